Context: an optimization exercise on an open-source flow, tuned for small area, a short achievable clock period and few clock cycles per item. The choices shown serve that exercise and are no tape-out recipe.
At most, simulation tests tie the RTL to the original design; equivalence was not proved.
Runs are listed by start time; runs that overlapped did not see each other's results, and the first one shown may already differ from the original design.
The series may have gaps, and a smaller design here may also do less where the tests do not look.
Only the layout flow was run in runs 2, 6, 7 and 12; the RTL was not checked for function there.

===== design/flow/config.mk =====
export PLATFORM = sky130hd
export DESIGN_NAME = toroidal_life_grid_engine_core
export DESIGN_NICKNAME = toroidal_life_grid_engine_core
export VERILOG_FILES = /design/flow/design.v
export SDC_FILE = /design/flow/constraint.sdc
export NUM_CORES = 4
export LEC_CHECK = 0
export CAP_MARGIN = 20
export CORE_MARGIN = 2
export CORE_UTILIZATION = 40
export SLEW_MARGIN = 20

===== design/flow/constraint.sdc =====
create_clock -name core_clock -period 5.0 [get_ports {i_clk}]
set_input_delay 1.0000 -clock core_clock [delete_from_list [all_inputs] [get_ports {i_clk}]]
set_output_delay 1.0000 -clock core_clock [all_outputs]
set_load 0.01 [all_outputs]

===== design/flow/design.v =====
package tlg_pkg;
    localparam int GRID_DIM = 16;
    localparam int ROW_W    = $clog2(GRID_DIM);
    localparam int BIRTH_COUNT   = 3;
    localparam int SURVIVE_COUNT = 2;
    localparam int STEP_LAST = GRID_DIM + 2;
    localparam int CLR_LAST  = GRID_DIM - 1;
    localparam int CNT_W     = $clog2(STEP_LAST + 1);
    typedef logic [GRID_DIM-1:0] t_row_word;
    typedef logic [ROW_W-1:0]    t_row_addr;
    typedef logic [CNT_W-1:0]    t_cnt;
    typedef logic [3:0]          t_nbr_cnt;
    typedef enum logic [2:0] {
        REQ_READ   = 3'd0,
        REQ_WRITE  = 3'd1,
        REQ_TOGGLE = 3'd2,
        REQ_STEP   = 3'd3,
        REQ_CLEAR  = 3'd4
    } t_req_type;
    typedef enum logic [2:0] {
        ST_INIT,
        ST_IDLE,
        ST_CELL_RD,
        ST_CELL_WR,
        ST_STEP,
        ST_CLEAR,
        ST_DONE
    } t_state;
    typedef struct packed {
        logic      we;
        t_row_addr waddr;
        t_row_word wdata;
        logic      re;
        t_row_addr raddr;
    } t_ram_req;
endpackage
module tlg_row_ram (
    input  logic              i_clk,
    input  tlg_pkg::t_ram_req i_req,
    output tlg_pkg::t_row_word o_rdata
);
    tlg_pkg::t_row_word r_mem [0:tlg_pkg::GRID_DIM-1];
    tlg_pkg::t_row_word r_rdata;
    always_ff @(posedge i_clk) begin
        if (i_req.we) begin
            r_mem[i_req.waddr] <= i_req.wdata;
        end
    end
    always_ff @(posedge i_clk) begin
        if (i_req.re) begin
            r_rdata <= r_mem[i_req.raddr];
        end
    end
    assign o_rdata = r_rdata;
endmodule
module tlg_row_rule (
    input  tlg_pkg::t_row_word i_above,
    input  tlg_pkg::t_row_word i_center,
    input  tlg_pkg::t_row_word i_below,
    output tlg_pkg::t_row_word o_next
);
    for (genvar c = 0; c < tlg_pkg::GRID_DIM; c++) begin : g_col
        localparam int L = (c + tlg_pkg::GRID_DIM - 1) % tlg_pkg::GRID_DIM;
        localparam int R = (c + 1) % tlg_pkg::GRID_DIM;
        tlg_pkg::t_nbr_cnt n_cnt;
        assign n_cnt = tlg_pkg::t_nbr_cnt'(i_above[L])  + tlg_pkg::t_nbr_cnt'(i_above[c])
                     + tlg_pkg::t_nbr_cnt'(i_above[R])  + tlg_pkg::t_nbr_cnt'(i_center[L])
                     + tlg_pkg::t_nbr_cnt'(i_center[R]) + tlg_pkg::t_nbr_cnt'(i_below[L])
                     + tlg_pkg::t_nbr_cnt'(i_below[c])  + tlg_pkg::t_nbr_cnt'(i_below[R]);
        assign o_next[c] = (n_cnt == tlg_pkg::t_nbr_cnt'(tlg_pkg::BIRTH_COUNT))
                         | (i_center[c] & (n_cnt == tlg_pkg::t_nbr_cnt'(tlg_pkg::SURVIVE_COUNT)));
    end
endmodule
module toroidal_life_grid_engine_core (
    input  logic       i_clk,
    input  logic       i_rst_n,
    input  logic       s_axis_tvalid,
    output logic       s_axis_tready,
    input  logic [15:0] s_axis_tdata,   
    input  logic [2:0] s_axis_tuser,    
    output logic       m_axis_tvalid,
    input  logic       m_axis_tready,
    output logic [7:0] m_axis_tdata     
);
    tlg_pkg::t_state    r_state, n_state;
    tlg_pkg::t_cnt      r_cnt;
    logic [2:0]         r_req;
    tlg_pkg::t_row_addr r_row;
    tlg_pkg::t_row_addr r_col;
    logic      r_value;
    logic      r_res_cell, r_res_prev;
    logic      r_out_valid, r_out_cell, r_out_prev;
    tlg_pkg::t_row_word r_win_prev, r_win_cur, r_row0;
    tlg_pkg::t_ram_req  live_req, prior_req;
    tlg_pkg::t_row_word live_rdata, prior_rdata;
    tlg_pkg::t_row_word rule_below, rule_next;
    logic      accept, out_free, cell_old, cell_new;
    tlg_row_ram u_live_ram (
        .i_clk   (i_clk),
        .i_req   (live_req),
        .o_rdata (live_rdata)
    );
    tlg_row_ram u_prior_ram (
        .i_clk   (i_clk),
        .i_req   (prior_req),
        .o_rdata (prior_rdata)
    );
    assign rule_below = (r_cnt == tlg_pkg::t_cnt'(tlg_pkg::STEP_LAST)) ? r_row0 : live_rdata;
    tlg_row_rule u_rule (
        .i_above  (r_win_prev),
        .i_center (r_win_cur),
        .i_below  (rule_below),
        .o_next   (rule_next)
    );
    assign out_free = !r_out_valid || m_axis_tready;
    assign accept   = s_axis_tvalid && s_axis_tready;
    assign cell_old = live_rdata[r_col];
    always_comb begin
        unique case (r_req)
            tlg_pkg::REQ_WRITE:  cell_new = r_value;
            tlg_pkg::REQ_TOGGLE: cell_new = ~cell_old;
            default:    cell_new = cell_old;
        endcase
    end
    always_comb begin
        n_state = r_state;
        unique case (r_state)
            tlg_pkg::ST_INIT: begin
                if (r_cnt == tlg_pkg::t_cnt'(tlg_pkg::CLR_LAST)) n_state = tlg_pkg::ST_IDLE;
            end
            tlg_pkg::ST_IDLE: begin
                if (s_axis_tvalid) begin
                    unique case (s_axis_tuser)
                        tlg_pkg::REQ_READ, tlg_pkg::REQ_WRITE, tlg_pkg::REQ_TOGGLE: n_state = tlg_pkg::ST_CELL_RD;
                        tlg_pkg::REQ_STEP:                        n_state = tlg_pkg::ST_STEP;
                        tlg_pkg::REQ_CLEAR:                       n_state = tlg_pkg::ST_CLEAR;
                        default:                         n_state = tlg_pkg::ST_DONE;
                    endcase
                end
            end
            tlg_pkg::ST_CELL_RD: n_state = tlg_pkg::ST_CELL_WR;
            tlg_pkg::ST_CELL_WR: n_state = tlg_pkg::ST_DONE;
            tlg_pkg::ST_STEP: begin
                if (r_cnt == tlg_pkg::t_cnt'(tlg_pkg::STEP_LAST)) n_state = tlg_pkg::ST_DONE;
            end
            tlg_pkg::ST_CLEAR: begin
                if (r_cnt == tlg_pkg::t_cnt'(tlg_pkg::CLR_LAST)) n_state = tlg_pkg::ST_DONE;
            end
            tlg_pkg::ST_DONE: begin
                if (out_free) n_state = tlg_pkg::ST_IDLE;
            end
            default: n_state = tlg_pkg::ST_IDLE;
        endcase
    end
    always_comb begin
        live_req      = '0;
        prior_req     = '0;
        s_axis_tready = 1'b0;
        unique case (r_state)
            tlg_pkg::ST_IDLE: s_axis_tready = 1'b1;
            tlg_pkg::ST_INIT, tlg_pkg::ST_CLEAR: begin
                live_req.we     = 1'b1;
                live_req.waddr  = r_cnt[tlg_pkg::ROW_W-1:0];
                prior_req.we    = 1'b1;
                prior_req.waddr = r_cnt[tlg_pkg::ROW_W-1:0];
            end
            tlg_pkg::ST_CELL_RD: begin
                live_req.re     = 1'b1;
                live_req.raddr  = r_row;
                prior_req.re    = 1'b1;
                prior_req.raddr = r_row;
            end
            tlg_pkg::ST_CELL_WR: begin
                live_req.we    = 1'b1;
                live_req.waddr = r_row;
                live_req.wdata = live_rdata;
                live_req.wdata[r_col] = cell_new;
            end
            tlg_pkg::ST_STEP: begin
                live_req.re    = (r_cnt <= tlg_pkg::t_cnt'(tlg_pkg::GRID_DIM));
                live_req.raddr = tlg_pkg::t_row_addr'(r_cnt - tlg_pkg::t_cnt'(1));
                if (r_cnt >= tlg_pkg::t_cnt'(3)) begin
                    live_req.we     = 1'b1;
                    live_req.waddr  = tlg_pkg::t_row_addr'(r_cnt - tlg_pkg::t_cnt'(3));
                    live_req.wdata  = rule_next;
                    prior_req.we    = 1'b1;
                    prior_req.waddr = tlg_pkg::t_row_addr'(r_cnt - tlg_pkg::t_cnt'(3));
                    prior_req.wdata = r_win_cur;
                end
            end
            default: ;
        endcase
    end
    always_ff @(posedge i_clk) begin
        if (!i_rst_n) begin
            r_state     <= tlg_pkg::ST_INIT;
            r_cnt       <= '0;
            r_out_valid <= 1'b0;
        end else begin
            r_state <= n_state;
            if (r_state == tlg_pkg::ST_INIT || r_state == tlg_pkg::ST_STEP || r_state == tlg_pkg::ST_CLEAR) begin
                r_cnt <= r_cnt + tlg_pkg::t_cnt'(1);
            end else begin
                r_cnt <= '0;
            end
            if (r_state == tlg_pkg::ST_DONE && out_free) begin
                r_out_valid <= 1'b1;
            end else if (m_axis_tready) begin
                r_out_valid <= 1'b0;
            end
        end
    end
    always_ff @(posedge i_clk) begin
        if (accept) begin
            r_req      <= s_axis_tuser;
            r_col      <= s_axis_tdata[3:0];
            r_row      <= s_axis_tdata[7:4];
            r_value    <= s_axis_tdata[8];
            r_res_cell <= 1'b0;
            r_res_prev <= 1'b0;
        end
        if (r_state == tlg_pkg::ST_CELL_WR) begin
            r_res_cell <= cell_new;
            r_res_prev <= prior_rdata[r_col];
        end
        if (r_state == tlg_pkg::ST_STEP) begin
            if (r_cnt == tlg_pkg::t_cnt'(1)) begin
                r_win_prev <= live_rdata;
            end else if (r_cnt == tlg_pkg::t_cnt'(2)) begin
                r_win_cur <= live_rdata;
                r_row0    <= live_rdata;
            end else if (r_cnt >= tlg_pkg::t_cnt'(3) && r_cnt < tlg_pkg::t_cnt'(tlg_pkg::STEP_LAST)) begin
                r_win_prev <= r_win_cur;
                r_win_cur  <= live_rdata;
            end
        end
        if (r_state == tlg_pkg::ST_DONE && out_free) begin
            r_out_cell <= r_res_cell;
            r_out_prev <= r_res_prev;
        end
    end
    assign m_axis_tvalid = r_out_valid;
    assign m_axis_tdata  = {6'b0, r_out_prev, r_out_cell};
endmodule

===== design/flow/run.sh =====
#!/bin/bash
# synth_recipe.tcl (not shown) runs the flow's synth.tcl, then flattens the netlist and writes it again
# the make line also repeats each setting of config.mk as NAME=value (left out here)
make -C /OpenROAD-flow-scripts/flow DESIGN_CONFIG=/design/flow/config.mk WORK_HOME=/design/flow/orfs CLKGATE_MAP_FILE= SYNTH_SCRIPT=/design/flow/synth_recipe.tcl finish

==> flow_metrics.env, run 1 <==
export IMPL_start_util_pct=40.4
export IMPL_num_rows=98
export IMPL_ant_nets=0
export IMPL_dieArea_um2=74500
export IMPL_drtIter0Drc=1627
export IMPL_cp_start_kind="register"
export IMPL_vias=18100
export IMPL_finalHoldViolations=0
export IMPL_hold_class="reg2reg"
export IMPL_fin_skew_ps=24.0
export IMPL_die_height_um=273
export IMPL_ios=33
export IMPL_cts_setup_buffers=0
export IMPL_drv_cap=0
export IMPL_reg2reg_setup_slack_ps=250
export IMPL_final_cells=3193
export IMPL_grt_pass1_vias=18200
export IMPL_seq_area_frac_synth_pct=63.7
export IMPL_drc=0
export IMPL_synth_ff_type="edfxtp_1"
export IMPL_antenna_found_initial=3
export IMPL_root_buffer="clkbuf_16"
export IMPL_cp_arrival_ps=4990
export IMPL_required_ps=5240
export IMPL_syn_instance_count=2161
export IMPL_fin_crit_sh_pct=94.9
export IMPL_tns_ps=0
export IMPL_rsz0062_at_grt="no"
export IMPL_avgSynthCellArea_um2=13.4
export IMPL_final_util_pct=45.7
export IMPL_io_buffers=19
export IMPL_synth_edf_count=608
export IMPL_critPathCaptureType="register"
export IMPL_fin_nets=2333
export IMPL_timing_hold_ws_ps=424
export IMPL_ys_warn_count=2
export IMPL_dp_cells=3071
export IMPL_async_reset_ff_share_pct=0
export IMPL_grt_max_degree=129
export IMPL_final_fill_count=6333
export IMPL_grt_pass1_wl_um=111000
export IMPL_wl_per_cell_um=23.2
export IMPL_num_antenna_cells=0
export IMPL_min_period_ps=4750
export IMPL_report_final_setup_viol=0
export IMPL_crit_fanout=16
export IMPL_relSlewSlack_pct=23.4
export IMPL_hpwl_um=44300
export IMPL_clk_latency_ps=620
export IMPL_place_gp_congestion=0.833
export IMPL_slew_viol_final=0
export IMPL_ys_types=79
export IMPL_clk_pin_slew_ps=60
export IMPL_worstSetupPathType="reg2reg"
export IMPL_overflow=0
export IMPL_outcome="finished clean"
export IMPL_syn_cell_area_um2=28900
export IMPL_worstMarginPinSlew_ps=1150
export IMPL_routed_via_density=5.68
export IMPL_wl_um=74200
export IMPL_fmax_ghz=0.211
export IMPL_grt_usage_pct=19.7
export IMPL_ys_ff_latch=617
export IMPL_cts_tree="done"
export IMPL_layout_drive_gt1_share_pct=15.4
export IMPL_clk_path_buf_depth=3
export IMPL_hold_buffers=0
export IMPL_cts_resized=0
export IMPL_cts_sinks=617
export IMPL_htreeDepth=3
export IMPL_core_area_um2=71600
export IMPL_area_growth_pct=13.2
export IMPL_dr_pass1_iters=5
export IMPL_cts_buffers_inserted=67
export IMPL_die_w_um=273
[area by class of cell]
type	count	area [um2]	area share, %
Tap cell	950	1190	3.63
Inverter	141	529	1.62
Multi-Input combinational cell	1267	9580	29.2
Timing Repair Buffer	96	818	2.50
Sequential cell	617	18400	56.3
Clock inverter	39	434	1.33
Clock buffer	83	1770	5.40
[path summary, 6_finish.rpt]
kind | end | depth (start not counted) | start
worst min-delay path | r_out_prev | 0 | r_res_prev
worst max-delay path | u_live_ram.r_mem[6][13] | 12 | r_cnt[3]
worst max register to register | u_live_ram.r_mem[6][13] | 12 | r_cnt[3]
worst min register to register | r_out_prev | 0 | r_res_prev
[stage by stage]
step	setup WS (ps)	area, um2
floorplan	783	29000
global placement	300	30500
detailed placement	251	30500
CTS	198	32700
global route	19.1	32800
finish	254	32800
[metal layers]
metal  GRT usage (%)  vias to the layer above  share of wire, %  routed length, um
met4            7.36                        2               3.4               2510
met3            3.22                      126               6.5               4850
met5               0                        -             0.018                 13
met2            32.4                      619                48              35400
met1            26.4                     9189                42              31400
li1                -                     8198                 -                  -
[placed cells by master (no fill, tap or decap), drive strengths merged, types with 7 or more instances in the layout]
cell type      instances
o31ai                 29
o221ai                16
ha                    73
dfxtp                  9
mux2i                 57
xor2                  14
o22ai                 25
buf                   77
nand2b                11
nor4                  11
nand2                205
fa                    47
nor3                  17
a21oi                 69
a211oi                64
nor2b                 27
clkdlybuf4s50         19
inv                  145
clkbuf                83
o21ai                 73
edfxtp               608
xnor2                 15
bufinv                 7
clkinv                28
a21o                   7
a221o                 18
and3                  67
and2                   9
a31o                  34
mux2                  69
nand3                 34
a31oi                 75
nor2                 104
a221oi                16
nand3b                 7
or2                    8
[registers in the layout, indices dropped and copies added (netlist names), 3 cells and up]
| register | count |
|---|---|
| u_live_ram.r_rdata | 16 |
| r_win_cur | 16 |
| r_win_prev | 16 |
| u_prior_ram.r_rdata | 16 |
| r_cnt | 5 |
| r_row | 4 |
| r_row0 | 16 |
| r_req | 3 |
| r_state | 3 |
| r_col | 4 |
| u_live_ram.r_mem | 256 |
| u_prior_ram.r_mem | 256 |
[synth_stat cells, types with 8 or more instances]
cell / n / area share, %
a211oi_1: 64 / 1.7
a21oi_1: 69 / 1.2
a221o_1: 18 / 0.62
a221oi_1: 16 / 0.48
a31o_1: 17 / 0.51
a31o_2: 17 / 0.51
a31oi_1: 75 / 1.6
and2_1: 8 / 0.17
and3_1: 67 / 1.4
buf_1: 13 / 0.17
buf_2: 43 / 0.74
buf_4: 13 / 0.34
buf_6: 8 / 0.31
clkbuf_1: 63 / 0.82
dfxtp_1: 9 / 0.62
edfxtp_1: 608 / 63
fa_1: 47 / 3.3
ha_1: 73 / 3.2
inv_1: 139 / 1.8
mux2_2: 68 / 2.6
mux2i_1: 56 / 1.9
nand2_1: 204 / 2.6
nand2b_1: 11 / 0.24
nand3_1: 34 / 0.59
nor2_1: 104 / 1.3
nor2b_1: 27 / 0.58
nor3_1: 16 / 0.28
nor4_1: 10 / 0.22
o21ai_0: 71 / 1.2
o221ai_1: 16 / 0.48
o22ai_1: 25 / 0.54
o31ai_1: 29 / 0.75
or2_2: 8 / 0.17
xnor2_1: 15 / 0.45
xor2_1: 14 / 0.42
[worst max-delay path, stage by stage (launching register included)]
cell and delay [ps]:
dfxtp_1 420, nor3b_2 280, nand2_1 440, buf_12 320, mux2i_1 630, xnor2_1 180, xnor2_1 160, ha_1 190
a311oi_1 390, fa_1 500, nor4_1 250, o21ai_0 240, o311ai_2 360
[kinds of logic (layout without fill, tap and decap cells)]
logic type	Yosys count	in the layout	synth area share, %
other	1	6	0.0130
DFF	617	617	63.7
and+or+nand+nor	515	515	8.57
buffers and inverters	282	359	4.22
muxes	132	132	5.15
AOI/OAI and AO/OA	462	462	10.9
xor gates and xnor gates	29	29	0.878
adders and majority gates	123	123	6.51
Testbench counts, summed over its fixed seeds: cycles 36,935, items 4,800.
Power of run 1 is not shown: the default activity estimate is doubtful for this run.
==> inputs of run 2 (changes only) <==
==> design/flow/design.v (replaced) <==
package tlg_pkg;
    localparam int GRID_DIM = 16;
    localparam int ROW_W    = $clog2(GRID_DIM);
    localparam int BIRTH_COUNT   = 3;
    localparam int SURVIVE_COUNT = 2;
    localparam int STEP_LAST = GRID_DIM + 2;
    localparam int CLR_LAST  = GRID_DIM - 1;
    localparam int CNT_W     = $clog2(STEP_LAST + 1);
    typedef logic [GRID_DIM-1:0] t_row_word;
    typedef logic [ROW_W-1:0]    t_row_addr;
    typedef logic [CNT_W-1:0]    t_cnt;
    typedef logic [3:0]          t_nbr_cnt;
    typedef enum logic [2:0] {
        REQ_READ   = 3'd0,
        REQ_WRITE  = 3'd1,
        REQ_TOGGLE = 3'd2,
        REQ_STEP   = 3'd3,
        REQ_CLEAR  = 3'd4
    } t_req_type;
    typedef enum logic [2:0] {
        ST_INIT,
        ST_IDLE,
        ST_CELL_RD,
        ST_CELL_WR,
        ST_STEP,
        ST_CLEAR,
        ST_DONE
    } t_state;
    typedef struct packed {
        logic      we;
        t_row_addr waddr;
        t_row_word wdata;
        logic      re;
        t_row_addr raddr;
    } t_ram_req;
endpackage
module tlg_row_ram (
    input  logic              i_clk,
    input  tlg_pkg::t_ram_req i_req,
    output tlg_pkg::t_row_word o_rdata
);
    tlg_pkg::t_row_word r_mem [0:tlg_pkg::GRID_DIM-1];
    tlg_pkg::t_row_word r_rdata;
    always_ff @(posedge i_clk) begin
        if (i_req.we) begin
            r_mem[i_req.waddr] <= i_req.wdata;
        end
    end
    always_ff @(posedge i_clk) begin
        if (i_req.re) begin
            r_rdata <= r_mem[i_req.raddr];
        end
    end
    assign o_rdata = r_rdata;
endmodule
module tlg_row_rule (
    input  tlg_pkg::t_row_word i_above,
    input  tlg_pkg::t_row_word i_center,
    input  tlg_pkg::t_row_word i_below,
    output tlg_pkg::t_row_word o_next
);
    localparam int N = tlg_pkg::GRID_DIM;
    tlg_pkg::t_row_word s, k;
    assign s = i_above ^ i_center ^ i_below;
    assign k = (i_above & i_center) | (i_above & i_below) | (i_center & i_below);
    for (genvar c = 0; c < N; c++) begin : g_col
        localparam int L = (c + N - 1) % N;
        localparam int R = (c + 1) % N;
        logic x0, x1, y0, y1;
        assign x0 = s[L] ^ s[c] ^ s[R];
        assign x1 = (s[L] & s[c]) | (s[L] & s[R]) | (s[c] & s[R]);
        assign y0 = k[L] ^ k[c] ^ k[R];
        assign y1 = (k[L] & k[c]) | (k[L] & k[R]) | (k[c] & k[R]);
        assign o_next[c] = (!y1 && x0 && (x1 ^ y0))
                         | (i_center[c] && !x0 && ((!y1 && x1 && y0) || (y1 && !y0 && !x1)));
    end
endmodule
module toroidal_life_grid_engine_core (
    input  logic       i_clk,
    input  logic       i_rst_n,
    input  logic       s_axis_tvalid,
    output logic       s_axis_tready,
    input  logic [15:0] s_axis_tdata,   
    input  logic [2:0] s_axis_tuser,    
    output logic       m_axis_tvalid,
    input  logic       m_axis_tready,
    output logic [7:0] m_axis_tdata     
);
    localparam int N = tlg_pkg::GRID_DIM;
    tlg_pkg::t_row_word r_live  [0:N-1];
    tlg_pkg::t_row_word r_prior [0:N-1];
    logic       x_valid;     
    logic       x_cell;      
    logic       x_step;
    logic       x_tog;
    logic       x_wr;
    logic       x_val;
    logic       x_pclr;      
    logic [3:0] x_row, x_col;
    logic [N-1:0] x_rsel;    
    logic [N-1:0] x_csel;    
    logic       r_pclr;
    logic [1:0] r_cnt;       
    logic       r_ready;
    logic       r_ovalid;
    logic [1:0] r_q0, r_q1, r_q2;
    logic       accept, deliver;
    logic [2:0] code;
    logic       in_cell;
    assign accept  = s_axis_tvalid && r_ready;
    assign deliver = r_ovalid && m_axis_tready;
    assign code    = s_axis_tuser;
    assign in_cell = (code == tlg_pkg::REQ_READ) || (code == tlg_pkg::REQ_WRITE)
                   || (code == tlg_pkg::REQ_TOGGLE);
    always_ff @(posedge i_clk) begin
        x_row <= s_axis_tdata[7:4];
        x_col <= s_axis_tdata[3:0];
        x_val <= i_rst_n && (code == tlg_pkg::REQ_WRITE) && s_axis_tdata[8];
        x_tog <= i_rst_n && (code == tlg_pkg::REQ_TOGGLE);
        x_wr  <= !i_rst_n || (code == tlg_pkg::REQ_WRITE) || (code == tlg_pkg::REQ_CLEAR);
        for (int i = 0; i < N; i++) begin
            x_rsel[i] <= !i_rst_n || (accept && (code == tlg_pkg::REQ_CLEAR))
                       || (accept && ((code == tlg_pkg::REQ_WRITE) || (code == tlg_pkg::REQ_TOGGLE))
                           && (s_axis_tdata[7:4] == 4'(i)));
            x_csel[i] <= !i_rst_n || (code == tlg_pkg::REQ_CLEAR) || (s_axis_tdata[3:0] == 4'(i));
        end
        if (!i_rst_n) begin
            x_valid <= 1'b0;
            x_cell  <= 1'b0;
            x_step  <= 1'b0;
            x_pclr  <= 1'b1;
            r_pclr  <= 1'b0;
        end else begin
            x_valid <= accept;
            x_cell  <= accept && in_cell;
            x_step  <= accept && (code == tlg_pkg::REQ_STEP);
            x_pclr  <= accept && (code == tlg_pkg::REQ_CLEAR);
            r_pclr  <= x_pclr;
        end
    end
    tlg_pkg::t_row_word live_row, prior_row, new_row, rule_row [0:N-1];
    assign live_row  = r_live[x_row];
    assign prior_row = r_prior[x_row];
    assign new_row   = x_tog ? ~live_row : (x_wr ? {N{x_val}} : live_row);
    for (genvar r = 0; r < N; r++) begin : g_rule
        tlg_row_rule u_rule (
            .i_above  (r_live[(r + N - 1) % N]),
            .i_center (r_live[r]),
            .i_below  (r_live[(r + 1) % N]),
            .o_next   (rule_row[r])
        );
    end
    always_ff @(posedge i_clk) begin
        for (int r = 0; r < N; r++) begin
            for (int c = 0; c < N; c++) begin
                if (x_step) begin
                    r_live[r][c] <= rule_row[r][c];
                end else if (x_rsel[r] && x_csel[c]) begin
                    r_live[r][c] <= new_row[c];
                end
            end
            if (x_step || r_pclr) begin
                r_prior[r] <= r_live[r];
            end
        end
    end
    logic [1:0] res;
    assign res = {x_cell && !r_pclr && prior_row[x_col], x_cell && new_row[x_col]};
    logic [1:0] cnt_next;
    always_comb begin
        cnt_next = r_cnt;
        if (x_valid && !deliver) cnt_next = r_cnt + 2'd1;
        if (!x_valid && deliver) cnt_next = r_cnt - 2'd1;
    end
    always_ff @(posedge i_clk) begin
        if (!i_rst_n) begin
            r_cnt    <= '0;
            r_ovalid <= 1'b0;
            r_ready  <= 1'b1;
        end else begin
            r_cnt    <= cnt_next;
            r_ovalid <= (cnt_next != 2'd0);
            r_ready  <= ({1'b0, cnt_next} + 3'(accept)) < 3'd3;
        end
    end
    always_ff @(posedge i_clk) begin
        if (deliver) begin
            r_q0 <= r_q1;
            r_q1 <= r_q2;
        end
        if (x_valid) begin
            unique case (r_cnt - 2'(deliver))
                2'd0:    r_q0 <= res;
                2'd1:    r_q1 <= res;
                default: r_q2 <= res;
            endcase
        end
    end
    assign s_axis_tready = r_ready;
    assign m_axis_tvalid = r_ovalid;
    assign m_axis_tdata  = {6'b0, r_q0};
endmodule
==> flow_metrics.env, run 2 <==
export IMPL_relSlewSlack_pct=17.0
export IMPL_rsz0062_at_grt="no"
export IMPL_vias=42900
export IMPL_seq_area_frac_synth_pct=30.6
export IMPL_critPathCaptureType="register"
export IMPL_drtIter0Drc=5580
export IMPL_area_growth_pct=10.2
export IMPL_die_w_um=372
export IMPL_drv_cap=0
export IMPL_synth_top_cell_area_share_pct=28.5
export IMPL_fin_skew_ps=41.8
export IMPL_synth_top_area_cell="edfxtp_1"
export IMPL_ant_nets=0
export IMPL_final_util_pct=44.5
export IMPL_fin_crit_sh_pct=85.7
export IMPL_cts_setup_buffers=0
export IMPL_setup_slack_ps=715
export IMPL_synth_edf_count=514
export IMPL_dr_pass1_iters=7
export IMPL_crit_fanout=43
export IMPL_crit_start="x_row[1]"
export IMPL_post_place_ws_ps=955
export IMPL_dieArea_um2=138000
export IMPL_min_period_ps=4280
export IMPL_wl_um=225000
export IMPL_largest_registers="r_live x256, r_prior x256"
export IMPL_syn_instance_count=5109
export IMPL_holdCritStartpoint="x_pclr"
export IMPL_ys_types=87
export IMPL_synth_area_leaders="edfxtp_1 29%, fa_1 28%, nand3b_1 4.5%, xor2_1 3.8%, inv_1 3.7%"
export IMPL_cts_tree="done"
export IMPL_avgSynthCellArea_um2=10.6
export IMPL_antenna_found_initial=22
export IMPL_grt_pass1_vias=41400
export IMPL_tns_ps=0
export IMPL_synth_ff_type="edfxtp_1"
export IMPL_cp_arrival_ps=4690
export IMPL_worstMarginPinSlew_ps=1240
export IMPL_overflow=0
export IMPL_report_final_setup_viol=0
export IMPL_grt_usage_pct=33.0
export IMPL_routed_via_density=6.16
export IMPL_layout_common_cells="768 x fa_1, 530 x inv_1, 514 x edfxtp_1"
export IMPL_async_reset_ff_share_pct=0
export IMPL_hpwl_um=166000
export IMPL_final_common_cell="fa_1"
export IMPL_required_ps=5400
export IMPL_clk_pin_slew_ps=60
export IMPL_finalHoldViolations=0
export IMPL_synth_common_cells="768 x fa_1, 530 x inv_1, 514 x edfxtp_1, 343 x nand2_1, 325 x nand3b_1"
export IMPL_layout_drive_gt1_share_pct=7.46
export IMPL_htreeDepth=3
export IMPL_synthMostInstantiatedCell="fa_1"
export IMPL_io_buffers=19
export IMPL_root_buffer="clkbuf_16"
export IMPL_hold_class="reg2reg"
export IMPL_place_gp_congestion=1.06
export IMPL_hold_buffers=0
export IMPL_fmax_ghz=0.233
export IMPL_clk_latency_ps=690
export IMPL_core_area_um2=134000
export IMPL_grt_pass1_wl_um=317000
export IMPL_slew_viol_final=0
export IMPL_clk_path_buf_depth=3
export IMPL_ys_ff_latch=570
export IMPL_worstReg2RegStart="x_row[1]"
export IMPL_cp_start_kind="register"
export IMPL_worstSetupPathType="reg2reg"
export IMPL_final_fill_count=12500
export IMPL_ys_warn_count=6
export IMPL_syn_cell_area_um2=54100
export IMPL_cts_buffers_inserted=75
export IMPL_ios=33
export IMPL_die_height_um=372
export IMPL_grt_max_degree=148
export IMPL_drc=0
export IMPL_outcome="finished clean"
export IMPL_start_util_pct=40.4
export IMPL_cts_sinks=570
export IMPL_wl_per_cell_um=32.3
export IMPL_num_rows=134
export IMPL_cts_resized=0
export IMPL_fin_nets=5923
[run 2: area by class of cell]
cell class | instances | area, um2 | share of cell area (%)
antenna | 5 | 12.5 | 0.0210
clock buffer | 104 | 2200 | 3.70
clock inverter | 34 | 479 | 0.804
inverter | 531 | 1990 | 3.34
multi-input combinational | 3773 | 34500 | 58.0
sequential | 570 | 16600 | 27.8
tap | 1768 | 2210 | 3.71
timing repair buffer | 178 | 1560 | 2.62
[run 2: worst paths after layout]
path | to | slack, ps | cells past startpoint
worst min register to register | r_pclr | 440 | 1
worst max register to register | r_q2[0] | 720 | 9
worst min-delay path | r_pclr | 440 | 1
worst max-delay path | r_q2[0] | 720 | 9
[run 2: metal layers]
layer  vias up  global-route usage [%]  wire [um]
li1      18000                       -          -
met1     22000                    45.2      89700
met2      2424                    48.8      96700
met3       500                    7.38      25200
met4         8                    17.1      13600
met5         -                       0         52
[run 2: worst max-delay path: stages, from the launching register on]
cell and delay, ps:
dfxtp_4 800, nor2b_2 1090, a22oi_1 250, o22a_1 270
a31oi_1 480, mux2i_1 220, mux2i_1 240, o22ai_1 120
o22ai_2 380, inv_1 90
[run 2: cells by family (layout without fill, tap and decap cells)]
logic type / after synthesis / in the layout / share of synthesized area, %
simple gates: 1424 / 1424 / 14.2
xor+xnor: 237 / 237 / 3.84
compound gates: 1216 / 1216 / 14.8
mux: 119 / 119 / 2.34
fa+ha+maj: 771 / 771 / 28.5
other cells: 1 / 11 / 0.00693
flops: 570 / 570 / 30.6
buf+inv: 771 / 847 / 5.72
[run 2: per-stage QoR]
stage / cells / instance area (um2) / hold slack (ps)
after floorplan: 5114 / 54100 / 412
after global placement: 6820 / 56900 / 421
after detailed placement: 6820 / 56900 / 428
after CTS: 6958 / 59600 / 442
after global routing: 6958 / 59600 / 458
final: 6963 / 59600 / 437
Power of run 2 is not shown: the default activity estimate is doubtful for this run.
==> inputs of run 3 (changes only) <==
==> design/flow/design.v (replaced) <==
package tlg_pkg;
    localparam int GRID_DIM = 16;
    localparam int ROW_W    = $clog2(GRID_DIM);
    localparam int BIRTH_COUNT   = 3;
    localparam int SURVIVE_COUNT = 2;
    localparam int STEP_LAST = GRID_DIM + 2;
    localparam int CLR_LAST  = GRID_DIM - 1;
    localparam int CNT_W     = $clog2(STEP_LAST + 1);
    typedef logic [GRID_DIM-1:0] t_row_word;
    typedef logic [ROW_W-1:0]    t_row_addr;
    typedef logic [CNT_W-1:0]    t_cnt;
    typedef logic [3:0]          t_nbr_cnt;
    typedef enum logic [2:0] {
        REQ_READ   = 3'd0,
        REQ_WRITE  = 3'd1,
        REQ_TOGGLE = 3'd2,
        REQ_STEP   = 3'd3,
        REQ_CLEAR  = 3'd4
    } t_req_type;
    typedef enum logic [2:0] {
        ST_INIT,
        ST_IDLE,
        ST_CELL_RD,
        ST_CELL_WR,
        ST_STEP,
        ST_CLEAR,
        ST_DONE
    } t_state;
    typedef struct packed {
        logic      we;
        t_row_addr waddr;
        t_row_word wdata;
        logic      re;
        t_row_addr raddr;
    } t_ram_req;
endpackage
module tlg_row_ram (
    input  logic              i_clk,
    input  tlg_pkg::t_ram_req i_req,
    output tlg_pkg::t_row_word o_rdata
);
    tlg_pkg::t_row_word r_mem [0:tlg_pkg::GRID_DIM-1];
    tlg_pkg::t_row_word r_rdata;
    always_ff @(posedge i_clk) begin
        if (i_req.we) begin
            r_mem[i_req.waddr] <= i_req.wdata;
        end
    end
    always_ff @(posedge i_clk) begin
        if (i_req.re) begin
            r_rdata <= r_mem[i_req.raddr];
        end
    end
    assign o_rdata = r_rdata;
endmodule
module tlg_fa (
    input  logic i_a,
    input  logic i_b,
    input  logic i_c,
    output logic o_s,
    output logic o_k
);
    assign o_s = i_a ^ i_b ^ i_c;
    assign o_k = (i_a & i_b) | (i_a & i_c) | (i_b & i_c);
endmodule
module tlg_row_rule (
    input  tlg_pkg::t_row_word i_above,
    input  tlg_pkg::t_row_word i_center,
    input  tlg_pkg::t_row_word i_below,
    output tlg_pkg::t_row_word o_next
);
    localparam int N = tlg_pkg::GRID_DIM;
    tlg_pkg::t_row_word s, k;
    for (genvar c = 0; c < N; c++) begin : g_v
        tlg_fa u_v (.i_a(i_above[c]), .i_b(i_center[c]), .i_c(i_below[c]), .o_s(s[c]), .o_k(k[c]));
    end
    for (genvar c = 0; c < N; c++) begin : g_col
        localparam int L = (c + N - 1) % N;
        localparam int R = (c + 1) % N;
        logic x0, x1, y0, y1, u;
        tlg_fa u_x (.i_a(s[L]), .i_b(s[c]), .i_c(s[R]), .o_s(x0), .o_k(x1));
        tlg_fa u_y (.i_a(k[L]), .i_b(k[c]), .i_c(k[R]), .o_s(y0), .o_k(y1));
        assign u = x1 ^ y0;
        assign o_next[c] = x0 ? (u && !y1) : (i_center[c] && !u && (x1 ^ y1));
    end
endmodule
module toroidal_life_grid_engine_core (
    input  logic       i_clk,
    input  logic       i_rst_n,
    input  logic       s_axis_tvalid,
    output logic       s_axis_tready,
    input  logic [15:0] s_axis_tdata,   
    input  logic [2:0] s_axis_tuser,    
    output logic       m_axis_tvalid,
    input  logic       m_axis_tready,
    output logic [7:0] m_axis_tdata     
);
    localparam int N = tlg_pkg::GRID_DIM;
    localparam int H = N / 2;
    localparam int QD = 4;               
    tlg_pkg::t_row_word r_live  [0:N-1];
    tlg_pkg::t_row_word r_prior [0:N-1];
    logic         x_valid;     
    logic         x_cell;      
    logic         x_step;      
    logic         x_tog;
    logic         x_wr;        
    logic         x_val;       
    logic         x_pclr;      
    logic [3:0]   x_col;
    logic [N-1:0] x_rsel;      
    logic [N-1:0] x_rrow;      
    logic [N-1:0] x_csel;      
    logic         r_step2;     
    logic         r_pclr;      
    logic         z_valid, z_cell;
    logic [3:0]   z_col;
    tlg_pkg::t_row_word z_live, z_prior;
    logic [2:0]   r_cnt;
    logic         r_ready;
    logic         r_ovalid;
    logic [1:0]   r_q [0:QD-1];
    logic         accept, deliver;
    logic [2:0]   code;
    assign accept  = s_axis_tvalid && r_ready;
    assign deliver = r_ovalid && m_axis_tready;
    assign code    = s_axis_tuser;
    always_ff @(posedge i_clk) begin
        x_col <= s_axis_tdata[3:0];
        x_tog <= i_rst_n && (code == tlg_pkg::REQ_TOGGLE);
        x_wr  <= !i_rst_n || (code == tlg_pkg::REQ_WRITE) || (code == tlg_pkg::REQ_CLEAR);
        x_val <= i_rst_n && (code == tlg_pkg::REQ_WRITE) && s_axis_tdata[8];
        for (int i = 0; i < N; i++) begin
            x_rsel[i] <= !i_rst_n || (accept && (code == tlg_pkg::REQ_CLEAR))
                       || (accept && ((code == tlg_pkg::REQ_WRITE) || (code == tlg_pkg::REQ_TOGGLE))
                           && (s_axis_tdata[7:4] == 4'(i)));
            x_csel[i] <= !i_rst_n || (code == tlg_pkg::REQ_CLEAR) || (s_axis_tdata[3:0] == 4'(i));
            x_rrow[i] <= (s_axis_tdata[7:4] == 4'(i));
        end
        if (!i_rst_n) begin
            x_valid <= 1'b0;
            x_cell  <= 1'b0;
            x_step  <= 1'b0;
            x_pclr  <= 1'b1;
            r_step2 <= 1'b0;
            r_pclr  <= 1'b0;
        end else begin
            x_valid <= accept;
            x_cell  <= accept && ((code == tlg_pkg::REQ_READ) || (code == tlg_pkg::REQ_WRITE)
                                  || (code == tlg_pkg::REQ_TOGGLE));
            x_step  <= accept && (code == tlg_pkg::REQ_STEP);
            x_pclr  <= accept && (code == tlg_pkg::REQ_CLEAR);
            r_step2 <= x_step;
            r_pclr  <= x_pclr;
        end
    end
    tlg_pkg::t_row_word live_row, prior_row, new_row, wr_row;
    always_comb begin
        live_row  = '0;
        prior_row = '0;
        for (int r = 0; r < N; r++) begin
            live_row  = live_row  | ({N{x_rrow[r]}} & r_live[r]);
            prior_row = prior_row | ({N{x_rrow[r]}} & r_prior[r]);
        end
    end
    assign new_row  = x_tog ? ~live_row : (x_wr ? {N{x_val}} : live_row);
    assign wr_row   = (x_csel & new_row) | (~x_csel & live_row);
    tlg_pkg::t_row_word r_halo_a, r_halo_b;
    tlg_pkg::t_row_word half_next [0:H-1];
    for (genvar j = 0; j < H; j++) begin : g_rule
        tlg_row_rule u_rule (
            .i_above  ((j == 0)     ? r_halo_a : r_live[j - 1]),
            .i_center (r_live[j]),
            .i_below  ((j == H - 1) ? r_halo_b : r_live[j + 1]),
            .o_next   (half_next[j])
        );
    end
    logic stepping;
    assign stepping = x_step || r_step2;
    always_ff @(posedge i_clk) begin
        for (int r = 0; r < N; r++) begin
            if (stepping) begin
                r_live[r] <= (r < H) ? r_live[r + H] : half_next[r - H];
            end else if (x_rsel[r]) begin
                r_live[r] <= wr_row;
            end
            if (((r < H) ? x_step : r_step2) || r_pclr) begin
                r_prior[r] <= r_live[r % H];
            end
        end
        if (x_step) begin
            r_halo_a <= r_live[H-1];
            r_halo_b <= r_live[0];
        end else if (r_step2) begin
            r_halo_a <= half_next[H-1];
            r_halo_b <= half_next[0];
        end else begin
            if (x_rsel[N-1]) r_halo_a <= wr_row;
            if (x_rsel[H])   r_halo_b <= wr_row;
        end
    end
    always_ff @(posedge i_clk) begin
        z_col   <= x_col;
        z_cell  <= x_cell;
        z_live  <= wr_row;
        z_prior <= r_pclr ? '0 : prior_row;
        if (!i_rst_n) begin
            z_valid <= 1'b0;
        end else begin
            z_valid <= x_valid;
        end
    end
    logic [1:0] res;
    assign res = {z_cell && z_prior[z_col], z_cell && z_live[z_col]};
    logic [2:0] cnt_next;
    logic [3:0] owed_next;
    always_comb begin
        cnt_next = r_cnt;
        if (z_valid && !deliver) cnt_next = r_cnt + 3'd1;
        if (!z_valid && deliver) cnt_next = r_cnt - 3'd1;
        owed_next = 4'(cnt_next) + 4'(x_valid) + 4'(accept);
    end
    always_ff @(posedge i_clk) begin
        if (!i_rst_n) begin
            r_cnt    <= '0;
            r_ovalid <= 1'b0;
            r_ready  <= 1'b1;
        end else begin
            r_cnt    <= cnt_next;
            r_ovalid <= (cnt_next != 3'd0);
            r_ready  <= (owed_next < 4'(QD)) && !(accept && (code == tlg_pkg::REQ_STEP));
        end
    end
    always_ff @(posedge i_clk) begin
        for (int i = 0; i < QD; i++) begin
            if (z_valid && (3'(i) == r_cnt - 3'(deliver))) begin
                r_q[i] <= res;
            end else if (deliver && i < QD - 1) begin
                r_q[i] <= r_q[i+1];
            end
        end
    end
    assign s_axis_tready = r_ready;
    assign m_axis_tvalid = r_ovalid;
    assign m_axis_tdata  = {6'b0, r_q[0]};
endmodule
--- a/design/flow/config.mk
+++ b/design/flow/config.mk
@@ -8,4 +8,7 @@
 export CAP_MARGIN = 20
 export CORE_MARGIN = 2
 export CORE_UTILIZATION = 40
+export SETUP_SLACK_MARGIN = 2.4
 export SLEW_MARGIN = 20
+export SYNTH_HIERARCHICAL = 1
+export SYNTH_MINIMUM_KEEP_SIZE = 0
==> flow_metrics.env, run 3 <==
export IMPL_synth_top_area_cell="edfxtp_1"
export IMPL_critPathCaptureType="register"
export IMPL_antenna_found_initial=2
export IMPL_placed_area_um2=41100
export IMPL_seq_area_frac_synth_pct=47.2
export IMPL_fin_crit_sh_pct=55.1
export IMPL_hpwl_um=92000
export IMPL_grt_max_degree=116
export IMPL_ys_ff_latch=656
export IMPL_layout_drive_gt1_share_pct=29.0
export IMPL_grt_pass1_wl_um=196000
export IMPL_synth_ff_type="edfxtp_1"
export IMPL_use_met2_pct=41.7
export IMPL_area_growth_pct=21.1
export IMPL_htreeDepth=3
export IMPL_relSlewSlack_pct=33.8
export IMPL_regArea_um2=18700
export IMPL_worstSetupPathType="reg2reg"
export IMPL_die_w_um=318
export IMPL_grt_met3_usage_pct=6.46
export IMPL_worstMarginPinSlew_ps=994
export IMPL_cts_tree="done"
export IMPL_cts_sinks=656
export IMPL_num_rows=115
export IMPL_hold_class="reg2reg"
export IMPL_worstReg2RegStart="r_live[6][9]"
export IMPL_crit_start="r_live[6][9]"
export IMPL_report_final_setup_viol=0
export IMPL_required_ps=5370
export IMPL_fin_skew_ps=37.5
export IMPL_finalHoldViolations=0
export IMPL_final_common_cell="edfxtp_1"
export IMPL_reg2reg_setup_slack_ps=2250
export IMPL_vias=29700
export IMPL_async_reset_ff_share_pct=0
export IMPL_die_height_um=318
export IMPL_timing_critical_path_to="r_halo_a[9]"
export IMPL_rsz0062_at_grt="yes"
export IMPL_core_area_um2=98100
export IMPL_dieArea_um2=101000
export IMPL_final_fill_count=8463
export IMPL_syn_instance_count=2839
export IMPL_ios=33
export IMPL_cts_buffers_inserted=74
export IMPL_num_antenna_cells=0
export IMPL_tns_ps=0
export IMPL_met1_usage_pct=33.5
export IMPL_largest_registers="r_live x256, r_prior x256"
export IMPL_r2r_end="r_halo_a[9]"
export IMPL_dr_pass1_iters=5
export IMPL_clk_latency_ps=630
export IMPL_outcome="finished clean"
export IMPL_crit_fanout=4
export IMPL_reg2regPathDepth=6
export IMPL_multi_input_area_um2=21400
export IMPL_ys_types=53
export IMPL_cp_start_kind="register"
export IMPL_synth_top_cell_area_share_pct=41.9
export IMPL_wl_um=136000
export IMPL_ant_nets=0
export IMPL_root_buffer="clkbuf_16"
export IMPL_wl_per_cell_um=29.8
export IMPL_clk_pin_slew_ps=60
export IMPL_layout_common_cells="552 x edfxtp_1, 387 x a21o_1, 352 x buf_4"
export IMPL_synth_area_leaders="edfxtp_1 42%, fa_1 19%, a21o_1 7.4%, dfxtp_1 5.3%, a311oi_1 2.9%"
export IMPL_cp_arrival_ps=3120
export IMPL_fmax_ghz=0.363
export IMPL_ys_warn_count=14
export IMPL_synth_edf_count=552
export IMPL_synth_common_cells="552 x edfxtp_1, 387 x a21o_1, 384 x fa_1, 150 x a21oi_1, 139 x nand2b_1"
export IMPL_routed_via_density=6.49
export IMPL_drc=0
export IMPL_hold_buffers=0
export IMPL_drv_cap=0
export IMPL_place_gp_congestion=0.929
export IMPL_slew_viol_final=0
export IMPL_grt_usage_pct=26.2
export IMPL_timing_hold_ws_ps=328
export IMPL_min_period_ps=2750
export IMPL_start_util_pct=40.3
export IMPL_clk_path_buf_depth=3
export IMPL_grt_busiest_layer="met2"
export IMPL_grt_pass1_vias=29800
export IMPL_syn_cell_area_um2=39500
export IMPL_overflow=0
export IMPL_stdcell_area_um2=47800
export IMPL_io_buffers=19
export IMPL_fin_nets=3639
export IMPL_avgSynthCellArea_um2=13.9
export IMPL_synthMostInstantiatedCell="edfxtp_1"
export IMPL_drtIter0Drc=3171
==> run 3: changes by cell type in the layout (fill, tap and decap cells not counted), moves of 228 or more <==
cell and change:
inv_1 -526, nand2_1 -282, o21ai_0 -255, xor2_1 -231, a31oi_1 -228, fa_1 -610
==> run 3: how the worst min path moves through the flow <==
stage	from	slack, ps	endpoint	cells past startpoint
floorplan	x_cell	310	z_cell	0
global placement	x_col[3]	310	z_col[3]	0
detailed placement	x_col[3]	310	z_col[3]	0
CTS	x_col[0]	330	z_col[0]	0
global route	x_col[0]	330	z_col[0]	0
finish	x_col[2]	330	z_col[2]	0
==> run 3: critical path: stages, from the launching register on <==
cell and delay [ps]:
edfxtp_1 520, fa_2 740, fa_2 520, a21oi_2 180, a311oi_2 60, a21o_1 190, a221o_1 300
==> run 3: cells by family after synthesis <==
family,after synthesis,synth area share [%]
xor+xnor,6,0.133
simple gates,581,9.98
flops,656,47.2
mux,38,1.42
other cells,1,0.00949
fa+ha+maj,389,19.6
compound gates,1034,19.7
buf+inv,134,1.96
==> run 3: layout make-up <==
class,instances,share of cell area (%)
multi-input cells,2055,44.7
clock buffers,102,4.39
well taps,1287,3.37
repair buffers,435,7.94
inverters,5,0.0497
clock inverters,33,0.518
flip-flops and latches,656,39.1
==> run 3: stage by stage <==
| step | utilization (%) | setup WS (ps) | std cells |
|---|---|---|---|
| global placement | 41.9 | 1820 | 4071 |
| floorplan | - | 2420 | 2844 |
| finish | 48.8 | 2250 | 4573 |
| detailed placement | 41.9 | 1790 | 4071 |
| global route | 48.8 | 2190 | 4573 |
| CTS | 47.1 | 2270 | 4495 |
==> run 3: modules after synthesis, one instance, submodules excluded <==
module / flip-flops and latches / cell area [um2] / cells / copies in the design
toroidal_life_grid_engine_core: 656 / 26200 / 1687 / 1
tlg_row_rule: 0 / 701 / 96 / 8
tlg_fa: 0 / 20.0 / 1 / 384
==> run 3: routing by layer <==
metal,wire length [um],vias up
met3,14100,369
met2,63400,1759
met1,51400,15400
met5,13,-
met4,7570,2
li1,-,12100
==> run 3: what timing repair did <==
action | in CTS | in global routing
pin swaps | 122 | 156
cloned | 1 | 0
setup endpoints to repair | 388 | 288
setup buffers | 288 | 78
resized for setup | 158 | 236
Testbench counts for the RTL of run 3, summed over its fixed seeds: cycles 5,851, items 4,800.
Power of run 3 is not shown: the default activity estimate is doubtful for this run.
==> inputs of run 4 (changes only) <==
--- a/design/flow/config.mk
+++ b/design/flow/config.mk
@@ -8,7 +8,6 @@
 export CAP_MARGIN = 20
 export CORE_MARGIN = 2
 export CORE_UTILIZATION = 40
-export SETUP_SLACK_MARGIN = 2.4
 export SLEW_MARGIN = 20
 export SYNTH_HIERARCHICAL = 1
 export SYNTH_MINIMUM_KEEP_SIZE = 0
==> flow_metrics.env, run 4 <==
export IMPL_reg2reg_setup_slack_ps=1920
export IMPL_r2r_end="r_halo_a[6]"
export IMPL_largest_registers="r_live x256, r_prior x256"
export IMPL_reg2regPathDepth=6
export IMPL_routed_via_density=6.69
export IMPL_final_cells=4213
export IMPL_wl_per_cell_um=31.2
export IMPL_drv_cap=0
export IMPL_min_period_ps=3080
export IMPL_cts_setup_buffers=0
export IMPL_start_util_pct=40.3
export IMPL_grt_usage_pct=25.7
export IMPL_ios=33
export IMPL_drc=0
export IMPL_hold_buffers=0
export IMPL_clk_latency_ps=640
export IMPL_synthMostInstantiatedCell="edfxtp_1"
export IMPL_syn_instance_count=2839
export IMPL_fin_nets=3276
export IMPL_clk_pin_slew_ps=60
export IMPL_outcome="finished clean"
export IMPL_overflow=0
export IMPL_report_final_setup_viol=0
export IMPL_synth_top_area_cell="edfxtp_1"
export IMPL_synth_area_leaders="edfxtp_1 42%, fa_1 19%, a21o_1 7.4%, dfxtp_1 5.3%, a311oi_1 2.9%"
export IMPL_layout_drive_gt1_share_pct=8.44
export IMPL_core_area_um2=98100
export IMPL_worstMarginPinSlew_ps=1180
export IMPL_dr_pass1_iters=5
export IMPL_ys_ff_latch=656
export IMPL_antenna_found_initial=0
export IMPL_layout_common_cells="552 x edfxtp_1, 387 x a21o_1, 384 x fa_1"
export IMPL_vias=28200
export IMPL_ys_types=53
export IMPL_cts_tree="done"
export IMPL_final_common_cell="edfxtp_1"
export IMPL_cp_arrival_ps=3570
export IMPL_drtIter0Drc=3288
export IMPL_tns_ps=0
export IMPL_synth_top_cell_area_share_pct=41.9
export IMPL_avgSynthCellArea_um2=13.9
export IMPL_relSlewSlack_pct=21.3
export IMPL_hold_class="reg2reg"
export IMPL_ant_nets=0
export IMPL_area_growth_pct=10.3
export IMPL_multi_input_area_um2=20100
export IMPL_fmax_ghz=0.325
export IMPL_worstSetupPathType="reg2reg"
export IMPL_rsz0062_at_grt="no"
export IMPL_num_antenna_cells=0
export IMPL_grt_pass1_vias=28400
export IMPL_cts_buffers_inserted=75
export IMPL_fin_skew_ps=34.0
export IMPL_dp_cells=4074
export IMPL_finalHoldViolations=0
export IMPL_regArea_um2=18700
export IMPL_fin_crit_sh_pct=61.5
export IMPL_timing_critical_path_to="r_halo_a[6]"
export IMPL_synth_edf_count=552
export IMPL_clk_path_buf_depth=3
export IMPL_grt_pass1_wl_um=192000
export IMPL_cp_start_kind="register"
export IMPL_die_height_um=318
export IMPL_async_reset_ff_share_pct=0
export IMPL_io_buffers=19
export IMPL_seq_area_frac_synth_pct=47.2
export IMPL_worstReg2RegStart="x_rrow[4]"
export IMPL_die_w_um=318
export IMPL_syn_cell_area_um2=39500
export IMPL_synth_common_cells="552 x edfxtp_1, 387 x a21o_1, 384 x fa_1, 150 x a21oi_1, 139 x nand2b_1"
export IMPL_dieArea_um2=101000
export IMPL_slew_viol_final=0
export IMPL_place_gp_congestion=0.928
export IMPL_hpwl_um=91800
export IMPL_wl_um=132000
export IMPL_critPathCaptureType="register"
export IMPL_required_ps=5490
export IMPL_crit_start="x_rrow[4]"
export IMPL_grt_max_degree=130
export IMPL_num_rows=115
export IMPL_root_buffer="clkbuf_16"
export IMPL_htreeDepth=3
export IMPL_final_fill_count=8759
export IMPL_cts_resized=0
export IMPL_ys_warn_count=14
export IMPL_synth_ff_type="edfxtp_1"
export IMPL_crit_fanout=19
export IMPL_cts_sinks=656
run 4: changes by cell type in the layout (fill, tap and decap cells not counted), moves of 6 or more:
cell | previous run | this run
a21oi_1 | 106 | 150
a311oi_1 | 58 | 129
fa_2 | 226 | 0
buf_4 | 352 | 50
buf_12 | 28 | 3
fa_1 | 158 | 384
a311oi_2 | 71 | 0
a21oi_2 | 44 | 0
buf_6 | 36 | 0
clkinv_1 | 11 | 5
run 4: worst max-delay path, cell delays in order (launching register included):
cell      delay (ps)
dfxtp_2          570
buf_4            380
a22o_1           250
a221oi_1         430
and4_4           390
mux2i_4          670
a221o_1          210
run 4: final cells by class:
type | count | area share [%]
multi-input combinational | 2054 | 46.2
sequential | 656 | 42.9
clock buffer | 101 | 4.81
tap | 1287 | 3.69
timing repair buffer | 72 | 1.44
clock inverter | 38 | 0.927
inverter | 5 | 0.0431
run 4: Yosys stat by module, one instance, submodules excluded:
module	cells inside	cell area, um2	copies in the design
toroidal_life_grid_engine_core	1687	26200	1
tlg_fa	1	20.0	384
tlg_row_rule	96	701	8
run 4: logic make-up after synthesis:
kind of cell,after synthesis,synth area share (%)
mux,38,1.42
buf+inv,134,1.96
compound gates,1034,19.7
other cells,1,0.00949
flops,656,47.2
fa+ha+maj,389,19.6
simple gates,581,9.98
xor+xnor,6,0.133
run 4: layer usage:
metal  GRT usage [%]  wire, um
met4            11.8      6400
met3            5.42     13000
met2            40.7     61800
met1            33.9     50400
met5               0         0
run 4: worst min-delay path by stage:
stage | start | endpoint | slack (ps) | depth (start not counted)
after CTS | x_cell | z_cell | 330 | 0
after global routing | x_cell | z_cell | 330 | 0
after global placement | x_col[3] | z_col[3] | 310 | 0
final | x_cell | z_cell | 320 | 0
after detailed placement | x_col[0] | z_col[0] | 310 | 0
after floorplan | x_cell | z_cell | 310 | 0
run 4: metrics by stage:
step                      cell area [um2]  hold WS [ps]  utilization [%]  setup slack (ps)
after floorplan                     39500           310                -              2150
after global placement              41100           310             41.8              1480
after detailed placement            41100           312             41.8              1500
after CTS                           43600           326             44.4              1710
after global routing                43600           332             44.4              1850
final                               43600           325             44.4              1920
Power of run 4 is not shown: the default activity estimate is doubtful for this run.
==> inputs of run 5 (changes only) <==
--- a/design/flow/design.v
+++ b/design/flow/design.v
@@ -97,7 +97,7 @@
 );
     localparam int N = tlg_pkg::GRID_DIM;
     localparam int H = N / 2;
-    localparam int QD = 4;               
+    localparam int QD = 3;               
     tlg_pkg::t_row_word r_live  [0:N-1];
     tlg_pkg::t_row_word r_prior [0:N-1];
     logic         x_valid;     
@@ -108,15 +108,15 @@
     logic         x_val;       
     logic         x_pclr;      
     logic [3:0]   x_col;
+    logic [N-1:0] x_rrow;      
+    logic         x_wt;        
+    logic         x_all;       
     logic [N-1:0] x_rsel;      
-    logic [N-1:0] x_rrow;      
     logic [N-1:0] x_csel;      
     logic         r_step2;     
     logic         r_pclr;      
-    logic         z_valid, z_cell;
-    logic [3:0]   z_col;
-    tlg_pkg::t_row_word z_live, z_prior;
-    logic [2:0]   r_cnt;
+    logic [2:0]   r_cnt;       
+    logic [2:0]   r_owed;      
     logic         r_ready;
     logic         r_ovalid;
     logic [1:0]   r_q [0:QD-1];
@@ -128,13 +128,11 @@
     always_ff @(posedge i_clk) begin
         x_col <= s_axis_tdata[3:0];
         x_tog <= i_rst_n && (code == tlg_pkg::REQ_TOGGLE);
+        x_wt  <= accept && ((code == tlg_pkg::REQ_WRITE) || (code == tlg_pkg::REQ_TOGGLE));
+        x_all <= !i_rst_n || (accept && (code == tlg_pkg::REQ_CLEAR));
         x_wr  <= !i_rst_n || (code == tlg_pkg::REQ_WRITE) || (code == tlg_pkg::REQ_CLEAR);
         x_val <= i_rst_n && (code == tlg_pkg::REQ_WRITE) && s_axis_tdata[8];
         for (int i = 0; i < N; i++) begin
-            x_rsel[i] <= !i_rst_n || (accept && (code == tlg_pkg::REQ_CLEAR))
-                       || (accept && ((code == tlg_pkg::REQ_WRITE) || (code == tlg_pkg::REQ_TOGGLE))
-                           && (s_axis_tdata[7:4] == 4'(i)));
-            x_csel[i] <= !i_rst_n || (code == tlg_pkg::REQ_CLEAR) || (s_axis_tdata[3:0] == 4'(i));
             x_rrow[i] <= (s_axis_tdata[7:4] == 4'(i));
         end
         if (!i_rst_n) begin
@@ -164,6 +162,10 @@
         end
     end
     assign new_row  = x_tog ? ~live_row : (x_wr ? {N{x_val}} : live_row);
+    for (genvar i = 0; i < N; i++) begin : g_sel
+        assign x_rsel[i] = x_all || (x_wt && x_rrow[i]);
+        assign x_csel[i] = x_all || (x_col == 4'(i));
+    end
     assign wr_row   = (x_csel & new_row) | (~x_csel & live_row);
     tlg_pkg::t_row_word r_halo_a, r_halo_b;
     tlg_pkg::t_row_word half_next [0:H-1];
@@ -199,41 +201,33 @@
             if (x_rsel[H])   r_halo_b <= wr_row;
         end
     end
-    always_ff @(posedge i_clk) begin
-        z_col   <= x_col;
-        z_cell  <= x_cell;
-        z_live  <= wr_row;
-        z_prior <= r_pclr ? '0 : prior_row;
-        if (!i_rst_n) begin
-            z_valid <= 1'b0;
-        end else begin
-            z_valid <= x_valid;
-        end
-    end
     logic [1:0] res;
-    assign res = {z_cell && z_prior[z_col], z_cell && z_live[z_col]};
-    logic [2:0] cnt_next;
-    logic [3:0] owed_next;
+    assign res = {x_cell && !r_pclr && prior_row[x_col], x_cell && wr_row[x_col]};
+    logic [2:0] cnt_next, owed_next;
     always_comb begin
         cnt_next = r_cnt;
-        if (z_valid && !deliver) cnt_next = r_cnt + 3'd1;
-        if (!z_valid && deliver) cnt_next = r_cnt - 3'd1;
-        owed_next = 4'(cnt_next) + 4'(x_valid) + 4'(accept);
+        if (x_valid && !deliver) cnt_next = r_cnt + 3'd1;
+        if (!x_valid && deliver) cnt_next = r_cnt - 3'd1;
+        owed_next = r_owed;
+        if (accept && !deliver) owed_next = r_owed + 3'd1;
+        if (!accept && deliver) owed_next = r_owed - 3'd1;
     end
     always_ff @(posedge i_clk) begin
         if (!i_rst_n) begin
             r_cnt    <= '0;
+            r_owed   <= '0;
             r_ovalid <= 1'b0;
             r_ready  <= 1'b1;
         end else begin
             r_cnt    <= cnt_next;
+            r_owed   <= owed_next;
             r_ovalid <= (cnt_next != 3'd0);
-            r_ready  <= (owed_next < 4'(QD)) && !(accept && (code == tlg_pkg::REQ_STEP));
+            r_ready  <= (owed_next < 3'(QD)) && !(accept && (code == tlg_pkg::REQ_STEP));
         end
     end
     always_ff @(posedge i_clk) begin
         for (int i = 0; i < QD; i++) begin
-            if (z_valid && (3'(i) == r_cnt - 3'(deliver))) begin
+            if (x_valid && (3'(i) == r_cnt - 3'(deliver))) begin
                 r_q[i] <= res;
             end else if (deliver && i < QD - 1) begin
                 r_q[i] <= r_q[i+1];
--- a/design/flow/config.mk
+++ b/design/flow/config.mk
@@ -7,7 +7,9 @@
 export LEC_CHECK = 0
 export CAP_MARGIN = 20
 export CORE_MARGIN = 2
-export CORE_UTILIZATION = 40
+export CORE_UTILIZATION = 60
+export PLACE_DENSITY = 0.75
+export SETUP_SLACK_MARGIN = 2.0
 export SLEW_MARGIN = 20
 export SYNTH_HIERARCHICAL = 1
 export SYNTH_MINIMUM_KEEP_SIZE = 0
==> flow_metrics.env, run 5 <==
export IMPL_outcome="finished clean"
export IMPL_drc=0
export IMPL_min_period_ps=3060
export IMPL_path_cells="buf_4 > a22oi_1 > nand2_1 > a2111oi_0 > nor4_2 > o22ai_2 > nor4b_2 > mux2_2"
export IMPL_synth_top_cell_area_share_pct=43.4
export IMPL_seq_area_frac_synth_pct=45.5
export IMPL_hold_buffers=0
export IMPL_place_gp_congestion=0.956
export IMPL_fin_nets=3364
export IMPL_worstMarginPinSlew_ps=1050
export IMPL_grt_max_degree=83
export IMPL_htreeDepth=2
export IMPL_required_ps=5510
export IMPL_ys_ff_latch=589
export IMPL_overflow=0
export IMPL_syn_cell_area_um2=38000
export IMPL_start_util_pct=60.5
export IMPL_antenna_found_initial=3
export IMPL_async_reset_ff_share_pct=0
export IMPL_synth_simple_area_share_pct=11.3
export IMPL_crit_fanout=14
export IMPL_grt_pass1_wl_um=183000
export IMPL_num_antenna_cells=0
export IMPL_synth_common_cells="550 x edfxtp_1, 384 x fa_1, 213 x a21o_1, 178 x o21a_1, 156 x a21oi_1"
export IMPL_die_w_um=256
export IMPL_final_common_cell="edfxtp_1"
export IMPL_report_final_setup_viol=0
export IMPL_cts_tree="done"
export IMPL_wl_um=127000
export IMPL_clk_latency_ps=640
export IMPL_placed_area_um2=39000
export IMPL_drtIter0Drc=4177
export IMPL_fin_crit_sh_pct=61.2
export IMPL_hpwl_um=88300
export IMPL_fin_skew_ps=18.0
export IMPL_synth_top_area_cell="edfxtp_1"
export IMPL_cp_start_kind="register"
export IMPL_path_delay_family="simple AND/OR/NAND/NOR gates"
export IMPL_layout_drive_gt1_share_pct=12.2
export IMPL_stdcell_area_um2=42300
export IMPL_clk_pin_slew_ps=60
export IMPL_timing_hold_ws_ps=429
export IMPL_clk_path_buf_depth=3
export IMPL_synth_ff_type="edfxtp_1"
export IMPL_ys_warn_count=14
export IMPL_synth_comb_area_leader="adder cells"
export IMPL_dr_pass1_iters=7
export IMPL_largest_registers="r_live x256, r_prior x256"
export IMPL_synth_xor_area_share_pct=0.207
export IMPL_wl_per_cell_um=32.9
export IMPL_synth_compound_area_share_pct=20.0
export IMPL_critPathCaptureType="register"
export IMPL_area_growth_pct=11.3
export IMPL_cp_arrival_ps=3570
export IMPL_grt_pass1_vias=29000
export IMPL_final_fill_count=4423
export IMPL_synth_area_leaders="edfxtp_1 43%, fa_1 20%, a21o_1 4.2%, o21a_1 3.5%, a311oi_1 2.9%"
export IMPL_slowest_stage="dfxtp_2"
export IMPL_critPathBufInv=1
export IMPL_cts_buffers_inserted=61
export IMPL_ios=33
export IMPL_cts_sinks=589
export IMPL_die_height_um=256
export IMPL_syn_instance_count=2836
export IMPL_fmax_ghz=0.327
export IMPL_dieArea_um2=65400
export IMPL_vias=29000
export IMPL_synthMostInstantiatedCell="edfxtp_1"
export IMPL_relSlewSlack_pct=30.3
export IMPL_rsz0062_at_grt="no"
export IMPL_num_rows=92
export IMPL_synth_edf_count=550
export IMPL_ys_types=64
export IMPL_finalHoldViolations=0
export IMPL_grt_usage_pct=37.9
export IMPL_ant_nets=0
export IMPL_synth_area_mux_share_pct=0.411
export IMPL_synth_fa_ha_area_share_pct=20.4
export IMPL_slew_viol_final=0
export IMPL_hold_class="reg2reg"
export IMPL_avgSynthCellArea_um2=13.4
export IMPL_io_buffers=19
export IMPL_root_buffer="clkbuf_16"
export IMPL_layout_common_cells="550 x edfxtp_1, 357 x fa_1, 213 x a21o_1"
export IMPL_slowest_delay_ps=730
export IMPL_drv_cap=0
export IMPL_core_area_um2=62900
export IMPL_routed_via_density=7.53
export IMPL_worstSetupPathType="reg2reg"
export IMPL_tns_ps=0
-- run 5: area by class of cell --
type / instances / area (um2) / share of cell area (%)
clock buffers: 74 / 1640 / 3.88
clock inverters: 37 / 384 / 0.908
inverters: 9 / 33.8 / 0.0798
multi-input cells: 2106 / 20200 / 47.8
flip-flops and latches: 589 / 17400 / 41.0
well taps: 846 / 1060 / 2.50
repair buffers: 184 / 1630 / 3.84
-- run 5: stage by stage --
stage	cells	util, %	worst slack, ps
3_5_place_dp	3633	62.1	1480
6_report	3845	67.3	1940
2_1_floorplan	2841	-	2120
4_1_cts	3744	65.5	2010
5_1_grt	3845	67.3	1990
3_3_place_gp	3633	62.1	1530
-- run 5: logic make-up after synthesis --
| group | after synthesis |
|---|---|
| simple gates | 663 |
| flops | 589 |
| compound gates | 1023 |
| xor+xnor | 9 |
| fa+ha+maj | 390 |
| mux | 15 |
| buf+inv | 146 |
| other cells | 1 |
-- run 5: Yosys stat by module, one instance, submodules excluded --
module	flip-flops and latches	cell area (um2)	cells
toroidal_life_grid_engine_core	589	24700	1684
tlg_row_rule	0	701	96
tlg_fa	0	20.0	1
-- run 5: path summary, 6_finish.rpt --
| kind | start | endpoint | slack [ps] | cells after the start |
|---|---|---|---|---|
| worst max-delay path | x_rrow[8] | r_q[1][1] | 1940 | 8 |
| worst min-delay path | x_pclr | r_pclr | 430 | 1 |
| worst max register to register | x_rrow[8] | r_q[1][1] | 1940 | 8 |
| worst min register to register | x_pclr | r_pclr | 430 | 1 |
-- run 5: layer usage --
layer	track usage [%]	part of all wire, %	up-vias
met5	0	0.027	-
met4	21.4	7.0	4
met3	10.2	14	555
met2	57.7	44	2292
met1	49.7	34	14500
li1	-	-	11600
-- run 5: what timing repair did --
item,4_1_cts,5_1_grt
resized for setup,44,64
gates cloned,0,0
pin swaps,2,5
setup buffers,0,101
endpoints found under the setup margin,199,178
Testbench counts for the RTL of run 5, summed over its fixed seeds: cycles 5,843, items 4,800.
Power of run 5 is not shown: the default activity estimate is doubtful for this run.
==> inputs of run 6 (changes only) <==
--- a/design/flow/design.v
+++ b/design/flow/design.v
@@ -67,6 +67,8 @@
     input  tlg_pkg::t_row_word i_above,
     input  tlg_pkg::t_row_word i_center,
     input  tlg_pkg::t_row_word i_below,
+    input  logic               i_step,
+    input  tlg_pkg::t_row_word i_other,
     output tlg_pkg::t_row_word o_next
 );
     localparam int N = tlg_pkg::GRID_DIM;
@@ -81,7 +83,8 @@
         tlg_fa u_x (.i_a(s[L]), .i_b(s[c]), .i_c(s[R]), .o_s(x0), .o_k(x1));
         tlg_fa u_y (.i_a(k[L]), .i_b(k[c]), .i_c(k[R]), .o_s(y0), .o_k(y1));
         assign u = x1 ^ y0;
-        assign o_next[c] = x0 ? (u && !y1) : (i_center[c] && !u && (x1 ^ y1));
+        assign o_next[c] = !i_step ? i_other[c]
+                         : x0 ? (u && !y1) : (i_center[c] && !u && (x1 ^ y1));
     end
 endmodule
 module toroidal_life_grid_engine_core (
@@ -168,23 +171,29 @@
     end
     assign wr_row   = (x_csel & new_row) | (~x_csel & live_row);
     tlg_pkg::t_row_word r_halo_a, r_halo_b;
-    tlg_pkg::t_row_word half_next [0:H-1];
+    tlg_pkg::t_row_word half_next [0:H-1];    
+    logic stepping;
+    assign stepping = x_step || r_step2;
     for (genvar j = 0; j < H; j++) begin : g_rule
         tlg_row_rule u_rule (
             .i_above  ((j == 0)     ? r_halo_a : r_live[j - 1]),
             .i_center (r_live[j]),
             .i_below  ((j == H - 1) ? r_halo_b : r_live[j + 1]),
+            .i_step   (stepping),
+            .i_other  (wr_row),
             .o_next   (half_next[j])
         );
     end
-    logic stepping;
-    assign stepping = x_step || r_step2;
     always_ff @(posedge i_clk) begin
         for (int r = 0; r < N; r++) begin
-            if (stepping) begin
-                r_live[r] <= (r < H) ? r_live[r + H] : half_next[r - H];
-            end else if (x_rsel[r]) begin
-                r_live[r] <= wr_row;
+            if (r < H) begin
+                if (stepping) begin
+                    r_live[r] <= r_live[r + H];
+                end else if (x_rsel[r]) begin
+                    r_live[r] <= wr_row;
+                end
+            end else if (stepping || x_rsel[r]) begin
+                r_live[r] <= half_next[r - H];
             end
             if (((r < H) ? x_step : r_step2) || r_pclr) begin
                 r_prior[r] <= r_live[r % H];
@@ -193,12 +202,9 @@
         if (x_step) begin
             r_halo_a <= r_live[H-1];
             r_halo_b <= r_live[0];
-        end else if (r_step2) begin
-            r_halo_a <= half_next[H-1];
-            r_halo_b <= half_next[0];
         end else begin
-            if (x_rsel[N-1]) r_halo_a <= wr_row;
-            if (x_rsel[H])   r_halo_b <= wr_row;
+            if (r_step2 || x_rsel[N-1]) r_halo_a <= half_next[H-1];
+            if (r_step2 || x_rsel[H])   r_halo_b <= half_next[0];
         end
     end
     logic [1:0] res;
--- a/design/flow/config.mk
+++ b/design/flow/config.mk
@@ -7,9 +7,10 @@
 export LEC_CHECK = 0
 export CAP_MARGIN = 20
 export CORE_MARGIN = 2
-export CORE_UTILIZATION = 60
-export PLACE_DENSITY = 0.75
-export SETUP_SLACK_MARGIN = 2.0
+export CORE_UTILIZATION = 40
+export CTS_BUF_LIST = sky130_fd_sc_hd__clkbuf_8
+export CTS_CLUSTER_SIZE = 24
+export SETUP_SLACK_MARGIN = 2.3
 export SLEW_MARGIN = 20
 export SYNTH_HIERARCHICAL = 1
 export SYNTH_MINIMUM_KEEP_SIZE = 0
==> flow_metrics.env, run 6 <==
export IMPL_outcome="finished clean"
export IMPL_place_gp_congestion=0.941
export IMPL_layout_drive_gt1_share_pct=31.5
export IMPL_crit_fanout=12
export IMPL_synth_area_leaders="edfxtp_1 44%, fa_1 20%, a311o_1 3.4%, nor4b_1 3.0%, nand3b_1 2.6%"
export IMPL_cts_buffers_inserted=100
export IMPL_seq_area_frac_synth_pct=45.8
export IMPL_overflow=0
export IMPL_grt_pass1_wl_um=209000
export IMPL_fmax_ghz=0.352
export IMPL_reg2regPathDepth=9
export IMPL_tns_ps=0
export IMPL_required_ps=5480
export IMPL_drtIter0Drc=4291
export IMPL_num_rows=112
export IMPL_hold_depth=1
export IMPL_synth_top_cell_area_share_pct=43.7
export IMPL_core_area_um2=93500
export IMPL_async_reset_ff_share_pct=0
export IMPL_critPathCaptureType="register"
export IMPL_grt_usage_pct=29.7
export IMPL_syn_instance_count=2892
export IMPL_syn_cell_area_um2=37800
export IMPL_ys_warn_count=14
export IMPL_synthMostInstantiatedCell="edfxtp_1"
export IMPL_start_util_pct=40.4
export IMPL_ys_ff_latch=589
export IMPL_report_final_setup_viol=0
export IMPL_hold_class="reg2reg"
export IMPL_final_cells=4788
export IMPL_root_buffer="clkbuf_8"
export IMPL_min_period_ps=2840
export IMPL_dr_pass1_iters=11
export IMPL_synth_top_area_cell="edfxtp_1"
export IMPL_layout_common_cells="550 x edfxtp_1, 440 x buf_4, 213 x nand2_1"
export IMPL_htreeDepth=3
export IMPL_die_height_um=311
export IMPL_dp_cells=4116
export IMPL_ant_nets=0
export IMPL_clk_pin_slew_ps=60
export IMPL_wl_per_cell_um=30.8
export IMPL_drc=0
export IMPL_synth_ff_type="edfxtp_1"
export IMPL_io_buffers=19
export IMPL_cp_start_kind="register"
export IMPL_fin_nets=3866
export IMPL_cts_tree="done"
export IMPL_cts_sinks=589
export IMPL_finalHoldViolations=0
export IMPL_final_fill_count=7914
export IMPL_cp_arrival_ps=3330
export IMPL_fin_crit_sh_pct=56.9
export IMPL_hpwl_um=95700
export IMPL_final_common_cell="edfxtp_1"
export IMPL_avgSynthCellArea_um2=13.1
export IMPL_dieArea_um2=96900
export IMPL_rsz0062_at_grt="yes"
export IMPL_worstSetupPathType="reg2reg"
export IMPL_fin_skew_ps=49.8
export IMPL_antenna_found_initial=4
export IMPL_die_w_um=311
export IMPL_worstMarginPinSlew_ps=996
export IMPL_grt_pass1_vias=31000
export IMPL_slew_viol_final=0
export IMPL_vias=31200
export IMPL_routed_via_density=6.52
export IMPL_area_growth_pct=25.7
export IMPL_grt_max_degree=180
export IMPL_relSlewSlack_pct=32.7
export IMPL_clk_latency_ps=770
export IMPL_ys_types=69
export IMPL_largest_registers="r_live x256, r_prior x256"
export IMPL_ios=33
export IMPL_synth_common_cells="550 x edfxtp_1, 384 x fa_1, 223 x nand2_1, 161 x nor2_1, 143 x a21oi_1"
export IMPL_wl_um=148000
export IMPL_drv_cap=0
export IMPL_synth_edf_count=550
export IMPL_final_util_pct=50.8
export IMPL_clk_path_buf_depth=3
==> run 6: metal layers <==
layer	track usage [%]	wire length, um	share of wire (%)
met1	38.7	54600	37
met2	45.2	66100	45
met5	0	20	0.014
met4	16.8	9460	6.4
met3	7.37	17500	12
==> run 6: logic make-up (layout without fill, tap and decap cells) <==
group / after synthesis / in the layout / share of synthesized area, %
flip-flops: 589 / 589 / 45.8
other: 1 / 8 / 0.00993
AO/OA/AOI/OAI: 821 / 821 / 16.6
AND/OR/NAND/NOR: 896 / 897 / 13.5
adder cells (fa/ha/maj): 390 / 390 / 20.6
buffers and inverters: 137 / 771 / 1.91
XOR/XNOR: 9 / 9 / 0.209
multiplexers: 49 / 49 / 1.43
==> run 6: worst paths after layout <==
path / start / to / slack (ps)
worst max-delay path: x_rrow[8] / r_halo_a[5] / 2160
worst min-delay path: x_pclr / r_pclr / 460
worst max register to register: x_rrow[8] / r_halo_a[5] / 2160
worst min register to register: x_pclr / r_pclr / 460
==> run 6: through the flow <==
| step | hold WS, ps | worst slack (ps) | cell area [um2] |
|---|---|---|---|
| after floorplan | 412 | 2350 | 37800 |
| after global placement | 431 | 1530 | 39500 |
| after detailed placement | 425 | 1460 | 39500 |
| after CTS | 453 | 2220 | 45400 |
| after global routing | 493 | 2100 | 47500 |
| final | 460 | 2160 | 47500 |
==> run 6: what timing repair did <==
item	CTS	global route
setup buffers	333	151
gates resized for setup	292	223
setup endpoints to repair	368	262
pin swaps	96	204
hold buffers	0	0
gates cloned	3	2
==> run 6: final cells by class <==
| cell class | count | area (um2) | share of cell area [%] |
|---|---|---|---|
| clock buffers | 110 | 1510 | 3.19 |
| flip-flops and latches | 589 | 17400 | 36.6 |
| multi-input cells | 2172 | 21100 | 44.4 |
| diodes | 2 | 5.00 | 0.0105 |
| clock inverters | 71 | 567 | 1.19 |
| well taps | 1254 | 1570 | 3.31 |
| repair buffers | 574 | 5280 | 11.1 |
| inverters | 16 | 78.8 | 0.166 |
==> run 6: critical path: stages, from the launching register on <==
cell and delay [ps]:
dfxtp_4 400, buf_6 190, a22o_1 220, a221oi_1 240, nand4_1 380, mux2_4 440, buf_6 160, nor2_1 130
a31oi_2 70, mux2_4 330
==> run 6: per-module statistics from Yosys (local to each module, per instance) <==
module / cell area [um2] / cells
toroidal_life_grid_engine_core: 23400 / 1460
tlg_fa: 20.0 / 1
tlg_row_rule: 832 / 131
Power of run 6 is not shown: the default activity estimate is doubtful for this run.
==> inputs of run 7 (changes only) <==
--- a/design/flow/config.mk
+++ b/design/flow/config.mk
@@ -10,7 +10,7 @@
 export CORE_UTILIZATION = 40
 export CTS_BUF_LIST = sky130_fd_sc_hd__clkbuf_8
 export CTS_CLUSTER_SIZE = 24
-export SETUP_SLACK_MARGIN = 2.3
+export SETUP_SLACK_MARGIN = 2.0
 export SLEW_MARGIN = 20
 export SYNTH_HIERARCHICAL = 1
 export SYNTH_MINIMUM_KEEP_SIZE = 0
==> flow_metrics.env, run 7 <==
export IMPL_place_gp_congestion=0.927
export IMPL_synth_edf_count=550
export IMPL_cp_start_kind="register"
export IMPL_finalHoldViolations=0
export IMPL_ant_nets=0
export IMPL_synth_common_cells="550 x edfxtp_1, 384 x fa_1, 223 x nand2_1, 161 x nor2_1, 143 x a21oi_1"
export IMPL_io_buffers=19
export IMPL_grt_pass1_vias=29000
export IMPL_synth_top_cell_area_share_pct=43.7
export IMPL_die_height_um=311
export IMPL_hold_depth=1
export IMPL_htreeDepth=3
export IMPL_fmax_ghz=0.320
export IMPL_clk_path_buf_depth=3
export IMPL_hold_buffers=0
export IMPL_reg2regPathDepth=9
export IMPL_report_final_setup_viol=0
export IMPL_wl_um=136000
export IMPL_holdCritStartpoint="x_pclr"
export IMPL_worstSetupPathType="reg2reg"
export IMPL_grt_pass1_wl_um=195000
export IMPL_overflow=0
export IMPL_holdPathEnd="r_pclr"
export IMPL_synth_ff_type="edfxtp_1"
export IMPL_async_reset_ff_share_pct=0
export IMPL_seq_area_frac_synth_pct=45.8
export IMPL_vias=29400
export IMPL_area_growth_pct=14.9
export IMPL_drv_cap=0
export IMPL_hold_class="reg2reg"
export IMPL_ys_warn_count=14
export IMPL_crit_fanout=17
export IMPL_final_common_cell="edfxtp_1"
export IMPL_worstMarginPinSlew_ps=1220
export IMPL_cts_sinks=589
export IMPL_ys_ff_latch=589
export IMPL_required_ps=5490
export IMPL_reg2reg_setup_slack_ps=1880
export IMPL_drc=0
export IMPL_layout_drive_gt1_share_pct=15.9
export IMPL_synthMostInstantiatedCell="edfxtp_1"
export IMPL_hpwl_um=95600
export IMPL_fin_crit_sh_pct=62.4
export IMPL_syn_instance_count=2892
export IMPL_final_fill_count=8236
export IMPL_fin_nets=3543
export IMPL_core_area_um2=93500
export IMPL_critPathCaptureType="register"
export IMPL_ys_types=69
export IMPL_synth_area_leaders="edfxtp_1 44%, fa_1 20%, a311o_1 3.4%, nor4b_1 3.0%, nand3b_1 2.6%"
export IMPL_clk_pin_slew_ps=60
export IMPL_drtIter0Drc=4171
export IMPL_rsz0062_at_grt="yes"
export IMPL_clk_latency_ps=760
export IMPL_slew_viol_final=0
export IMPL_relSlewSlack_pct=19.0
export IMPL_dieArea_um2=96900
export IMPL_wl_per_cell_um=30.4
export IMPL_antenna_found_initial=7
export IMPL_synth_top_area_cell="edfxtp_1"
export IMPL_fin_skew_ps=56.3
export IMPL_start_util_pct=40.4
export IMPL_r2r_end="r_halo_b[0]"
export IMPL_worstReg2RegStart="x_rrow[15]"
export IMPL_cts_tree="done"
export IMPL_grt_max_degree=166
export IMPL_tns_ps=0
export IMPL_root_buffer="clkbuf_8"
export IMPL_syn_cell_area_um2=37800
export IMPL_die_w_um=311
export IMPL_min_period_ps=3120
export IMPL_cp_arrival_ps=3610
export IMPL_dr_pass1_iters=6
export IMPL_largest_registers="r_live x256, r_prior x256"
export IMPL_routed_via_density=6.57
export IMPL_num_rows=112
export IMPL_ios=33
export IMPL_grt_usage_pct=27.4
export IMPL_cts_buffers_inserted=103
export IMPL_layout_common_cells="550 x edfxtp_1, 358 x fa_1, 221 x nand2_1"
export IMPL_outcome="finished clean"
export IMPL_avgSynthCellArea_um2=13.1
[run 7: kinds of logic (layout without fill, tap and decap cells)]
family	Yosys count	count (layout)	share of synthesized area, %
AND/OR/NAND/NOR	896	896	13.5
adder cells (fa/ha/maj)	390	390	20.6
buffers and inverters	137	455	1.91
other	1	8	0.00993
multiplexers	49	49	1.43
AO/OA/AOI/OAI	821	821	16.6
XOR/XNOR	9	9	0.209
flip-flops	589	589	45.8
[run 7: worst max-delay path, cell delays in order, from the launching register on]
cell,delay (ps)
dfxtp_4,440
buf_8,230
a22o_1,240
a221oi_1,320
nand4_1,420
mux2i_4,370
inv_1,240
nor2_1,160
a31oi_1,90
mux2_2,340
[run 7: cell type report]
cell class / instances / area (um2) / area share [%]
antenna: 2 / 5.00 / 0.0115
sequential: 589 / 17400 / 40.0
inverter: 16 / 75.1 / 0.173
multi-input combinational: 2171 / 20100 / 46.4
timing repair buffer: 249 / 2230 / 5.15
clock inverter: 82 / 538 / 1.24
tap: 1254 / 1570 / 3.62
clock buffer: 108 / 1490 / 3.43
[run 7: worst max-delay path by stage]
| stage | start | end | slack, ps |
|---|---|---|---|
| final | x_rrow[15] | r_halo_b[0] | 1880 |
| after global routing | x_rrow[14] | r_q[1][0] | 1940 |
| after CTS | x_col[3] | r_halo_b[9] | 1980 |
| after detailed placement | x_col[0] | r_q[1][1] | 1390 |
| after global placement | x_col[0] | r_q[0][1] | 1400 |
| after floorplan | x_step | r_halo_a[15] | 2010 |
[run 7: metrics by stage]
stage,hold WS [ps],cell area (um2),worst slack [ps],cells,util [%]
3_5_place_dp,444,39600,1390,4125,42.3
2_1_floorplan,412,37800,2010,2897,-
6_report,455,43400,1880,4471,46.4
4_1_cts,465,42200,1980,4348,45.1
3_3_place_gp,437,39600,1400,4125,42.3
5_1_grt,473,43400,1940,4471,46.4
[run 7: per-module statistics from Yosys (local to each module, per instance)]
module	copies in the design	cell area (um2)	flops+latches
toroidal_life_grid_engine_core	1	23400	589
tlg_fa	384	20.0	0
tlg_row_rule	8	832	0
[run 7: metal layers]
layer,routed length [um],share of wire [%],global-route usage (%),up-vias
met5,0,0,0,-
met4,7510,5.5,14.2,0
met3,16300,12,5.79,364
met2,59800,44,41.2,2010
met1,52400,39,37.6,15100
li1,-,-,-,11900
[run 7: repair_timing]
item,in CTS,in global routing
pin swaps,5,15
resized for setup,75,47
setup endpoints to repair,153,82
cloned,0,0
setup buffers,33,119
Power of run 7 is not shown: the default activity estimate is doubtful for this run.
==> inputs of run 8 (changes only) <==
==> design/flow/design.v: back to that of run 5 <==
--- a/design/flow/config.mk
+++ b/design/flow/config.mk
@@ -8,8 +8,6 @@
 export CAP_MARGIN = 20
 export CORE_MARGIN = 2
 export CORE_UTILIZATION = 40
-export CTS_BUF_LIST = sky130_fd_sc_hd__clkbuf_8
-export CTS_CLUSTER_SIZE = 24
 export SETUP_SLACK_MARGIN = 2.0
 export SLEW_MARGIN = 20
 export SYNTH_HIERARCHICAL = 1
==> flow_metrics.env, run 8 <==
export IMPL_outcome="finished clean"
export IMPL_tns_ps=0
export IMPL_slowest_delay_ps=450
export IMPL_num_rows=113
export IMPL_critPathCaptureType="register"
export IMPL_ant_nets=0
export IMPL_slowest_stage="dfxtp_4"
export IMPL_die_w_um=312
export IMPL_cts_buffers_inserted=66
export IMPL_hpwl_um=97100
export IMPL_relSlewSlack_pct=36.2
export IMPL_fin_nets=3390
export IMPL_finalHoldViolations=0
export IMPL_layout_drive_gt1_share_pct=12.6
export IMPL_final_common_cell="edfxtp_1"
export IMPL_path_cells="buf_8 > a22o_1 > a221oi_2 > nand4_1 > mux2i_2 > o21ai_1 > and4b_2 > nor3_4 > buf_4 > mux2_2"
export IMPL_largest_registers="r_live x256, r_prior x256"
export IMPL_clk_pin_slew_ps=60
export IMPL_final_fill_count=8396
export IMPL_syn_instance_count=2836
export IMPL_final_cells=4294
export IMPL_place_gp_congestion=0.945
export IMPL_drc=0
export IMPL_grt_max_degree=109
export IMPL_core_area_um2=94600
export IMPL_synth_top_cell_area_share_pct=43.4
export IMPL_cp_arrival_ps=3360
export IMPL_min_period_ps=3010
export IMPL_layout_common_cells="550 x edfxtp_1, 356 x fa_1, 213 x a21o_1"
export IMPL_root_buffer="clkbuf_16"
export IMPL_area_growth_pct=13.3
export IMPL_start_util_pct=40.2
export IMPL_cts_tree="done"
export IMPL_seq_area_frac_synth_pct=45.5
export IMPL_worstSetupPathType="reg2reg"
export IMPL_clk_path_buf_depth=3
export IMPL_synthMostInstantiatedCell="edfxtp_1"
export IMPL_vias=28500
export IMPL_ys_ff_latch=589
export IMPL_drv_cap=0
export IMPL_avgSynthCellArea_um2=13.4
export IMPL_fmax_ghz=0.333
export IMPL_crit_fanout=15
export IMPL_report_final_setup_viol=0
export IMPL_ios=33
export IMPL_hold_buffers=0
export IMPL_synth_area_leaders="edfxtp_1 43%, fa_1 20%, a21o_1 4.2%, o21a_1 3.5%, a311oi_1 2.9%"
export IMPL_antenna_found_initial=1
export IMPL_die_height_um=312
export IMPL_dp_cells=4068
export IMPL_cp_start_kind="register"
export IMPL_grt_pass1_wl_um=193000
export IMPL_overflow=0
export IMPL_worstMarginPinSlew_ps=958
export IMPL_wl_per_cell_um=31.3
export IMPL_dr_pass1_iters=6
export IMPL_synth_top_area_cell="edfxtp_1"
export IMPL_ys_types=64
export IMPL_wl_um=135000
export IMPL_dieArea_um2=97500
export IMPL_required_ps=5350
export IMPL_synth_ff_type="edfxtp_1"
export IMPL_cts_sinks=589
export IMPL_clk_latency_ps=630
export IMPL_syn_cell_area_um2=38000
export IMPL_fin_crit_sh_pct=60.1
export IMPL_final_util_pct=45.5
export IMPL_io_buffers=19
export IMPL_rsz0062_at_grt="yes"
export IMPL_async_reset_ff_share_pct=0
export IMPL_ys_warn_count=14
export IMPL_synth_edf_count=550
export IMPL_drtIter0Drc=3819
export IMPL_grt_usage_pct=27.2
export IMPL_htreeDepth=3
export IMPL_synth_common_cells="550 x edfxtp_1, 384 x fa_1, 213 x a21o_1, 178 x o21a_1, 156 x a21oi_1"
export IMPL_fin_skew_ps=29.0
export IMPL_hold_class="reg2reg"
export IMPL_routed_via_density=6.63
export IMPL_slew_viol_final=0
export IMPL_grt_pass1_vias=28400
[run 8: changes by cell type after synthesis, moves of 9 or more]
cell,before,now
a311oi_1,0,128
o21a_1,97,178
o21ai_0,7,47
a31oi_1,132,6
a22o_1,61,70
nand2_1,223,87
a21o_1,34,213
a22oi_1,102,86
nor2_1,161,53
a21oi_1,143,156
mux2_2,37,5
a311o_1,128,1
a221oi_1,57,67
[run 8: metal layers]
metal | global-route usage [%] | part of all wire, %
met1 | 35.4 | 37
met2 | 42.7 | 46
met3 | 5.80 | 11
met4 | 14.4 | 5.9
met5 | 0 | 0
[run 8: worst paths after layout]
kind | to | start | slack, ps | cells past startpoint
max | r_q[1][0] | x_rrow[1] | 1990 | 10
min | r_pclr | x_pclr | 470 | 1
max reg2reg | r_q[1][0] | x_rrow[1] | 1990 | 10
min reg2reg | r_pclr | x_pclr | 470 | 1
[run 8: what timing repair did]
action / CTS / global route
setup buffers: 14 / 92
pin swaps: 7 / 8
resized for setup: 62 / 55
endpoints found under the setup margin: 172 / 133
[run 8: critical path, delay by kind of cell, from the launching register on]
kind / cells / cell delay (ps)
buffers and inverters: 2 / 380
flip-flops: 1 / 450
AO/OA/AOI/OAI: 3 / 660
AND/OR/NAND/NOR: 3 / 670
multiplexers: 2 / 560
[run 8: logic make-up (layout without fill, tap and decap cells)]
group | after synthesis | count (layout) | share of synthesized area, %
compound gates | 1023 | 1023 | 20.0
simple gates | 663 | 663 | 11.3
flops | 589 | 589 | 45.5
fa+ha+maj | 390 | 390 | 20.4
buf+inv | 146 | 333 | 2.20
mux | 15 | 15 | 0.411
xor+xnor | 9 | 9 | 0.207
other cells | 1 | 7 | 0.00986
[run 8: cell type report]
| cell class | instances | area [um2] | area share (%) |
|---|---|---|---|
| diodes | 1 | 2.50 | 0.00581 |
| clock buffers | 86 | 1810 | 4.20 |
| clock inverters | 33 | 354 | 0.822 |
| inverters | 9 | 33.8 | 0.0784 |
| multi-input cells | 2106 | 20200 | 46.9 |
| flip-flops and latches | 589 | 17300 | 40.3 |
| well taps | 1265 | 1580 | 3.68 |
| repair buffers | 205 | 1730 | 4.01 |
[run 8: modules after synthesis, one instance, submodules excluded]
module | area (um2) | flip-flops and latches | cells
toroidal_life_grid_engine_core | 24700 | 589 | 1684
tlg_fa | 20.0 | 0 | 1
tlg_row_rule | 701 | 0 | 96
[run 8: per-stage QoR]
step           hold WS [ps]  worst slack (ps)  instance area (um2)
2_1_floorplan           412              2120                38000
3_3_place_gp            429              1280                39700
3_5_place_dp            449              1260                39700
4_1_cts                 472              2000                42200
5_1_grt                 471              1950                43100
6_report                467              1990                43100
Testbench counts for the RTL of run 8, summed over its fixed seeds: cycles 5,843, items 4,800.
Power of run 8 is not shown: the default activity estimate is doubtful for this run.
==> inputs of run 9 (changes only) <==
--- a/design/flow/design.v
+++ b/design/flow/design.v
@@ -67,6 +67,8 @@
     input  tlg_pkg::t_row_word i_above,
     input  tlg_pkg::t_row_word i_center,
     input  tlg_pkg::t_row_word i_below,
+    input  logic               i_step,
+    input  tlg_pkg::t_row_word i_other,
     output tlg_pkg::t_row_word o_next
 );
     localparam int N = tlg_pkg::GRID_DIM;
@@ -81,7 +83,8 @@
         tlg_fa u_x (.i_a(s[L]), .i_b(s[c]), .i_c(s[R]), .o_s(x0), .o_k(x1));
         tlg_fa u_y (.i_a(k[L]), .i_b(k[c]), .i_c(k[R]), .o_s(y0), .o_k(y1));
         assign u = x1 ^ y0;
-        assign o_next[c] = x0 ? (u && !y1) : (i_center[c] && !u && (x1 ^ y1));
+        assign o_next[c] = !i_step ? i_other[c]
+                         : x0 ? (u && !y1) : (i_center[c] && !u && (x1 ^ y1));
     end
 endmodule
 module toroidal_life_grid_engine_core (
@@ -167,38 +170,36 @@
         assign x_csel[i] = x_all || (x_col == 4'(i));
     end
     assign wr_row   = (x_csel & new_row) | (~x_csel & live_row);
-    tlg_pkg::t_row_word r_halo_a, r_halo_b;
-    tlg_pkg::t_row_word half_next [0:H-1];
+    tlg_pkg::t_row_word above0, below7;
+    assign above0 = r_step2 ? r_prior[H-1] : r_live[N-1];
+    assign below7 = r_step2 ? r_prior[0]   : r_live[H];
+    tlg_pkg::t_row_word half_next [0:H-1];    
+    logic stepping;
+    assign stepping = x_step || r_step2;
     for (genvar j = 0; j < H; j++) begin : g_rule
         tlg_row_rule u_rule (
-            .i_above  ((j == 0)     ? r_halo_a : r_live[j - 1]),
+            .i_above  ((j == 0)     ? above0 : r_live[j - 1]),
             .i_center (r_live[j]),
-            .i_below  ((j == H - 1) ? r_halo_b : r_live[j + 1]),
+            .i_below  ((j == H - 1) ? below7 : r_live[j + 1]),
+            .i_step   (stepping),
+            .i_other  (wr_row),
             .o_next   (half_next[j])
         );
     end
-    logic stepping;
-    assign stepping = x_step || r_step2;
     always_ff @(posedge i_clk) begin
         for (int r = 0; r < N; r++) begin
-            if (stepping) begin
-                r_live[r] <= (r < H) ? r_live[r + H] : half_next[r - H];
-            end else if (x_rsel[r]) begin
-                r_live[r] <= wr_row;
+            if (r < H) begin
+                if (stepping) begin
+                    r_live[r] <= r_live[r + H];
+                end else if (x_rsel[r]) begin
+                    r_live[r] <= wr_row;
+                end
+            end else if (stepping || x_rsel[r]) begin
+                r_live[r] <= half_next[r - H];
             end
             if (((r < H) ? x_step : r_step2) || r_pclr) begin
                 r_prior[r] <= r_live[r % H];
             end
-        end
-        if (x_step) begin
-            r_halo_a <= r_live[H-1];
-            r_halo_b <= r_live[0];
-        end else if (r_step2) begin
-            r_halo_a <= half_next[H-1];
-            r_halo_b <= half_next[0];
-        end else begin
-            if (x_rsel[N-1]) r_halo_a <= wr_row;
-            if (x_rsel[H])   r_halo_b <= wr_row;
         end
     end
     logic [1:0] res;
--- a/design/flow/config.mk
+++ b/design/flow/config.mk
@@ -7,7 +7,7 @@
 export LEC_CHECK = 0
 export CAP_MARGIN = 20
 export CORE_MARGIN = 2
-export CORE_UTILIZATION = 40
+export CORE_UTILIZATION = 60
 export SETUP_SLACK_MARGIN = 2.0
 export SLEW_MARGIN = 20
 export SYNTH_HIERARCHICAL = 1
==> flow_metrics.env, run 9 <==
export IMPL_synth_area_leaders="edfxtp_1 42%, fa_1 21%, a311o_1 3.5%, nor4b_1 3.0%, nand3b_1 2.6%"
export IMPL_synth_ff_type="edfxtp_1"
export IMPL_routed_via_density=7.52
export IMPL_die_height_um=252
export IMPL_worstSetupPathType="reg2reg"
export IMPL_grt_pass1_wl_um=193000
export IMPL_io_buffers=19
export IMPL_overflow=0
export IMPL_clk_path_buf_depth=3
export IMPL_ys_warn_count=14
export IMPL_ios=33
export IMPL_fin_skew_ps=28.8
export IMPL_relSlewSlack_pct=34.7
export IMPL_syn_instance_count=2867
export IMPL_synth_xor_area_share_pct=0.191
export IMPL_grt_max_degree=142
export IMPL_cp_arrival_ps=3560
export IMPL_cts_tree="done"
export IMPL_seq_area_frac_synth_pct=44.4
export IMPL_cp_start_kind="register"
export IMPL_ant_nets=0
export IMPL_syn_cell_area_um2=36800
export IMPL_vias=28900
export IMPL_fin_nets=3423
export IMPL_drtIter0Drc=4229
export IMPL_report_final_setup_viol=0
export IMPL_final_util_pct=69.7
export IMPL_die_w_um=252
export IMPL_antenna_found_initial=1
export IMPL_synth_comb_area_leader="adder cells"
export IMPL_required_ps=5440
export IMPL_clk_latency_ps=630
export IMPL_wl_per_cell_um=34.9
export IMPL_finalHoldViolations=0
export IMPL_fin_crit_sh_pct=62.4
export IMPL_root_buffer="clkbuf_16"
export IMPL_synth_fa_ha_area_share_pct=21.1
export IMPL_ys_ff_latch=557
export IMPL_final_common_cell="edfxtp_1"
export IMPL_synth_simple_area_share_pct=13.6
export IMPL_area_growth_pct=14.6
export IMPL_drc=0
export IMPL_synth_edf_count=518
export IMPL_largest_registers="r_live x256, r_prior x256, x_rrow x16"
export IMPL_dieArea_um2=63300
export IMPL_critPathCaptureType="register"
export IMPL_ys_types=62
export IMPL_clk_pin_slew_ps=60
export IMPL_slew_viol_final=0
export IMPL_hold_buffers=0
export IMPL_synth_area_mux_share_pct=1.44
export IMPL_rsz0062_at_grt="yes"
export IMPL_layout_drive_gt1_share_pct=15.3
export IMPL_num_rows=90
export IMPL_slowest_delay_ps=620
export IMPL_synth_compound_area_share_pct=17.4
export IMPL_dr_pass1_iters=8
export IMPL_synth_common_cells="518 x edfxtp_1, 384 x fa_1, 188 x nand2_1, 177 x nor2_1, 162 x a21oi_1"
export IMPL_htreeDepth=3
export IMPL_start_util_pct=60.8
export IMPL_cts_sinks=557
export IMPL_synth_top_area_cell="edfxtp_1"
export IMPL_path_cells="buf_6 > buf_12 > buf_12 > mux2_2 > fa_2 > fa_2 > nand3b_1 > a311o_1 > a31oi_1"
export IMPL_slowest_stage="fa_2"
export IMPL_hpwl_um=94400
export IMPL_async_reset_ff_share_pct=0
export IMPL_tns_ps=0
export IMPL_min_period_ps=3120
export IMPL_fmax_ghz=0.320
export IMPL_synthMostInstantiatedCell="edfxtp_1"
export IMPL_synth_top_cell_area_share_pct=42.3
export IMPL_place_gp_congestion=0.975
export IMPL_hold_class="reg2reg"
export IMPL_cts_buffers_inserted=66
export IMPL_avgSynthCellArea_um2=12.8
export IMPL_core_area_um2=60500
export IMPL_wl_um=134000
export IMPL_layout_common_cells="518 x edfxtp_1, 340 x fa_1, 184 x nand2_1"
export IMPL_crit_fanout=7
export IMPL_worstMarginPinSlew_ps=980
export IMPL_grt_pass1_vias=28500
export IMPL_grt_usage_pct=42.8
export IMPL_outcome="finished clean"
export IMPL_drv_cap=0
-- run 9: changes by cell type after synthesis, moves of 16 or more --
cell,change
a31oi_1,+122
mux2_2,+30
a311o_1,+127
nor2_1,+124
edfxtp_1,-32
o21ai_0,-36
buf_6,-17
nand2_1,+101
a21o_1,-209
clkbuf_1,+16
a311oi_1,-128
o21a_1,-55
-- run 9: final timing paths --
| kind | startpoint | endpoint | slack [ps] | cells after the start |
|---|---|---|---|---|
| max reg2reg | r_step2 | r_live[15][14] | 1880 | 9 |
| max | r_step2 | r_live[15][14] | 1880 | 9 |
| min | x_pclr | r_pclr | 460 | 1 |
| min reg2reg | x_pclr | r_pclr | 460 | 1 |
-- run 9: cell type report --
class	instances	area [um2]
antenna	1	2.50
clock buffer	87	1840
clock inverter	32	365
fill	4257	18300
inverter	16	67.6
multi-input combinational	2166	20400
sequential	557	16400
tap	782	978
timing repair buffer	203	2090
-- run 9: Yosys stat by module, one instance, submodules excluded --
module / flops+latches / cell area, um2
toroidal_life_grid_engine_core: 557 / 22400
tlg_row_rule: 0 / 832
tlg_fa: 0 / 20.0
-- run 9: worst max-delay path: cells and delay by family, from the launching register on --
family                     cells  cell delay (ps)
AOI/OAI and AO/OA              2              520
adders and majority gates      2             1120
buffers and inverters          3              380
DFF                            1              380
muxes                          1              350
and+or+nand+nor                1              190
-- run 9: cell families after synthesis --
group | Yosys count
AOI/OAI and AO/OA | 846
xor gates and xnor gates | 8
adders and majority gates | 390
buffers and inverters | 149
DFF | 557
muxes | 48
other | 1
and+or+nand+nor | 868
-- run 9: layer usage --
layer / GRT usage [%] / vias to the layer above / share of wire, %
li1: - / 11600 / -
met1: 56.3 / 14500 / 35
met2: 62.4 / 2222 / 43
met3: 13.0 / 476 / 14
met4: 27.0 / 2 / 7.5
met5: 0.386 / - / 0.0060
-- run 9: through the flow --
step	instance area (um2)	cells	hold WS, ps	setup WS (ps)
4_1_cts	41500	3807	467	1910
3_3_place_gp	38300	3638	432	1140
6_report	42200	3844	461	1880
3_5_place_dp	38300	3638	424	1190
5_1_grt	42200	3843	491	1830
2_1_floorplan	36800	2872	412	2020
-- run 9: timing repair --
item	in CTS	in global routing
endpoints found under the setup margin	226	75
setup buffers	49	36
gates resized for setup	125	92
pin swaps	63	60
gates cloned	1	0
hold endpoints to repair	0	0
Testbench counts for the RTL of run 9, summed over its fixed seeds: cycles 5,843, items 4,800.
Power of run 9 is not shown: the default activity estimate is doubtful for this run.
==> inputs of run 10 (changes only) <==
==> design/flow/design.v: back to that of run 5 <==
--- a/design/flow/config.mk
+++ b/design/flow/config.mk
@@ -7,8 +7,9 @@
 export LEC_CHECK = 0
 export CAP_MARGIN = 20
 export CORE_MARGIN = 2
-export CORE_UTILIZATION = 60
-export SETUP_SLACK_MARGIN = 2.0
+export CORE_UTILIZATION = 55
+export SETUP_SLACK_MARGIN = 2.2
 export SLEW_MARGIN = 20
 export SYNTH_HIERARCHICAL = 1
 export SYNTH_MINIMUM_KEEP_SIZE = 0
+export TNS_END_PERCENT = 0
==> flow_metrics.env, run 10 <==
export IMPL_core_area_um2=68500
export IMPL_layout_common_cells="550 x edfxtp_1, 316 x buf_4, 286 x fa_1"
export IMPL_synth_top_area_cell="edfxtp_1"
export IMPL_reg2reg_setup_slack_ps=2120
export IMPL_syn_cell_area_um2=38000
export IMPL_stdcell_area_um2=44800
export IMPL_crit_start="x_rrow[13]"
export IMPL_io_buffers=19
export IMPL_start_util_pct=55.5
export IMPL_layout_drive_gt1_share_pct=21.2
export IMPL_fmax_ghz=0.347
export IMPL_die_height_um=267
export IMPL_fin_crit_sh_pct=57.6
export IMPL_cts_buffers_inserted=70
export IMPL_critPathBufInv=5
export IMPL_vias=29300
export IMPL_clk_latency_ps=630
export IMPL_fin_skew_ps=28.0
export IMPL_final_common_cell="edfxtp_1"
export IMPL_synth_top_cell_area_share_pct=43.4
export IMPL_required_ps=5370
export IMPL_cp_arrival_ps=3250
export IMPL_dp_cells=3683
export IMPL_timing_hold_ws_ps=442
export IMPL_synth_edf_count=550
export IMPL_hpwl_um=94600
export IMPL_largest_registers="r_live x256, r_prior x256"
export IMPL_async_reset_ff_share_pct=0
export IMPL_ys_warn_count=14
export IMPL_worstReg2RegStart="x_rrow[13]"
export IMPL_grt_pass1_vias=28400
export IMPL_seq_area_frac_synth_pct=45.5
export IMPL_cp_start_kind="register"
export IMPL_reg2regPathDepth=12
export IMPL_htreeDepth=3
export IMPL_grt_usage_pct=38.3
export IMPL_ant_nets=0
export IMPL_clk_pin_slew_ps=60
export IMPL_slowest_stage="dfxtp_4"
export IMPL_syn_instance_count=2836
export IMPL_worstSetupPathType="reg2reg"
export IMPL_timing_critical_path_to="r_q[0][1]"
export IMPL_routed_via_density=7.15
export IMPL_drv_cap=0
export IMPL_synth_area_leaders="edfxtp_1 43%, fa_1 20%, a21o_1 4.2%, o21a_1 3.5%, a311oi_1 2.9%"
export IMPL_relSlewSlack_pct=33.4
export IMPL_grt_pass1_wl_um=194000
export IMPL_path_cells="buf_12 > buf_12 > clkbuf_16 > a22oi_1 > nand3_1 > a2111oi_4 > nor4_1 > buf_4 > o22ai_4 > nor4b_2 > buf_4 > mux2_2"
export IMPL_finalHoldViolations=0
export IMPL_placed_area_um2=39200
export IMPL_crit_fanout=5
export IMPL_drc=0
export IMPL_final_cells=4095
export IMPL_outcome="finished clean"
export IMPL_overflow=0
export IMPL_synthMostInstantiatedCell="edfxtp_1"
export IMPL_antenna_found_initial=2
export IMPL_rsz0062_at_grt="yes"
export IMPL_slew_viol_final=0
export IMPL_drtIter0Drc=3819
export IMPL_worstMarginPinSlew_ps=999
export IMPL_place_gp_congestion=0.940
export IMPL_r2r_end="r_q[0][1]"
export IMPL_path_delay_family="buffers and inverters"
export IMPL_area_growth_pct=17.8
export IMPL_cts_tree="done"
export IMPL_critPathCaptureType="register"
export IMPL_slowest_delay_ps=360
export IMPL_ios=33
export IMPL_dieArea_um2=71200
export IMPL_crit_cells=12
export IMPL_synth_ff_type="edfxtp_1"
export IMPL_hold_buffers=0
export IMPL_tns_ps=0
export IMPL_synth_common_cells="550 x edfxtp_1, 384 x fa_1, 213 x a21o_1, 178 x o21a_1, 156 x a21oi_1"
export IMPL_avgSynthCellArea_um2=13.4
export IMPL_root_buffer="clkbuf_16"
export IMPL_min_period_ps=2880
export IMPL_clk_path_buf_depth=3
export IMPL_report_final_setup_viol=0
export IMPL_grt_max_degree=129
export IMPL_ys_types=64
export IMPL_cts_sinks=589
export IMPL_wl_um=137000
export IMPL_fin_nets=3569
export IMPL_num_rows=96
export IMPL_ys_ff_latch=589
export IMPL_die_w_um=267
export IMPL_hold_class="reg2reg"
export IMPL_dr_pass1_iters=6
export IMPL_wl_per_cell_um=33.6
run 10: metrics by stage:
step	worst slack, ps	util, %
global placement	1100	57.2
CTS	2060	61.6
global route	2080	65.4
detailed placement	1130	57.2
finish	2120	65.4
floorplan	2130	-
run 10: cells by family after synthesis:
kind of cell               Yosys count  share of synthesized area (%)
other                                1                        0.00986
AOI/OAI and AO/OA                 1023                           20.0
DFF                                589                           45.5
muxes                               15                          0.411
xor gates and xnor gates             9                          0.207
and+or+nand+nor                    663                           11.3
buffers and inverters              146                           2.20
adders and majority gates          390                           20.4
run 10: area by class of cell:
class | count | area (um2)
inverters | 9 | 33.8
well taps | 882 | 1100
flip-flops and latches | 589 | 17400
diodes | 1 | 2.50
clock buffers | 92 | 1990
fillers | 5162 | 23700
multi-input cells | 2107 | 20600
clock inverters | 36 | 350
repair buffers | 379 | 3300
run 10: Yosys stat by module (local to each module, per instance):
| module | times used | flip-flops and latches |
|---|---|---|
| tlg_fa | 384 | 0 |
| tlg_row_rule | 8 | 0 |
| toroidal_life_grid_engine_core | 1 | 589 |
run 10: worst min-delay path by stage:
stage / endpoint / cells past startpoint / from
floorplan: r_pclr / 1 / x_pclr
global placement: r_pclr / 1 / x_pclr
detailed placement: r_pclr / 1 / x_pclr
CTS: r_pclr / 1 / x_pclr
global route: r_pclr / 1 / x_pclr
finish: r_pclr / 1 / x_pclr
run 10: worst register-to-register path: stages (launching register included):
cell	delay (ps)
dfxtp_4	360
buf_12	150
buf_12	130
clkbuf_16	160
a22oi_1	180
nand3_1	190
a2111oi_4	360
nor4_1	150
buf_4	190
o22ai_4	230
nor4b_2	80
buf_4	170
mux2_2	270
run 10: layer usage:
layer	share of wire (%)	GRT usage (%)	routed length [um]	vias up
li1	-	-	-	12000
met1	37	50.5	51100	15100
met2	46	59.4	63100	1815
met3	11	8.95	14600	406
met4	6.2	20.0	8530	4
met5	0.10	0	144	-
run 10: what timing repair did:
item                                    CTS  global route
resized for setup                        96           167
cloned                                    1             1
setup buffers                            32           249
endpoints found under the setup margin  535           271
pin swaps                                10            44
Testbench counts for the RTL of run 10, summed over its fixed seeds: cycles 5,843, items 4,800.
Power of run 10 is not shown: the default activity estimate is doubtful for this run.
==> inputs of run 11 (changes only) <==
--- a/design/flow/config.mk
+++ b/design/flow/config.mk
@@ -8,8 +8,7 @@
 export CAP_MARGIN = 20
 export CORE_MARGIN = 2
 export CORE_UTILIZATION = 55
-export SETUP_SLACK_MARGIN = 2.2
+export SETUP_SLACK_MARGIN = 1.8
 export SLEW_MARGIN = 20
 export SYNTH_HIERARCHICAL = 1
 export SYNTH_MINIMUM_KEEP_SIZE = 0
-export TNS_END_PERCENT = 0
==> flow_metrics.env, run 11 <==
export IMPL_slew_viol_final=0
export IMPL_fin_skew_ps=21.7
export IMPL_clk_pin_slew_ps=70
export IMPL_area_growth_pct=9.08
export IMPL_drtIter0Drc=3608
export IMPL_clk_latency_ps=630
export IMPL_antenna_found_initial=2
export IMPL_critPathCaptureType="register"
export IMPL_path_delay_family="simple AND/OR/NAND/NOR gates"
export IMPL_cts_tree="done"
export IMPL_io_buffers=19
export IMPL_outcome="finished clean"
export IMPL_synth_comb_area_leader="adder cells"
export IMPL_layout_drive_gt1_share_pct=7.73
export IMPL_async_reset_ff_share_pct=0
export IMPL_synth_ff_type="edfxtp_1"
export IMPL_critPathBufInv=1
export IMPL_path_cells="buf_4 > a22oi_1 > nand4_1 > a2111oi_0 > nor4_2 > a211oi_2 > nor4b_4 > mux2_2"
export IMPL_cts_buffers_inserted=68
export IMPL_place_gp_congestion=0.972
export IMPL_avgSynthCellArea_um2=13.4
export IMPL_fin_nets=3269
export IMPL_start_util_pct=55.5
export IMPL_grt_pass1_vias=27900
export IMPL_placed_area_um2=39000
export IMPL_htreeDepth=3
export IMPL_syn_cell_area_um2=38000
export IMPL_cp_arrival_ps=3710
export IMPL_clk_path_buf_depth=3
export IMPL_crit_fanout=20
export IMPL_synth_fa_ha_area_share_pct=20.4
export IMPL_ios=33
export IMPL_finalHoldViolations=0
export IMPL_synth_top_cell_area_share_pct=43.4
export IMPL_synth_top_area_cell="edfxtp_1"
export IMPL_drc=0
export IMPL_wl_per_cell_um=34.8
export IMPL_report_final_setup_viol=0
export IMPL_cts_sinks=589
export IMPL_wl_um=132000
export IMPL_seq_area_frac_synth_pct=45.5
export IMPL_routed_via_density=7.38
export IMPL_min_period_ps=3230
export IMPL_ys_warn_count=14
export IMPL_synthMostInstantiatedCell="edfxtp_1"
export IMPL_fin_crit_sh_pct=64.6
export IMPL_tns_ps=0
export IMPL_ys_ff_latch=589
export IMPL_largest_registers="r_live x256, r_prior x256"
export IMPL_ant_nets=0
export IMPL_synth_area_leaders="edfxtp_1 43%, fa_1 20%, a21o_1 4.2%, o21a_1 3.5%, a311oi_1 2.9%"
export IMPL_die_height_um=267
export IMPL_worstSetupPathType="reg2reg"
export IMPL_worstMarginPinSlew_ps=1070
export IMPL_rsz0062_at_grt="no"
export IMPL_required_ps=5480
export IMPL_ys_types=64
export IMPL_num_antenna_cells=0
export IMPL_synth_xor_area_share_pct=0.207
export IMPL_synth_common_cells="550 x edfxtp_1, 384 x fa_1, 213 x a21o_1, 178 x o21a_1, 156 x a21oi_1"
export IMPL_root_buffer="clkbuf_16"
export IMPL_num_rows=96
export IMPL_grt_max_degree=129
export IMPL_synth_compound_area_share_pct=20.0
export IMPL_synth_area_mux_share_pct=0.411
export IMPL_grt_usage_pct=37.4
export IMPL_overflow=0
export IMPL_slowest_stage="nor4_2"
export IMPL_final_common_cell="edfxtp_1"
export IMPL_hold_class="reg2reg"
export IMPL_drv_cap=0
export IMPL_synth_edf_count=550
export IMPL_slowest_delay_ps=660
export IMPL_synth_simple_area_share_pct=11.3
export IMPL_core_area_um2=68500
export IMPL_cp_start_kind="register"
export IMPL_grt_pass1_wl_um=190000
export IMPL_hold_buffers=0
export IMPL_stdcell_area_um2=41500
export IMPL_hpwl_um=92500
export IMPL_vias=28000
export IMPL_fmax_ghz=0.310
export IMPL_relSlewSlack_pct=28.7
export IMPL_dr_pass1_iters=6
export IMPL_syn_instance_count=2836
export IMPL_die_w_um=267
export IMPL_layout_common_cells="550 x edfxtp_1, 383 x fa_1, 213 x a21o_1"
export IMPL_dieArea_um2=71200
[run 11: cell counts after synthesis]
Identical to the previous run, type by type.
[run 11: modules after synthesis (local to each module, per instance)]
module / area, um2 / times used / flops+latches / cells
toroidal_life_grid_engine_core: 24700 / 1 / 589 / 1684
tlg_row_rule: 701 / 8 / 0 / 96
tlg_fa: 20.0 / 384 / 0 / 1
[run 11: worst paths after layout]
kind              slack, ps  cells after the start  startpoint         to
hold reg to reg         440                      1      x_pclr     r_pclr
setup reg to reg       1770                      8   x_rrow[0]  r_q[1][1]
hold / removal          440                      1      x_pclr     r_pclr
setup / recovery       1770                      8   x_rrow[0]  r_q[1][1]
[run 11: per-layer routing]
layer  routed length (um)  global-route usage (%)
met5                   31                       0
met2                59500                    57.2
met3                14800                    9.68
met1                50000                    50.0
met4                 7410                    18.5
[run 11: area by class of cell]
cell class | instances | area, um2
inverters | 9 | 33.8
multi-input cells | 2107 | 20000
clock inverters | 35 | 342
flip-flops and latches | 589 | 17400
clock buffers | 88 | 1880
fillers | 5408 | 27000
well taps | 882 | 1100
repair buffers | 81 | 726
[run 11: kinds of logic after synthesis]
group           Yosys count
xor+xnor                  9
flops                   589
simple gates            663
mux                      15
compound gates         1023
fa+ha+maj               390
other cells               1
buf+inv                 146
[run 11: stage by stage]
| step | std cells | worst slack [ps] | util, % | hold WS (ps) |
|---|---|---|---|---|
| 5_1_grt | 3791 | 1770 | 60.6 | 461 |
| 3_3_place_gp | 3664 | 1300 | 57.0 | 423 |
| 4_1_cts | 3789 | 1800 | 60.4 | 438 |
| 6_report | 3791 | 1770 | 60.6 | 440 |
| 2_1_floorplan | 2841 | 2120 | - | 412 |
| 3_5_place_dp | 3664 | 1320 | 57.0 | 424 |
[run 11: timing repair]
action	CTS	global route
pin swaps	2	1
cloned	1	0
setup buffers	1	2
resized for setup	33	12
setup endpoints to repair	126	124
Power of run 11 is not shown: the default activity estimate is doubtful for this run.
==> inputs of run 12 (changes only) <==
--- a/design/flow/design.v
+++ b/design/flow/design.v
@@ -67,6 +67,8 @@
     input  tlg_pkg::t_row_word i_above,
     input  tlg_pkg::t_row_word i_center,
     input  tlg_pkg::t_row_word i_below,
+    input  logic               i_step,
+    input  tlg_pkg::t_row_word i_other,
     output tlg_pkg::t_row_word o_next
 );
     localparam int N = tlg_pkg::GRID_DIM;
@@ -81,7 +83,8 @@
         tlg_fa u_x (.i_a(s[L]), .i_b(s[c]), .i_c(s[R]), .o_s(x0), .o_k(x1));
         tlg_fa u_y (.i_a(k[L]), .i_b(k[c]), .i_c(k[R]), .o_s(y0), .o_k(y1));
         assign u = x1 ^ y0;
-        assign o_next[c] = x0 ? (u && !y1) : (i_center[c] && !u && (x1 ^ y1));
+        assign o_next[c] = !i_step ? i_other[c]
+                         : x0 ? (u && !y1) : (i_center[c] && !u && (x1 ^ y1));
     end
 endmodule
 module toroidal_life_grid_engine_core (
@@ -97,7 +100,7 @@
 );
     localparam int N = tlg_pkg::GRID_DIM;
     localparam int H = N / 2;
-    localparam int QD = 3;               
+    localparam int QD = 4;               
     tlg_pkg::t_row_word r_live  [0:N-1];
     tlg_pkg::t_row_word r_prior [0:N-1];
     logic         x_valid;     
@@ -167,47 +170,53 @@
         assign x_csel[i] = x_all || (x_col == 4'(i));
     end
     assign wr_row   = (x_csel & new_row) | (~x_csel & live_row);
-    tlg_pkg::t_row_word r_halo_a, r_halo_b;
-    tlg_pkg::t_row_word half_next [0:H-1];
+    tlg_pkg::t_row_word above0, below7;
+    assign above0 = r_step2 ? r_prior[H-1] : r_live[N-1];
+    assign below7 = r_step2 ? r_prior[0]   : r_live[H];
+    tlg_pkg::t_row_word half_next [0:H-1];    
+    logic stepping;
+    assign stepping = x_step || r_step2;
     for (genvar j = 0; j < H; j++) begin : g_rule
         tlg_row_rule u_rule (
-            .i_above  ((j == 0)     ? r_halo_a : r_live[j - 1]),
+            .i_above  ((j == 0)     ? above0 : r_live[j - 1]),
             .i_center (r_live[j]),
-            .i_below  ((j == H - 1) ? r_halo_b : r_live[j + 1]),
+            .i_below  ((j == H - 1) ? below7 : r_live[j + 1]),
+            .i_step   (stepping),
+            .i_other  (wr_row),
             .o_next   (half_next[j])
         );
     end
-    logic stepping;
-    assign stepping = x_step || r_step2;
     always_ff @(posedge i_clk) begin
         for (int r = 0; r < N; r++) begin
-            if (stepping) begin
-                r_live[r] <= (r < H) ? r_live[r + H] : half_next[r - H];
-            end else if (x_rsel[r]) begin
-                r_live[r] <= wr_row;
+            if (r < H) begin
+                if (stepping) begin
+                    r_live[r] <= r_live[r + H];
+                end else if (x_rsel[r]) begin
+                    r_live[r] <= wr_row;
+                end
+            end else if (stepping || x_rsel[r]) begin
+                r_live[r] <= half_next[r - H];
             end
             if (((r < H) ? x_step : r_step2) || r_pclr) begin
                 r_prior[r] <= r_live[r % H];
             end
         end
-        if (x_step) begin
-            r_halo_a <= r_live[H-1];
-            r_halo_b <= r_live[0];
-        end else if (r_step2) begin
-            r_halo_a <= half_next[H-1];
-            r_halo_b <= half_next[0];
+    end
+    logic       z_valid;
+    logic [1:0] res;
+    always_ff @(posedge i_clk) begin
+        res <= {x_cell && !r_pclr && prior_row[x_col], x_cell && wr_row[x_col]};
+        if (!i_rst_n) begin
+            z_valid <= 1'b0;
         end else begin
-            if (x_rsel[N-1]) r_halo_a <= wr_row;
-            if (x_rsel[H])   r_halo_b <= wr_row;
-        end
-    end
-    logic [1:0] res;
-    assign res = {x_cell && !r_pclr && prior_row[x_col], x_cell && wr_row[x_col]};
+            z_valid <= x_valid;
+        end
+    end
     logic [2:0] cnt_next, owed_next;
     always_comb begin
         cnt_next = r_cnt;
-        if (x_valid && !deliver) cnt_next = r_cnt + 3'd1;
-        if (!x_valid && deliver) cnt_next = r_cnt - 3'd1;
+        if (z_valid && !deliver) cnt_next = r_cnt + 3'd1;
+        if (!z_valid && deliver) cnt_next = r_cnt - 3'd1;
         owed_next = r_owed;
         if (accept && !deliver) owed_next = r_owed + 3'd1;
         if (!accept && deliver) owed_next = r_owed - 3'd1;
@@ -227,7 +236,7 @@
     end
     always_ff @(posedge i_clk) begin
         for (int i = 0; i < QD; i++) begin
-            if (x_valid && (3'(i) == r_cnt - 3'(deliver))) begin
+            if (z_valid && (3'(i) == r_cnt - 3'(deliver))) begin
                 r_q[i] <= res;
             end else if (deliver && i < QD - 1) begin
                 r_q[i] <= r_q[i+1];
--- a/design/flow/config.mk
+++ b/design/flow/config.mk
@@ -7,8 +7,8 @@
 export LEC_CHECK = 0
 export CAP_MARGIN = 20
 export CORE_MARGIN = 2
-export CORE_UTILIZATION = 55
-export SETUP_SLACK_MARGIN = 1.8
+export CORE_UTILIZATION = 40
+export SETUP_SLACK_MARGIN = 2.0
 export SLEW_MARGIN = 20
 export SYNTH_HIERARCHICAL = 1
 export SYNTH_MINIMUM_KEEP_SIZE = 0
==> flow_metrics.env, run 12 <==
export IMPL_die_w_um=308
export IMPL_outcome="finished clean"
export IMPL_ant_nets=0
export IMPL_path_cells="buf_6 > buf_12 > buf_12 > mux2_4 > fa_2 > buf_12 > fa_1 > buf_4 > nor4b_1 > nand2_1 > a31oi_1"
export IMPL_dr_pass1_iters=6
export IMPL_worstReg2RegStart="r_step2"
export IMPL_async_reset_ff_share_pct=0
export IMPL_syn_cell_area_um2=36900
export IMPL_synthMostInstantiatedCell="edfxtp_1"
export IMPL_reg2reg_setup_slack_ps=1850
export IMPL_synth_common_cells="520 x edfxtp_1, 384 x fa_1, 275 x nand2_1, 164 x nor2_1, 138 x a21oi_1"
export IMPL_multi_input_area_um2=20100
export IMPL_hold_class="reg2reg"
export IMPL_area_growth_pct=12.7
export IMPL_regArea_um2=16500
export IMPL_clk_latency_ps=630
export IMPL_hold_depth=1
export IMPL_synth_edf_count=520
export IMPL_crit_cells=11
export IMPL_tns_ps=0
export IMPL_overflow=0
export IMPL_critPathCaptureType="register"
export IMPL_crit_start="r_step2"
export IMPL_grt_pass1_vias=28800
export IMPL_grt_max_degree=86
export IMPL_cts_sinks=562
export IMPL_die_height_um=308
export IMPL_fin_nets=3391
export IMPL_largest_registers="r_live x256, r_prior x256, x_rrow x16"
export IMPL_ys_warn_count=14
export IMPL_critPathBufInv=5
export IMPL_report_final_setup_viol=0
export IMPL_worstMarginPinSlew_ps=1080
export IMPL_antenna_found_initial=2
export IMPL_finalHoldViolations=0
export IMPL_num_rows=111
export IMPL_crit_fanout=5
export IMPL_synth_top_cell_area_share_pct=42.3
export IMPL_hpwl_um=95300
export IMPL_cts_buffers_inserted=66
export IMPL_wl_per_cell_um=31.7
export IMPL_place_gp_congestion=0.967
export IMPL_grt_pass1_wl_um=195000
export IMPL_dieArea_um2=94700
export IMPL_layout_common_cells="520 x edfxtp_1, 342 x fa_1, 268 x nand2_1"
export IMPL_layout_drive_gt1_share_pct=12.3
export IMPL_slowest_delay_ps=640
export IMPL_final_fill_count=7962
export IMPL_fin_skew_ps=27.8
export IMPL_drtIter0Drc=4068
export IMPL_fmax_ghz=0.317
export IMPL_rsz0062_at_grt="yes"
export IMPL_crit_top_cell="buf_12"
export IMPL_cp_start_kind="register"
export IMPL_syn_instance_count=2890
export IMPL_ys_types=68
export IMPL_reg2regPathDepth=11
export IMPL_avgSynthCellArea_um2=12.8
export IMPL_io_buffers=19
export IMPL_core_area_um2=91500
export IMPL_seq_area_frac_synth_pct=44.6
export IMPL_routed_via_density=6.80
export IMPL_clk_pin_slew_ps=60
export IMPL_grt_usage_pct=28.2
export IMPL_ys_ff_latch=562
export IMPL_dp_cells=4055
export IMPL_htreeDepth=3
export IMPL_relSlewSlack_pct=27.3
export IMPL_holdPathEnd="z_valid"
export IMPL_ios=33
export IMPL_r2r_end="r_live[15][13]"
export IMPL_root_buffer="clkbuf_16"
export IMPL_drv_cap=0
export IMPL_required_ps=5470
export IMPL_synth_area_leaders="edfxtp_1 42%, fa_1 21%, a311o_1 3.5%, nor4b_1 3.0%, nand2_1 2.8%"
export IMPL_fin_crit_sh_pct=63.0
export IMPL_synth_ff_type="edfxtp_1"
export IMPL_cp_arrival_ps=3620
export IMPL_final_common_cell="edfxtp_1"
export IMPL_vias=28700
export IMPL_clk_path_buf_depth=3
export IMPL_synth_top_area_cell="edfxtp_1"
export IMPL_worstSetupPathType="reg2reg"
export IMPL_drc=0
export IMPL_path_delay_family="adder cells"
export IMPL_wl_um=134000
export IMPL_slew_viol_final=0
export IMPL_holdCritStartpoint="x_valid"
export IMPL_start_util_pct=40.3
export IMPL_cts_tree="done"
export IMPL_slowest_stage="fa_2"
export IMPL_min_period_ps=3150
export IMPL_final_cells=4219
==> run 12: cell types whose count changed after synthesis, sizes merged, moves of 16 or more <==
cell / change
a21o: -205
a21oi: -18
a311o: +127
a311oi: -127
a31oi: +125
buf: -20
edfxtp: -30
mux2: +37
nand2: +188
nand3: +16
nor2: +112
o21a: -80
o21ai: -39
==> run 12: final cells by class <==
cell class / instances / share of cell area [%]
antenna: 3 / 0.0180
clock buffer: 89 / 4.35
clock inverter: 33 / 0.758
inverter: 21 / 0.208
multi-input combinational: 2196 / 48.3
sequential: 562 / 39.7
tap: 1186 / 3.57
timing repair buffer: 129 / 3.08
==> run 12: per-stage QoR <==
step / instance area, um2 / util, % / worst slack, ps / hold slack (ps)
2_1_floorplan: 36900 / - / 2020 / 412
3_3_place_gp: 38600 / 42.2 / 1130 / 421
3_5_place_dp: 38600 / 42.2 / 1110 / 437
4_1_cts: 41200 / 45.0 / 1870 / 449
5_1_grt: 41600 / 45.4 / 1760 / 466
6_report: 41600 / 45.4 / 1850 / 445
==> run 12: layer usage <==
layer | track usage [%] | vias to the layer above | share of wire, %
li1 | - | 11500 | -
met1 | 37.4 | 14700 | 37
met2 | 43.4 | 2032 | 45
met3 | 6.65 | 417 | 12
met4 | 14.3 | 0 | 5.8
met5 | 0 | - | 0
==> run 12: cell families (layout without fill, tap and decap cells) <==
group	after synthesis	in the layout	share of synthesized area [%]
AND/OR/NAND/NOR	946	946	14.3
AO/OA/AOI/OAI	794	794	16.5
flip-flops	562	562	44.6
adder cells (fa/ha/maj)	393	393	21.1
buffers and inverters	137	272	1.89
multiplexers	50	50	1.50
XOR/XNOR	7	7	0.166
other	1	9	0.0102
==> run 12: how the worst max path moves through the flow <==
stage,endpoint,slack [ps]
global placement,r_live[8][13],1130
floorplan,r_live[8][0],2020
finish,r_live[15][13],1850
detailed placement,r_live[8][12],1110
global route,r_live[8][8],1760
CTS,r_live[8][11],1870
==> run 12: per-module statistics from Yosys (local to each module, per instance) <==
module	cells inside	cell area (um2)	flops+latches	times used
tlg_fa	1	20.0	0	384
tlg_row_rule	131	832	0	8
toroidal_life_grid_engine_core	1458	22600	562	1
==> run 12: what timing repair did <==
action / in CTS / in global routing
endpoints found under the setup margin: 329 / 127
hold buffers: 0 / 0
pin swaps: 35 / 40
setup buffers: 18 / 20
gates cloned: 1 / 0
gates resized for setup: 83 / 46
Power of run 12 is not shown: the default activity estimate is doubtful for this run.
==> inputs of run 13 (changes only) <==
--- a/design/flow/design.v
+++ b/design/flow/design.v
@@ -100,7 +100,7 @@
 );
     localparam int N = tlg_pkg::GRID_DIM;
     localparam int H = N / 2;
-    localparam int QD = 4;               
+    localparam int QD = 3;               
     tlg_pkg::t_row_word r_live  [0:N-1];
     tlg_pkg::t_row_word r_prior [0:N-1];
     logic         x_valid;     
@@ -202,21 +202,13 @@
             end
         end
     end
-    logic       z_valid;
     logic [1:0] res;
-    always_ff @(posedge i_clk) begin
-        res <= {x_cell && !r_pclr && prior_row[x_col], x_cell && wr_row[x_col]};
-        if (!i_rst_n) begin
-            z_valid <= 1'b0;
-        end else begin
-            z_valid <= x_valid;
-        end
-    end
+    assign res = {x_cell && !r_pclr && prior_row[x_col], x_cell && wr_row[x_col]};
     logic [2:0] cnt_next, owed_next;
     always_comb begin
         cnt_next = r_cnt;
-        if (z_valid && !deliver) cnt_next = r_cnt + 3'd1;
-        if (!z_valid && deliver) cnt_next = r_cnt - 3'd1;
+        if (x_valid && !deliver) cnt_next = r_cnt + 3'd1;
+        if (!x_valid && deliver) cnt_next = r_cnt - 3'd1;
         owed_next = r_owed;
         if (accept && !deliver) owed_next = r_owed + 3'd1;
         if (!accept && deliver) owed_next = r_owed - 3'd1;
@@ -236,7 +228,7 @@
     end
     always_ff @(posedge i_clk) begin
         for (int i = 0; i < QD; i++) begin
-            if (z_valid && (3'(i) == r_cnt - 3'(deliver))) begin
+            if (x_valid && (3'(i) == r_cnt - 3'(deliver))) begin
                 r_q[i] <= res;
             end else if (deliver && i < QD - 1) begin
                 r_q[i] <= r_q[i+1];
==> flow_metrics.env, run 13 <==
export IMPL_grt_usage_pct=28.5
export IMPL_drv_cap=0
export IMPL_overflow=0
export IMPL_cp_arrival_ps=3450
export IMPL_required_ps=5370
export IMPL_num_rows=111
export IMPL_fin_skew_ps=26.3
export IMPL_report_final_setup_viol=0
export IMPL_ys_ff_latch=557
export IMPL_start_util_pct=40.2
export IMPL_ys_types=62
export IMPL_path_cells="buf_4 > a222oi_1 > nand3_1 > a2111oi_4 > buf_4 > nor4_4 > mux2i_2 > a22o_1 > a2111oi_4 > buf_4 > mux2_2"
export IMPL_largest_registers="r_live x256, r_prior x256, x_rrow x16"
export IMPL_layout_common_cells="518 x edfxtp_1, 338 x fa_1, 185 x nand2_1"
export IMPL_ios=33
export IMPL_async_reset_ff_share_pct=0
export IMPL_antenna_found_initial=5
export IMPL_crit_start="x_rrow[13]"
export IMPL_wl_per_cell_um=32.0
export IMPL_final_common_cell="edfxtp_1"
export IMPL_vias=28700
export IMPL_drc=0
export IMPL_synth_area_leaders="edfxtp_1 42%, fa_1 21%, a311o_1 3.5%, nor4b_1 3.0%, nand3b_1 2.6%"
export IMPL_r2r_end="r_q[0][1]"
export IMPL_syn_cell_area_um2=36800
export IMPL_dr_pass1_iters=8
export IMPL_rsz0062_at_grt="yes"
export IMPL_place_gp_congestion=0.949
export IMPL_io_buffers=19
export IMPL_worstMarginPinSlew_ps=1110
export IMPL_ys_warn_count=14
export IMPL_syn_instance_count=2867
export IMPL_grt_pass1_wl_um=195000
export IMPL_htreeDepth=2
export IMPL_synth_top_cell_area_share_pct=42.3
export IMPL_grt_max_degree=171
export IMPL_fmax_ghz=0.325
export IMPL_synthMostInstantiatedCell="edfxtp_1"
export IMPL_fin_nets=3420
export IMPL_min_period_ps=3080
export IMPL_routed_via_density=6.76
export IMPL_synth_common_cells="518 x edfxtp_1, 384 x fa_1, 188 x nand2_1, 177 x nor2_1, 162 x a21oi_1"
export IMPL_clk_latency_ps=650
export IMPL_worstSetupPathType="reg2reg"
export IMPL_clk_path_buf_depth=3
export IMPL_synth_edf_count=518
export IMPL_seq_area_frac_synth_pct=44.4
export IMPL_relSlewSlack_pct=25.2
export IMPL_drtIter0Drc=4136
export IMPL_wl_um=136000
export IMPL_cp_start_kind="register"
export IMPL_crit_fanout=6
export IMPL_die_height_um=307
export IMPL_fin_crit_sh_pct=61.5
export IMPL_reg2regPathDepth=11
export IMPL_cts_sinks=557
export IMPL_finalHoldViolations=0
export IMPL_outcome="finished clean"
export IMPL_hpwl_um=96800
export IMPL_clk_pin_slew_ps=60
export IMPL_layout_drive_gt1_share_pct=15.2
export IMPL_core_area_um2=91400
export IMPL_slowest_delay_ps=440
export IMPL_hold_class="reg2reg"
export IMPL_ant_nets=0
export IMPL_die_w_um=307
export IMPL_crit_top_cell="buf_4"
export IMPL_slowest_stage="dfxtp_4"
export IMPL_timing_critical_path_to="r_q[0][1]"
export IMPL_critPathCaptureType="register"
export IMPL_root_buffer="clkbuf_16"
export IMPL_synth_top_area_cell="edfxtp_1"
export IMPL_grt_pass1_vias=28400
export IMPL_worstReg2RegStart="x_rrow[13]"
export IMPL_dieArea_um2=94400
export IMPL_cts_tree="done"
export IMPL_area_growth_pct=14.4
export IMPL_avgSynthCellArea_um2=12.8
export IMPL_tns_ps=0
export IMPL_final_util_pct=46.1
export IMPL_synth_ff_type="edfxtp_1"
export IMPL_reg2reg_setup_slack_ps=1920
export IMPL_slew_viol_final=0
export IMPL_final_fill_count=8028
export IMPL_cts_buffers_inserted=61
run 13: cell count changes after synthesis, sizes merged, moves of 9 or more:
cell	previous run	this run
nand3	42	19
a22oi	100	86
clkbuf	60	76
o21a	98	123
a22o	62	71
nand2	275	188
a21oi	140	162
a221oi	62	71
nor2	166	178
run 13: cell type report:
| class | instances | area [um2] | share of cell area [%] |
|---|---|---|---|
| multi-input combinational | 2166 | 20300 | 48.2 |
| timing repair buffer | 205 | 1830 | 4.35 |
| tap | 1186 | 1480 | 3.53 |
| inverter | 16 | 67.6 | 0.161 |
| clock buffer | 75 | 1640 | 3.90 |
| clock inverter | 38 | 378 | 0.898 |
| sequential | 557 | 16400 | 39.0 |
| antenna | 1 | 2.50 | 0.00595 |
run 13: per-module statistics from Yosys, one instance, submodules excluded:
module                          copies in the design  cell area (um2)  cells  flops+latches
tlg_fa                                           384             20.0      1              0
tlg_row_rule                                       8              832    131              0
toroidal_life_grid_engine_core                     1            22400   1435            557
run 13: worst min path at each step:
stage / from / endpoint / slack (ps) / cells past startpoint
floorplan: x_pclr / r_pclr / 410 / 1
global placement: x_pclr / r_pclr / 440 / 1
detailed placement: x_pclr / r_pclr / 430 / 1
CTS: x_pclr / r_pclr / 460 / 1
global route: x_pclr / r_pclr / 470 / 1
finish: x_pclr / r_pclr / 460 / 1
run 13: critical path: cells and delay by family (launching register included):
family	cells	cell delay (ps)
muxes	2	540
buffers and inverters	3	640
AOI/OAI and AO/OA	4	960
and+or+nand+nor	2	230
DFF	1	440
run 13: metal layers:
| layer | wire length [um] | share of wire [%] | up-vias | GRT usage, % |
|---|---|---|---|---|
| met4 | 7190 | 5.3 | 10 | 13.3 |
| li1 | - | - | 11600 | - |
| met3 | 16800 | 12 | 385 | 7.16 |
| met1 | 50300 | 37 | 14700 | 37.4 |
| met2 | 61500 | 45 | 1952 | 44.3 |
| met5 | 128 | 0.094 | - | 0.930 |
run 13: repair_timing:
action	CTS	global route
pin swaps	17	28
gates resized for setup	96	65
setup endpoints to repair	166	57
gates cloned	0	0
hold buffers	0	0
setup buffers	33	47
run 13: cells by family (layout without fill, tap and decap cells):
group / after synthesis / count (layout) / share of synthesized area, %
AOI/OAI and AO/OA: 846 / 846 / 17.4
xor gates and xnor gates: 8 / 8 / 0.191
adders and majority gates: 390 / 390 / 21.1
buffers and inverters: 149 / 334 / 1.85
DFF: 557 / 557 / 44.4
muxes: 48 / 48 / 1.44
other: 1 / 7 / 0.0102
and+or+nand+nor: 868 / 868 / 13.6
run 13: per-stage QoR:
stage,instance area [um2],setup slack (ps),instances,hold WS [ps]
floorplan,36800,2020,2872,412
finish,42100,1920,4244,457
CTS,41400,1990,4196,457
detailed placement,38800,1170,4050,434
global route,42100,1890,4244,466
global placement,38800,1170,4050,438
Testbench counts for the RTL of run 13, summed over its fixed seeds: cycles 5,843, items 4,800.
Power of run 13 is not shown: the default activity estimate is doubtful for this run.
==> inputs of run 14 (changes only) <==
--- a/design/flow/config.mk
+++ b/design/flow/config.mk
@@ -8,7 +8,9 @@
 export CAP_MARGIN = 20
 export CORE_MARGIN = 2
 export CORE_UTILIZATION = 40
-export SETUP_SLACK_MARGIN = 2.0
+export GPL_ROUTABILITY_DRIVEN = 0
+export PLACE_DENSITY = 0.7
+export SETUP_SLACK_MARGIN = 2.1
 export SLEW_MARGIN = 20
 export SYNTH_HIERARCHICAL = 1
 export SYNTH_MINIMUM_KEEP_SIZE = 0
==> flow_metrics.env, run 14 <==
export IMPL_outcome="finished clean"
export IMPL_async_reset_ff_share_pct=0
export IMPL_relSlewSlack_pct=34.8
export IMPL_cts_buffers_inserted=61
export IMPL_path_cells="buf_12 > buf_4 > mux2_2 > fa_2 > fa_1 > nand3b_1 > a311o_1 > a31oi_1"
export IMPL_fin_nets=3430
export IMPL_ys_types=62
export IMPL_hold_buffers=0
export IMPL_grt_max_degree=160
export IMPL_wirelength_met1_um=45300
export IMPL_area_growth_pct=15.7
export IMPL_cp_arrival_ps=3560
export IMPL_critPathCaptureType="register"
export IMPL_hold_class="reg2reg"
export IMPL_dr_pass1_iters=8
export IMPL_grt_usage_pct=26.8
export IMPL_critPathBufInv=2
export IMPL_syn_instance_count=2867
export IMPL_drv_cap=0
export IMPL_antenna_found_initial=2
export IMPL_dr_wl_met3_um=17900
export IMPL_synth_top_cell_area_share_pct=42.3
export IMPL_routed_via_density=6.73
export IMPL_synthMostInstantiatedCell="edfxtp_1"
export IMPL_tns_ps=0
export IMPL_cts_sinks=557
export IMPL_start_util_pct=40.2
export IMPL_rsz0062_at_grt="yes"
export IMPL_avgSynthCellArea_um2=12.8
export IMPL_final_common_cell="edfxtp_1"
export IMPL_final_fill_count=7908
export IMPL_largest_registers="r_live x256, r_prior x256, x_rrow x16"
export IMPL_cts_tree="done"
export IMPL_clk_pin_slew_ps=60
export IMPL_synth_ff_type="edfxtp_1"
export IMPL_met2_length_um=55400
export IMPL_post_place_ws_ps=1220
export IMPL_core_area_um2=91400
export IMPL_cp_start_kind="register"
export IMPL_hpwl_um=89800
export IMPL_layout_common_cells="518 x edfxtp_1, 324 x fa_1, 184 x nand2_1"
export IMPL_grt_pass1_vias=27800
export IMPL_report_final_setup_viol=0
export IMPL_ys_ff_latch=557
export IMPL_die_w_um=307
export IMPL_required_ps=5470
export IMPL_synth_area_leaders="edfxtp_1 42%, fa_1 21%, a311o_1 3.5%, nor4b_1 3.0%, nand3b_1 2.6%"
export IMPL_syn_cell_area_um2=36800
export IMPL_die_height_um=307
export IMPL_layout_drive_gt1_share_pct=16.4
export IMPL_num_antenna_cells=0
export IMPL_seq_area_frac_synth_pct=44.4
export IMPL_drc=0
export IMPL_wl_per_cell_um=30.0
export IMPL_root_buffer="clkbuf_16"
export IMPL_ios=33
export IMPL_placed_area_um2=38700
export IMPL_wl_um=128000
export IMPL_num_rows=111
export IMPL_vias=28600
export IMPL_slowest_delay_ps=640
export IMPL_finalHoldViolations=0
export IMPL_htreeDepth=2
export IMPL_synth_top_area_cell="edfxtp_1"
export IMPL_dieArea_um2=94400
export IMPL_slew_viol_final=0
export IMPL_crit_fanout=16
export IMPL_ys_warn_count=14
export IMPL_clk_path_buf_depth=3
export IMPL_fin_crit_sh_pct=61.7
export IMPL_setup_slack_ps=1920
export IMPL_drtIter0Drc=4557
export IMPL_io_buffers=19
export IMPL_worstSetupPathType="reg2reg"
export IMPL_fin_skew_ps=32.2
export IMPL_worstMarginPinSlew_ps=978
export IMPL_clk_latency_ps=640
export IMPL_path_delay_family="adder cells"
export IMPL_slowest_stage="fa_2"
export IMPL_fmax_ghz=0.324
export IMPL_overflow=0
export IMPL_synth_common_cells="518 x edfxtp_1, 384 x fa_1, 188 x nand2_1, 177 x nor2_1, 162 x a21oi_1"
export IMPL_synth_edf_count=518
export IMPL_ant_nets=0
export IMPL_min_period_ps=3080
export IMPL_stdcell_area_um2=42500
export IMPL_top_layer="met5"
export IMPL_grt_pass1_wl_um=185000
[run 14: path summary, 6_finish.rpt]
path / from / end / slack (ps) / cells past startpoint
setup / recovery: r_step2 / r_live[15][8] / 1920 / 8
hold / removal: x_pclr / r_pclr / 450 / 1
setup reg to reg: r_step2 / r_live[15][8] / 1920 / 8
hold reg to reg: x_pclr / r_pclr / 450 / 1
[run 14: cell type report]
cell class / count / area (um2) / share of cell area [%]
tap: 1186 / 1480 / 3.49
clock buffer: 78 / 1700 / 4.00
multi-input combinational: 2166 / 20500 / 48.1
sequential: 557 / 16400 / 38.6
clock inverter: 37 / 314 / 0.738
timing repair buffer: 215 / 2110 / 4.95
inverter: 16 / 71.3 / 0.168
[run 14: modules after synthesis, one instance, submodules excluded]
module,cell area (um2),cells
tlg_fa,20.0,1
tlg_row_rule,832,131
toroidal_life_grid_engine_core,22400,1435
[run 14: repair_timing]
item / in CTS / in global routing
pin swaps: 19 / 38
resized for setup: 114 / 102
setup buffers: 68 / 41
endpoints found under the setup margin: 368 / 103
gates cloned: 0 / 0
endpoints found under the hold margin: 0 / 0
[run 14: logic make-up (layout without fill, tap and decap cells)]
logic type / Yosys count / after routing / share of synthesized area, %
compound gates: 846 / 846 / 17.4
xor+xnor: 8 / 8 / 0.191
fa+ha+maj: 390 / 390 / 21.1
buf+inv: 149 / 346 / 1.85
flops: 557 / 557 / 44.4
mux: 48 / 48 / 1.44
other cells: 1 / 6 / 0.0102
simple gates: 868 / 868 / 13.6
[run 14: per-layer routing]
metal | global-route usage, % | vias to the layer above
met3 | 6.50 | 468
met1 | 35.6 | 14300
met2 | 40.1 | 2162
met4 | 15.4 | 4
met5 | 0 | -
li1 | - | 11600
[run 14: metrics by stage]
step / util, % / hold slack [ps] / std cells
after floorplan: - / 412 / 2872
after global placement: 42.3 / 420 / 4031
after detailed placement: 42.3 / 446 / 4031
after CTS: 45.7 / 455 / 4214
after global routing: 46.6 / 473 / 4255
final: 46.6 / 450 / 4255
[run 14: worst reg2reg max path, stage by stage (launching register included)]
cell	delay (ps)
dfxtp_4	400
buf_12	180
buf_4	150
mux2_2	340
fa_2	650
fa_1	510
nand3b_1	190
a311o_1	320
a31oi_1	180
Power of run 14 is not shown: the default activity estimate is doubtful for this run.
==> inputs of run 15 (changes only) <==
--- a/design/flow/config.mk
+++ b/design/flow/config.mk
@@ -8,9 +8,8 @@
 export CAP_MARGIN = 20
 export CORE_MARGIN = 2
 export CORE_UTILIZATION = 40
-export GPL_ROUTABILITY_DRIVEN = 0
-export PLACE_DENSITY = 0.7
-export SETUP_SLACK_MARGIN = 2.1
+export PLACE_DENSITY = 0.8
+export SETUP_SLACK_MARGIN = 2.0
 export SLEW_MARGIN = 20
 export SYNTH_HIERARCHICAL = 1
 export SYNTH_MINIMUM_KEEP_SIZE = 0
==> flow_metrics.env, run 15 <==
export IMPL_report_final_setup_viol=0
export IMPL_relSlewSlack_pct=32.2
export IMPL_hold_class="reg2reg"
export IMPL_grt_usage_pct=25.7
export IMPL_tns_ps=0
export IMPL_vias=28900
export IMPL_htreeDepth=2
export IMPL_grt_pass1_vias=28200
export IMPL_ys_warn_count=14
export IMPL_routed_via_density=6.91
export IMPL_dieArea_um2=94400
export IMPL_final_util_pct=45.2
export IMPL_cp_arrival_ps=3600
export IMPL_grt_pass1_wl_um=181000
export IMPL_hold_buffers=0
export IMPL_avgSynthCellArea_um2=12.8
export IMPL_final_common_cell="edfxtp_1"
export IMPL_min_period_ps=3140
export IMPL_dp_cells=4011
export IMPL_clk_latency_ps=650
export IMPL_drv_cap=0
export IMPL_clk_path_buf_depth=3
export IMPL_clk_pin_slew_ps=60
export IMPL_worstMarginPinSlew_ps=1020
export IMPL_dr_pass1_iters=6
export IMPL_grt_max_degree=167
export IMPL_async_reset_ff_share_pct=0
export IMPL_wl_um=125000
export IMPL_final_cells=4174
export IMPL_crit_fanout=11
export IMPL_fin_skew_ps=23.0
export IMPL_cts_buffers_inserted=58
export IMPL_fmax_ghz=0.319
export IMPL_rsz0062_at_grt="yes"
export IMPL_post_place_ws_ps=1260
export IMPL_die_w_um=307
export IMPL_drc=0
export IMPL_syn_instance_count=2867
export IMPL_ys_types=62
export IMPL_root_buffer="clkbuf_16"
export IMPL_slew_viol_final=0
export IMPL_place_gp_congestion=0.970
export IMPL_synth_ff_type="edfxtp_1"
export IMPL_cts_tree="done"
export IMPL_synth_common_cells="518 x edfxtp_1, 384 x fa_1, 188 x nand2_1, 177 x nor2_1, 162 x a21oi_1"
export IMPL_finalHoldViolations=0
export IMPL_cts_sinks=557
export IMPL_ios=33
export IMPL_required_ps=5460
export IMPL_outcome="finished clean"
export IMPL_seq_area_frac_synth_pct=44.4
export IMPL_num_rows=111
export IMPL_fin_crit_sh_pct=62.8
export IMPL_antenna_found_initial=4
export IMPL_core_area_um2=91400
export IMPL_layout_drive_gt1_share_pct=12.2
export IMPL_hpwl_um=83600
export IMPL_wl_per_cell_um=29.9
export IMPL_largest_registers="r_live x256, r_prior x256, x_rrow x16"
export IMPL_layout_common_cells="518 x edfxtp_1, 338 x fa_1, 185 x nand2_1"
export IMPL_ant_nets=0
export IMPL_io_buffers=19
export IMPL_ys_ff_latch=557
export IMPL_overflow=0
export IMPL_synthMostInstantiatedCell="edfxtp_1"
export IMPL_cp_start_kind="register"
export IMPL_die_height_um=307
export IMPL_drtIter0Drc=4751
export IMPL_worstSetupPathType="reg2reg"
export IMPL_syn_cell_area_um2=36800
export IMPL_setup_slack_ps=1860
export IMPL_start_util_pct=40.2
export IMPL_synth_edf_count=518
export IMPL_synth_area_leaders="edfxtp_1 42%, fa_1 21%, a311o_1 3.5%, nor4b_1 3.0%, nand3b_1 2.6%"
export IMPL_fin_nets=3350
export IMPL_critPathCaptureType="register"
export IMPL_synth_top_cell_area_share_pct=42.3
export IMPL_synth_top_area_cell="edfxtp_1"
export IMPL_area_growth_pct=12.4
run 15: cell counts after synthesis:
Identical to the previous run, type by type.
run 15: per-stage QoR:
step	area, um2	hold WS, ps
after floorplan	36800	412
after global placement	38500	422
after detailed placement	38500	437
after CTS	40700	455
after global routing	41300	489
final	41300	457
run 15: Yosys stat by module (local to each module, per instance):
module / flip-flops and latches / cells / area [um2] / copies in the design
toroidal_life_grid_engine_core: 557 / 1435 / 22400 / 1
tlg_row_rule: 0 / 131 / 832 / 8
tlg_fa: 0 / 1 / 20.0 / 384
run 15: cell families (layout without fill, tap and decap cells):
group	after synthesis	after routing	synth area share, %
buf+inv	149	262	1.85
simple gates	868	868	13.6
mux	48	48	1.44
compound gates	846	846	17.4
flops	557	557	44.4
xor+xnor	8	8	0.191
other cells	1	9	0.0102
fa+ha+maj	390	390	21.1
run 15: repair_timing:
action	in CTS	in global routing
gates cloned	0	1
gates resized for setup	60	57
setup buffers	9	42
endpoints found under the setup margin	149	71
pin swaps	3	46
run 15: final timing paths:
path | start | to | slack (ps) | cells after the start
setup / recovery | r_step2 | r_live[15][5] | 1860 | 8
hold / removal | x_pclr | r_pclr | 460 | 1
setup reg to reg | r_step2 | r_live[15][5] | 1860 | 8
hold reg to reg | x_pclr | r_pclr | 460 | 1
run 15: area by class of cell:
| class | instances | area, um2 |
|---|---|---|
| antenna | 3 | 7.51 |
| clock buffer | 81 | 1620 |
| clock inverter | 27 | 236 |
| fill | 7878 | 50100 |
| inverter | 16 | 67.6 |
| multi-input combinational | 2166 | 20100 |
| sequential | 557 | 16400 |
| tap | 1186 | 1480 |
| timing repair buffer | 138 | 1420 |
run 15: routing by layer:
metal,routed length [um],global-route usage [%],vias to the layer above
li1,-,-,11500
met2,53000,37.9,2716
met5,27,0.620,-
met1,40700,32.4,14000
met3,20200,8.15,680
met4,10800,17.4,4
run 15: critical path, cell delays in order, from the launching register on:
cell      delay, ps
dfxtp_4         430
buf_12          190
mux2_2          370
fa_2            610
buf_12          130
fa_2            460
nand3b_1        180
a311o_1         350
a31oi_1         220
Power of run 15 is not shown: the default activity estimate is doubtful for this run.
==> inputs of run 16 (changes only) <==
--- a/design/flow/config.mk
+++ b/design/flow/config.mk
@@ -9,7 +9,7 @@
 export CORE_MARGIN = 2
 export CORE_UTILIZATION = 40
 export PLACE_DENSITY = 0.8
-export SETUP_SLACK_MARGIN = 2.0
+export SETUP_SLACK_MARGIN = 2.15
 export SLEW_MARGIN = 20
 export SYNTH_HIERARCHICAL = 1
 export SYNTH_MINIMUM_KEEP_SIZE = 0
==> flow_metrics.env, run 16 <==
export IMPL_clk_latency_ps=660
export IMPL_hold_depth=1
export IMPL_async_reset_ff_share_pct=0
export IMPL_clk_pin_slew_ps=60
export IMPL_report_final_setup_viol=0
export IMPL_fin_crit_sh_pct=63.0
export IMPL_ios=33
export IMPL_area_growth_pct=15.6
export IMPL_clk_path_buf_depth=3
export IMPL_critPathCaptureType="register"
export IMPL_synth_common_cells="518 x edfxtp_1, 384 x fa_1, 188 x nand2_1, 177 x nor2_1, 162 x a21oi_1"
export IMPL_drc=0
export IMPL_synth_edf_count=518
export IMPL_ys_types=62
export IMPL_relSlewSlack_pct=30.1
export IMPL_final_util_pct=46.5
export IMPL_grt_max_degree=90
export IMPL_setup_slack_ps=1850
export IMPL_slew_viol_final=0
export IMPL_fmax_ghz=0.317
export IMPL_min_period_ps=3150
export IMPL_layout_drive_gt1_share_pct=17.0
export IMPL_synth_top_cell_area_share_pct=42.3
export IMPL_hpwl_um=85200
export IMPL_final_common_cell="edfxtp_1"
export IMPL_largest_registers="r_live x256, r_prior x256, x_rrow x16"
export IMPL_die_height_um=307
export IMPL_reg2regPathDepth=7
export IMPL_synthMostInstantiatedCell="edfxtp_1"
export IMPL_ys_ff_latch=557
export IMPL_crit_fanout=11
export IMPL_holdPathEnd="r_pclr"
export IMPL_dieArea_um2=94400
export IMPL_wl_um=126000
export IMPL_root_buffer="clkbuf_16"
export IMPL_cts_sinks=557
export IMPL_finalHoldViolations=0
export IMPL_synth_top_area_cell="edfxtp_1"
export IMPL_avgSynthCellArea_um2=12.8
export IMPL_place_gp_congestion=0.985
export IMPL_layout_common_cells="518 x edfxtp_1, 292 x fa_1, 182 x nand2_1"
export IMPL_wl_per_cell_um=29.8
export IMPL_antenna_found_initial=0
export IMPL_reg2reg_setup_slack_ps=1850
export IMPL_die_w_um=307
export IMPL_routed_via_density=6.90
export IMPL_grt_pass1_vias=28800
export IMPL_outcome="finished clean"
export IMPL_cts_buffers_inserted=59
export IMPL_post_place_ws_ps=1330
export IMPL_rsz0062_at_grt="yes"
export IMPL_dr_pass1_iters=8
export IMPL_syn_instance_count=2867
export IMPL_start_util_pct=40.2
export IMPL_syn_cell_area_um2=36800
export IMPL_worstMarginPinSlew_ps=1050
export IMPL_grt_usage_pct=26.1
export IMPL_required_ps=5490
export IMPL_drv_cap=0
export IMPL_fin_skew_ps=37.4
export IMPL_grt_pass1_wl_um=183000
export IMPL_drtIter0Drc=4732
export IMPL_hold_class="reg2reg"
export IMPL_holdCritStartpoint="x_pclr"
export IMPL_cp_arrival_ps=3640
export IMPL_core_area_um2=91400
export IMPL_cp_start_kind="register"
export IMPL_vias=29200
export IMPL_htreeDepth=2
export IMPL_ant_nets=0
export IMPL_worstSetupPathType="reg2reg"
export IMPL_num_rows=111
export IMPL_ys_warn_count=14
export IMPL_timing_hold_ws_ps=441
export IMPL_worstReg2RegStart="r_step2"
export IMPL_seq_area_frac_synth_pct=44.4
export IMPL_fin_nets=3417
export IMPL_io_buffers=19
export IMPL_synth_ff_type="edfxtp_1"
export IMPL_r2r_end="r_live[15][3]"
export IMPL_cts_tree="done"
export IMPL_num_antenna_cells=0
export IMPL_overflow=0
export IMPL_final_fill_count=7565
export IMPL_synth_area_leaders="edfxtp_1 42%, fa_1 21%, a311o_1 3.5%, nor4b_1 3.0%, nand3b_1 2.6%"
export IMPL_tns_ps=0
[run 16: cell types whose count changed in the layout (fill, tap and decap cells not counted), moves of 5 or more]
cell	change
a2111oi_4	+5
fa_1	-46
clkinv_2	-5
buf_4	+51
a221oi_1	-7
a221oi_2	+6
bufinv_16	+6
clkbuf_1	-10
and4_4	+6
buf_6	+8
fa_2	+46
mux2_2	+5
buf_12	+7
[run 16: modules after synthesis, one instance, submodules excluded]
module                          cells inside  flops+latches
tlg_fa                                     1              0
toroidal_life_grid_engine_core          1435            557
tlg_row_rule                             131              0
[run 16: layout make-up]
class,count,area [um2],area share (%)
Multi-Input combinational cell,2166,20500,48.1
Sequential cell,557,16400,38.6
Timing Repair Buffer,204,1990,4.69
Clock buffer,75,1660,3.91
Tap cell,1186,1480,3.49
Clock inverter,35,449,1.06
Inverter,16,67.6,0.159
[run 16: cells by family after synthesis]
logic type / synth area share [%]
AOI/OAI and AO/OA: 17.4
muxes: 1.44
DFF: 44.4
buffers and inverters: 1.85
other: 0.0102
xor gates and xnor gates: 0.191
adders and majority gates: 21.1
and+or+nand+nor: 13.6
[run 16: critical path, stage by stage (launching register included)]
cell and delay [ps]:
dfxtp_4 490, buf_12 190, mux2_2 370, fa_2 630, fa_2 510, nand3b_1 220, a311o_1 370, a31oi_1 220
[run 16: stage by stage]
step	area [um2]	cells
2_1_floorplan	36800	2872
3_3_place_gp	38600	4019
4_1_cts	41900	4194
5_1_grt	42500	4239
3_5_place_dp	38600	4019
6_report	42500	4239
[run 16: timing repair]
| item | 4_1_cts | 5_1_grt |
|---|---|---|
| hold buffers | 0 | 0 |
| gates resized for setup | 144 | 90 |
| setup buffers | 65 | 45 |
| setup endpoints to repair | 308 | 183 |
| pin swaps | 38 | 15 |
[run 16: layer usage]
metal | wire (um) | track usage, % | part of all wire [%] | vias up
met4 | 9710 | 17.1 | 7.7 | 0
met1 | 41200 | 32.5 | 33 | 14200
met5 | 0 | 0 | 0 | -
met3 | 21800 | 9.94 | 17 | 616
li1 | - | - | - | 11600
met2 | 53700 | 37.9 | 42 | 2774
[run 16: how the worst max path moves through the flow]
stage	startpoint	endpoint	slack (ps)	cells after the start
after global routing	r_step2	r_live[8][9]	1740	7
after global placement	x_rrow[14]	r_q[0][0]	1360	9
after detailed placement	x_rrow[3]	r_q[1][0]	1330	9
final	r_step2	r_live[15][3]	1850	7
after floorplan	r_step2	r_live[8][12]	2140	8
after CTS	r_step2	r_live[8][7]	1930	7
Power of run 16 is not shown: the default activity estimate is doubtful for this run.
==> inputs of run 17 (changes only) <==
--- a/design/flow/config.mk
+++ b/design/flow/config.mk
@@ -5,11 +5,11 @@
 export SDC_FILE = /design/flow/constraint.sdc
 export NUM_CORES = 4
 export LEC_CHECK = 0
-export CAP_MARGIN = 20
+export CAP_MARGIN = 5
 export CORE_MARGIN = 2
 export CORE_UTILIZATION = 40
 export PLACE_DENSITY = 0.8
-export SETUP_SLACK_MARGIN = 2.15
-export SLEW_MARGIN = 20
+export SETUP_SLACK_MARGIN = 2.0
+export SLEW_MARGIN = 5
 export SYNTH_HIERARCHICAL = 1
 export SYNTH_MINIMUM_KEEP_SIZE = 0
==> flow_metrics.env, run 17 <==
export IMPL_routed_via_density=6.91
export IMPL_regArea_um2=16400
export IMPL_async_reset_ff_share_pct=0
export IMPL_synth_area_leaders="edfxtp_1 42%, fa_1 21%, a311o_1 3.5%, nor4b_1 3.0%, nand3b_1 2.6%"
export IMPL_vias=29000
export IMPL_multi_input_area_um2=20200
export IMPL_tns_ps=0
export IMPL_cts_sinks=557
export IMPL_start_util_pct=40.2
export IMPL_path_delay_family="adder cells"
export IMPL_slowest_stage="fa_2"
export IMPL_relSlewSlack_pct=32.5
export IMPL_ant_nets=0
export IMPL_die_w_um=307
export IMPL_path_cells="buf_12 > mux2_2 > fa_2 > fa_1 > nand3b_1 > a311o_1 > a31oi_1"
export IMPL_crit_fanout=11
export IMPL_hold_class="reg2reg"
export IMPL_crit_cells=7
export IMPL_crit_start="r_step2"
export IMPL_hold_buffers=0
export IMPL_ys_ff_latch=557
export IMPL_layout_drive_gt1_share_pct=12.9
export IMPL_area_growth_pct=13.2
export IMPL_final_common_cell="edfxtp_1"
export IMPL_synth_top_area_cell="edfxtp_1"
export IMPL_avgSynthCellArea_um2=12.8
export IMPL_cts_buffers_inserted=59
export IMPL_synth_edf_count=518
export IMPL_antenna_found_initial=3
export IMPL_stdcell_area_um2=41600
export IMPL_placed_area_um2=38500
export IMPL_fin_nets=3371
export IMPL_die_height_um=307
export IMPL_grt_max_degree=167
export IMPL_grt_pass1_wl_um=181000
export IMPL_clk_pin_slew_ps=60
export IMPL_final_fill_count=7817
export IMPL_largest_registers="r_live x256, r_prior x256, x_rrow x16"
export IMPL_rsz0062_at_grt="yes"
export IMPL_wl_per_cell_um=29.7
export IMPL_final_util_pct=45.6
export IMPL_synthMostInstantiatedCell="edfxtp_1"
export IMPL_r2r_end="r_live[8][1]"
export IMPL_drtIter0Drc=4742
export IMPL_cts_tree="done"
export IMPL_core_area_um2=91400
export IMPL_worstReg2RegStart="r_step2"
export IMPL_dr_pass1_iters=7
export IMPL_drc=0
export IMPL_syn_cell_area_um2=36800
export IMPL_wl_um=125000
export IMPL_fin_crit_sh_pct=61.1
export IMPL_seq_area_frac_synth_pct=44.4
export IMPL_clk_latency_ps=660
export IMPL_fmax_ghz=0.327
export IMPL_drv_cap=0
export IMPL_layout_common_cells="518 x edfxtp_1, 340 x fa_1, 186 x nand2_1"
export IMPL_num_rows=111
export IMPL_root_buffer="clkbuf_16"
export IMPL_htreeDepth=2
export IMPL_ios=33
export IMPL_dieArea_um2=94400
export IMPL_cp_arrival_ps=3540
export IMPL_critPathCaptureType="register"
export IMPL_report_final_setup_viol=0
export IMPL_outcome="finished clean"
export IMPL_required_ps=5480
export IMPL_hpwl_um=83600
export IMPL_fin_skew_ps=21.6
export IMPL_reg2regPathDepth=7
export IMPL_cp_start_kind="register"
export IMPL_min_period_ps=3060
export IMPL_slowest_delay_ps=650
export IMPL_ys_warn_count=14
export IMPL_syn_instance_count=2867
export IMPL_critPathBufInv=1
export IMPL_io_buffers=19
export IMPL_synth_common_cells="518 x edfxtp_1, 384 x fa_1, 188 x nand2_1, 177 x nor2_1, 162 x a21oi_1"
export IMPL_overflow=0
export IMPL_reg2reg_setup_slack_ps=1940
export IMPL_ys_types=62
export IMPL_synth_ff_type="edfxtp_1"
export IMPL_timing_critical_path_to="r_live[8][1]"
export IMPL_grt_pass1_vias=28100
export IMPL_worstSetupPathType="reg2reg"
export IMPL_clk_path_buf_depth=3
export IMPL_grt_usage_pct=25.7
export IMPL_slew_viol_final=0
export IMPL_hold_depth=1
export IMPL_finalHoldViolations=0
export IMPL_place_gp_congestion=0.970
export IMPL_synth_top_cell_area_share_pct=42.3
export IMPL_worstMarginPinSlew_ps=1010
## run 17: how the worst min path moves through the flow
stage / start / endpoint / slack (ps)
2_1_floorplan: x_pclr / r_pclr / 410
3_5_place_dp: x_pclr / r_pclr / 440
5_1_grt: x_pclr / r_pclr / 480
4_1_cts: x_pclr / r_pclr / 450
6_report: x_pclr / r_pclr / 460
3_3_place_gp: x_pclr / r_pclr / 420
## run 17: routing by layer
layer | track usage, % | vias up | wire [um]
li1 | - | 11500 | -
met2 | 37.9 | 2723 | 52900
met3 | 8.79 | 641 | 20100
met1 | 32.2 | 14100 | 41300
met4 | 16.4 | 0 | 10400
met5 | 0 | - | 0
## run 17: cell type report
cell class | instances | share of cell area [%]
antenna | 5 | 0.0301
multi-input combinational | 2166 | 48.5
tap | 1186 | 3.56
sequential | 557 | 39.4
timing repair buffer | 158 | 3.81
clock inverter | 28 | 0.505
clock buffer | 83 | 4.09
inverter | 16 | 0.162
## run 17: logic make-up after synthesis
group                      count (synthesis)  share of synthesized area [%]
adders and majority gates                390                           21.1
AOI/OAI and AO/OA                        846                           17.4
and+or+nand+nor                          868                           13.6
DFF                                      557                           44.4
buffers and inverters                    149                           1.85
muxes                                     48                           1.44
other                                      1                         0.0102
xor gates and xnor gates                   8                          0.191
## run 17: metrics by stage
stage | hold slack [ps] | worst slack [ps] | cells
2_1_floorplan | 412 | 2020 | 2872
4_1_cts | 454 | 2000 | 4139
3_5_place_dp | 437 | 1270 | 4011
3_3_place_gp | 422 | 1380 | 4011
6_report | 462 | 1940 | 4199
5_1_grt | 482 | 1900 | 4196
## run 17: timing repair
action,4_1_cts,5_1_grt
setup buffers,17,54
endpoints found under the setup margin,324,61
gates cloned,0,1
pin swaps,4,37
gates resized for setup,61,66
endpoints found under the hold margin,0,0
## run 17: Yosys stat by module (local to each module, per instance)
module / cell area (um2) / flops+latches / copies in the design / cells inside
tlg_fa: 20.0 / 0 / 384 / 1
toroidal_life_grid_engine_core: 22400 / 557 / 1 / 1435
tlg_row_rule: 832 / 0 / 8 / 131
Power of run 17 is not shown: the default activity estimate is doubtful for this run.
==> inputs of run 18 (changes only) <==
==> design/flow/design.v: back to that of run 5 <==
==> flow_metrics.env, run 18 <==
export IMPL_outcome="finished clean"
export IMPL_num_antenna_cells=0
export IMPL_synth_simple_area_share_pct=11.3
export IMPL_finalHoldViolations=0
export IMPL_fin_crit_sh_pct=60.9
export IMPL_reg2regPathDepth=10
export IMPL_worstSetupPathType="reg2reg"
export IMPL_r2r_end="r_q[1][0]"
export IMPL_synth_ff_type="edfxtp_1"
export IMPL_synth_common_cells="550 x edfxtp_1, 384 x fa_1, 213 x a21o_1, 178 x o21a_1, 156 x a21oi_1"
export IMPL_dr_pass1_iters=6
export IMPL_syn_instance_count=2836
export IMPL_wl_um=123000
export IMPL_report_final_setup_viol=0
export IMPL_ys_warn_count=14
export IMPL_io_buffers=19
export IMPL_crit_fanout=17
export IMPL_grt_pass1_vias=27900
export IMPL_top_layer="met5"
export IMPL_place_gp_congestion=0.961
export IMPL_dieArea_um2=97500
export IMPL_crit_start="x_rrow[2]"
export IMPL_routed_via_density=6.80
export IMPL_core_area_um2=94600
export IMPL_layout_drive_gt1_share_pct=10.9
export IMPL_clk_path_buf_depth=3
export IMPL_ys_ff_latch=589
export IMPL_dr_wl_met3_um=19000
export IMPL_htreeDepth=2
export IMPL_fin_skew_ps=36.2
export IMPL_die_height_um=312
export IMPL_required_ps=5400
export IMPL_synth_top_cell_area_share_pct=43.4
export IMPL_syn_cell_area_um2=38000
export IMPL_clk_pin_slew_ps=70
export IMPL_cp_arrival_ps=3440
export IMPL_seq_area_frac_synth_pct=45.5
export IMPL_cts_buffers_inserted=60
export IMPL_hold_class="reg2reg"
export IMPL_area_growth_pct=11.5
export IMPL_cts_sinks=589
export IMPL_start_util_pct=40.2
export IMPL_overflow=0
export IMPL_synth_area_mux_share_pct=0.411
export IMPL_grt_max_degree=129
export IMPL_drv_cap=0
export IMPL_antenna_found_initial=2
export IMPL_synth_comb_area_leader="adder cells"
export IMPL_synth_top_area_cell="edfxtp_1"
export IMPL_cp_start_kind="register"
export IMPL_fmax_ghz=0.329
export IMPL_met2_length_um=53200
export IMPL_worstReg2RegStart="x_rrow[2]"
export IMPL_root_buffer="clkbuf_16"
export IMPL_vias=28700
export IMPL_grt_pass1_wl_um=178000
export IMPL_worstMarginPinSlew_ps=1350
export IMPL_min_period_ps=3040
export IMPL_relSlewSlack_pct=9.84
export IMPL_synthMostInstantiatedCell="edfxtp_1"
export IMPL_synth_area_leaders="edfxtp_1 43%, fa_1 20%, a21o_1 4.2%, o21a_1 3.5%, a311oi_1 2.9%"
export IMPL_rsz0062_at_grt="yes"
export IMPL_synth_fa_ha_area_share_pct=20.4
export IMPL_ant_nets=0
export IMPL_hold_buffers=0
export IMPL_tns_ps=0
export IMPL_drc=0
export IMPL_fin_nets=3325
export IMPL_wirelength_met1_um=41700
export IMPL_num_rows=113
export IMPL_cts_tree="done"
export IMPL_synth_edf_count=550
export IMPL_synth_xor_area_share_pct=0.207
export IMPL_clk_latency_ps=650
export IMPL_largest_registers="r_live x256, r_prior x256"
export IMPL_die_w_um=312
export IMPL_wl_per_cell_um=29.1
export IMPL_ios=33
export IMPL_critPathCaptureType="register"
export IMPL_drtIter0Drc=4561
export IMPL_ys_types=64
export IMPL_slew_viol_final=0
export IMPL_reg2reg_setup_slack_ps=1960
export IMPL_hpwl_um=84900
export IMPL_async_reset_ff_share_pct=0
export IMPL_avgSynthCellArea_um2=13.4
export IMPL_timing_critical_path_to="r_q[1][0]"
export IMPL_final_common_cell="edfxtp_1"
export IMPL_synth_compound_area_share_pct=20.0
export IMPL_grt_usage_pct=24.4
export IMPL_layout_common_cells="550 x edfxtp_1, 359 x fa_1, 213 x a21o_1"
## run 18: logic make-up (layout without fill, tap and decap cells)
logic type / after synthesis / after routing
mux: 15 / 15
fa+ha+maj: 390 / 390
other cells: 1 / 6
compound gates: 1023 / 1023
buf+inv: 146 / 266
simple gates: 663 / 663
flops: 589 / 589
xor+xnor: 9 / 9
## run 18: area by class of cell
class | count | area [um2]
timing repair buffer | 146 | 1250
fill | 8059 | 52200
multi-input combinational | 2106 | 20200
clock inverter | 39 | 398
clock buffer | 72 | 1590
tap | 1265 | 1580
sequential | 589 | 17400
inverter | 9 | 33.8
## run 18: modules after synthesis, one instance, submodules excluded
module | cells | flops+latches
toroidal_life_grid_engine_core | 1684 | 589
tlg_fa | 1 | 0
tlg_row_rule | 96 | 0
## run 18: per-stage QoR
stage	setup slack, ps	hold slack (ps)	util, %	cell area, um2	instances
6_report	1960	427	44.8	42400	4226
5_1_grt	1980	460	44.8	42400	4226
4_1_cts	2000	425	44.1	41700	4157
3_5_place_dp	1450	420	41.8	39500	4044
3_3_place_gp	1480	422	41.8	39500	4044
2_1_floorplan	2120	412	-	38000	2841
## run 18: critical path, cell delays in order (launching register included)
cell      delay [ps]
dfxtp_4          490
buf_6            260
a22o_1           250
a221oi_1         210
nand4_1          310
mux2i_2          270
o21ai_0          210
and4b_1          280
nor3_4            50
buf_4            160
mux2_2           270
## run 18: worst min path at each step
| stage | endpoint | start | depth (start not counted) | slack [ps] |
|---|---|---|---|---|
| floorplan | r_pclr | x_pclr | 1 | 410 |
| global placement | r_pclr | x_pclr | 1 | 420 |
| detailed placement | r_pclr | x_pclr | 1 | 420 |
| CTS | r_pclr | x_pclr | 1 | 420 |
| global route | r_pclr | x_pclr | 1 | 460 |
| finish | r_pclr | x_pclr | 1 | 430 |
## run 18: repair_timing
| item | 4_1_cts | 5_1_grt |
|---|---|---|
| pin swaps | 2 | 6 |
| gates resized for setup | 48 | 56 |
| endpoints found under the setup margin | 181 | 168 |
| gates cloned | 0 | 0 |
| setup buffers | 2 | 69 |
## run 18: metal layers
| layer | GRT usage (%) | vias to the layer above |
|---|---|---|
| met5 | 0 | - |
| met4 | 13.7 | 6 |
| met3 | 7.81 | 551 |
| met2 | 36.5 | 2415 |
| met1 | 31.3 | 14300 |
| li1 | - | 11500 |
Testbench counts for the RTL of run 18, summed over its fixed seeds: cycles 5,843, items 4,800.
Power of run 18 is not shown: the default activity estimate is doubtful for this run.
==> inputs of run 19 (changes only) <==
==> design/flow/design.v: back to that of run 9 <==
--- a/design/flow/config.mk
+++ b/design/flow/config.mk
@@ -8,7 +8,7 @@
 export CAP_MARGIN = 5
 export CORE_MARGIN = 2
 export CORE_UTILIZATION = 40
-export PLACE_DENSITY = 0.8
+export PLACE_DENSITY = 0.88
 export SETUP_SLACK_MARGIN = 2.0
 export SLEW_MARGIN = 5
 export SYNTH_HIERARCHICAL = 1
==> flow_metrics.env, run 19 <==
export IMPL_ios=33
export IMPL_place_gp_congestion=1.00
export IMPL_area_growth_pct=12.4
export IMPL_report_final_setup_viol=0
export IMPL_synth_ff_type="edfxtp_1"
export IMPL_seq_area_frac_synth_pct=44.4
export IMPL_cp_start_kind="register"
export IMPL_worstSetupPathType="reg2reg"
export IMPL_grt_pass1_vias=29200
export IMPL_num_rows=111
export IMPL_holdPathEnd="r_pclr"
export IMPL_vias=29600
export IMPL_crit_fanout=17
export IMPL_layout_common_cells="518 x edfxtp_1, 344 x fa_1, 184 x nand2_1"
export IMPL_clk_pin_slew_ps=70
export IMPL_root_buffer="clkbuf_16"
export IMPL_required_ps=5480
export IMPL_final_common_cell="edfxtp_1"
export IMPL_relSlewSlack_pct=33.0
export IMPL_finalHoldViolations=0
export IMPL_ys_types=62
export IMPL_fin_skew_ps=21.2
export IMPL_fin_crit_sh_pct=62.1
export IMPL_drv_cap=0
export IMPL_dr_pass1_iters=9
export IMPL_holdCritStartpoint="x_pclr"
export IMPL_grt_max_degree=117
export IMPL_antenna_found_initial=5
export IMPL_drc=0
export IMPL_tns_ps=0
export IMPL_synth_top_cell_area_share_pct=42.3
export IMPL_synth_edf_count=518
export IMPL_syn_cell_area_um2=36800
export IMPL_cts_sinks=557
export IMPL_critPathCaptureType="register"
export IMPL_cts_tree="done"
export IMPL_synthMostInstantiatedCell="edfxtp_1"
export IMPL_clk_latency_ps=640
export IMPL_final_fill_count=7597
export IMPL_rsz0062_at_grt="yes"
export IMPL_reg2regPathDepth=7
export IMPL_final_cells=4173
export IMPL_worstReg2RegStart="r_step2"
export IMPL_cts_buffers_inserted=57
export IMPL_ant_nets=0
export IMPL_ys_warn_count=14
export IMPL_hold_class="reg2reg"
export IMPL_htreeDepth=2
export IMPL_final_util_pct=45.2
export IMPL_worstMarginPinSlew_ps=998
export IMPL_layout_drive_gt1_share_pct=12.4
export IMPL_core_area_um2=91400
export IMPL_crit_cells=7
export IMPL_fin_nets=3352
export IMPL_grt_usage_pct=25.9
export IMPL_synth_top_area_cell="edfxtp_1"
export IMPL_reg2reg_setup_slack_ps=1890
export IMPL_cp_arrival_ps=3580
export IMPL_slew_viol_final=0
export IMPL_synth_area_leaders="edfxtp_1 42%, fa_1 21%, a311o_1 3.5%, nor4b_1 3.0%, nand3b_1 2.6%"
export IMPL_critPathBufInv=1
export IMPL_hold_depth=1
export IMPL_slowest_delay_ps=660
export IMPL_start_util_pct=40.2
export IMPL_hpwl_um=85100
export IMPL_die_w_um=307
export IMPL_synth_common_cells="518 x edfxtp_1, 384 x fa_1, 188 x nand2_1, 177 x nor2_1, 162 x a21oi_1"
export IMPL_grt_pass1_wl_um=183000
export IMPL_outcome="finished clean"
export IMPL_r2r_end="r_live[8][5]"
export IMPL_dieArea_um2=94400
export IMPL_wl_per_cell_um=30.1
export IMPL_avgSynthCellArea_um2=12.8
export IMPL_min_period_ps=3110
export IMPL_largest_registers="r_live x256, r_prior x256, x_rrow x16"
export IMPL_fmax_ghz=0.322
export IMPL_syn_instance_count=2867
export IMPL_routed_via_density=7.10
export IMPL_drtIter0Drc=5458
export IMPL_async_reset_ff_share_pct=0
export IMPL_slowest_stage="fa_2"
export IMPL_wl_um=126000
export IMPL_clk_path_buf_depth=3
export IMPL_io_buffers=19
export IMPL_path_cells="buf_12 > mux2_2 > fa_2 > fa_1 > nand3b_1 > a311o_1 > a31oi_1"
export IMPL_overflow=0
export IMPL_timing_hold_ws_ps=469
export IMPL_die_height_um=307
export IMPL_dp_cells=4017
export IMPL_path_delay_family="adder cells"
export IMPL_ys_ff_latch=557
[run 19: cell families (layout without fill, tap and decap cells)]
family                   after synthesis  in the layout  synth area share [%]
AO/OA/AOI/OAI                        846            846                  17.4
flip-flops                           557            557                  44.4
multiplexers                          48             48                  1.44
adder cells (fa/ha/maj)              390            390                  21.1
XOR/XNOR                               8              8                 0.191
buffers and inverters                149            263                  1.85
other                                  1              7                0.0102
AND/OR/NAND/NOR                      868            868                  13.6
[run 19: cell type report]
class	count	area [um2]	share of cell area [%]
Clock buffer	67	1530	3.69
Timing Repair Buffer	141	1330	3.21
Clock inverter	39	427	1.03
Tap cell	1186	1480	3.59
Multi-Input combinational cell	2166	20100	48.6
Antenna cell	1	2.50	0.00606
Sequential cell	557	16400	39.7
Inverter	16	67.6	0.164
[run 19: stage by stage]
step	setup WS [ps]	area, um2
after global placement	1370	38500
after floorplan	2020	36800
after CTS	1990	40900
after global routing	1840	41300
after detailed placement	1280	38500
final	1890	41300
[run 19: modules after synthesis (local to each module, per instance)]
module                          cell area, um2  flops+latches
tlg_fa                                    20.0              0
tlg_row_rule                               832              0
toroidal_life_grid_engine_core           22400            557
[run 19: how the worst max path moves through the flow]
stage	slack [ps]	to	from
finish	1890	r_live[8][5]	r_step2
global route	1840	r_live[8][4]	r_step2
CTS	1990	r_live[8][3]	r_step2
detailed placement	1280	r_live[8][13]	r_step2
global placement	1370	r_q[0][0]	x_rrow[3]
floorplan	2020	r_live[8][0]	r_step2
[run 19: metal layers]
layer  wire, um  global-route usage, %  share of wire, %  up-vias
li1           -                      -                 -    11500
met1      37800                   30.9                30    14200
met2      52800                   37.9                42     3151
met3      23000                   9.89                18      827
met4      12000                   19.5               9.6        6
met5         32                      0             0.025        -
[run 19: what timing repair did]
action / CTS / global route
endpoints found under the setup margin: 289 / 52
pin swaps: 10 / 18
gates resized for setup: 72 / 44
hold buffers: 0 / 0
setup buffers: 15 / 34
Testbench counts for the RTL of run 19, summed over its fixed seeds: cycles 5,843, items 4,800.
Power of run 19 is not shown: the default activity estimate is doubtful for this run.
==> inputs of run 20 (changes only) <==
--- a/design/flow/config.mk
+++ b/design/flow/config.mk
@@ -8,8 +8,8 @@
 export CAP_MARGIN = 5
 export CORE_MARGIN = 2
 export CORE_UTILIZATION = 40
-export PLACE_DENSITY = 0.88
-export SETUP_SLACK_MARGIN = 2.0
+export PLACE_DENSITY = 0.8
+export SETUP_SLACK_MARGIN = 1.9
 export SLEW_MARGIN = 5
 export SYNTH_HIERARCHICAL = 1
 export SYNTH_MINIMUM_KEEP_SIZE = 0
==> flow_metrics.env, run 20 <==
export IMPL_ys_warn_count=14
export IMPL_grt_usage_pct=25.9
export IMPL_relSlewSlack_pct=35.5
export IMPL_synth_ff_type="edfxtp_1"
export IMPL_slew_viol_final=0
export IMPL_stdcell_area_um2=41300
export IMPL_outcome="finished clean"
export IMPL_cts_sinks=557
export IMPL_tns_ps=0
export IMPL_grt_max_degree=145
export IMPL_vias=29000
export IMPL_clk_path_buf_depth=3
export IMPL_crit_fanout=12
export IMPL_path_cells="buf_8 > a22o_1 > a221oi_1 > nand4_1 > mux2i_1 > o21a_2 > a221oi_2 > nor4_4 > buf_4 > mux2_1"
export IMPL_ios=33
export IMPL_wl_per_cell_um=29.8
export IMPL_synth_top_area_cell="edfxtp_1"
export IMPL_worstMarginPinSlew_ps=967
export IMPL_cp_arrival_ps=3540
export IMPL_slowest_stage="dfxtp_4"
export IMPL_dieArea_um2=94400
export IMPL_htreeDepth=2
export IMPL_final_cells=4182
export IMPL_synth_edf_count=518
export IMPL_ys_ff_latch=557
export IMPL_dr_pass1_iters=6
export IMPL_timing_hold_ws_ps=451
export IMPL_ant_nets=0
export IMPL_synthMostInstantiatedCell="edfxtp_1"
export IMPL_routed_via_density=6.94
export IMPL_root_buffer="clkbuf_16"
export IMPL_placed_area_um2=38600
export IMPL_avgSynthCellArea_um2=12.8
export IMPL_worstSetupPathType="reg2reg"
export IMPL_clk_latency_ps=650
export IMPL_final_fill_count=7803
export IMPL_hpwl_um=87000
export IMPL_report_final_setup_viol=0
export IMPL_r2r_end="r_q[0][0]"
export IMPL_largest_registers="r_live x256, r_prior x256, x_rrow x16"
export IMPL_final_common_cell="edfxtp_1"
export IMPL_hold_class="reg2reg"
export IMPL_antenna_found_initial=1
export IMPL_die_height_um=307
export IMPL_required_ps=5380
export IMPL_slowest_delay_ps=480
export IMPL_io_buffers=19
export IMPL_seq_area_frac_synth_pct=44.4
export IMPL_drv_cap=0
export IMPL_reg2reg_setup_slack_ps=1840
export IMPL_async_reset_ff_share_pct=0
export IMPL_clk_pin_slew_ps=60
export IMPL_die_w_um=307
export IMPL_timing_critical_path_to="r_q[0][0]"
export IMPL_critPathCaptureType="register"
export IMPL_layout_common_cells="518 x edfxtp_1, 360 x fa_1, 185 x nand2_1"
export IMPL_drtIter0Drc=4533
export IMPL_crit_start="x_rrow[5]"
export IMPL_grt_pass1_wl_um=181000
export IMPL_cts_tree="done"
export IMPL_reg2regPathDepth=10
export IMPL_drc=0
export IMPL_fmax_ghz=0.317
export IMPL_synth_top_cell_area_share_pct=42.3
export IMPL_fin_skew_ps=29.2
export IMPL_wl_um=125000
export IMPL_num_rows=111
export IMPL_synth_area_leaders="edfxtp_1 42%, fa_1 21%, a311o_1 3.5%, nor4b_1 3.0%, nand3b_1 2.6%"
export IMPL_dp_cells=4024
export IMPL_syn_cell_area_um2=36800
export IMPL_hold_buffers=0
export IMPL_synth_common_cells="518 x edfxtp_1, 384 x fa_1, 188 x nand2_1, 177 x nor2_1, 162 x a21oi_1"
export IMPL_fin_crit_sh_pct=63.1
export IMPL_syn_instance_count=2867
export IMPL_overflow=0
export IMPL_area_growth_pct=12.4
export IMPL_ys_types=62
export IMPL_worstReg2RegStart="x_rrow[5]"
export IMPL_finalHoldViolations=0
export IMPL_layout_drive_gt1_share_pct=11.8
export IMPL_cp_start_kind="register"
export IMPL_min_period_ps=3160
export IMPL_start_util_pct=40.2
export IMPL_place_gp_congestion=0.997
export IMPL_grt_pass1_vias=28200
export IMPL_fin_nets=3361
export IMPL_rsz0062_at_grt="yes"
export IMPL_core_area_um2=91400
export IMPL_cts_buffers_inserted=59
==> run 20: kinds of logic (layout without fill, tap and decap cells) <==
| family | after synthesis | in the layout | share of synthesized area, % |
|---|---|---|---|
| other | 1 | 7 | 0.0102 |
| and+or+nand+nor | 868 | 868 | 13.6 |
| DFF | 557 | 557 | 44.4 |
| AOI/OAI and AO/OA | 846 | 846 | 17.4 |
| muxes | 48 | 48 | 1.44 |
| adders and majority gates | 390 | 390 | 21.1 |
| buffers and inverters | 149 | 272 | 1.85 |
| xor gates and xnor gates | 8 | 8 | 0.191 |
==> run 20: final cells by class <==
class / instances / area (um2) / share of cell area [%]
clock inverter: 34 / 314 / 0.760
sequential: 557 / 16400 / 39.7
timing repair buffer: 148 / 1410 / 3.41
multi-input combinational: 2166 / 20000 / 48.4
tap: 1186 / 1480 / 3.59
inverter: 16 / 67.6 / 0.163
clock buffer: 74 / 1630 / 3.94
antenna: 1 / 2.50 / 0.00605
==> run 20: stage by stage <==
| step | setup WS, ps | util [%] |
|---|---|---|
| after floorplan | 1940 | - |
| after global placement | 1370 | 42.2 |
| after detailed placement | 1320 | 42.2 |
| after CTS | 1890 | 44.6 |
| after global routing | 1790 | 45.2 |
| final | 1840 | 45.2 |
==> run 20: per-module statistics from Yosys, one instance, submodules excluded <==
module | copies in the design | area [um2] | cells | flops+latches
tlg_row_rule | 8 | 832 | 131 | 0
toroidal_life_grid_engine_core | 1 | 22400 | 1435 | 557
tlg_fa | 384 | 20.0 | 1 | 0
==> run 20: repair_timing <==
| action | CTS | global route |
|---|---|---|
| setup buffers | 11 | 38 |
| endpoints found under the setup margin | 235 | 42 |
| gates resized for setup | 47 | 51 |
| pin swaps | 8 | 8 |
| cloned | 0 | 0 |
==> run 20: worst min path at each step <==
| stage | startpoint | end | cells past startpoint |
|---|---|---|---|
| 5_1_grt | x_pclr | r_pclr | 1 |
| 4_1_cts | x_pclr | r_pclr | 1 |
| 3_5_place_dp | x_pclr | r_pclr | 1 |
| 2_1_floorplan | x_pclr | r_pclr | 1 |
| 6_report | x_pclr | r_pclr | 1 |
| 3_3_place_gp | x_pclr | r_pclr | 1 |
==> run 20: metal layers <==
layer	wire, um	global-route usage (%)	vias to the layer above	share of wire, %
met3	19600	7.93	642	16
met5	14	0	-	0.011
met4	10600	18.6	2	8.5
met2	53600	38.2	2685	43
li1	-	-	11500	-
met1	40900	32.4	14200	33
==> run 20: worst max-delay path, delay by kind of cell, from the launching register on <==
kind                   cells  cell delay [ps]
multiplexers               2              470
AND/OR/NAND/NOR            2              330
flip-flops                 1              480
buffers and inverters      2              410
AO/OA/AOI/OAI              4             1190
Power of run 20 is not shown: the default activity estimate is doubtful for this run.

## separate check: timing with driven ports
The flow's constraints put no driver on any port. The routed layouts listed below were extracted and timed again, unchanged, in two steps.
Step 1 (the two cells are an assumption about what drives the block):
set clk [get_ports {i_clk}]
set_driving_cell -lib_cell sky130_fd_sc_hd__clkbuf_16 $clk
set_driving_cell -lib_cell sky130_fd_sc_hd__buf_2 [delete_from_list [all_inputs] $clk]
Step 2 moves the port delays by t, midway between the first and last clock arrival at a register: inputs arrive t later, outputs are due t later. That takes back most of the time a late clock gives input paths.
a / b / c = ideal / step 1 / step 2; a / b = the first two.
run	shift t [ns]	setup slack, ns	hold WS [ns]	latest minus earliest clock arrival (ns)	slew at the worst register clock pin (ns)
run 1	0.665	0.254 / 0.254 / 0.254	0.424 / 0.424 / 0.424	0.029 / 0.029	0.06 / 0.06
run 2	0.740	0.715 / 0.715 / 0.715	0.437 / 0.437 / 0.437	0.044 / 0.045	0.07 / 0.07
run 3	0.685	2.246 / 2.246 / 2.128	0.328 / 0.328 / 0.328	0.038 / 0.038	0.07 / 0.07
run 4	0.689	1.923 / 1.923 / 1.464	0.325 / 0.325 / 0.325	0.037 / 0.037	0.07 / 0.07
run 5	0.698	1.941 / 1.941 / 1.542	0.429 / 0.429 / 0.429	0.019 / 0.019	0.07 / 0.07
run 6	0.812	2.156 / 2.156 / 1.679	0.460 / 0.460 / 0.460	0.055 / 0.055	0.07 / 0.07
run 7	0.794	1.878 / 1.878 / 1.641	0.455 / 0.455 / 0.455	0.059 / 0.059	0.07 / 0.07
run 8	0.678	1.993 / 1.993 / 1.512	0.467 / 0.467 / 0.467	0.030 / 0.029	0.07 / 0.07
run 9	0.671	1.878 / 1.878 / 1.614	0.461 / 0.461 / 0.461	0.030 / 0.031	0.06 / 0.06
run 10	0.684	2.121 / 2.121 / 1.606	0.442 / 0.442 / 0.442	0.029 / 0.029	0.07 / 0.07
run 11	0.681	1.771 / 1.771 / 1.601	0.440 / 0.440 / 0.440	0.022 / 0.022	0.07 / 0.07
run 12	0.690	1.849 / 1.849 / 1.644	0.445 / 0.445 / 0.445	0.029 / 0.028	0.06 / 0.06
run 13	0.704	1.925 / 1.925 / 1.536	0.457 / 0.457 / 0.457	0.027 / 0.028	0.07 / 0.07
run 14	0.695	1.915 / 1.915 / 1.595	0.450 / 0.450 / 0.450	0.034 / 0.034	0.07 / 0.07
run 15	0.700	1.861 / 1.861 / 1.608	0.457 / 0.457 / 0.457	0.023 / 0.023	0.07 / 0.07
run 16	0.701	1.850 / 1.850 / 1.523	0.441 / 0.441 / 0.441	0.038 / 0.038	0.07 / 0.07
run 17	0.706	1.944 / 1.944 / 1.605	0.462 / 0.462 / 0.462	0.022 / 0.021	0.07 / 0.07
run 18	0.696	1.956 / 1.956 / 1.594	0.427 / 0.427 / 0.427	0.037 / 0.036	0.07 / 0.07
run 19	0.694	1.894 / 1.894 / 1.652	0.469 / 0.469 / 0.469	0.024 / 0.024	0.07 / 0.07
run 20	0.708	1.844 / 1.844 / 1.596	0.451 / 0.451 / 0.451	0.033 / 0.032	0.07 / 0.07
After both steps setup and hold are still met in every run listed. For run 10, which loses most, drivers alone change the setup slack by 0.000 ns; drivers and shift together by -0.515 ns.
